This design comes from an exercise in tuning for small area on the open sky130 flow, not from production work.
In this exercise RTL edits were held to simulation tests only and were not proved equivalent to the original.
The runs stand in the order in which they began. Some may have run side by side, so a run need not build on the results above it, and the first need not be the original design.
Not every run is shown, and edits may drop behaviour that the tests do not exercise.
The clock cells of runs 19 and 21 come from the design's own scripts or RTL, not from TritonCTS.
The clock input has no modelled driver; a real chip could not lean on it and would need a root buffer or a full tree.

===== flow/run.sh =====
#!/bin/bash
# synth_recipe.tcl (not shown) runs the flow's synth.tcl, then flattens the netlist and writes it again
# the make line also repeats each setting of config.mk as NAME=value (left out here)
make -C /OpenROAD-flow-scripts/flow DESIGN_CONFIG=/design/flow/config.mk WORK_HOME=/design/flow/orfs CLKGATE_MAP_FILE= SYNTH_SCRIPT=/design/flow/synth_recipe.tcl finish

===== flow/config.mk =====
export PLATFORM = sky130hd
export DESIGN_NAME = cl_shell_top
export DESIGN_NICKNAME = cl_shell_top
export VERILOG_FILES = /design/flow/design.v
export SDC_FILE = /design/flow/constraint.sdc
export NUM_CORES = 4
export LEC_CHECK = 0
export CAP_MARGIN = 20
export CORE_MARGIN = 2
export CORE_UTILIZATION = 35
export SLEW_MARGIN = 20

===== flow/constraint.sdc =====
create_clock -name core_clock -period 5.0 [get_ports {clk_main_a0}]
set_input_delay 1.0000 -clock core_clock [delete_from_list [all_inputs] [get_ports {clk_main_a0}]]
set_output_delay 1.0000 -clock core_clock [all_outputs]
set_load 0.01 [all_outputs]

===== flow/design.v =====
package shell_glue_pkg;
   localparam int NUM_DDR   = 4;       
   localparam int DDR_A_BIT = 0;
   localparam int DDR_B_BIT = 1;
   localparam int DDR_C_BIT = 2;       
   localparam int DDR_D_BIT = 3;
   localparam int NUM_STAT_CH      = 3;
   localparam int STAT_PIPE_STAGES = 8;    
   localparam int RST_PIPE_STAGES  = 4;    
   localparam int STAT_ADDR_W = 8;
   localparam int STAT_DATA_W = 32;
   localparam int STAT_INT_W  = 8;
   localparam int HOST_ID_W = 6;
   localparam int CORE_ID_W = 16;
   localparam int ID_PAD_W  = CORE_ID_W - HOST_ID_W;    
   typedef struct packed {
      logic                   wr;       
      logic                   rd;       
      logic [STAT_ADDR_W-1:0] addr;     
      logic [STAT_DATA_W-1:0] wdata;    
   } stat_req_t;
   typedef struct packed {
      logic                   ack;      
      logic [STAT_INT_W-1:0]  intr;     
      logic [STAT_DATA_W-1:0] rdata;    
   } stat_rsp_t;
   localparam int STAT_REQ_W = 2 + STAT_ADDR_W + STAT_DATA_W;
   localparam int STAT_RSP_W = 1 + STAT_INT_W + STAT_DATA_W;
endpackage
`timescale 1ns/1ps
import shell_glue_pkg::*;
module lib_pipe
#(
   parameter int WIDTH  = 1,                  
   parameter int STAGES = RST_PIPE_STAGES     
)
(
   input  logic             clk_main_a0,
   input  logic             rst_n,
   input  logic [WIDTH-1:0] in_bus,
   output logic [WIDTH-1:0] out_bus
);
   logic [WIDTH-1:0] pipe_q [STAGES];    
   always_ff @(posedge clk_main_a0 or negedge rst_n)
   begin
      if (!rst_n)
      begin
         for (int i = 0; i < STAGES; i++)
         begin
            pipe_q[i] <= '0;              
         end
      end
      else
      begin
         pipe_q[0] <= in_bus;
         for (int i = 1; i < STAGES; i++)
         begin
            pipe_q[i] <= pipe_q[i-1];     
         end
      end
   end
   assign out_bus = pipe_q[STAGES-1];
endmodule
`timescale 1ns/1ps
import shell_glue_pkg::*;
module rst_sync_tree
(
   input  logic clk_main_a0,
   input  logic sync_rst_n,      
   output logic local_rst_n,     
   output logic ddr_rst_n,       
   output logic core_rst_n       
);
   logic pre_sync_rst_n;         
   always_ff @(posedge clk_main_a0 or negedge sync_rst_n)
   begin
      if (!sync_rst_n)
      begin
         pre_sync_rst_n <= 1'b0;
         local_rst_n    <= 1'b0;
      end
      else
      begin
         pre_sync_rst_n <= 1'b1;
         local_rst_n    <= pre_sync_rst_n;
      end
   end
   lib_pipe #(
      .WIDTH  (1),
      .STAGES (RST_PIPE_STAGES)
   ) ddr_rst_pipe (
      .clk_main_a0 (clk_main_a0),
      .rst_n       (local_rst_n),
      .in_bus      (local_rst_n),
      .out_bus     (ddr_rst_n)
   );
   lib_pipe #(
      .WIDTH  (1),
      .STAGES (RST_PIPE_STAGES)
   ) core_rst_pipe (
      .clk_main_a0 (clk_main_a0),
      .rst_n       (local_rst_n),
      .in_bus      (local_rst_n),
      .out_bus     (core_rst_n)
   );
endmodule
`timescale 1ns/1ps
import shell_glue_pkg::*;
module flr_ready_monitor
(
   input  logic                   clk_main_a0,
   input  logic                   local_rst_n,
   input  logic                   flr_assert,      
   output logic                   flr_done,        
   input  logic [NUM_STAT_CH-1:0] ctrl_ready,      
   input  logic                   ddr_c_ready,     
   output logic [NUM_DDR-1:0]     ddr_ready
);
   logic flr_assert_q;       
   logic ddr_c_ready_q;      
   always_ff @(posedge clk_main_a0 or negedge local_rst_n)
   begin
      if (!local_rst_n)
      begin
         flr_assert_q <= 1'b0;
         flr_done     <= 1'b0;
      end
      else
      begin
         flr_assert_q <= flr_assert;
         flr_done     <= flr_assert_q && !flr_done;
      end
   end
   always_ff @(posedge clk_main_a0 or negedge local_rst_n)
   begin
      if (!local_rst_n)
         ddr_c_ready_q <= 1'b0;
      else
         ddr_c_ready_q <= ddr_c_ready;     
   end
   assign ddr_ready[DDR_A_BIT] = ctrl_ready[0];
   assign ddr_ready[DDR_B_BIT] = ctrl_ready[1];
   assign ddr_ready[DDR_C_BIT] = ddr_c_ready_q;
   assign ddr_ready[DDR_D_BIT] = ctrl_ready[2];
endmodule
`timescale 1ns/1ps
import shell_glue_pkg::*;
module ddr_stat_bridge
(
   input  logic      clk_main_a0,
   input  logic      local_rst_n,
   input  logic [NUM_STAT_CH*STAT_REQ_W-1:0] stat_req_in,
   output logic [NUM_STAT_CH*STAT_REQ_W-1:0] stat_req_out,
   input  logic [NUM_STAT_CH*STAT_RSP_W-1:0] stat_rsp_in,
   output logic [NUM_STAT_CH*STAT_RSP_W-1:0] stat_rsp_out
);
   localparam int REQ_W = STAT_REQ_W;    
   localparam int RSP_W = STAT_RSP_W;    
   for (genvar ch = 0; ch < NUM_STAT_CH; ch++)
   begin : g_stat_ch
      logic [REQ_W-1:0] req_flat;        
      logic [RSP_W-1:0] rsp_flat;        
      lib_pipe #(
         .WIDTH  (REQ_W),
         .STAGES (STAT_PIPE_STAGES)
      ) req_pipe (
         .clk_main_a0 (clk_main_a0),
         .rst_n       (local_rst_n),
         .in_bus      (stat_req_in[ch*REQ_W +: REQ_W]),
         .out_bus     (req_flat)
      );
      lib_pipe #(
         .WIDTH  (RSP_W),
         .STAGES (STAT_PIPE_STAGES)
      ) rsp_pipe (
         .clk_main_a0 (clk_main_a0),
         .rst_n       (local_rst_n),
         .in_bus      (stat_rsp_in[ch*RSP_W +: RSP_W]),
         .out_bus     (rsp_flat)
      );
      assign stat_req_out[ch*REQ_W +: REQ_W] = req_flat;
      assign stat_rsp_out[ch*RSP_W +: RSP_W] = rsp_flat;
   end
endmodule
`timescale 1ns/1ps
import shell_glue_pkg::*;
module cl_shell_top
(
   input  logic                   clk_main_a0,
   input  logic                   sync_rst_n,        
   output logic                   ddr_rst_n,         
   output logic                   core_rst_n,        
   input  logic                   flr_assert,
   output logic                   flr_done,
   input  logic [NUM_STAT_CH-1:0] ctrl_ready,        
   input  logic                   ddr_c_ready,       
   output logic [NUM_DDR-1:0]     ddr_ready,
   input  logic [NUM_STAT_CH*STAT_REQ_W-1:0] stat_req_in,
   output logic [NUM_STAT_CH*STAT_REQ_W-1:0] stat_req_out,
   input  logic [NUM_STAT_CH*STAT_RSP_W-1:0] stat_rsp_in,
   output logic [NUM_STAT_CH*STAT_RSP_W-1:0] stat_rsp_out,
   input  logic [HOST_ID_W-1:0]   host_awid,
   input  logic [HOST_ID_W-1:0]   host_arid,
   output logic [HOST_ID_W-1:0]   host_bid,
   output logic [HOST_ID_W-1:0]   host_rid,
   output logic [CORE_ID_W-1:0]   core_awid,
   output logic [CORE_ID_W-1:0]   core_arid,
   input  logic [CORE_ID_W-1:0]   core_bid,
   input  logic [CORE_ID_W-1:0]   core_rid
);
   logic local_rst_n;      
   rst_sync_tree rst_tree (
      .clk_main_a0 (clk_main_a0),
      .sync_rst_n  (sync_rst_n),
      .local_rst_n (local_rst_n),
      .ddr_rst_n   (ddr_rst_n),
      .core_rst_n  (core_rst_n)
   );
   flr_ready_monitor status_mon (
      .clk_main_a0 (clk_main_a0),
      .local_rst_n (local_rst_n),
      .flr_assert  (flr_assert),
      .flr_done    (flr_done),
      .ctrl_ready  (ctrl_ready),
      .ddr_c_ready (ddr_c_ready),
      .ddr_ready   (ddr_ready)
   );
   ddr_stat_bridge stat_bridge (
      .clk_main_a0  (clk_main_a0),
      .local_rst_n  (local_rst_n),
      .stat_req_in  (stat_req_in),
      .stat_req_out (stat_req_out),
      .stat_rsp_in  (stat_rsp_in),
      .stat_rsp_out (stat_rsp_out)
   );
   assign core_awid = {{ID_PAD_W{1'b0}}, host_awid};
   assign core_arid = {{ID_PAD_W{1'b0}}, host_arid};
   assign host_bid  = core_bid[HOST_ID_W-1:0];
   assign host_rid  = core_rid[HOST_ID_W-1:0];
endmodule

==> results of run 1 <==
[worst register-to-register path: cells and delay by family (launching register included)]
kind | cells | cell delay (ns)
DFF | 1 | 0.86
buffers and inverters | 2 | 1.03
[final cells by class]
cell class,instances,area share
Sequential cell,2001,0.779
Clock buffer,277,0.0851
Timing Repair Buffer,538,0.0847
Tap cell,1903,0.0370
Clock inverter,67,0.0128
Multi-Input combinational cell,22,0.00144
Antenna cell,1,0.0000389
[cell usage after synthesis]
cell,n,area [sq um]
dfrtp_1,2001,50100
conb_1,2,7.51
buf_4,49,368
nor2b_4,1,13.8
[per-layer routing]
| metal | global-route usage | up-vias | routed length (um) |
|---|---|---|---|
| met5 | 0 | - | 169 |
| met4 | 0.0453 | 28 | 2360 |
| met3 | 0.0459 | 195 | 6090 |
| met2 | 0.171 | 464 | 38200 |
| met1 | 0.131 | 9604 | 30000 |
| li1 | - | 7700 | - |
[registers in the layout (all words and copies together) (netlist names)]
| name | count |
|---|---|
| rst_tree.ddr_rst_pipe.pipe_q | 4 |
| stat_bridge.g_stat_ch.req_pipe.pipe_q | 1008 |
| rst_tree.pre_sync_rst_n | 1 |
| rst_tree.local_rst_n | 1 |
| status_mon.ddr_c_ready_q | 1 |
| status_mon.flr_done | 1 |
| stat_bridge.g_stat_ch.rsp_pipe.pipe_q | 984 |
| status_mon.flr_assert_q | 1 |
[worst min path at each step]
| stage | from | end | slack (ns) | depth (start not counted) |
|---|---|---|---|---|
| CTS | stat_bridge.g_stat_ch[0].rsp_pipe.pipe_q[5][19] | stat_bridge.g_stat_ch[0].rsp_pipe.pipe_q[6][19] | 0.32 | 0 |
| detailed placement | rst_tree.ddr_rst_pipe.pipe_q[0] | rst_tree.ddr_rst_pipe.pipe_q[1] | 0.33 | 0 |
| floorplan | rst_tree.ddr_rst_pipe.pipe_q[0] | rst_tree.ddr_rst_pipe.pipe_q[1] | 0.33 | 0 |
| finish | stat_bridge.g_stat_ch[0].rsp_pipe.pipe_q[2][30] | stat_bridge.g_stat_ch[0].rsp_pipe.pipe_q[3][30] | 0.32 | 0 |
| global placement | stat_bridge.g_stat_ch[0].rsp_pipe.pipe_q[3][21] | stat_bridge.g_stat_ch[0].rsp_pipe.pipe_q[4][21] | 0.33 | 0 |
| global route | stat_bridge.g_stat_ch[0].rsp_pipe.pipe_q[2][30] | stat_bridge.g_stat_ch[0].rsp_pipe.pipe_q[3][30] | 0.33 | 0 |
[cells by family after synthesis]
| logic type | share of synthesized area |
|---|---|
| flip-flops | 0.992 |
| buffers and inverters | 0.00729 |
| other | 0.000149 |
| AND/OR/NAND/NOR | 0.000273 |
[metrics by stage]
step | setup WS (ns) | cells | hold slack, ns | util
CTS | 2.05 | 4808 | 0.323 | 0.449
detailed placement | 2.75 | 4464 | 0.335 | 0.405
floorplan | -14.06 | 2072 | 0.331 | -
finish | 2.15 | 4809 | 0.318 | 0.449
global placement | 2.80 | 4464 | 0.331 | 0.405
global route | 2.06 | 4808 | 0.330 | 0.449
==> results.toml, run 1 <==
[synth]
avgSynthCellArea_sq_um = 24.6
syn_inst = 2053
synthDistinctLibCells = 4
yosys_warnings = 8
yosysSeqAreaShare = 0.992
syn_area_sq_um = 50500
synth-seq-cells = 2001

[timing]
rsz0062_at_grt = "no"
fin_crit_sh = 0.571
worstMarginPinSlew_ns = 0.992
max_slew_margin = 0.338
hold_violations = 0
setup_violations = 0
min_period_ns = 2.85
max_clock_freq_ghz = 0.351
fin_worst_skew_ns = 0.0408
drv_slew = 0
tns_ns = 0

[setup_path]
r2r_start = "rst_tree.local_rst_n"
crit_required_ns = 4.00
crit_chain = "clkdlybuf4s50_1"
r2r_end = "stat_bridge.g_stat_ch[1].req_pipe.pipe_q[0][4]"
crit_path_max_incr_delay_ns = 0.64
end_kind = "output port"
reg2reg_slack_ns = 2.92
critPathCapture = "stat_req_out[12]"
cp_num_buf_inv = 1
path_max_fanout = 1
slowest_stage = "clkdlybuf4s50_1"
startpoint_type = "register"
crit_type = "reg2out"
cp-startpoint = "stat_bridge.g_stat_ch[0].req_pipe.pipe_q[7][12]"
crit_family = "buffers and inverters"
reg2reg_depth = 2
cp.arrival_ns = 1.85
worst-path-stages = 1

[cells_and_area]
fillerInstances = 12000
nNetsFinal = 3051
final_common_cell = "dfrtp_1"
layout-area-overhead-vs-synth_pct = 27.4
drive_above_1_share = 0.113
final_cell_mix = "dfrtp_1 (2,000), clkdlybuf4s50_1 (505), clkbuf_16 (192), clkbuf_1 (50), clkbuf_8 (35)"
seq_area_sq_um = 50100
multiInputGateArea_sq_um = 92.6
final_area_sq_um = 64300

[floorplan]
die_area_sq_um = 147000
ios = 600
die_w_um = 384
start_util = 0.352
rows = 139
die_h_um = 384
core_area_sq_um = 143000

[cts]
cts_inserted_buffers = 188
path_clk_slew_ns = 0.06
cts_root_buffer = "clkbuf_16"
cts_tree = "done"
cts.path.max_buffers = 3
clkSinkCount = 2001
postCtsHoldBufs = 0
cts_resized = 0
worstSkewPairLatency_ns = 0.78
h-tree-depth = 4
cts.repair_timing.setup_buffer_count = 0

[placed_design]
gp_congestion = 0.740
dpl-instance-area_sq_um = 58000
hpwl_um = 46600
portBuffers = 505

[detailed_routing]
drtIter0Drc = 853
drt-total-wl_um = 76900
drc = 0
avgRoutedWirePerCell_um = 16.0
viasPerCell = 3.74
num_vias = 18000
ant_nets = 0
drt_first_pass_iters = 4

[global_route]
gr-total-overflow = 0
grt_antenna_before_repair = 18
grt_max_degree = 189
grt_pass1_vias = 20600
grt_pass1_wl_um = 120000
grt.total_usage = 0.108

[run]
drv_cap = 0

[hold_path]
worstHoldPathType = "reg2reg"

[outcome]
status = "timing/DRC/antenna clean"
Power of run 1 is not shown: the default activity estimate is doubtful for this run.
==> inputs of run 2 (changes only) <==
--- a/flow/design.v
+++ b/flow/design.v
@@ -36,27 +36,16 @@
 )
 (
    input  logic             clk_main_a0,
-   input  logic             rst_n,
    input  logic [WIDTH-1:0] in_bus,
    output logic [WIDTH-1:0] out_bus
 );
    logic [WIDTH-1:0] pipe_q [STAGES];    
-   always_ff @(posedge clk_main_a0 or negedge rst_n)
-   begin
-      if (!rst_n)
-      begin
-         for (int i = 0; i < STAGES; i++)
-         begin
-            pipe_q[i] <= '0;              
-         end
-      end
-      else
-      begin
-         pipe_q[0] <= in_bus;
-         for (int i = 1; i < STAGES; i++)
-         begin
-            pipe_q[i] <= pipe_q[i-1];     
-         end
+   always_ff @(posedge clk_main_a0)
+   begin
+      pipe_q[0] <= in_bus;
+      for (int i = 1; i < STAGES; i++)
+      begin
+         pipe_q[i] <= pipe_q[i-1];     
       end
    end
    assign out_bus = pipe_q[STAGES-1];
@@ -69,9 +58,11 @@
    input  logic sync_rst_n,      
    output logic local_rst_n,     
    output logic ddr_rst_n,       
-   output logic core_rst_n       
+   output logic core_rst_n,      
+   output logic stat_ok          
 );
    logic pre_sync_rst_n;         
+   logic [STAT_PIPE_STAGES-1:0] rel_q;    
    always_ff @(posedge clk_main_a0 or negedge sync_rst_n)
    begin
       if (!sync_rst_n)
@@ -85,24 +76,16 @@
          local_rst_n    <= pre_sync_rst_n;
       end
    end
-   lib_pipe #(
-      .WIDTH  (1),
-      .STAGES (RST_PIPE_STAGES)
-   ) ddr_rst_pipe (
-      .clk_main_a0 (clk_main_a0),
-      .rst_n       (local_rst_n),
-      .in_bus      (local_rst_n),
-      .out_bus     (ddr_rst_n)
-   );
-   lib_pipe #(
-      .WIDTH  (1),
-      .STAGES (RST_PIPE_STAGES)
-   ) core_rst_pipe (
-      .clk_main_a0 (clk_main_a0),
-      .rst_n       (local_rst_n),
-      .in_bus      (local_rst_n),
-      .out_bus     (core_rst_n)
-   );
+   always_ff @(posedge clk_main_a0 or negedge sync_rst_n)
+   begin
+      if (!sync_rst_n)
+         rel_q <= '0;
+      else
+         rel_q <= {rel_q[STAT_PIPE_STAGES-2:0], local_rst_n};
+   end
+   assign ddr_rst_n  = rel_q[RST_PIPE_STAGES-1];
+   assign core_rst_n = rel_q[RST_PIPE_STAGES-1];
+   assign stat_ok    = rel_q[STAT_PIPE_STAGES-1];
 endmodule
 `timescale 1ns/1ps
 import shell_glue_pkg::*;
@@ -148,7 +131,7 @@
 module ddr_stat_bridge
 (
    input  logic      clk_main_a0,
-   input  logic      local_rst_n,
+   input  logic      stat_ok,
    input  logic [NUM_STAT_CH*STAT_REQ_W-1:0] stat_req_in,
    output logic [NUM_STAT_CH*STAT_REQ_W-1:0] stat_req_out,
    input  logic [NUM_STAT_CH*STAT_RSP_W-1:0] stat_rsp_in,
@@ -156,6 +139,8 @@
 );
    localparam int REQ_W = STAT_REQ_W;    
    localparam int RSP_W = STAT_RSP_W;    
+   localparam int REQ_PAY_W = STAT_ADDR_W + STAT_DATA_W;    
+   localparam int RSP_PAY_W = STAT_DATA_W;                  
    for (genvar ch = 0; ch < NUM_STAT_CH; ch++)
    begin : g_stat_ch
       logic [REQ_W-1:0] req_flat;        
@@ -165,7 +150,6 @@
          .STAGES (STAT_PIPE_STAGES)
       ) req_pipe (
          .clk_main_a0 (clk_main_a0),
-         .rst_n       (local_rst_n),
          .in_bus      (stat_req_in[ch*REQ_W +: REQ_W]),
          .out_bus     (req_flat)
       );
@@ -174,12 +158,15 @@
          .STAGES (STAT_PIPE_STAGES)
       ) rsp_pipe (
          .clk_main_a0 (clk_main_a0),
-         .rst_n       (local_rst_n),
          .in_bus      (stat_rsp_in[ch*RSP_W +: RSP_W]),
          .out_bus     (rsp_flat)
       );
-      assign stat_req_out[ch*REQ_W +: REQ_W] = req_flat;
-      assign stat_rsp_out[ch*RSP_W +: RSP_W] = rsp_flat;
+      assign stat_req_out[ch*REQ_W + REQ_PAY_W +: 2] =
+         req_flat[REQ_PAY_W +: 2] & {2{stat_ok}};
+      assign stat_req_out[ch*REQ_W +: REQ_PAY_W] = req_flat[REQ_PAY_W-1:0];
+      assign stat_rsp_out[ch*RSP_W + RSP_PAY_W +: RSP_W-RSP_PAY_W] =
+         rsp_flat[RSP_PAY_W +: RSP_W-RSP_PAY_W] & {(RSP_W-RSP_PAY_W){stat_ok}};
+      assign stat_rsp_out[ch*RSP_W +: RSP_PAY_W] = rsp_flat[RSP_PAY_W-1:0];
    end
 endmodule
 `timescale 1ns/1ps
@@ -209,12 +196,14 @@
    input  logic [CORE_ID_W-1:0]   core_rid
 );
    logic local_rst_n;      
+   logic stat_ok;          
    rst_sync_tree rst_tree (
       .clk_main_a0 (clk_main_a0),
       .sync_rst_n  (sync_rst_n),
       .local_rst_n (local_rst_n),
       .ddr_rst_n   (ddr_rst_n),
-      .core_rst_n  (core_rst_n)
+      .core_rst_n  (core_rst_n),
+      .stat_ok     (stat_ok)
    );
    flr_ready_monitor status_mon (
       .clk_main_a0 (clk_main_a0),
@@ -227,7 +216,7 @@
    );
    ddr_stat_bridge stat_bridge (
       .clk_main_a0  (clk_main_a0),
-      .local_rst_n  (local_rst_n),
+      .stat_ok      (stat_ok),
       .stat_req_in  (stat_req_in),
       .stat_req_out (stat_req_out),
       .stat_rsp_in  (stat_rsp_in),
==> run 2 against run 1 <==
First-iteration DRC count is 30% lower. Fmax fell by 17%. Clock skew down 0.017 ns. Critical endpoint is now stat_rsp_out[122].
==> results.toml, run 2 <==
[outcome]
status = "timing/DRC/antenna clean"

[timing]
drv_slew = 0
max_slew_margin = 0.489
setup_violations = 0
fin_crit_sh = 0.688
holdWs_ns = 0.0520
rsz0062_at_grt = "no"
hold_violations = 0
max_clock_freq_ghz = 0.291
tns_ns = 0
fin_worst_skew_ns = 0.0238
worstMarginPinSlew_ns = 0.766
min_period_ns = 3.44

[floorplan]
die_area_sq_um = 124000
ios = 600
die_h_um = 352
start_util = 0.354
rows = 127
core_area_sq_um = 120000
die_w_um = 352

[placed_design]
dpl-instance-area_sq_um = 47600
gp_congestion = 0.707
portBuffers = 505
hpwl_um = 33700

[global_route]
grt_pass1_wl_um = 80200
grt_pass1_vias = 14800
grt.total_usage = 0.0866
gr-total-overflow = 0
grt_max_degree = 34
grt_antenna_before_repair = 13

[synth]
synth-seq-cells = 2005
syn_inst = 2309
synth_top_area_frac = 0.939
avgSynthCellArea_sq_um = 18.4
async_flop_share = 0.00648
synth_top_area_cell = "dfxtp_1"
yosys-top-cells-area = "dfxtp_1 (94%), buf_4 (4.7%), dfrtp_1 (0.77%), and2_2 (0.58%), clkbuf_2 (0.035%)"
synth-edff-count = 0
syn_area_sq_um = 42500
synthDistinctLibCells = 7
synth_most_common_cell = "dfxtp_1"
synth_ff_type = "dfxtp_1"
yosysSeqAreaShare = 0.947
synthTopCellsByCount = "dfxtp_1 (1,992), buf_4 (265), and2_2 (33)"
yosys_warnings = 6

[cts]
cts.path.max_buffers = 3
cts_inserted_buffers = 183
cts_root_buffer = "clkbuf_16"
path_clk_slew_ns = 0.06
cts.repair_timing.setup_buffer_count = 0
cts_tree = "done"
cts_resized = 0
worstSkewPairLatency_ns = 0.78
clkSinkCount = 2005
postCtsHoldBufs = 0
h-tree-depth = 4

[cells_and_area]
final_cell_mix = "dfxtp_1 (1,992), clkdlybuf4s50_1 (505), clkbuf_16 (187), clkbuf_1 (41), clkinv_2 (36)"
top_regs = "stat_bridge.g_stat_ch.req_pipe.pipe_q: 1008 flops, stat_bridge.g_stat_ch.rsp_pipe.pipe_q: 984 flops, rst_tree.rel_q: 8 flops"
final_area_sq_um = 53900
largest_reg_flops = 1008
drive_above_1_share = 0.115
final_common_cell = "dfxtp_1"
top_register = "stat_bridge.g_stat_ch.req_pipe.pipe_q"
layout-area-overhead-vs-synth_pct = 27.0
nNetsFinal = 3050

[detailed_routing]
drt-total-wl_um = 53900
viasPerCell = 3.37
drtIter0Drc = 597
drt_first_pass_iters = 4
num_vias = 15300
avgRoutedWirePerCell_um = 11.9
ant_nets = 0
drc = 0

[setup_path]
crit_type = "reg2out"
reg2reg_slack_ns = 4.41
path_max_fanout = 33
startpoint_type = "register"
r2r_start = "status_mon.flr_assert_q"
reg2reg_depth = 1
slowest_stage = "dfrtp_1"
crit_chain = "and2_2 > clkdlybuf4s50_1"
crit_family = "flip-flops"
crit_path_max_incr_delay_ns = 0.83
cp.arrival_ns = 2.44
end_kind = "output port"
cp_num_buf_inv = 1
crit_required_ns = 4.00
r2r_end = "status_mon.flr_done"

[hold_path]
worstHoldPathType = "reg2async"

[run]
drv_cap = 0
[run 2: changes by cell type after synthesis, sizes merged]
| cell | change |
|---|---|
| buf | +216 |
| clkbuf | +3 |
| and2 | +33 |
| dfrtp | -1988 |
| dfxtp | +1992 |
[run 2: layout make-up]
cell class / count / area (sq um)
Clock inverter: 84 / 1090
Sequential cell: 2005 / 40200
Antenna cell: 3 / 7.51
Clock buffer: 257 / 5230
Multi-Input combinational cell: 55 / 333
Timing Repair Buffer: 505 / 5050
Tap cell: 1612 / 2020
Fill cell: 10400 / 66200
[run 2: worst max-delay path by stage]
stage | start | endpoint | slack [ns] | depth (start not counted)
after floorplan | host_arid[0] | core_arid[0] | 2.88 | 1
after global placement | rst_tree.rel_q[7] | stat_rsp_out[116] | 2.32 | 2
after detailed placement | rst_tree.rel_q[7] | stat_rsp_out[81] | 2.28 | 2
after CTS | rst_tree.rel_q[7] | stat_rsp_out[81] | 1.38 | 2
after global routing | rst_tree.rel_q[7] | stat_rsp_out[81] | 1.33 | 2
final | rst_tree.rel_q[7] | stat_rsp_out[122] | 1.56 | 2
[run 2: through the flow]
step,util,instances,setup WS [ns]
after CTS,0.449,4518,1.38
after global placement,0.396,4177,2.32
after global routing,0.449,4521,1.33
after floorplan,-,2328,2.88
final,0.449,4521,1.56
after detailed placement,0.396,4177,2.28
[run 2: cell families after synthesis]
| group | after synthesis | synth area share |
|---|---|---|
| buffers and inverters | 268 | 0.0472 |
| DFF | 2005 | 0.947 |
| other | 2 | 0.000177 |
| and+or+nand+nor | 34 | 0.00598 |
[run 2: per-layer routing]
metal	vias up	wire length (um)	GRT usage	part of all wire
met2	429	27200	0.149	0.50
li1	7732	-	-	-
met4	20	2130	0.0538	0.040
met1	6896	19500	0.0795	0.36
met3	174	4950	0.0466	0.092
met5	-	125	0	0.0023
Power of run 2 is not shown: the default activity estimate is doubtful for this run.
==> inputs of run 3 (changes only) <==
==> flow/flow/run.sh (new file) <==
#!/bin/bash
# Standard ORFS layout with a smaller port buffer and a leaner clock tree.
# make's full output goes to make.log; each ORFS step logs under orfs/logs.
set -o pipefail
bash standard.sh BUFFER_PORTS_ARGS='-buffer_cell sky130_fd_sc_hd__buf_1' CTS_ARGS='-sink_clustering_enable -repair_clock_nets -dont_use_dummy_load -buf_list {sky130_fd_sc_hd__clkbuf_8 sky130_fd_sc_hd__clkbuf_16} -sink_clustering_size 30 -sink_clustering_max_diameter 100' finish > make.log 2>&1
==> flow/standard.sh (new file) <==
#!/bin/bash
# synth_recipe.tcl (not shown) runs the flow's synth.tcl, then flattens the netlist and writes it again
# the make line also repeats each setting of config.mk as NAME=value (left out here)
make -C /OpenROAD-flow-scripts/flow DESIGN_CONFIG=/design/flow/config.mk WORK_HOME=/design/flow/orfs CLKGATE_MAP_FILE= SYNTH_SCRIPT=/design/flow/synth_recipe.tcl "${@:-finish}"
removed: flow/run.sh
==> run 3 against run 2 <==
Largest cell class unchanged. Fmax rose by 15%. Routed wire length down 7.9%. Critical path depth unchanged. First-iteration DRC count shrank 6.0%. Cell count fell by 5.7%.
==> results.toml, run 3 <==
[cells_and_area]
layout-area-overhead-vs-synth_pct = 9.57
fillerInstances = 11100
largest_reg_flops = 1008
top_register = "stat_bridge.g_stat_ch.req_pipe.pipe_q"
final_common_cell = "dfxtp_1"
drive_above_1_share = 0.0438
finalNonFillerCells = 4263
multiInputGateArea_sq_um = 333
final_cell_mix = "dfxtp_1 (1,992), buf_1 (505), clkbuf_16 (83), and2_2 (33), conb_1 (21)"
top_regs = "stat_bridge.g_stat_ch.req_pipe.pipe_q: 1008 flops, stat_bridge.g_stat_ch.rsp_pipe.pipe_q: 984 flops, rst_tree.rel_q: 8 flops"
nNetsFinal = 2950
seq_area_sq_um = 40200

[setup_path]
r2r_start = "status_mon.flr_assert_q"
crit_chain = "and2_2 > buf_1"
crit_type = "reg2out"
reg2reg_depth = 1
startpoint_type = "register"
cp.arrival_ns = 1.99
r2r_end = "status_mon.flr_done"
reg2reg_slack_ns = 4.42
crit_path_max_incr_delay_ns = 0.87
crit_required_ns = 4.00
path_max_fanout = 33
end_kind = "output port"
critPathCapture = "stat_rsp_out[32]"
slowest_stage = "dfrtp_1"
cp-startpoint = "rst_tree.rel_q[7]"

[global_route]
grt.total_usage = 0.0777
gr-total-overflow = 0
grt_max_degree = 34
grt_pass1_wl_um = 73600
grt_pass1_vias = 13600
grt_antenna_before_repair = 7

[detailed_routing]
drtIter0Drc = 561
ant_nets = 0
viasPerCell = 3.36
num_vias = 14300
drt-total-wl_um = 49700
avgRoutedWirePerCell_um = 11.7
drt_first_pass_iters = 4
drc = 0

[synth]
syn_inst = 2309
synth_most_common_cell = "dfxtp_1"
yosysSeqAreaShare = 0.947
syn_area_sq_um = 42500
synth-edff-count = 0
synthDistinctLibCells = 7
yosys_warnings = 6
synth_top_area_frac = 0.939
synth_top_area_cell = "dfxtp_1"
yosys-top-cells-area = "dfxtp_1 (94%), buf_4 (4.7%), dfrtp_1 (0.77%), and2_2 (0.58%), clkbuf_2 (0.035%)"
async_flop_share = 0.00648
avgSynthCellArea_sq_um = 18.4
synthTopCellsByCount = "dfxtp_1 (1,992), buf_4 (265), and2_2 (33)"
synth_ff_type = "dfxtp_1"
synth-seq-cells = 2005

[cts]
path_clk_slew_ns = 0.10
cts.repair_timing.setup_buffer_count = 0
h-tree-depth = 3
worstSkewPairLatency_ns = 0.66
cts.path.max_buffers = 3
clkSinkCount = 2005
cts_root_buffer = "clkbuf_16"
cts_resized = 0
cts_inserted_buffers = 83
cts_tree = "done"
postCtsHoldBufs = 0

[timing]
worstMarginPinSlew_ns = 0.806
min_period_ns = 2.99
max_slew_margin = 0.463
rsz0062_at_grt = "no"
fin_worst_skew_ns = 0.0752
hold_violations = 0
drv_slew = 0
max_clock_freq_ghz = 0.334
fin_crit_sh = 0.599
setup_violations = 0
tns_ns = 0

[floorplan]
rows = 127
ios = 600
die_area_sq_um = 124000
die_h_um = 352
start_util = 0.354
core_area_sq_um = 120000
die_w_um = 352

[placed_design]
dp.cells = 4177
gp_congestion = 0.711
portBuffers = 505
hpwl_um = 32500

[outcome]
status = "timing/DRC/antenna clean"

[run]
drv_cap = 0

[hold_path]
worstHoldPathType = "reg2async"
[run 3: changes by cell type in the layout (fill, tap and decap cells not counted), sizes merged]
cell	previous run	this run
clkinv	50	0
clkdlybuf4s50	505	0
inv	15	0
buf	0	505
bufinv	15	0
clkinvlp	4	0
clkbuf	257	83
[run 3: cells by family (layout without fill, tap and decap cells)]
| family | count (synthesis) | in the layout | share of synthesized area |
|---|---|---|---|
| buffers and inverters | 268 | 588 | 0.0472 |
| other | 2 | 24 | 0.000177 |
| flip-flops | 2005 | 2005 | 0.947 |
| AND/OR/NAND/NOR | 34 | 34 | 0.00598 |
[run 3: worst max-delay path: cells and delay by family, from the launching register on]
family	cells	cell delay, ns
buf+inv	1	0.16
simple gates	1	0.28
flops	1	0.87
[run 3: how the worst min path moves through the flow]
stage / cells after the start / start / endpoint / slack [ns]
final: 0 / rst_tree.local_rst_n / status_mon.ddr_c_ready_q / 0.06
after global placement: 0 / rst_tree.local_rst_n / status_mon.flr_done / 0.05
after floorplan: 0 / rst_tree.local_rst_n / status_mon.ddr_c_ready_q / 0.03
after CTS: 0 / rst_tree.local_rst_n / status_mon.ddr_c_ready_q / 0.06
after detailed placement: 0 / rst_tree.local_rst_n / status_mon.flr_assert_q / 0.05
after global routing: 0 / rst_tree.local_rst_n / status_mon.flr_assert_q / 0.08
[run 3: per-stage QoR]
stage	worst slack (ns)	hold slack, ns	utilization	instance area [sq um]
2_1_floorplan	2.88	0.0341	-	42500
3_3_place_gp	2.72	0.0450	0.370	44400
3_5_place_dp	2.64	0.0509	0.370	44400
4_1_cts	1.86	0.0620	0.387	46500
5_1_grt	1.75	0.0763	0.387	46500
6_report	2.01	0.0588	0.387	46500
[run 3: metal layers]
metal / track usage / up-vias / share of wire
met4: 0.0368 / 6 / 0.044
met5: 0 / - / 0.00054
met3: 0.0277 / 135 / 0.063
met2: 0.136 / 337 / 0.49
met1: 0.0829 / 6497 / 0.40
li1: - / 7364 / -
[run 3: cell type report]
cell class,instances,area share
diodes,3,0.000161
well taps,1612,0.0433
flip-flops and latches,2005,0.864
repair buffers,505,0.0407
clock buffers,83,0.0446
multi-input cells,55,0.00715
Power of run 3 is not shown: the default activity estimate is doubtful for this run.
==> inputs of run 4 (changes only) <==
==> flow/flow/run.sh (replaced) <==
#!/bin/bash
# Standard ORFS layout with a smaller port buffer and a leaner clock tree.
# make's full output goes to make.log; each ORFS step logs under orfs/logs.
set -o pipefail
bash standard.sh BUFFER_PORTS_ARGS='-buffer_cell sky130_fd_sc_hd__buf_1' finish > make.log 2>&1
==> run 4 against run 3 <==
Setup slack got worse by 0.073 ns. Count of clock-buffer cells in the layout is 157 higher. First-iteration DRC count is 5.9% lower. Sequential share of layout area is 7.3 points lower. Synthesized cell count did not move. Sequential cell count unchanged. Clock skew is 0.053 ns lower. Via count increased by 5.3%. Utilization is 3.6 points higher. Routed wire length increased by 5.4%. Design area grew 9.3%. Global-route usage grew 0.58 points. Critical path type unchanged. Critical endpoint unchanged.
==> results.toml, run 4 <==
[outcome]
status = "timing/DRC/antenna clean"

[cells_and_area]
top_register = "stat_bridge.g_stat_ch.req_pipe.pipe_q"
final_common_cell = "dfxtp_1"
layout-area-overhead-vs-synth_pct = 19.8
drive_above_1_share = 0.117
nNetsFinal = 3046
final_cell_mix = "dfxtp_1 (1,992), buf_1 (505), clkbuf_16 (184), clkbuf_8 (34), and2_2 (33)"
fin_util = 0.423
largest_reg_flops = 1008
top_regs = "stat_bridge.g_stat_ch.req_pipe.pipe_q: 1008 flops, stat_bridge.g_stat_ch.rsp_pipe.pipe_q: 984 flops, rst_tree.rel_q: 8 flops"

[cts]
cts.repair_timing.setup_buffer_count = 0
cts.path.max_buffers = 3
worstSkewPairLatency_ns = 0.75
cts_resized = 0
cts_inserted_buffers = 179
postCtsHoldBufs = 0
cts_tree = "done"
path_clk_slew_ns = 0.06
h-tree-depth = 4
clkSinkCount = 2005
cts_root_buffer = "clkbuf_16"

[timing]
worstMarginPinSlew_ns = 0.795
max_clock_freq_ghz = 0.326
setup_violations = 0
max_slew_margin = 0.470
fin_crit_sh = 0.613
min_period_ns = 3.07
fin_worst_skew_ns = 0.0221
rsz0062_at_grt = "no"
tns_ns = 0
drv_slew = 0
hold_violations = 0

[detailed_routing]
drt-total-wl_um = 52400
viasPerCell = 3.35
ant_nets = 0
num_vias = 15100
drt_first_pass_iters = 4
drtIter0Drc = 528
avgRoutedWirePerCell_um = 11.6
drc = 0

[floorplan]
die_w_um = 352
die_area_sq_um = 124000
core_area_sq_um = 120000
start_util = 0.354
die_h_um = 352
rows = 127
ios = 600

[setup_path]
crit_family = "flip-flops"
worst-path-stages = 2
slowest_stage = "dfrtp_1"
crit_path_max_incr_delay_ns = 0.85
crit_chain = "and2_2 > buf_1"
crit_required_ns = 4.00
path_max_fanout = 33
cp_num_buf_inv = 1
end_kind = "output port"
reg2reg_depth = 1
r2r_end = "status_mon.flr_done"
reg2reg_slack_ns = 4.42
startpoint_type = "register"
cp.arrival_ns = 2.07
r2r_start = "status_mon.flr_assert_q"
crit_type = "reg2out"

[global_route]
gr-total-overflow = 0
grt_pass1_vias = 14900
grt_max_degree = 34
grt_antenna_before_repair = 7
grt_pass1_wl_um = 78700
grt.total_usage = 0.0835

[synth]
synth_top_area_frac = 0.939
synth-edff-count = 0
synthDistinctLibCells = 7
synthTopCellsByCount = "dfxtp_1 (1,992), buf_4 (265), and2_2 (33)"
yosys-top-cells-area = "dfxtp_1 (94%), buf_4 (4.7%), dfrtp_1 (0.77%), and2_2 (0.58%), clkbuf_2 (0.035%)"
syn_inst = 2309
synth_ff_type = "dfxtp_1"
synth-seq-cells = 2005
yosys_warnings = 6
syn_area_sq_um = 42500
avgSynthCellArea_sq_um = 18.4
yosysSeqAreaShare = 0.947
synth_most_common_cell = "dfxtp_1"
synth_top_area_cell = "dfxtp_1"
async_flop_share = 0.00648

[placed_design]
gp_congestion = 0.711
hpwl_um = 32500
portBuffers = 505

[run]
drv_cap = 0

[hold_path]
worstHoldPathType = "reg2async"
==> run 4: cell counts after synthesis <==
Identical to the previous run, type by type.
==> run 4: layer usage <==
layer | GRT usage | part of all wire | vias up
met2 | 0.143 | 0.50 | 428
li1 | - | - | 7717
met5 | 0 | 0.00052 | -
met3 | 0.0366 | 0.071 | 154
met4 | 0.0503 | 0.040 | 6
met1 | 0.0839 | 0.39 | 6801
==> run 4: worst max path at each step <==
stage                      start                end
6_report       rst_tree.rel_q[7]   stat_rsp_out[32]
5_1_grt        rst_tree.rel_q[7]   stat_rsp_out[32]
4_1_cts        rst_tree.rel_q[7]   stat_rsp_out[32]
3_5_place_dp   rst_tree.rel_q[7]   stat_rsp_out[32]
3_3_place_gp   rst_tree.rel_q[7]  stat_req_out[125]
2_1_floorplan       host_arid[0]       core_arid[0]
==> run 4: layout make-up <==
class,instances,area (sq um)
Tap cell,1612,2020
Clock inverter,88,1240
Fill cell,10700,69300
Antenna cell,4,10.0
Multi-Input combinational cell,55,333
Clock buffer,240,5150
Timing Repair Buffer,505,1900
Sequential cell,2005,40200
==> run 4: logic make-up (layout without fill, tap and decap cells) <==
family | count (synthesis) | after routing | synth area share
buffers and inverters | 268 | 833 | 0.0472
DFF | 2005 | 2005 | 0.947
other | 2 | 25 | 0.000177
and+or+nand+nor | 34 | 34 | 0.00598
==> run 4: per-stage QoR <==
step,hold slack (ns),worst slack (ns),cells,area (sq um)
6_report,0.0552,1.93,4509,50900
5_1_grt,0.0718,1.67,4508,50900
4_1_cts,0.0582,1.77,4505,50800
3_5_place_dp,0.0509,2.64,4177,44400
3_3_place_gp,0.0450,2.72,4177,44400
2_1_floorplan,0.0341,2.88,2328,42500
Power of run 4 is not shown: the default activity estimate is doubtful for this run.
==> inputs of run 5 (changes only) <==
==> flow/flow/run.sh (replaced) <==
#!/bin/bash
# Standard ORFS layout with a smaller port buffer and a leaner clock tree.
# make's full output goes to make.log; each ORFS step logs under orfs/logs.
set -o pipefail
bash standard.sh BUFFER_PORTS_ARGS='-buffer_cell sky130_fd_sc_hd__buf_1' CTS_ARGS='-sink_clustering_enable -repair_clock_nets -dont_use_dummy_load -buf_list {sky130_fd_sc_hd__clkbuf_8 sky130_fd_sc_hd__clkbuf_16} -sink_clustering_size 30 -sink_clustering_max_diameter 100' finish > make.log 2>&1
--- a/flow/config.mk
+++ b/flow/config.mk
@@ -7,5 +7,5 @@
 export LEC_CHECK = 0
 export CAP_MARGIN = 20
 export CORE_MARGIN = 2
-export CORE_UTILIZATION = 35
+export CORE_UTILIZATION = 60
 export SLEW_MARGIN = 20
==> run 5 against run 4 <==
Still clean. Via count shrank 4.7%. Setup slack improved by 0.027 ns. Fmax is 0.89% higher. Global-route usage is 5.3 points higher. Worst hold slack better by 0.0016 ns. Cell count decreased by 20%. Register-to-register slack about the same. Sequential cell count did not move. Utilization rose by 23 points.
==> results.toml, run 5 <==
[cells_and_area]
drive_above_1_share = 0.0413
top_register = "stat_bridge.g_stat_ch.req_pipe.pipe_q"
layout-area-overhead-vs-synth_pct = 7.22
final_cell_mix = "dfxtp_1 (1,992), buf_1 (505), clkbuf_16 (76), and2_2 (33), conb_1 (21)"
fin_util = 0.650
largest_reg_flops = 1008
final_common_cell = "dfxtp_1"
nNetsFinal = 2943
top_regs = "stat_bridge.g_stat_ch.req_pipe.pipe_q: 1008 flops, stat_bridge.g_stat_ch.rsp_pipe.pipe_q: 984 flops, rst_tree.rel_q: 8 flops"
fillerInstances = 5015

[synth]
synth_most_common_cell = "dfxtp_1"
synth_top_area_cell = "dfxtp_1"
yosysSeqAreaShare = 0.947
synthTopCellsByCount = "dfxtp_1 (1,992), buf_4 (265), and2_2 (33)"
synthDistinctLibCells = 7
yosys_warnings = 6
syn_area_sq_um = 42500
synth_top_area_frac = 0.939
avgSynthCellArea_sq_um = 18.4
synth-seq-cells = 2005
synth_ff_type = "dfxtp_1"
syn_inst = 2309
synth-edff-count = 0
async_flop_share = 0.00648
yosys-top-cells-area = "dfxtp_1 (94%), buf_4 (4.7%), dfrtp_1 (0.77%), and2_2 (0.58%), clkbuf_2 (0.035%)"

[setup_path]
startpoint_type = "register"
cp.arrival_ns = 2.04
cp_num_buf_inv = 1
crit_type = "reg2out"
crit_family = "flip-flops"
crit_chain = "and2_2 > buf_1"
crit_required_ns = 4.00
slowest_stage = "dfrtp_1"
end_kind = "output port"
path_max_fanout = 33
crit_path_max_incr_delay_ns = 0.94

[timing]
max_slew_margin = 0.399
fin_crit_sh = 0.608
min_period_ns = 3.04
max_clock_freq_ghz = 0.329
fin_worst_skew_ns = 0.0290
hold_violations = 0
drv_slew = 0
tns_ns = 0
worstMarginPinSlew_ns = 0.901
setup_violations = 0
holdWs_ns = 0.0568
rsz0062_at_grt = "no"

[floorplan]
start_util = 0.606
rows = 97
die_area_sq_um = 72900
core_area_sq_um = 70000
die_h_um = 270
die_w_um = 270
ios = 600

[cts]
worstSkewPairLatency_ns = 0.63
cts_resized = 0
cts.repair_timing.setup_buffer_count = 0
cts.path.max_buffers = 3
cts_tree = "done"
postCtsHoldBufs = 0
h-tree-depth = 3
clkSinkCount = 2005
cts_inserted_buffers = 76
path_clk_slew_ns = 0.10
cts_root_buffer = "clkbuf_16"

[detailed_routing]
viasPerCell = 4.01
drt-total-wl_um = 51200
drt_first_pass_iters = 4
num_vias = 14400
drtIter0Drc = 607
avgRoutedWirePerCell_um = 14.3
drc = 0
ant_nets = 0

[global_route]
grt_pass1_vias = 14000
grt.total_usage = 0.137
grt_max_degree = 34
gr-total-overflow = 0
grt_antenna_before_repair = 19
grt_pass1_wl_um = 74900

[placed_design]
gp_congestion = 0.769
hpwl_um = 35100
portBuffers = 505

[outcome]
status = "timing/DRC/antenna clean"

[run]
drv_cap = 0

[hold_path]
worstHoldPathType = "reg2async"
run 5: cell counts after synthesis:
Identical to the previous run, type by type.
run 5: kinds of logic after synthesis:
family | count (synthesis) | share of synthesized area
and+or+nand+nor | 34 | 0.00598
DFF | 2005 | 0.947
other | 2 | 0.000177
buffers and inverters | 268 | 0.0472
run 5: cell type report:
| type | count | area, sq um | share of cell area |
|---|---|---|---|
| multi-input combinational | 55 | 333 | 0.00731 |
| clock buffer | 76 | 1900 | 0.0418 |
| tap | 940 | 1180 | 0.0258 |
| sequential | 2005 | 40200 | 0.883 |
| timing repair buffer | 505 | 1900 | 0.0416 |
| antenna | 10 | 25.0 | 0.000550 |
run 5: worst paths after layout:
kind / start / slack (ns) / cells past startpoint / to
max in group asynchronous: sync_rst_n / 4.38 / 1 / rst_tree.rel_q[7]
hold reg to reg: rst_tree.local_rst_n / 0.06 / 0 / status_mon.flr_done
setup reg to reg: status_mon.flr_assert_q / 4.41 / 1 / status_mon.flr_done
hold / removal: rst_tree.local_rst_n / 0.06 / 0 / status_mon.flr_done
min in group core_clock: stat_bridge.g_stat_ch[1].req_pipe.pipe_q[2][30] / 0.31 / 0 / stat_bridge.g_stat_ch[1].req_pipe.pipe_q[3][30]
setup / recovery: rst_tree.rel_q[7] / 1.96 / 2 / stat_rsp_out[116]
run 5: stage by stage:
| step | setup WS [ns] | area (sq um) | instances |
|---|---|---|---|
| 2_1_floorplan | 2.88 | 42500 | 2328 |
| 3_3_place_gp | 2.67 | 43600 | 3505 |
| 3_5_place_dp | 2.58 | 43600 | 3505 |
| 4_1_cts | 1.86 | 45500 | 3581 |
| 5_1_grt | 1.75 | 45500 | 3591 |
| 6_report | 1.96 | 45500 | 3591 |
run 5: routing by layer:
layer	track usage	part of all wire
met1	0.146	0.39
met5	0	0.0021
met4	0.0662	0.041
met2	0.238	0.50
met3	0.0509	0.073
Power of run 5 is not shown: the default activity estimate is doubtful for this run.
==> inputs of run 6 (changes only) <==
==> flow/flow/run.sh (replaced) <==
#!/bin/bash
# Standard ORFS layout with a smaller port buffer and a leaner clock tree.
# make's full output goes to make.log; each ORFS step logs under orfs/logs.
set -o pipefail
bash standard.sh BUFFER_PORTS_ARGS='-buffer_cell sky130_fd_sc_hd__buf_1' CTS_ARGS='-sink_clustering_enable -repair_clock_nets -dont_use_dummy_load -buf_list {sky130_fd_sc_hd__clkbuf_8} -sink_clustering_size 20 -sink_clustering_max_diameter 60' finish > make.log 2>&1
==> run 6 against run 5 <==
Count of clock-buffer cells in the layout is 35 higher. Clock skew is 0.029 ns higher. First-iteration DRC count is 4.4% lower. Cell count is 1.0% higher. Still clean on timing, DRC and antenna. Setup slack worse by 0.081 ns. Critical path type unchanged. Area after synthesis stayed put. Die area stayed put. Via count is 1.2% higher. Critical endpoint unchanged. Fmax is 2.6% lower.
==> results.toml, run 6 <==
[global_route]
gr-total-overflow = 0
grt_antenna_before_repair = 21
grt_pass1_wl_um = 74800
grt.total_usage = 0.136
grt_max_degree = 34
grt_pass1_vias = 14400

[timing]
hold_violations = 0
fin_worst_skew_ns = 0.0584
max_slew_margin = 0.397
tns_ns = 0
rsz0062_at_grt = "no"
drv_slew = 0
min_period_ns = 3.12
fin_crit_sh = 0.624
worstMarginPinSlew_ns = 0.905
setup_violations = 0
layout_setup_ws_ns = 1.88
max_clock_freq_ghz = 0.320

[cts]
h-tree-depth = 3
path_clk_slew_ns = 0.11
worstSkewPairLatency_ns = 0.73
cts_tree = "done"
cts_root_buffer = "clkbuf_8"
cts_inserted_buffers = 111
cts_resized = 0
postCtsHoldBufs = 0
cts.repair_timing.setup_buffer_count = 0
clkSinkCount = 2005
cts.path.max_buffers = 3

[floorplan]
start_util = 0.606
die_h_um = 270
die_area_sq_um = 72900
rows = 97
die_w_um = 270
core_area_sq_um = 70000
ios = 600

[detailed_routing]
drt-total-wl_um = 50700
ant_nets = 0
avgRoutedWirePerCell_um = 14.0
drtIter0Drc = 580
num_vias = 14600
drt_first_pass_iters = 4
viasPerCell = 4.01
drc = 0

[synth]
synth_most_common_cell = "dfxtp_1"
synthTopCellsByCount = "dfxtp_1 (1,992), buf_4 (265), and2_2 (33)"
synth_top_area_cell = "dfxtp_1"
yosys-top-cells-area = "dfxtp_1 (94%), buf_4 (4.7%), dfrtp_1 (0.77%), and2_2 (0.58%), clkbuf_2 (0.035%)"
synth-seq-cells = 2005
syn_area_sq_um = 42500
synthDistinctLibCells = 7
syn_inst = 2309
async_flop_share = 0.00648
synth_ff_type = "dfxtp_1"
yosysSeqAreaShare = 0.947
synth-edff-count = 0
avgSynthCellArea_sq_um = 18.4
yosys_warnings = 6
synth_top_area_frac = 0.939

[cells_and_area]
top_register = "stat_bridge.g_stat_ch.req_pipe.pipe_q"
drive_above_1_share = 0.0538
nNetsFinal = 2978
largest_reg_flops = 1008
layout-area-overhead-vs-synth_pct = 6.35
fillerInstances = 5084
final_common_cell = "dfxtp_1"
top_regs = "stat_bridge.g_stat_ch.req_pipe.pipe_q: 1008 flops, stat_bridge.g_stat_ch.rsp_pipe.pipe_q: 984 flops, rst_tree.rel_q: 8 flops"
final_cell_mix = "dfxtp_1 (1,992), buf_1 (505), clkbuf_8 (111), and2_2 (33), conb_1 (21)"
multiInputGateArea_sq_um = 333
seq_area_sq_um = 40200

[hold_path]
worstHoldPathType = "reg2async"

[placed_design]
hpwl_um = 35100
portBuffers = 505
dp_slack_ns = 2.58
gp_congestion = 0.769

[setup_path]
crit_type = "reg2out"
cp-startpoint = "rst_tree.rel_q[7]"
crit_required_ns = 4.00
critPathCapture = "stat_rsp_out[116]"
reg2reg_slack_ns = 4.41
r2r_start = "status_mon.flr_assert_q"
startpoint_type = "register"
cp.arrival_ns = 2.12
r2r_end = "status_mon.flr_done"
reg2reg_depth = 1
end_kind = "output port"
path_max_fanout = 33

[outcome]
status = "timing/DRC/antenna clean"

[run]
drv_cap = 0
## run 6: worst min path at each step
stage                               from                       end  slack (ns)  depth (start not counted)
CTS                 rst_tree.local_rst_n       status_mon.flr_done        0.06                          0
floorplan           rst_tree.local_rst_n  status_mon.ddr_c_ready_q        0.03                          0
detailed placement  rst_tree.local_rst_n       status_mon.flr_done        0.05                          0
finish              rst_tree.local_rst_n  status_mon.ddr_c_ready_q        0.06                          0
global placement    rst_tree.local_rst_n       status_mon.flr_done        0.05                          0
global route        rst_tree.local_rst_n  status_mon.ddr_c_ready_q        0.07                          0
## run 6: cells by family (layout without fill, tap and decap cells)
family	count (synthesis)	in the layout	share of synthesized area
flip-flops	2005	2005	0.947
AND/OR/NAND/NOR	34	34	0.00598
other	2	33	0.000177
buffers and inverters	268	616	0.0472
## run 6: cell type report
cell class / instances / share of cell area
Antenna cell: 12 / 0.000665
Tap cell: 940 / 0.0260
Multi-Input combinational cell: 55 / 0.00737
Sequential cell: 2005 / 0.890
Clock buffer: 111 / 0.0338
Timing Repair Buffer: 505 / 0.0420
## run 6: through the flow
| stage | hold slack (ns) | cell area [sq um] | utilization | instances |
|---|---|---|---|---|
| floorplan | 0.0341 | 42500 | - | 2328 |
| global placement | 0.0454 | 43600 | 0.623 | 3505 |
| detailed placement | 0.0550 | 43600 | 0.623 | 3505 |
| CTS | 0.0631 | 45100 | 0.645 | 3616 |
| global route | 0.0747 | 45200 | 0.645 | 3628 |
| finish | 0.0562 | 45200 | 0.645 | 3628 |
## run 6: per-layer routing
metal  GRT usage  share of wire  up-vias
met1       0.142           0.39     6605
met4      0.0692          0.040       18
li1            -              -     7410
met3      0.0530          0.075      148
met5           0         0.0021        -
met2       0.237           0.50      381
## run 6: worst max-delay path, cell delays in order, from the launching register on
cell and delay [ns]:
dfrtp_1 0.95, and2_2 0.28, buf_1 0.17
Power of run 6 is not shown: the default activity estimate is doubtful for this run.
==> inputs of run 7 (changes only) <==
==> flow/flow/run.sh (replaced) <==
#!/bin/bash
# Standard ORFS layout with a smaller port buffer and a leaner clock tree.
# make's full output goes to make.log; each ORFS step logs under orfs/logs.
set -o pipefail
bash standard.sh BUFFER_PORTS_ARGS='-buffer_cell sky130_fd_sc_hd__buf_1' CTS_ARGS='-sink_clustering_enable -repair_clock_nets -dont_use_dummy_load -buf_list {sky130_fd_sc_hd__clkbuf_8 sky130_fd_sc_hd__clkbuf_16} -sink_clustering_size 30 -sink_clustering_max_diameter 100' finish > make.log 2>&1
--- a/flow/config.mk
+++ b/flow/config.mk
@@ -7,5 +7,5 @@
 export LEC_CHECK = 0
 export CAP_MARGIN = 20
 export CORE_MARGIN = 2
-export CORE_UTILIZATION = 60
+export CORE_UTILIZATION = 75
 export SLEW_MARGIN = 20
==> run 7 against run 6 <==
Area after synthesis stayed put. Utilization is 16 points higher. Count of clock-buffer cells in the layout is 35 lower. Die area is 20% lower. Sequential cell count stayed put.
==> results.toml, run 7 <==
[outcome]
status = "timing/DRC/antenna clean"

[floorplan]
start_util = 0.756
die_w_um = 242
ios = 600
rows = 87
die_area_sq_um = 58500
core_area_sq_um = 56200
die_h_um = 242

[detailed_routing]
wl_met1_um = 22600
routed.top_layer = "met5"
avgRoutedWirePerCell_um = 17.2
drt-total-wl_um = 58700
ant_nets = 0
wl_met2_um = 29100
drt_first_pass_iters = 4
drtIter0Drc = 613
num_vias = 14600
drc = 0
wl_met3_um = 4590
viasPerCell = 4.28

[cells_and_area]
largest_reg_flops = 1008
fin_util = 0.807
final_cell_mix = "dfxtp_1 (1,992), buf_1 (505), clkbuf_16 (76), and2_2 (33), conb_1 (21)"
final_area_sq_um = 45300
top_regs = "stat_bridge.g_stat_ch.req_pipe.pipe_q: 1008 flops, stat_bridge.g_stat_ch.rsp_pipe.pipe_q: 984 flops, rst_tree.rel_q: 8 flops"
fillerInstances = 2825
drive_above_1_share = 0.0413
nNetsFinal = 2943
top_register = "stat_bridge.g_stat_ch.req_pipe.pipe_q"
layout-area-overhead-vs-synth_pct = 6.71
final_common_cell = "dfxtp_1"

[cts]
cts.path.max_buffers = 3
h-tree-depth = 3
cts_inserted_buffers = 76
postCtsHoldBufs = 0
path_clk_slew_ns = 0.10
clkSinkCount = 2005
cts_tree = "done"
cts_root_buffer = "clkbuf_16"
cts.repair_timing.setup_buffer_count = 0
cts_resized = 0
worstSkewPairLatency_ns = 0.65

[synth]
synthTopCellsByCount = "dfxtp_1 (1,992), buf_4 (265), and2_2 (33)"
synth_top_area_frac = 0.939
synth-seq-cells = 2005
synth-simple-area-share = 0.00598
synthAdderAreaFrac = 0
synth_top_area_cell = "dfxtp_1"
yosys_warnings = 6
synth-edff-count = 0
synth_compound_area_frac = 0
syn_area_sq_um = 42500
synthMuxAreaShare = 0
synth_ff_type = "dfxtp_1"
synthDistinctLibCells = 7
yosys-top-cells-area = "dfxtp_1 (94%), buf_4 (4.7%), dfrtp_1 (0.77%), and2_2 (0.58%), clkbuf_2 (0.035%)"
synth_comb_area_leader = "buffers and inverters"
synth_most_common_cell = "dfxtp_1"
async_flop_share = 0.00648
avgSynthCellArea_sq_um = 18.4
yosysSeqAreaShare = 0.947
synth_xor_area_frac = 0
syn_inst = 2309

[timing]
fin_crit_sh = 0.628
rsz0062_at_grt = "no"
tns_ns = 0
drv_slew = 0
setup_violations = 0
fin_worst_skew_ns = 0.0342
layout_setup_ws_ns = 1.86
max_clock_freq_ghz = 0.319
worstMarginPinSlew_ns = 1.03
hold_violations = 0
min_period_ns = 3.14
max_slew_margin = 0.311

[setup_path]
crit_type = "reg2out"
startpoint_type = "register"
crit_required_ns = 4.00
cp.arrival_ns = 2.14
path_max_fanout = 33
end_kind = "output port"

[placed_design]
dpl-instance-area_sq_um = 43400
hpwl_um = 37100
gp_congestion = 0.772
portBuffers = 505
dp_slack_ns = 2.49

[hold_path]
worstHoldPathType = "reg2async"

[global_route]
grt_max_degree = 34
grt_pass1_vias = 14800
grt_pass1_wl_um = 82600
grt_antenna_before_repair = 26
grt.total_usage = 0.193
gr-total-overflow = 0

[run]
drv_cap = 0
-- run 7: changes by cell type in the layout (fill, tap and decap cells not counted), sizes merged --
cell and change:
clkbuf -35, diode +4
-- run 7: path summary, 6_finish.rpt --
path	start	endpoint	slack (ns)	cells past startpoint
min in group core_clock	stat_bridge.g_stat_ch[1].rsp_pipe.pipe_q[6][36]	stat_bridge.g_stat_ch[1].rsp_pipe.pipe_q[7][36]	0.31	0
max in group asynchronous	sync_rst_n	rst_tree.rel_q[7]	4.34	1
max reg2reg	rst_tree.local_rst_n	rst_tree.rel_q[0]	4.39	0
min	rst_tree.local_rst_n	status_mon.ddr_c_ready_q	0.09	0
min reg2reg	rst_tree.local_rst_n	status_mon.ddr_c_ready_q	0.09	0
max	rst_tree.rel_q[7]	stat_rsp_out[34]	1.86	2
-- run 7: layer usage --
metal,vias up,track usage
met5,-,0
met4,18,0.0839
met3,138,0.0672
met2,410,0.333
met1,6697,0.217
li1,7359,-
-- run 7: layout make-up --
| type | count | area [sq um] | area share |
|---|---|---|---|
| antenna | 16 | 40.0 | 0.000883 |
| timing repair buffer | 505 | 1900 | 0.0418 |
| tap | 756 | 946 | 0.0209 |
| clock buffer | 76 | 1900 | 0.0420 |
| sequential | 2005 | 40200 | 0.887 |
| multi-input combinational | 55 | 333 | 0.00734 |
-- run 7: logic make-up (layout without fill, tap and decap cells) --
family | after synthesis | in the layout
buffers and inverters | 268 | 581
flip-flops | 2005 | 2005
other | 2 | 37
AND/OR/NAND/NOR | 34 | 34
-- run 7: critical path, cell delays in order (launching register included) --
cell and delay (ns):
dfrtp_1 1.04, and2_2 0.29, buf_1 0.19
-- run 7: metrics by stage --
step / hold slack (ns) / instances
3_3_place_gp: 0.0745 / 3321
6_report: 0.0863 / 3413
2_1_floorplan: 0.0341 / 2328
4_1_cts: 0.0951 / 3397
3_5_place_dp: 0.0815 / 3321
5_1_grt: 0.101 / 3409
Power of run 7 is not shown: the default activity estimate is doubtful for this run.
==> inputs of run 8 (changes only) <==
--- a/flow/design.v
+++ b/flow/design.v
@@ -62,7 +62,6 @@
    output logic stat_ok          
 );
    logic pre_sync_rst_n;         
-   logic [STAT_PIPE_STAGES-1:0] rel_q;    
    always_ff @(posedge clk_main_a0 or negedge sync_rst_n)
    begin
       if (!sync_rst_n)
@@ -76,16 +75,29 @@
          local_rst_n    <= pre_sync_rst_n;
       end
    end
-   always_ff @(posedge clk_main_a0 or negedge sync_rst_n)
-   begin
-      if (!sync_rst_n)
-         rel_q <= '0;
-      else
-         rel_q <= {rel_q[STAT_PIPE_STAGES-2:0], local_rst_n};
-   end
-   assign ddr_rst_n  = rel_q[RST_PIPE_STAGES-1];
-   assign core_rst_n = rel_q[RST_PIPE_STAGES-1];
-   assign stat_ok    = rel_q[STAT_PIPE_STAGES-1];
+   logic [1:0] jc_q;             
+   logic       ddr_q;            
+   logic       stat_q;           
+   logic       wrap;             
+   assign wrap = jc_q[1] & ~jc_q[0];
+   always_ff @(posedge clk_main_a0 or negedge local_rst_n)
+   begin
+      if (!local_rst_n)
+      begin
+         jc_q   <= 2'b00;
+         ddr_q  <= 1'b0;
+         stat_q <= 1'b0;
+      end
+      else
+      begin
+         jc_q   <= {jc_q[0], ~jc_q[1]};
+         ddr_q  <= ddr_q | wrap;
+         stat_q <= stat_q | (ddr_q & wrap);
+      end
+   end
+   assign ddr_rst_n  = ddr_q;
+   assign core_rst_n = ddr_q;
+   assign stat_ok    = stat_q;
 endmodule
 `timescale 1ns/1ps
 import shell_glue_pkg::*;
==> flow/flow/run.sh (replaced) <==
#!/bin/bash
# Standard ORFS layout with a smaller port buffer and a leaner clock tree.
# make's full output goes to make.log; each ORFS step logs under orfs/logs.
set -o pipefail
bash standard.sh BUFFER_PORTS_ARGS='-buffer_cell sky130_fd_sc_hd__buf_1' RECOVER_POWER=100 CTS_ARGS='-sink_clustering_enable -repair_clock_nets -dont_use_dummy_load -buf_list {sky130_fd_sc_hd__clkbuf_16} -sink_clustering_size 36 -sink_clustering_max_diameter 50' finish > make.log 2>&1
--- a/flow/config.mk
+++ b/flow/config.mk
@@ -7,5 +7,5 @@
 export LEC_CHECK = 0
 export CAP_MARGIN = 20
 export CORE_MARGIN = 2
-export CORE_UTILIZATION = 75
+export CORE_UTILIZATION = 60
 export SLEW_MARGIN = 20
==> run 8 against run 7 <==
Largest cell class unchanged. Die area grew 24%. Non-clock buffer count unchanged. Critical endpoint is now stat_rsp_out[122]. Still clean. Clock skew rose by 0.0092 ns.
==> results.toml, run 8 <==
[outcome]
status = "timing/DRC/antenna clean"

[timing]
tns_ns = 0
fin_crit_sh = 0.604
drv_slew = 0
min_period_ns = 3.02
worstMarginPinSlew_ns = 0.859
hold_violations = 0
max_clock_freq_ghz = 0.331
rsz0062_at_grt = "no"
max_slew_margin = 0.428
fin_worst_skew_ns = 0.0434
setup_violations = 0

[setup_path]
crit_type = "reg2out"
end_kind = "output port"
reg2reg_slack_ns = 3.79
startpoint_type = "register"
path_max_fanout = 34
cp.arrival_ns = 2.02
r2r_start = "rst_tree.stat_q"
r2r_end = "rst_tree.stat_q"
reg2reg_depth = 1
crit_required_ns = 4.00

[cells_and_area]
fillerInstances = 4873
top_regs = "stat_bridge.g_stat_ch.req_pipe.pipe_q: 1008 flops, stat_bridge.g_stat_ch.rsp_pipe.pipe_q: 984 flops, rst_tree.jc_q: 2 flops"
final_common_cell = "dfxtp_1"
final_cell_mix = "dfxtp_1 (1,992), buf_1 (502), clkbuf_16 (119), and2_2 (33), conb_1 (21)"
layout-area-overhead-vs-synth_pct = 9.73
nNetsFinal = 2986
fin_util = 0.664
top_register = "stat_bridge.g_stat_ch.req_pipe.pipe_q"
largest_reg_flops = 1008
drive_above_1_share = 0.0570

[detailed_routing]
drtIter0Drc = 623
drt_first_pass_iters = 4
num_vias = 14600
drt-total-wl_um = 51200
viasPerCell = 4.01
ant_nets = 0
avgRoutedWirePerCell_um = 14.1
drc = 0

[placed_design]
gp_congestion = 0.779
portBuffers = 505
hpwl_um = 34600

[cts]
cts.path.max_buffers = 3
h-tree-depth = 3
worstSkewPairLatency_ns = 0.67
clkSinkCount = 2001
cts_resized = 0
cts.repair_timing.setup_buffer_count = 0
cts_root_buffer = "clkbuf_16"
path_clk_slew_ns = 0.08
cts_tree = "done"
postCtsHoldBufs = 0
cts_inserted_buffers = 119

[floorplan]
ios = 600
die_h_um = 270
die_area_sq_um = 72800
start_util = 0.605
die_w_um = 270
core_area_sq_um = 70000
rows = 97

[synth]
synthDistinctLibCells = 10
avgSynthCellArea_sq_um = 18.4
syn_inst = 2309
synth_ff_type = "dfxtp_1"
synth_most_common_cell = "dfxtp_1"
synth-edff-count = 0
async_flop_share = 0.00450
synth-seq-cells = 2001
synth_top_area_frac = 0.941
yosysSeqAreaShare = 0.946
yosys-top-cells-area = "dfxtp_1 (94%), buf_4 (4.7%), and2_2 (0.58%), dfrtp_1 (0.53%), clkbuf_2 (0.035%)"
syn_area_sq_um = 42400
synth_top_area_cell = "dfxtp_1"
yosys_warnings = 6
synthTopCellsByCount = "dfxtp_1 (1,992), buf_4 (265), and2_2 (33)"

[global_route]
grt.total_usage = 0.139
grt_max_degree = 37
grt_pass1_wl_um = 76100
grt_antenna_before_repair = 16
grt_pass1_vias = 14400
gr-total-overflow = 0

[run]
drv_cap = 0

[hold_path]
worstHoldPathType = "reg2async"
-- run 8: cell types whose count changed after synthesis, sizes merged --
cell / delta
a21o: +1
dfrtp: -4
a31o: +1
inv: +2
-- run 8: cell families after synthesis --
group	after synthesis	synth area share
buffers and inverters	270	0.0475
AOI/OAI and AO/OA	2	0.000384
other	2	0.000177
and+or+nand+nor	34	0.00599
DFF	2001	0.946
-- run 8: how the worst max path moves through the flow --
stage                    start                end  slack [ns]  cells after the start
2_1_floorplan     host_arid[0]       core_arid[0]        2.88                      1
4_1_cts        rst_tree.stat_q  stat_rsp_out[122]        1.90                      2
6_report       rst_tree.stat_q  stat_rsp_out[122]        1.98                      2
5_1_grt        rst_tree.stat_q  stat_rsp_out[122]        1.74                      2
3_5_place_dp   rst_tree.stat_q  stat_rsp_out[122]        2.61                      2
3_3_place_gp   rst_tree.stat_q  stat_rsp_out[116]        2.72                      2
-- run 8: critical path: stages, from the launching register on --
cell and delay, ns:
dfrtp_1 0.91, and2_2 0.29, buf_1 0.17
-- run 8: metal layers --
metal / part of all wire / global-route usage
met1: 0.40 / 0.153
met3: 0.069 / 0.0501
met2: 0.50 / 0.246
met4: 0.028 / 0.0497
met5: 0.0025 / 0
-- run 8: metrics by stage --
step           hold slack, ns  std cells  worst slack, ns  area [sq um]
6_report                0.109       3627             1.98         46500
5_1_grt                0.0765       3625             1.74         46500
4_1_cts                0.0716       3624             1.90         46500
3_5_place_dp            0.107       3505             2.61         43500
3_3_place_gp            0.100       3505             2.72         43500
2_1_floorplan          0.0815       2328             2.88         42500
-- run 8: area by class of cell --
cell class | count | area [sq um] | share of cell area
clock buffers | 119 | 2980 | 0.0640
flip-flops and latches | 2001 | 40100 | 0.862
diodes | 3 | 7.51 | 0.000161
repair buffers | 505 | 1900 | 0.0407
multi-input cells | 57 | 349 | 0.00750
well taps | 940 | 1180 | 0.0253
inverters | 2 | 7.51 | 0.000161
Power of run 8 is not shown: the default activity estimate is doubtful for this run.
==> inputs of run 9 (changes only) <==
==> flow/flow/run.sh (replaced) <==
#!/bin/bash
# Standard ORFS layout with a smaller port buffer and a leaner clock tree.
# make's full output goes to make.log; each ORFS step logs under orfs/logs.
set -o pipefail
bash standard.sh BUFFER_PORTS_ARGS='-buffer_cell sky130_fd_sc_hd__buf_1' RECOVER_POWER=100 CTS_ARGS='-sink_clustering_enable -repair_clock_nets -dont_use_dummy_load -buf_list {sky130_fd_sc_hd__clkbuf_8} -sink_clustering_size 23 -sink_clustering_max_diameter 50' finish > make.log 2>&1
==> run 9 against run 8 <==
Global-route usage about the same. Die area unchanged. Routed wire length decreased by 1.2%. Area after synthesis unchanged. Critical endpoint unchanged. Still clean. Largest cell class unchanged.
==> results.toml, run 9 <==
[timing]
min_period_ns = 3.10
rsz0062_at_grt = "no"
setup_violations = 0
hold_violations = 0
worstMarginPinSlew_ns = 0.854
max_slew_margin = 0.430
tns_ns = 0
max_clock_freq_ghz = 0.323
layout_setup_ws_ns = 1.90
fin_worst_skew_ns = 0.0532
drv_slew = 0
fin_crit_sh = 0.619

[synth]
synth-edff-count = 0
avgSynthCellArea_sq_um = 18.4
yosysSeqAreaShare = 0.946
synthMuxAreaShare = 0
yosys-top-cells-area = "dfxtp_1 (94%), buf_4 (4.7%), and2_2 (0.58%), dfrtp_1 (0.53%), clkbuf_2 (0.035%)"
synth_compound_area_frac = 0.000384
syn_area_sq_um = 42400
synth_top_area_frac = 0.941
synth_top_area_cell = "dfxtp_1"
synth-simple-area-share = 0.00599
synth-seq-cells = 2001
yosys_warnings = 6
async_flop_share = 0.00450
synth_most_common_cell = "dfxtp_1"
synthTopCellsByCount = "dfxtp_1 (1,992), buf_4 (265), and2_2 (33)"
syn_inst = 2309
synth_xor_area_frac = 0
synth_ff_type = "dfxtp_1"
synthAdderAreaFrac = 0
synth_comb_area_leader = "buffers and inverters"
synthDistinctLibCells = 10

[cells_and_area]
top_regs = "stat_bridge.g_stat_ch.req_pipe.pipe_q: 1008 flops, stat_bridge.g_stat_ch.rsp_pipe.pipe_q: 984 flops, rst_tree.jc_q: 2 flops"
drive_above_1_share = 0.0608
largest_reg_flops = 1008
nNetsFinal = 2998
final_cell_mix = "dfxtp_1 (1,992), buf_1 (502), clkbuf_8 (130), and2_2 (33), conb_1 (21)"
top_register = "stat_bridge.g_stat_ch.req_pipe.pipe_q"
final_area_sq_um = 45300
final_common_cell = "dfxtp_1"
fillerInstances = 5027
layout-area-overhead-vs-synth_pct = 6.96

[setup_path]
crit_type = "reg2out"
end_kind = "output port"
cp.arrival_ns = 2.10
slowest_stage = "dfrtp_1"
crit_chain = "and2_2 > buf_1"
crit_required_ns = 4.00
startpoint_type = "register"
crit_path_max_incr_delay_ns = 0.91
path_max_fanout = 34

[cts]
cts.path.max_buffers = 3
worstSkewPairLatency_ns = 0.75
clkSinkCount = 2001
cts_inserted_buffers = 130
path_clk_slew_ns = 0.09
cts.repair_timing.setup_buffer_count = 0
cts_root_buffer = "clkbuf_8"
h-tree-depth = 4
cts_tree = "done"

[hold_path]
worstHoldPathType = "reg2async"

[global_route]
grt_pass1_vias = 14400
gr-total-overflow = 0
grt_pass1_wl_um = 75500
grt_antenna_before_repair = 16
grt_max_degree = 35
grt.total_usage = 0.139

[placed_design]
gp_congestion = 0.779
hpwl_um = 34600
dp_slack_ns = 2.61
dpl-instance-area_sq_um = 43500
portBuffers = 505

[floorplan]
start_util = 0.605
die_area_sq_um = 72800
die_w_um = 270
core_area_sq_um = 70000
rows = 97
ios = 600
die_h_um = 270

[detailed_routing]
drc = 0
drt-total-wl_um = 50600
drt_first_pass_iters = 4
avgRoutedWirePerCell_um = 13.9
ant_nets = 0
num_vias = 14600
drtIter0Drc = 647
viasPerCell = 4.01

[outcome]
status = "timing/DRC/antenna clean"

[run]
drv_cap = 0
-- run 9: cell counts after synthesis --
No cell type changed its count.
-- run 9: cell type report --
class	count	area, sq um	area share
inverter	2	7.51	0.000166
multi-input combinational	57	349	0.00770
timing repair buffer	506	1910	0.0420
clock buffer	130	1790	0.0395
antenna	5	12.5	0.000276
tap	940	1180	0.0259
sequential	2001	40100	0.884
-- run 9: timing repair --
item                      CTS  global route
hold endpoints to repair    2             0
hold buffers                1             0
gates resized for setup     0             0
-- run 9: path summary, 6_finish.rpt --
path	start	to	slack [ns]	cells past startpoint
min	rst_tree.local_rst_n	status_mon.flr_assert_q	0.11	0
min reg2reg	rst_tree.local_rst_n	status_mon.flr_assert_q	0.11	0
max in group asynchronous	sync_rst_n	rst_tree.pre_sync_rst_n	4.30	2
max	rst_tree.stat_q	stat_rsp_out[122]	1.90	2
min in group core_clock	stat_bridge.g_stat_ch[2].req_pipe.pipe_q[1][31]	stat_bridge.g_stat_ch[2].req_pipe.pipe_q[2][31]	0.28	0
max reg2reg	rst_tree.stat_q	rst_tree.stat_q	3.80	1
-- run 9: stage by stage --
stage                util  hold WS, ns  cells
floorplan               -       0.0815   2328
detailed placement  0.622        0.107   3505
global placement    0.622        0.100   3505
CTS                 0.647        0.117   3636
finish              0.648        0.111   3641
global route        0.647        0.140   3637
-- run 9: cells by family (layout without fill, tap and decap cells) --
family	count (synthesis)	count (layout)
flip-flops	2001	2001
AND/OR/NAND/NOR	34	34
buffers and inverters	270	638
other	2	26
AO/OA/AOI/OAI	2	2
-- run 9: critical path, delay by kind of cell (launching register included) --
| family | cells | cell delay [ns] |
|---|---|---|
| buf+inv | 1 | 0.17 |
| flops | 1 | 0.91 |
| simple gates | 1 | 0.29 |
-- run 9: routing by layer --
| layer | global-route usage | vias up | part of all wire |
|---|---|---|---|
| met2 | 0.241 | 390 | 0.50 |
| met4 | 0.0575 | 20 | 0.028 |
| li1 | - | 7448 | - |
| met1 | 0.152 | 6589 | 0.40 |
| met5 | 0 | - | 0.0022 |
| met3 | 0.0547 | 145 | 0.075 |
Power of run 9 is not shown: the default activity estimate is doubtful for this run.
==> inputs of run 10 (changes only) <==
==> flow/flow/run.sh (replaced) <==
#!/bin/bash
# Standard ORFS layout with a smaller port buffer and a leaner clock tree.
# make's full output goes to make.log; each ORFS step logs under orfs/logs.
set -o pipefail
bash standard.sh BUFFER_PORTS_ARGS='-buffer_cell sky130_fd_sc_hd__buf_1' RECOVER_POWER=100 CTS_ARGS='-sink_clustering_enable -repair_clock_nets -dont_use_dummy_load -buf_list {sky130_fd_sc_hd__clkbuf_4} -sink_clustering_size 11 -sink_clustering_max_diameter 40' finish > make.log 2>&1
==> run 10 against run 9 <==
Worst hold slack improved by 0.0028 ns. First-iteration DRC count is 22% lower. Area after synthesis unchanged. Count of clock-buffer cells in the layout increased by 74. Register-to-register slack worse by 0.03 ns. Design area rose by 4.3%.
==> results.toml, run 10 <==
[outcome]
status = "timing/DRC/antenna clean"

[synth]
synth_ff_type = "dfxtp_1"
synthDistinctLibCells = 10
synth-seq-cells = 2001
syn_area_sq_um = 42400
synth_top_area_cell = "dfxtp_1"
synth_top_area_frac = 0.941
syn_inst = 2309
synthTopCellsByCount = "dfxtp_1 (1,992), buf_4 (265), and2_2 (33)"
yosys-top-cells-area = "dfxtp_1 (94%), buf_4 (4.7%), and2_2 (0.58%), dfrtp_1 (0.53%), clkbuf_2 (0.035%)"
synth-edff-count = 0
yosys_warnings = 6
async_flop_share = 0.00450
yosysSeqAreaShare = 0.946
synth_most_common_cell = "dfxtp_1"
avgSynthCellArea_sq_um = 18.4

[floorplan]
ios = 600
core_area_sq_um = 70000
die_area_sq_um = 72800
rows = 97
start_util = 0.605
die_w_um = 270
die_h_um = 270

[timing]
min_period_ns = 3.35
tns_ns = 0
fin_crit_sh = 0.669
setup_violations = 0
worstMarginPinSlew_ns = 0.895
fin_worst_skew_ns = 0.0796
drv_slew = 0
rsz0062_at_grt = "no"
hold_violations = 0
max_slew_margin = 0.404
max_clock_freq_ghz = 0.299

[placed_design]
gp_congestion = 0.779
hpwl_um = 34600
portBuffers = 505
dpl-instance-area_sq_um = 43500

[cts]
postCtsHoldBufs = 221
clkSinkCount = 2001
path_clk_slew_ns = 0.10
cts_inserted_buffers = 204
cts_resized = 0
cts_root_buffer = "clkbuf_4"
worstSkewPairLatency_ns = 0.98
cts_tree = "done"
cts.path.max_buffers = 3
h-tree-depth = 4
cts.repair_timing.setup_buffer_count = 0

[setup_path]
reg2reg_slack_ns = 3.77
crit_required_ns = 4.00
r2r_end = "rst_tree.stat_q"
end_kind = "output port"
cp-startpoint = "rst_tree.stat_q"
critPathCapture = "stat_rsp_out[122]"
crit_type = "reg2out"
r2r_start = "rst_tree.stat_q"
reg2reg_depth = 1
path_max_fanout = 34
cp.arrival_ns = 2.35
startpoint_type = "register"

[detailed_routing]
viasPerCell = 4.05
drc = 0
num_vias = 16000
avgRoutedWirePerCell_um = 13.5
ant_nets = 0
drt_first_pass_iters = 4
drtIter0Drc = 505
drt-total-wl_um = 53000

[cells_and_area]
final_cell_mix = "dfxtp_1 (1,992), buf_1 (500), dlygate4sd3_1 (221), clkbuf_4 (204), and2_2 (33)"
top_regs = "stat_bridge.g_stat_ch.req_pipe.pipe_q: 1008 flops, stat_bridge.g_stat_ch.rsp_pipe.pipe_q: 984 flops, rst_tree.jc_q: 2 flops"
drive_above_1_share = 0.0796
final_area_sq_um = 47300
largest_reg_flops = 1008
nNetsFinal = 3292
layout-area-overhead-vs-synth_pct = 11.6
top_register = "stat_bridge.g_stat_ch.req_pipe.pipe_q"
final_common_cell = "dfxtp_1"

[global_route]
grt_pass1_vias = 16100
grt_antenna_before_repair = 16
grt.total_usage = 0.147
gr-total-overflow = 0
grt_pass1_wl_um = 80900
grt_max_degree = 35

[run]
drv_cap = 0

[hold_path]
worstHoldPathType = "reg2async"
## run 10: cell types whose count changed in the layout (fill, tap and decap cells not counted), sizes merged
| cell | previous run | this run |
|---|---|---|
| clkbuf | 133 | 209 |
| diode | 5 | 7 |
| dlygate4sd3 | 1 | 221 |
| buf | 502 | 500 |
## run 10: worst max-delay path, cell delays in order (launching register included)
cell and delay [ns]:
dfrtp_1 0.94, and2_2 0.29, buf_1 0.18
## run 10: per-layer routing
metal	GRT usage	wire, um	vias up
met2	0.249	26300	457
met3	0.0564	3930	145
met4	0.0791	1780	20
li1	-	-	8113
met1	0.158	20900	7219
met5	0	124	-
## run 10: final cells by class
type	count	area [sq um]
Timing Repair Buffer	726	4110
Inverter	2	7.51
Tap cell	940	1180
Fill cell	4818	22700
Sequential cell	2001	40100
Antenna cell	7	17.5
Clock buffer	204	1530
Multi-Input combinational cell	57	349
## run 10: metrics by stage
step / hold WS, ns / setup slack [ns] / cells / utilization
floorplan: 0.0815 / 2.88 / 2328 / -
global placement: 0.100 / 2.72 / 3505 / 0.622
detailed placement: 0.107 / 2.61 / 3505 / 0.622
CTS: 0.00000389 / 1.46 / 3930 / 0.675
global route: 0.0556 / 1.36 / 3935 / 0.675
finish: 0.114 / 1.65 / 3937 / 0.675
## run 10: worst min path at each step
stage	slack [ns]	to	cells past startpoint	start
6_report	0.11	rst_tree.stat_q	0	rst_tree.local_rst_n
5_1_grt	0.06	stat_bridge.g_stat_ch[1].rsp_pipe.pipe_q[0][40]	1	stat_rsp_in[81]
4_1_cts	0.000004	stat_bridge.g_stat_ch[2].rsp_pipe.pipe_q[0][5]	1	stat_rsp_in[87]
3_5_place_dp	0.11	rst_tree.ddr_q	0	rst_tree.local_rst_n
3_3_place_gp	0.10	rst_tree.stat_q	0	rst_tree.local_rst_n
2_1_floorplan	0.08	rst_tree.ddr_q	0	rst_tree.local_rst_n
## run 10: cells by family (layout without fill, tap and decap cells)
logic type,after synthesis,after routing,synth area share
AO/OA/AOI/OAI,2,2,0.000384
buffers and inverters,270,932,0.0475
flip-flops,2001,2001,0.946
other,2,28,0.000177
AND/OR/NAND/NOR,34,34,0.00599
Power of run 10 is not shown: the default activity estimate is doubtful for this run.
==> inputs of run 11 (changes only) <==
==> flow/flow/run.sh (replaced) <==
#!/bin/bash
# Standard ORFS layout with a smaller port buffer and a leaner clock tree.
# make's full output goes to make.log; each ORFS step logs under orfs/logs.
set -o pipefail
bash standard.sh BUFFER_PORTS_ARGS='-buffer_cell sky130_fd_sc_hd__buf_1' RECOVER_POWER=100 CTS_ARGS='-sink_clustering_enable -repair_clock_nets -dont_use_dummy_load -buf_list {sky130_fd_sc_hd__clkbuf_8} -sink_clustering_size 20 -sink_clustering_max_diameter 60' finish > make.log 2>&1
==> run 11 against run 10 <==
Highest routed layer unchanged. Worst hold slack improved by 0.00092 ns. Global-route usage decreased by 0.99 points. Design area down 4.7%. Setup slack better by 0.26 ns. Register-to-register slack about the same. First-iteration DRC count grew 17%. Die area unchanged. Fmax increased by 8.6%.
==> results.toml, run 11 <==
[outcome]
status = "timing/DRC/antenna clean"

[global_route]
grt_max_degree = 35
gr-total-overflow = 0
grt.total_usage = 0.137
grt_pass1_vias = 14300
grt_antenna_before_repair = 16
grt_pass1_wl_um = 75100

[cts]
cts_resized = 0
worstSkewPairLatency_ns = 0.70
cts_inserted_buffers = 111
cts_root_buffer = "clkbuf_8"
clkSinkCount = 2001
cts.path.max_buffers = 3
cts.repair_timing.setup_buffer_count = 0
path_clk_slew_ns = 0.11
h-tree-depth = 3
cts_tree = "done"

[timing]
rsz0062_at_grt = "no"
hold_violations = 0
drv_slew = 0
fin_crit_sh = 0.617
setup_violations = 0
fin_worst_skew_ns = 0.0420
max_clock_freq_ghz = 0.324
min_period_ns = 3.08
tns_ns = 0
worstMarginPinSlew_ns = 0.875
max_slew_margin = 0.417

[detailed_routing]
drtIter0Drc = 591
drt-total-wl_um = 50500
ant_nets = 0
drc = 0
num_vias = 14500
viasPerCell = 4.00
drt_first_pass_iters = 4
avgRoutedWirePerCell_um = 13.9

[synth]
synth_top_area_cell = "dfxtp_1"
synthDistinctLibCells = 10
synth_ff_type = "dfxtp_1"
synth_most_common_cell = "dfxtp_1"
syn_area_sq_um = 42400
async_flop_share = 0.00450
syn_inst = 2309
synth_top_area_frac = 0.941
avgSynthCellArea_sq_um = 18.4
synthTopCellsByCount = "dfxtp_1 (1,992), buf_4 (265), and2_2 (33)"
yosysSeqAreaShare = 0.946
synth-edff-count = 0
synth-seq-cells = 2001
yosys-top-cells-area = "dfxtp_1 (94%), buf_4 (4.7%), and2_2 (0.58%), dfrtp_1 (0.53%), clkbuf_2 (0.035%)"
yosys_warnings = 6

[floorplan]
die_area_sq_um = 72800
core_area_sq_um = 70000
ios = 600
die_w_um = 270
start_util = 0.605
rows = 97
die_h_um = 270

[setup_path]
path_max_fanout = 34
end_kind = "output port"
crit_required_ns = 4.00
startpoint_type = "register"
cp.arrival_ns = 2.08
reg2reg_depth = 1
crit_type = "reg2out"

[cells_and_area]
top_register = "stat_bridge.g_stat_ch.req_pipe.pipe_q"
drive_above_1_share = 0.0542
final_common_cell = "dfxtp_1"
fillerInstances = 5042
largest_reg_flops = 1008
top_regs = "stat_bridge.g_stat_ch.req_pipe.pipe_q: 1008 flops, stat_bridge.g_stat_ch.rsp_pipe.pipe_q: 984 flops, rst_tree.jc_q: 2 flops"
nNetsFinal = 2979
final_cell_mix = "dfxtp_1 (1,992), buf_1 (502), clkbuf_8 (111), and2_2 (33), conb_1 (21)"
layout-area-overhead-vs-synth_pct = 6.34
final_area_sq_um = 45100

[placed_design]
hpwl_um = 34600
gp_congestion = 0.779
dpl-instance-area_sq_um = 43500
portBuffers = 505

[hold_path]
worstHoldPathType = "reg2async"

[run]
drv_cap = 0
==> run 11: layout make-up <==
| class | instances | area, sq um | share of cell area |
|---|---|---|---|
| antenna | 4 | 10.0 | 0.000222 |
| clock buffer | 111 | 1530 | 0.0339 |
| inverter | 2 | 7.51 | 0.000167 |
| multi-input combinational | 57 | 349 | 0.00774 |
| sequential | 2001 | 40100 | 0.890 |
| tap | 940 | 1180 | 0.0261 |
| timing repair buffer | 506 | 1910 | 0.0423 |
==> run 11: logic make-up after synthesis <==
kind of cell / count (synthesis) / share of synthesized area
AO/OA/AOI/OAI: 2 / 0.000384
AND/OR/NAND/NOR: 34 / 0.00599
other: 2 / 0.000177
flip-flops: 2001 / 0.946
buffers and inverters: 270 / 0.0475
==> run 11: final timing paths <==
check | startpoint | endpoint | slack (ns)
max | rst_tree.stat_q | stat_rsp_out[122] | 1.92
min | rst_tree.local_rst_n | rst_tree.jc_q[1] | 0.11
max reg2reg | rst_tree.stat_q | rst_tree.stat_q | 3.78
min reg2reg | rst_tree.local_rst_n | rst_tree.jc_q[1] | 0.11
max in group asynchronous | sync_rst_n | rst_tree.local_rst_n | 4.26
min in group core_clock | stat_bridge.g_stat_ch[2].req_pipe.pipe_q[0][38] | stat_bridge.g_stat_ch[2].req_pipe.pipe_q[1][38] | 0.30
==> run 11: worst max-delay path, stage by stage, from the launching register on <==
cell and delay (ns):
dfrtp_1 0.93, and2_2 0.29, buf_1 0.17
==> run 11: per-layer routing <==
layer,GRT usage,vias up,part of all wire
li1,-,7392,-
met3,0.0528,110,0.076
met1,0.153,6562,0.40
met2,0.240,389,0.50
met4,0.0446,24,0.024
met5,0,-,0.0029
==> run 11: what timing repair did <==
action,4_1_cts,5_1_grt
hold endpoints to repair,2,0
hold buffers,1,0
endpoints found under the setup margin,0,0
==> run 11: per-stage QoR <==
stage	worst slack (ns)	utilization	hold WS, ns	instances
after global placement	2.72	0.622	0.100	3505
after detailed placement	2.61	0.622	0.107	3505
after floorplan	2.88	-	0.0815	2328
final	1.92	0.644	0.115	3621
after CTS	1.81	0.644	0.120	3617
after global routing	1.66	0.644	0.145	3618
Power of run 11 is not shown: the default activity estimate is doubtful for this run.
==> inputs of run 12 (changes only) <==
==> flow/flow/run.sh (replaced) <==
#!/bin/bash
set -o pipefail
W=$(pwd)
cp "$FLOW_SDC" "$W/flow_constraint.sdc"
echo "set_max_transition 0.115 -clock_path [all_clocks]" >> "$W/flow_constraint.sdc"
bash standard.sh SDC_FILE="$W/flow_constraint.sdc" BUFFER_PORTS_ARGS='-buffer_cell sky130_fd_sc_hd__buf_1' CTS_ARGS='-sink_clustering_enable -repair_clock_nets -dont_use_dummy_load -buf_list {sky130_fd_sc_hd__clkbuf_8} -sink_clustering_size 22 -sink_clustering_max_diameter 60' finish > make.log 2>&1
--- a/flow/config.mk
+++ b/flow/config.mk
@@ -7,5 +7,6 @@
 export LEC_CHECK = 0
 export CAP_MARGIN = 20
 export CORE_MARGIN = 2
-export CORE_UTILIZATION = 60
+export CORE_UTILIZATION = 70
+export PLACE_DENSITY = 0.85
 export SLEW_MARGIN = 20
==> run 12 against run 11 <==
Cell count is 4.5% lower. Die area is 14% lower. Register-to-register slack better by 0.05 ns. Highest routed layer unchanged.
==> results.toml, run 12 <==
[setup_path]
worst-path-stages = 2
r2r_end = "rst_tree.stat_q"
startpoint_type = "register"
end_kind = "output port"
path_max_fanout = 34
cp_num_buf_inv = 1
reg2reg_depth = 1
cp-startpoint = "rst_tree.stat_q"
critPathCapture = "stat_req_out[41]"
slowest_stage = "dfrtp_1"
cp.arrival_ns = 2.01
crit_chain = "and2_2 > buf_1"
reg2reg_slack_ns = 3.83
r2r_start = "rst_tree.stat_q"
crit_path_max_incr_delay_ns = 0.88
crit_required_ns = 4.00
crit_family = "flip-flops"
crit_type = "reg2out"

[cells_and_area]
final_common_cell = "dfxtp_1"
largest_reg_flops = 1008
top_register = "stat_bridge.g_stat_ch.req_pipe.pipe_q"
drive_above_1_share = 0.0510
fillerInstances = 3156
nNetsFinal = 2969
top_regs = "stat_bridge.g_stat_ch.req_pipe.pipe_q: 1008 flops, stat_bridge.g_stat_ch.rsp_pipe.pipe_q: 984 flops, rst_tree.jc_q: 2 flops"
layout-area-overhead-vs-synth_pct = 5.58
final_area_sq_um = 44800
final_cell_mix = "dfxtp_1 (1,992), buf_1 (505), clkbuf_8 (102), and2_2 (33), conb_1 (21)"

[placed_design]
dpl-instance-area_sq_um = 43300
hpwl_um = 40300
dp_slack_ns = 2.69
gp_congestion = 0.771
portBuffers = 505

[synth]
yosys-top-cells-area = "dfxtp_1 (94%), buf_4 (4.7%), and2_2 (0.58%), dfrtp_1 (0.53%), clkbuf_2 (0.035%)"
syn_inst = 2309
synth_top_area_frac = 0.941
synth-seq-cells = 2001
synth_most_common_cell = "dfxtp_1"
syn_area_sq_um = 42400
synth_top_area_cell = "dfxtp_1"
synthDistinctLibCells = 10
synthTopCellsByCount = "dfxtp_1 (1,992), buf_4 (265), and2_2 (33)"
synth_ff_type = "dfxtp_1"
yosys_warnings = 6
yosysSeqAreaShare = 0.946
synth-edff-count = 0
avgSynthCellArea_sq_um = 18.4
async_flop_share = 0.00450

[detailed_routing]
ant_nets = 0
drt-total-wl_um = 57700
avgRoutedWirePerCell_um = 16.7
drt_first_pass_iters = 4
drc = 0
num_vias = 14600
viasPerCell = 4.23
drtIter0Drc = 516

[floorplan]
core_area_sq_um = 60100
die_h_um = 250
die_w_um = 250
start_util = 0.705
rows = 90
die_area_sq_um = 62500
ios = 600

[timing]
fin_worst_skew_ns = 0.0961
hold_violations = 0
setup_violations = 0
drv_slew = 0
rsz0062_at_grt = "no"
max_clock_freq_ghz = 0.332
layout_setup_ws_ns = 1.99
max_slew_margin = 0.471
tns_ns = 0
worstMarginPinSlew_ns = 0.793
fin_crit_sh = 0.602
min_period_ns = 3.01

[outcome]
status = "timing/DRC/antenna clean"

[global_route]
grt_max_degree = 35
gr-total-overflow = 0
busiest_layer = "met2"
grt_pass1_wl_um = 82700
use_met1 = 0.181
use_met3 = 0.0559
grt_pass1_vias = 15400
grt_use_met2 = 0.337
grt.total_usage = 0.179
grt_antenna_before_repair = 10

[cts]
path_clk_slew_ns = 0.12
worstSkewPairLatency_ns = 0.72
cts.path.max_buffers = 3
clkSinkCount = 2001
cts_resized = 0
cts.repair_timing.setup_buffer_count = 0
cts_root_buffer = "clkbuf_8"
postCtsHoldBufs = 0
h-tree-depth = 3
cts_tree = "done"
cts_inserted_buffers = 102

[run]
drv_cap = 0

[hold_path]
worstHoldPathType = "in2async"
## run 12: layout make-up
class	instances	area, sq um	share of cell area
diodes	9	22.5	0.000503
repair buffers	505	1900	0.0423
multi-input cells	57	349	0.00780
flip-flops and latches	2001	40100	0.896
inverters	2	7.51	0.000168
clock buffers	102	1400	0.0314
well taps	782	978	0.0219
## run 12: logic make-up (layout without fill, tap and decap cells)
logic type | Yosys count | after routing | share of synthesized area
compound gates | 2 | 2 | 0.000384
other cells | 2 | 30 | 0.000177
flops | 2001 | 2001 | 0.946
buf+inv | 270 | 609 | 0.0475
simple gates | 34 | 34 | 0.00599
## run 12: worst min-delay path by stage
stage,cells after the start,start,to
floorplan,0,rst_tree.local_rst_n,rst_tree.ddr_q
global placement,0,rst_tree.local_rst_n,status_mon.flr_done
detailed placement,0,rst_tree.local_rst_n,rst_tree.jc_q[1]
CTS,1,sync_rst_n,rst_tree.local_rst_n
global route,1,sync_rst_n,rst_tree.pre_sync_rst_n
finish,1,sync_rst_n,rst_tree.local_rst_n
## run 12: routing by layer
metal	vias up	wire length, um
met5	-	39
met4	6	1620
met3	114	3930
met2	407	30700
met1	6725	21400
li1	7380	-
## run 12: per-stage QoR
| stage | std cells | utilization | hold slack, ns |
|---|---|---|---|
| 2_1_floorplan | 2328 | - | 0.0815 |
| 3_3_place_gp | 3347 | 0.721 | 0.0914 |
| 3_5_place_dp | 3347 | 0.721 | 0.103 |
| 4_1_cts | 3449 | 0.744 | 0.0181 |
| 5_1_grt | 3455 | 0.744 | 0.0566 |
| 6_report | 3458 | 0.744 | 0.0936 |
Power of run 12 is not shown: the default activity estimate is doubtful for this run.
==> inputs of run 13 (changes only) <==
==> flow/flow/run.sh (replaced) <==
#!/bin/bash
# Standard ORFS layout with a smaller port buffer and a leaner clock tree.
# make's full output goes to make.log; each ORFS step logs under orfs/logs.
set -o pipefail
bash standard.sh BUFFER_PORTS_ARGS='-buffer_cell sky130_fd_sc_hd__buf_1' CTS_ARGS='-sink_clustering_enable -repair_clock_nets -dont_use_dummy_load -buf_list {sky130_fd_sc_hd__clkbuf_8} -sink_clustering_size 22 -sink_clustering_max_diameter 60' finish > make.log 2>&1
==> run 13 against run 12 <==
Critical path depth stayed put. Highest routed layer unchanged. Cell count is the same. Design area is the same. Global-route usage did not move.
==> results.toml, run 13 <==
[cells_and_area]
layout-area-overhead-vs-synth_pct = 5.58
nNetsFinal = 2969
finalNonFillerCells = 3458
final_common_cell = "dfxtp_1"
top_regs = "stat_bridge.g_stat_ch.req_pipe.pipe_q: 1008 flops, stat_bridge.g_stat_ch.rsp_pipe.pipe_q: 984 flops, rst_tree.jc_q: 2 flops"
fillerInstances = 3156
largest_reg_flops = 1008
drive_above_1_share = 0.0510
final_cell_mix = "dfxtp_1 (1,992), buf_1 (505), clkbuf_8 (102), and2_2 (33), conb_1 (21)"
top_register = "stat_bridge.g_stat_ch.req_pipe.pipe_q"
seq_area_sq_um = 40100
fin_util = 0.744
multiInputGateArea_sq_um = 349

[synth]
synth-seq-cells = 2001
synth_compound_area_frac = 0.000384
synthMuxAreaShare = 0
yosysSeqAreaShare = 0.946
syn_area_sq_um = 42400
avgSynthCellArea_sq_um = 18.4
synth_ff_type = "dfxtp_1"
yosys_warnings = 6
synth_xor_area_frac = 0
synth_most_common_cell = "dfxtp_1"
synth-simple-area-share = 0.00599
synth_top_area_cell = "dfxtp_1"
yosys-top-cells-area = "dfxtp_1 (94%), buf_4 (4.7%), and2_2 (0.58%), dfrtp_1 (0.53%), clkbuf_2 (0.035%)"
async_flop_share = 0.00450
synthTopCellsByCount = "dfxtp_1 (1,992), buf_4 (265), and2_2 (33)"
synthDistinctLibCells = 10
synth-edff-count = 0
synth_top_area_frac = 0.941
synthAdderAreaFrac = 0
synth_comb_area_leader = "buffers and inverters"
syn_inst = 2309

[cts]
cts_inserted_buffers = 102
cts_tree = "done"
cts_resized = 0
postCtsHoldBufs = 0
clkSinkCount = 2001
cts_root_buffer = "clkbuf_8"
h-tree-depth = 3
cts.path.max_buffers = 3
cts.repair_timing.setup_buffer_count = 0
path_clk_slew_ns = 0.12
worstSkewPairLatency_ns = 0.72

[timing]
hold_violations = 0
fin_worst_skew_ns = 0.0961
min_period_ns = 3.01
max_clock_freq_ghz = 0.332
max_slew_margin = 0.471
fin_crit_sh = 0.602
drv_slew = 0
setup_violations = 0
tns_ns = 0
worstMarginPinSlew_ns = 0.793
rsz0062_at_grt = "no"

[global_route]
grt.total_usage = 0.179
grt_antenna_before_repair = 10
grt_pass1_vias = 15400
grt_pass1_wl_um = 82700
grt_max_degree = 35
gr-total-overflow = 0

[hold_path]
worstHoldPathType = "in2async"

[floorplan]
die_area_sq_um = 62500
rows = 90
die_h_um = 250
ios = 600
start_util = 0.705
die_w_um = 250
core_area_sq_um = 60100

[detailed_routing]
drt_first_pass_iters = 4
drtIter0Drc = 516
num_vias = 14600
avgRoutedWirePerCell_um = 16.7
drt-total-wl_um = 57700
drc = 0
viasPerCell = 4.23
ant_nets = 0

[setup_path]
startpoint_type = "register"
cp.arrival_ns = 2.01
crit_type = "reg2out"
end_kind = "output port"
crit_required_ns = 4.00
path_max_fanout = 34

[run]
drv_cap = 0

[placed_design]
hpwl_um = 40300
dp.cells = 3347
portBuffers = 505
gp_congestion = 0.771

[outcome]
status = "timing/DRC/antenna clean"
-- run 13: area by class of cell --
cell class                      instances  area share
Multi-Input combinational cell         57     0.00780
Sequential cell                      2001       0.896
Timing Repair Buffer                  505      0.0423
Tap cell                              782      0.0219
Inverter                                2    0.000168
Antenna cell                            9    0.000503
Clock buffer                          102      0.0314
-- run 13: worst max-delay path, cell delays in order, from the launching register on --
cell and delay (ns):
dfrtp_1 0.88, and2_2 0.29, buf_1 0.17
-- run 13: per-stage QoR --
stage | hold slack, ns | setup WS [ns] | instance area [sq um]
after CTS | 0.0181 | 1.87 | 44700
after global routing | 0.0566 | 1.81 | 44800
final | 0.0936 | 1.99 | 44800
after detailed placement | 0.103 | 2.69 | 43300
after global placement | 0.0914 | 2.82 | 43300
after floorplan | 0.0815 | 2.88 | 42500
-- run 13: logic make-up after synthesis --
family                 Yosys count
AO/OA/AOI/OAI                    2
buffers and inverters          270
flip-flops                    2001
other                            2
AND/OR/NAND/NOR                 34
-- run 13: per-layer routing --
metal,vias up,global-route usage,share of wire
met5,-,0,0.00068
met1,6725,0.181,0.37
met2,407,0.337,0.53
met4,6,0.0756,0.028
li1,7380,-,-
met3,114,0.0559,0.068
-- run 13: path summary, 6_finish.rpt --
path                                                                 startpoint  slack [ns]                                              end  cells past startpoint
worst min register to register                             rst_tree.local_rst_n        0.11                              status_mon.flr_done                      0
worst min-delay path                                                 sync_rst_n        0.09                             rst_tree.local_rst_n                      1
worst max-delay path                                            rst_tree.stat_q        1.99                                 stat_req_out[41]                      2
worst max register to register                                  rst_tree.stat_q        3.83                                  rst_tree.stat_q                      1
min in group core_clock         stat_bridge.g_stat_ch[2].rsp_pipe.pipe_q[0][21]        0.28  stat_bridge.g_stat_ch[2].rsp_pipe.pipe_q[1][21]                      0
max in group asynchronous                                  rst_tree.local_rst_n        4.69                         status_mon.ddr_c_ready_q                      0
Power of run 13 is not shown: the default activity estimate is doubtful for this run.
==> inputs of run 14 (changes only) <==
==> flow/flow/run.sh (replaced) <==
#!/bin/bash
# Standard ORFS layout with a smaller port buffer and a leaner clock tree.
# make's full output goes to make.log; each ORFS step logs under orfs/logs.
set -o pipefail
bash standard.sh BUFFER_PORTS_ARGS='-buffer_cell sky130_fd_sc_hd__buf_1' CTS_ARGS='-sink_clustering_enable -repair_clock_nets -dont_use_dummy_load -buf_list {sky130_fd_sc_hd__clkbuf_8} -sink_clustering_size 22 -sink_clustering_max_diameter 50' finish > make.log 2>&1
--- a/flow/config.mk
+++ b/flow/config.mk
@@ -7,6 +7,6 @@
 export LEC_CHECK = 0
 export CAP_MARGIN = 20
 export CORE_MARGIN = 2
-export CORE_UTILIZATION = 70
-export PLACE_DENSITY = 0.85
+export CORE_UTILIZATION = 65
+export PLACE_DENSITY = 0.8
 export SLEW_MARGIN = 20
==> run 14 against run 13 <==
Cell count increased by 2.3%. Critical endpoint unchanged. Die area increased by 7.6%. Design area increased by 0.54%. Utilization decreased by 4.6 points. Setup slack improved by 0.021 ns. Largest cell class unchanged. Synthesized cell count unchanged.
==> results.toml, run 14 <==
[cts]
cts_tree = "done"
worstSkewPairLatency_ns = 0.74
cts.path.max_buffers = 3
clkSinkCount = 2001
h-tree-depth = 3
cts_root_buffer = "clkbuf_8"
cts_inserted_buffers = 113
path_clk_slew_ns = 0.11

[detailed_routing]
drt_first_pass_iters = 4
drc = 0
drt-total-wl_um = 58200
num_vias = 14800
drtIter0Drc = 526
avgRoutedWirePerCell_um = 16.4
viasPerCell = 4.17
ant_nets = 0

[global_route]
gr-total-overflow = 0
grt_pass1_wl_um = 83500
grt.total_usage = 0.167
grt_max_degree = 35
grt_pass1_vias = 16000
grt_antenna_before_repair = 13

[setup_path]
crit_path_max_incr_delay_ns = 0.85
cp.arrival_ns = 1.99
end_kind = "output port"
path_max_fanout = 34
crit_chain = "and2_2 > buf_1"
crit_type = "reg2out"
startpoint_type = "register"
crit_required_ns = 4.00
reg2reg_slack_ns = 3.84
slowest_stage = "dfrtp_1"

[synth]
synthTopCellsByCount = "dfxtp_1 (1,992), buf_4 (265), and2_2 (33)"
syn_inst = 2309
synth_top_area_cell = "dfxtp_1"
synth-seq-cells = 2001
yosysSeqAreaShare = 0.946
synthDistinctLibCells = 10
synth_top_area_frac = 0.941
synthAdderAreaFrac = 0
yosys_warnings = 6
avgSynthCellArea_sq_um = 18.4
synth_compound_area_frac = 0.000384
synth_xor_area_frac = 0
synth-simple-area-share = 0.00599
synth_comb_area_leader = "buffers and inverters"
synth_most_common_cell = "dfxtp_1"
synth-edff-count = 0
yosys-top-cells-area = "dfxtp_1 (94%), buf_4 (4.7%), and2_2 (0.58%), dfrtp_1 (0.53%), clkbuf_2 (0.035%)"
async_flop_share = 0.00450
synth_ff_type = "dfxtp_1"
synthMuxAreaShare = 0
syn_area_sq_um = 42400

[placed_design]
gp_congestion = 0.759
portBuffers = 505
hpwl_um = 39500

[timing]
hold_violations = 0
fin_worst_skew_ns = 0.104
max_slew_margin = 0.488
setup_violations = 0
fin_crit_sh = 0.598
min_period_ns = 2.99
worstMarginPinSlew_ns = 0.768
drv_slew = 0
max_clock_freq_ghz = 0.334
tns_ns = 0
rsz0062_at_grt = "no"

[cells_and_area]
nNetsFinal = 2981
layout-area-overhead-vs-synth_pct = 6.15
largest_reg_flops = 1008
top_regs = "stat_bridge.g_stat_ch.req_pipe.pipe_q: 1008 flops, stat_bridge.g_stat_ch.rsp_pipe.pipe_q: 984 flops, rst_tree.jc_q: 2 flops"
drive_above_1_share = 0.0549
final_common_cell = "dfxtp_1"
final_cell_mix = "dfxtp_1 (1,992), buf_1 (505), clkbuf_8 (113), and2_2 (33), conb_1 (21)"
top_register = "stat_bridge.g_stat_ch.req_pipe.pipe_q"

[hold_path]
worstHoldPathType = "reg2async"

[floorplan]
ios = 600
die_w_um = 259
start_util = 0.658
rows = 93
core_area_sq_um = 64500
die_h_um = 259
die_area_sq_um = 67300

[outcome]
status = "timing/DRC/antenna clean"

[run]
drv_cap = 0
[run 14: cell counts after synthesis]
Identical to the previous run, type by type.
[run 14: kinds of logic (layout without fill, tap and decap cells)]
| group | count (synthesis) | in the layout |
|---|---|---|
| other cells | 2 | 25 |
| buf+inv | 270 | 621 |
| compound gates | 2 | 2 |
| simple gates | 34 | 34 |
| flops | 2001 | 2001 |
[run 14: timing repair]
| item | CTS | global route |
|---|---|---|
| resized for setup | 0 | 0 |
| endpoints found under the hold margin | 1 | 0 |
| setup buffers | 0 | 0 |
| hold buffers | 1 | 0 |
[run 14: worst max-delay path, delay by kind of cell (launching register included)]
family        cells  cell delay, ns
buf+inv           1            0.18
flops             1            0.85
simple gates      1            0.29
[run 14: layout make-up]
| class | count | area (sq um) |
|---|---|---|
| Timing Repair Buffer | 506 | 1910 |
| Clock buffer | 113 | 1560 |
| Antenna cell | 4 | 10.0 |
| Multi-Input combinational cell | 57 | 349 |
| Sequential cell | 2001 | 40100 |
| Fill cell | 3756 | 19500 |
| Inverter | 2 | 7.51 |
| Tap cell | 855 | 1070 |
[run 14: final timing paths]
kind	end	from	cells after the start
worst max-delay path	stat_req_out[41]	rst_tree.stat_q	2
worst min-delay path	rst_tree.jc_q[0]	rst_tree.local_rst_n	0
worst max register to register	rst_tree.stat_q	rst_tree.stat_q	1
worst min register to register	rst_tree.jc_q[0]	rst_tree.local_rst_n	0
max in group asynchronous	rst_tree.pre_sync_rst_n	sync_rst_n	2
min in group core_clock	stat_bridge.g_stat_ch[1].rsp_pipe.pipe_q[5][7]	stat_bridge.g_stat_ch[1].rsp_pipe.pipe_q[4][7]	0
[run 14: metrics by stage]
step | instance area, sq um | setup WS, ns | std cells | utilization | hold slack [ns]
2_1_floorplan | 42500 | 2.88 | 2328 | - | 0.0815
3_3_place_gp | 43400 | 2.83 | 3420 | 0.674 | 0.0905
3_5_place_dp | 43400 | 2.69 | 3420 | 0.674 | 0.124
4_1_cts | 45000 | 1.90 | 3534 | 0.698 | 0.132
5_1_grt | 45000 | 1.84 | 3537 | 0.698 | 0.145
6_report | 45000 | 2.01 | 3538 | 0.698 | 0.124
[run 14: metal layers]
layer / up-vias / track usage / wire (um)
li1: 7396 / - / -
met1: 6803 / 0.159 / 20600
met2: 414 / 0.324 / 31900
met3: 137 / 0.0502 / 3470
met4: 18 / 0.0774 / 2120
met5: - / 0 / 124
Power of run 14 is not shown: the default activity estimate is doubtful for this run.
==> inputs of run 15 (changes only) <==
==> flow/flow/run.sh (replaced) <==
#!/bin/bash
# Standard ORFS layout with a smaller port buffer and a leaner clock tree:
# TritonCTS builds the tree from clkbuf_8 without dummy loads, then
# flow/post_cts.tcl sizes each leaf buffer to the smallest clkbuf that meets
# a clock-pin slew target. make's full output goes to make.log; each ORFS
# step logs under orfs/logs.
set -o pipefail
W=$(pwd)
bash standard.sh LEAF_SLEW_TARGET=0.118 POST_CTS_TCL="$W/flow/post_cts.tcl" BUFFER_PORTS_ARGS='-buffer_cell sky130_fd_sc_hd__buf_1' CTS_ARGS='-sink_clustering_enable -repair_clock_nets -dont_use_dummy_load -buf_list {sky130_fd_sc_hd__clkbuf_8} -sink_clustering_size 22 -sink_clustering_max_diameter 60' finish > make.log 2>&1
==> flow/flow/post_cts.tcl (new file) <==
set leaf_sizes {sky130_fd_sc_hd__clkbuf_4 sky130_fd_sc_hd__clkbuf_8 sky130_fd_sc_hd__clkbuf_16}
set leaf_target $::env(LEAF_SLEW_TARGET)
estimate_parasitics -placement
proc leaf_worst_slew { net } {
  set w 0.0
  foreach pin [get_pins -of_objects $net -filter "direction==input"] {
    foreach e {rise fall} {
      set s [get_property $pin slew_max_$e]
      if {$s > $w} { set w $s }
    }
  }
  return $w
}
set n_changed 0
foreach net [get_nets clknet_leaf_*] {
  set drv [lindex [get_pins -of_objects $net -filter "direction==output"] 0]
  set inst [get_cells -of_objects $drv]
  set old [get_property $inst ref_name]
  set chosen ""
  foreach size $leaf_sizes {
    replace_cell $inst $size
    set w [leaf_worst_slew $net]
    if {$w < $leaf_target} { set chosen $size; break }
  }
  if {$chosen eq ""} { set chosen [lindex $leaf_sizes end] }
  if {$chosen ne $old} { incr n_changed }
  puts "LEAF [get_full_name $inst] $old -> $chosen [format %.4f $w]"
}
puts "LEAF resized $n_changed leaf buffers"
detailed_placement
check_placement -verbose
estimate_parasitics -placement
--- a/flow/config.mk
+++ b/flow/config.mk
@@ -7,6 +7,6 @@
 export LEC_CHECK = 0
 export CAP_MARGIN = 20
 export CORE_MARGIN = 2
-export CORE_UTILIZATION = 65
-export PLACE_DENSITY = 0.8
+export CORE_UTILIZATION = 70
+export PLACE_DENSITY = 0.85
 export SLEW_MARGIN = 20
==> run 15 against run 14 <==
Sequential share of layout area up 0.22 points. Routed wire length decreased by 0.31%. Utilization is 4.8 points higher. Fmax decreased by 0.98%. Die area down 7.0%.
==> results.toml, run 15 <==
[run]
drv_cap = 0

[cells_and_area]
fillerInstances = 3151
layout-area-overhead-vs-synth_pct = 5.89
top_regs = "stat_bridge.g_stat_ch.req_pipe.pipe_q: 1008 flops, stat_bridge.g_stat_ch.rsp_pipe.pipe_q: 984 flops, rst_tree.jc_q: 2 flops"
nNetsFinal = 2969
drive_above_1_share = 0.0510
largest_reg_flops = 1008
final_cell_mix = "dfxtp_1 (1,992), buf_1 (505), clkbuf_8 (89), and2_2 (33), conb_1 (21)"
top_register = "stat_bridge.g_stat_ch.req_pipe.pipe_q"
final_common_cell = "dfxtp_1"

[setup_path]
end_kind = "output port"
reg2reg_depth = 1
startpoint_type = "register"
path_max_fanout = 34
cp.arrival_ns = 2.02
crit_type = "reg2out"
r2r_end = "rst_tree.stat_q"
reg2reg_slack_ns = 3.82
r2r_start = "rst_tree.stat_q"
crit_required_ns = 4.00

[synth]
synthAdderAreaFrac = 0
synth-seq-cells = 2001
synth_xor_area_frac = 0
synth-edff-count = 0
avgSynthCellArea_sq_um = 18.4
synth_top_area_frac = 0.941
synth_ff_type = "dfxtp_1"
yosys-top-cells-area = "dfxtp_1 (94%), buf_4 (4.7%), and2_2 (0.58%), dfrtp_1 (0.53%), clkbuf_2 (0.035%)"
syn_area_sq_um = 42400
synthMuxAreaShare = 0
synth_top_area_cell = "dfxtp_1"
yosysSeqAreaShare = 0.946
yosys_warnings = 6
synth_comb_area_leader = "buffers and inverters"
synth_compound_area_frac = 0.000384
syn_inst = 2309
async_flop_share = 0.00450
synthTopCellsByCount = "dfxtp_1 (1,992), buf_4 (265), and2_2 (33)"
synth-simple-area-share = 0.00599
synth_most_common_cell = "dfxtp_1"
synthDistinctLibCells = 10

[timing]
tns_ns = 0
hold_violations = 0
worstMarginPinSlew_ns = 0.810
setup_violations = 0
rsz0062_at_grt = "no"
max_clock_freq_ghz = 0.331
fin_worst_skew_ns = 0.107
fin_crit_sh = 0.604
drv_slew = 0
max_slew_margin = 0.460
min_period_ns = 3.02

[global_route]
grt_pass1_wl_um = 83400
grt_max_degree = 35
grt_pass1_vias = 15500
grt.total_usage = 0.180
gr-total-overflow = 0
grt_antenna_before_repair = 10

[floorplan]
rows = 90
die_w_um = 250
core_area_sq_um = 60100
die_h_um = 250
ios = 600
start_util = 0.705
die_area_sq_um = 62500

[placed_design]
gp_congestion = 0.771
hpwl_um = 40300
portBuffers = 505

[detailed_routing]
drtIter0Drc = 551
drc = 0
drt_first_pass_iters = 4
viasPerCell = 4.24
ant_nets = 0
drt-total-wl_um = 58000
avgRoutedWirePerCell_um = 16.8
num_vias = 14700

[outcome]
status = "timing/DRC/antenna clean"

[cts]
path_clk_slew_ns = 0.11
worstSkewPairLatency_ns = 0.73
clkSinkCount = 2001
cts_tree = "done"

[hold_path]
worstHoldPathType = "in2async"
run 15: cell counts after synthesis:
Identical to the previous run, type by type.
run 15: cell type report:
type                    instances  area, sq um  share of cell area
well taps                     782          978              0.0218
flip-flops and latches       2001        40100               0.893
inverters                       2         7.51            0.000167
repair buffers                505         1900              0.0422
multi-input cells              57          349             0.00778
diodes                          9         22.5            0.000502
clock buffers                 102         1530              0.0341
run 15: kinds of logic (layout without fill, tap and decap cells):
group                  after synthesis  after routing
DFF                               2001           2001
and+or+nand+nor                     34             34
AOI/OAI and AO/OA                    2              2
other                                2             30
buffers and inverters              270            609
run 15: per-stage QoR:
stage                     std cells  setup WS, ns  area [sq um]  utilization  hold slack [ns]
after detailed placement       3347          2.69         43300        0.721            0.103
after floorplan                2328          2.88         42500            -           0.0815
after global placement         3347          2.82         43300        0.721           0.0914
final                          3458          1.98         44900        0.747            0.101
after global routing           3455          1.81         44900        0.746           0.0606
run 15: how the worst max path moves through the flow:
stage	startpoint	slack, ns	end	cells past startpoint
after floorplan	host_arid[0]	2.88	core_arid[0]	1
after global placement	rst_tree.stat_q	2.82	stat_rsp_out[121]	2
after detailed placement	rst_tree.stat_q	2.69	stat_req_out[125]	2
after global routing	rst_tree.stat_q	1.81	stat_req_out[41]	2
final	rst_tree.stat_q	1.98	stat_req_out[41]	2
run 15: critical path, cell delays in order, from the launching register on:
cell and delay [ns]:
dfrtp_1 0.89, and2_2 0.30, buf_1 0.17
run 15: metal layers:
metal,part of all wire,wire length [um],up-vias,track usage
li1,-,-,7386,-
met1,0.37,21200,6744,0.182
met2,0.54,31100,414,0.341
met3,0.069,4000,112,0.0563
met4,0.029,1670,6,0.0768
met5,0.00067,39,-,0
Power of run 15 is not shown: the default activity estimate is doubtful for this run.
==> inputs of run 16 (changes only) <==
==> flow/flow/run.sh (replaced) <==
#!/bin/bash
# Standard ORFS layout with a smaller port buffer and a leaner clock tree:
# TritonCTS builds the tree from clkbuf_8 without dummy loads, then
# flow/post_cts.tcl sizes each leaf buffer to the smallest clkbuf that meets
# a clock-pin slew target. make's full output goes to make.log; each ORFS
# step logs under orfs/logs.
set -o pipefail
W=$(pwd)
bash standard.sh LEAF_SLEW_TARGET=0.118 POST_CTS_TCL="$W/flow/post_cts.tcl" BUFFER_PORTS_ARGS='-buffer_cell sky130_fd_sc_hd__buf_1' CTS_ARGS='-sink_clustering_enable -repair_clock_nets -dont_use_dummy_load -buf_list {sky130_fd_sc_hd__clkbuf_8} -sink_clustering_size 28 -sink_clustering_max_diameter 70' finish > make.log 2>&1
==> run 16 against run 15 <==
Global-route usage increased by 2.8 points. Design area increased by 0.92%. First-iteration DRC count increased by 5.1%. Largest cell class unchanged.
==> results.toml, run 16 <==
[timing]
max_slew_margin = 0.397
hold_violations = 0
tns_ns = 0
max_clock_freq_ghz = 0.318
fin_worst_skew_ns = 0.0701
worstMarginPinSlew_ns = 0.905
layout_setup_ws_ns = 1.85
setup_violations = 0
drv_slew = 0
min_period_ns = 3.15
holdWs_ns = 0.0572
rsz0062_at_grt = "no"
fin_crit_sh = 0.629

[placed_design]
hpwl_um = 40300
dp_slack_ns = 2.69
gp_congestion = 0.771
portBuffers = 505

[cells_and_area]
drive_above_1_share = 0.0438
fillerInstances = 3110
final_cell_mix = "dfxtp_1 (1,992), buf_1 (505), clkbuf_16 (72), and2_2 (33), conb_1 (21)"
layout-area-overhead-vs-synth_pct = 6.86
final_common_cell = "dfxtp_1"
top_regs = "stat_bridge.g_stat_ch.req_pipe.pipe_q: 1008 flops, stat_bridge.g_stat_ch.rsp_pipe.pipe_q: 984 flops, rst_tree.jc_q: 2 flops"
top_register = "stat_bridge.g_stat_ch.req_pipe.pipe_q"
nNetsFinal = 2949
largest_reg_flops = 1008

[cts]
worstSkewPairLatency_ns = 0.75
path_clk_slew_ns = 0.10
clkSinkCount = 2001
cts_tree = "done"

[floorplan]
die_w_um = 250
core_area_sq_um = 60100
die_h_um = 250
die_area_sq_um = 62500
ios = 600
rows = 90
start_util = 0.705

[setup_path]
crit_type = "reg2out"
crit_required_ns = 4.00
crit_chain = "and2_2 > buf_1"
cp.arrival_ns = 2.15
startpoint_type = "register"
crit_path_max_incr_delay_ns = 0.95
path_max_fanout = 34
end_kind = "output port"
slowest_stage = "dfrtp_1"

[detailed_routing]
ant_nets = 0
viasPerCell = 4.35
drt_first_pass_iters = 4
avgRoutedWirePerCell_um = 19.5
num_vias = 15000
drtIter0Drc = 579
drt-total-wl_um = 67100
drc = 0

[synth]
synth_ff_type = "dfxtp_1"
async_flop_share = 0.00450
synth-edff-count = 0
yosys-top-cells-area = "dfxtp_1 (94%), buf_4 (4.7%), and2_2 (0.58%), dfrtp_1 (0.53%), clkbuf_2 (0.035%)"
synth_top_area_frac = 0.941
yosysSeqAreaShare = 0.946
synthDistinctLibCells = 10
synth_most_common_cell = "dfxtp_1"
syn_inst = 2309
synthTopCellsByCount = "dfxtp_1 (1,992), buf_4 (265), and2_2 (33)"
avgSynthCellArea_sq_um = 18.4
synth_top_area_cell = "dfxtp_1"
synth-seq-cells = 2001
syn_area_sq_um = 42400
yosys_warnings = 6

[global_route]
grt_max_degree = 35
grt_antenna_before_repair = 12
gr-total-overflow = 0
grt_pass1_vias = 16400
grt.total_usage = 0.208
grt_pass1_wl_um = 94800

[run]
drv_cap = 0

[outcome]
status = "timing/DRC/antenna clean"

[hold_path]
worstHoldPathType = "in2async"
[run 16: cell counts after synthesis]
No cell type changed its count.
[run 16: through the flow]
| stage | area, sq um | util | cells |
|---|---|---|---|
| after floorplan | 42500 | - | 2328 |
| after global placement | 43300 | 0.721 | 3347 |
| after detailed placement | 43300 | 0.721 | 3347 |
| after global routing | 45300 | 0.753 | 3436 |
| final | 45300 | 0.753 | 3440 |
[run 16: layout make-up]
class / count / area [sq um] / share of cell area
Antenna cell: 11 / 27.5 / 0.000608
Clock buffer: 82 / 1940 / 0.0428
Inverter: 2 / 7.51 / 0.000166
Multi-Input combinational cell: 57 / 349 / 0.00771
Sequential cell: 2001 / 40100 / 0.885
Tap cell: 782 / 978 / 0.0216
Timing Repair Buffer: 505 / 1900 / 0.0418
[run 16: cell families after synthesis]
logic type | count (synthesis) | synth area share
other cells | 2 | 0.000177
simple gates | 34 | 0.00599
buf+inv | 270 | 0.0475
compound gates | 2 | 0.000384
flops | 2001 | 0.946
[run 16: final timing paths]
path	start	endpoint	slack, ns	cells after the start
max in group asynchronous	rst_tree.local_rst_n	status_mon.flr_done	4.69	0
hold reg to reg	rst_tree.local_rst_n	rst_tree.jc_q[1]	0.11	0
setup reg to reg	rst_tree.stat_q	rst_tree.stat_q	3.76	1
setup / recovery	rst_tree.stat_q	stat_req_out[41]	1.85	2
hold / removal	sync_rst_n	rst_tree.local_rst_n	0.06	1
min in group core_clock	stat_bridge.g_stat_ch[1].req_pipe.pipe_q[1][32]	stat_bridge.g_stat_ch[1].req_pipe.pipe_q[2][32]	0.26	0
[run 16: layer usage]
layer,routed length [um],up-vias,global-route usage
li1,-,7351,-
met4,1990,8,0.0835
met2,37200,436,0.406
met3,3960,120,0.0565
met5,54,-,0
met1,23900,7037,0.206
[run 16: critical path: cells and delay by family, from the launching register on]
kind / cells / cell delay (ns)
AND/OR/NAND/NOR: 1 / 0.31
buffers and inverters: 1 / 0.18
flip-flops: 1 / 0.95
Power of run 16 is not shown: the default activity estimate is doubtful for this run.
==> inputs of run 17 (changes only) <==
==> flow/flow/run.sh (replaced) <==
#!/bin/bash
# Standard ORFS layout with a smaller port buffer and a leaner clock tree.
# make's full output goes to make.log; each ORFS step logs under orfs/logs.
set -o pipefail
bash standard.sh BUFFER_PORTS_ARGS='-buffer_cell sky130_fd_sc_hd__buf_1' CTS_ARGS='-sink_clustering_enable -repair_clock_nets -dont_use_dummy_load -buf_list {sky130_fd_sc_hd__buf_6} -sink_clustering_size 19 -sink_clustering_max_diameter 55' finish > make.log 2>&1
removed: flow/flow/post_cts.tcl
==> run 17 against run 16 <==
Highest routed layer unchanged. Routed wire length down 13%. Setup slack better by 0.18 ns. Design area down 1.4%. Fmax up 6.1%.
==> results.toml, run 17 <==
[global_route]
grt_pass1_vias = 15900
gr-total-overflow = 0
grt_antenna_before_repair = 9
grt_pass1_wl_um = 84600
grt.total_usage = 0.183
grt_max_degree = 35

[run]
drv_cap = 0

[cts]
postCtsHoldBufs = 0
path_clk_slew_ns = 0.12
clkSinkCount = 2001
h-tree-depth = 3
worstSkewPairLatency_ns = 0.70
cts_resized = 0
cts.path.max_buffers = 3
cts_root_buffer = "buf_6"
cts_tree = "done"
cts.repair_timing.setup_buffer_count = 0
cts_inserted_buffers = 117

[timing]
hold_violations = 0
max_slew_margin = 0.474
holdWs_ns = 0.108
worstMarginPinSlew_ns = 0.789
max_clock_freq_ghz = 0.337
drv_slew = 0
setup_violations = 0
fin_crit_sh = 0.593
rsz0062_at_grt = "no"
min_period_ns = 2.96
fin_worst_skew_ns = 0.0866
tns_ns = 0

[outcome]
status = "timing/DRC/antenna clean"

[synth]
yosys-top-cells-area = "dfxtp_1 (94%), buf_4 (4.7%), and2_2 (0.58%), dfrtp_1 (0.53%), clkbuf_2 (0.035%)"
synth_compound_area_frac = 0.000384
synth_ff_type = "dfxtp_1"
synth-seq-cells = 2001
synthMuxAreaShare = 0
syn_area_sq_um = 42400
yosys_warnings = 6
synth_most_common_cell = "dfxtp_1"
async_flop_share = 0.00450
synth-edff-count = 0
synth_xor_area_frac = 0
synthAdderAreaFrac = 0
avgSynthCellArea_sq_um = 18.4
yosysSeqAreaShare = 0.946
syn_inst = 2309
synthDistinctLibCells = 10
synthTopCellsByCount = "dfxtp_1 (1,992), buf_4 (265), and2_2 (33)"
synth_top_area_frac = 0.941
synth-simple-area-share = 0.00599
synth_top_area_cell = "dfxtp_1"
synth_comb_area_leader = "buffers and inverters"

[detailed_routing]
drtIter0Drc = 472
viasPerCell = 4.27
drt-total-wl_um = 58500
avgRoutedWirePerCell_um = 16.9
ant_nets = 0
num_vias = 14800
drc = 0
drt_first_pass_iters = 4

[setup_path]
reg2reg_depth = 1
r2r_end = "rst_tree.stat_q"
crit_chain = "and2_2 > buf_1"
crit_required_ns = 4.00
crit_path_max_incr_delay_ns = 0.87
slowest_stage = "dfrtp_1"
r2r_start = "rst_tree.stat_q"
reg2reg_slack_ns = 3.83
crit_type = "reg2out"
crit_family = "flip-flops"
cp_num_buf_inv = 1
startpoint_type = "register"
path_max_fanout = 34
cp.arrival_ns = 1.96
end_kind = "output port"

[floorplan]
die_h_um = 250
rows = 90
die_w_um = 250
ios = 600
start_util = 0.705
core_area_sq_um = 60100
die_area_sq_um = 62500

[cells_and_area]
final_area_sq_um = 44700
final_common_cell = "dfxtp_1"
fin_util = 0.743
top_register = "stat_bridge.g_stat_ch.req_pipe.pipe_q"
largest_reg_flops = 1008
nNetsFinal = 2984
drive_above_1_share = 0.0563
top_regs = "stat_bridge.g_stat_ch.req_pipe.pipe_q: 1008 flops, stat_bridge.g_stat_ch.rsp_pipe.pipe_q: 984 flops, rst_tree.jc_q: 2 flops"
final_cell_mix = "dfxtp_1 (1,992), buf_1 (505), buf_6 (117), and2_2 (33), conb_1 (21)"
layout-area-overhead-vs-synth_pct = 5.38

[placed_design]
portBuffers = 505
dpl-instance-area_sq_um = 43300
gp_congestion = 0.771
hpwl_um = 40300

[hold_path]
worstHoldPathType = "reg2async"
run 17: cell counts after synthesis:
Identical to the previous run, type by type.
run 17: how the worst max path moves through the flow:
stage	from	endpoint	slack (ns)	cells after the start
final	rst_tree.stat_q	stat_rsp_out[75]	2.04	2
after global routing	rst_tree.stat_q	stat_rsp_out[75]	1.84	2
after CTS	rst_tree.stat_q	stat_rsp_out[75]	1.91	2
after detailed placement	rst_tree.stat_q	stat_req_out[125]	2.69	2
after global placement	rst_tree.stat_q	stat_rsp_out[121]	2.82	2
after floorplan	host_arid[0]	core_arid[0]	2.88	1
run 17: layout make-up:
| cell class | count | area (sq um) |
|---|---|---|
| Sequential cell | 2001 | 40100 |
| Fill cell | 3228 | 15500 |
| Timing Repair Buffer | 505 | 1900 |
| Clock buffer | 117 | 1320 |
| Tap cell | 782 | 978 |
| Multi-Input combinational cell | 57 | 349 |
| Antenna cell | 9 | 22.5 |
| Inverter | 2 | 7.51 |
run 17: kinds of logic after synthesis:
kind of cell | Yosys count
flip-flops | 2001
AO/OA/AOI/OAI | 2
AND/OR/NAND/NOR | 34
other | 2
buffers and inverters | 270
run 17: per-stage QoR:
stage / std cells / setup WS [ns]
after CTS: 3464 / 1.91
after global routing: 3469 / 1.84
final: 3473 / 2.04
after floorplan: 2328 / 2.88
after global placement: 3347 / 2.82
after detailed placement: 3347 / 2.69
run 17: per-layer routing:
| layer | up-vias | routed length [um] | GRT usage |
|---|---|---|---|
| li1 | 7443 | - | - |
| met1 | 6820 | 21400 | 0.182 |
| met2 | 441 | 31400 | 0.345 |
| met3 | 116 | 3790 | 0.0571 |
| met4 | 6 | 1870 | 0.0826 |
| met5 | - | 40 | 0 |
Power of run 17 is not shown: the default activity estimate is doubtful for this run.
==> inputs of run 18 (changes only) <==
==> flow/flow/run.sh (replaced) <==
#!/bin/bash
# Standard ORFS layout with a smaller port buffer and a leaner clock tree:
# TritonCTS builds the tree without dummy loads, then flow/post_cts_inv.tcl
# turns the root and leaf clock buffers into inverters sized to a clock-pin
# slew target. make's full output goes to make.log; each ORFS step logs
# under orfs/logs.
set -o pipefail
W=$(pwd)
bash standard.sh LEAF_SLEW_TARGET=0.120 POST_CTS_TCL="$W/flow/post_cts_inv.tcl" BUFFER_PORTS_ARGS='-buffer_cell sky130_fd_sc_hd__buf_1' CTS_ARGS='-sink_clustering_enable -repair_clock_nets -dont_use_dummy_load -buf_list {sky130_fd_sc_hd__clkbuf_8} -sink_clustering_size 22 -sink_clustering_max_diameter 60' finish > make.log 2>&1
==> flow/flow/post_cts_inv.tcl (new file) <==
set inv_sizes {sky130_fd_sc_hd__inv_4 sky130_fd_sc_hd__inv_6 sky130_fd_sc_hd__inv_8 sky130_fd_sc_hd__inv_12 sky130_fd_sc_hd__inv_16}
set root_inv sky130_fd_sc_hd__inv_16
set leaf_target $::env(LEAF_SLEW_TARGET)
set db [ord::get_db]
set block [ord::get_db_block]

# Replace buffer inst (A -> X) by an inverter (A -> Y) of master in place.
proc buf_to_inv { inst master_name } {
  global db block
  set name [$inst getName]
  set a [[$inst findITerm A] getNet]
  set x [[$inst findITerm X] getNet]
  set loc [$inst getLocation]
  set orient [$inst getOrient]
  odb::dbInst_destroy $inst
  set new [odb::dbInst_create $block [$db findMaster $master_name] $name]
  [$new findITerm A] connect $a
  [$new findITerm Y] connect $x
  $new setOrient $orient
  $new setLocation [lindex $loc 0] [lindex $loc 1]
  $new setPlacementStatus PLACED
  return $new
}

proc net_driver_inst { net_name } {
  global block
  set net [$block findNet $net_name]
  foreach it [$net getITerms] {
    if {[$it isOutputSignal]} { return [$it getInst] }
  }
  return ""
}

proc leaf_worst_slew { net_name } {
  set w 0.0
  foreach pin [get_pins -of_objects [get_nets $net_name] -filter "direction==input"] {
    foreach e {rise fall} {
      set s [get_property $pin slew_max_$e]
      if {$s > $w} { set w $s }
    }
  }
  return $w
}

# Every flip-flop must hang off a leaf net, and every leaf net off the root
# through the same number of buffers, or the parity argument above fails.
set clk_port_net [$block findNet clk_main_a0]
set root [net_driver_inst clknet_0_clk_main_a0]
set ok 1
foreach it [$clk_port_net getITerms] {
  if {[$it getInst] ne $root} { set ok 0 }
}
foreach inst [$block getInsts] {
  set ck [$inst findITerm CLK]
  if {$ck eq "NULL" || $ck eq ""} continue
  set n [$ck getNet]
  if {$n eq "NULL" || ![string match clknet_leaf_* [$n getName]]} { set ok 0 }
}
if {!$ok} {
  puts "CLKINV clock tree shape not as expected; leaving it as built"
} else {
  buf_to_inv $root $root_inv
  set leaves {}
  foreach net [$block getNets] {
    if {[string match clknet_leaf_* [$net getName]]} { lappend leaves [$net getName] }
  }
  estimate_parasitics -placement
  foreach n $leaves {
    set inst [buf_to_inv [net_driver_inst $n] [lindex $inv_sizes 0]]
    set sta_inst [get_cells [$inst getName]]
    set chosen ""
    foreach size $inv_sizes {
      replace_cell $sta_inst $size
      set w [leaf_worst_slew $n]
      if {$w < $leaf_target} { set chosen $size; break }
    }
    puts "CLKINV $n $size [format %.4f $w]"
  }
  detailed_placement
  check_placement -verbose
  estimate_parasitics -placement
  report_clock_skew
  report_check_types -max_slew -max_capacitance -violators
}
==> run 18 against run 17 <==
The flow now stops in 4_1_cts. Synthesized cell count is the same. Area after synthesis stayed put.
==> results.toml, run 18 <==
[placed_design]
portBuffers = 505
dp.cells = 3347
dpl-instance-area_sq_um = 43300
gp_congestion = 0.771
hpwl_um = 40300

[synth]
synth_top_area_frac = 0.941
yosys-top-cells-area = "dfxtp_1 (94%), buf_4 (4.7%), and2_2 (0.58%), dfrtp_1 (0.53%), clkbuf_2 (0.035%)"
syn_inst = 2309
synth-simple-area-share = 0.00599
synth_top_area_cell = "dfxtp_1"
synth_most_common_cell = "dfxtp_1"
synthMuxAreaShare = 0
syn_area_sq_um = 42400
synth_ff_type = "dfxtp_1"
synth-edff-count = 0
synth_xor_area_frac = 0
synthDistinctLibCells = 10
synthAdderAreaFrac = 0
synthTopCellsByCount = "dfxtp_1 (1,992), buf_4 (265), and2_2 (33)"
async_flop_share = 0.00450
synth_compound_area_frac = 0.000384
avgSynthCellArea_sq_um = 18.4
synth_comb_area_leader = "buffers and inverters"
synth-seq-cells = 2001
yosysSeqAreaShare = 0.946
yosys_warnings = 6

[outcome]
error = "Error: cts.tcl, 90 can't read \"block\": no such variable"
status = "stopped before the end"
lastStage = "4_1_cts"

[floorplan]
die_h_um = 250
start_util = 0.705
ios = 600
die_w_um = 250
rows = 90

[cts]
clkSinkCount = 2001
-- run 18: how the worst max path moves through the flow --
stage               startpoint           endpoint  slack [ns]  cells after the start
2_1_floorplan     host_arid[0]       core_arid[0]        2.88                      1
3_3_place_gp   rst_tree.stat_q  stat_rsp_out[121]        2.82                      2
3_5_place_dp   rst_tree.stat_q  stat_req_out[125]        2.69                      2
-- run 18: cell families after synthesis --
group,after synthesis
buffers and inverters,270
flip-flops,2001
AND/OR/NAND/NOR,34
AO/OA/AOI/OAI,2
other,2
-- run 18: stage by stage --
stage / setup WS [ns] / hold WS (ns)
2_1_floorplan: 2.88 / 0.0815
3_3_place_gp: 2.82 / 0.0914
3_5_place_dp: 2.69 / 0.103
==> inputs of run 19 (changes only) <==
==> flow/flow/run.sh (replaced) <==
#!/bin/bash
# Standard ORFS layout with a smaller port buffer and a leaner clock tree:
# TritonCTS builds the tree without dummy loads, then flow/post_cts_inv.tcl
# turns the root and leaf clock buffers into inverters sized to a clock-pin
# slew target. make's full output goes to make.log; each ORFS step logs
# under orfs/logs.
set -o pipefail
W=$(pwd)
bash standard.sh LEAF_SLEW_TARGET=0.120 POST_CTS_TCL="$W/flow/post_cts_inv.tcl" BUFFER_PORTS_ARGS='-buffer_cell sky130_fd_sc_hd__buf_1' CTS_ARGS='-sink_clustering_enable -repair_clock_nets -dont_use_dummy_load -buf_list {sky130_fd_sc_hd__buf_4} -sink_clustering_size 14 -sink_clustering_max_diameter 45' finish > make.log 2>&1
--- a/flow/flow/post_cts_inv.tcl
+++ b/flow/flow/post_cts_inv.tcl
@@ -1,12 +1,14 @@
 set inv_sizes {sky130_fd_sc_hd__inv_4 sky130_fd_sc_hd__inv_6 sky130_fd_sc_hd__inv_8 sky130_fd_sc_hd__inv_12 sky130_fd_sc_hd__inv_16}
 set root_inv sky130_fd_sc_hd__inv_16
 set leaf_target $::env(LEAF_SLEW_TARGET)
-set db [ord::get_db]
-set block [ord::get_db_block]
+set ::clkinv_db [ord::get_db]
+set ::clkinv_block [ord::get_db_block]
+set block $::clkinv_block
 
 # Replace buffer inst (A -> X) by an inverter (A -> Y) of master in place.
 proc buf_to_inv { inst master_name } {
-  global db block
+  set db $::clkinv_db
+  set block $::clkinv_block
   set name [$inst getName]
   set a [[$inst findITerm A] getNet]
   set x [[$inst findITerm X] getNet]
@@ -23,7 +25,7 @@
 }
 
 proc net_driver_inst { net_name } {
-  global block
+  set block $::clkinv_block
   set net [$block findNet $net_name]
   foreach it [$net getITerms] {
     if {[$it isOutputSignal]} { return [$it getInst] }
==> run 19 against run 18 <==
The run now finishes clean. Area after synthesis did not move. Synthesized cell count unchanged.
==> results.toml, run 19 <==
[outcome]
status = "timing/DRC/antenna clean"

[synth]
synth-seq-cells = 2001
syn_area_sq_um = 42400
async_flop_share = 0.00450
yosys_warnings = 6
synth-simple-area-share = 0.00599
synth_most_common_cell = "dfxtp_1"
synthMuxAreaShare = 0
synthTopCellsByCount = "dfxtp_1 (1,992), buf_4 (265), and2_2 (33)"
yosysSeqAreaShare = 0.946
synth_xor_area_frac = 0
syn_inst = 2309
synthAdderAreaFrac = 0
synth_top_area_cell = "dfxtp_1"
synth_compound_area_frac = 0.000384
yosys-top-cells-area = "dfxtp_1 (94%), buf_4 (4.7%), and2_2 (0.58%), dfrtp_1 (0.53%), clkbuf_2 (0.035%)"
avgSynthCellArea_sq_um = 18.4
synthDistinctLibCells = 10
synth_top_area_frac = 0.941
synth-edff-count = 0
synth_comb_area_leader = "buffers and inverters"
synth_ff_type = "dfxtp_1"

[cells_and_area]
seq_area_sq_um = 40100
multiInputGateArea_sq_um = 349
drive_above_1_share = 0.0725
largest_reg_flops = 1008
final_cell_mix = "dfxtp_1 (1,992), buf_1 (505), inv_4 (147), and2_2 (33), conb_1 (21)"
fillerInstances = 3377
top_regs = "stat_bridge.g_stat_ch.req_pipe.pipe_q: 1008 flops, stat_bridge.g_stat_ch.rsp_pipe.pipe_q: 984 flops, rst_tree.jc_q: 2 flops"
layout-area-overhead-vs-synth_pct = 4.81
top_register = "stat_bridge.g_stat_ch.req_pipe.pipe_q"
final_common_cell = "dfxtp_1"
final_area_sq_um = 44400
nNetsFinal = 3032

[floorplan]
die_w_um = 250
die_h_um = 250
start_util = 0.705
ios = 600
core_area_sq_um = 60100
rows = 90
die_area_sq_um = 62500

[hold_path]
worstHoldPathType = "reg2async"

[setup_path]
crit_chain = "and2_2 > buf_1"
reg2reg_slack_ns = 3.84
reg2reg_depth = 1
startpoint_type = "register"
path_max_fanout = 34
critPathCapture = "stat_rsp_out[79]"
cp.arrival_ns = 1.75
crit_type = "reg2out"
r2r_end = "rst_tree.stat_q"
r2r_start = "rst_tree.stat_q"
cp-startpoint = "rst_tree.stat_q"
crit_required_ns = 4.00
slowest_stage = "dfrtp_1"
crit_path_max_incr_delay_ns = 0.86
end_kind = "output port"

[timing]
worstMarginPinSlew_ns = 0.788
setup_violations = 0
max_slew_margin = 0.475
max_clock_freq_ghz = 0.363
holdWs_ns = 0.109
fin_crit_sh = 0.551
rsz0062_at_grt = "no"
drv_slew = 0
min_period_ns = 2.75
hold_violations = 0
fin_worst_skew_ns = 0.0986
layout_setup_ws_ns = 2.25
tns_ns = 0

[detailed_routing]
viasPerCell = 4.26
drtIter0Drc = 474
routed.top_layer = "met5"
num_vias = 15000
drc = 0
drt_first_pass_iters = 4
wl_met2_um = 30100
avgRoutedWirePerCell_um = 16.1
wl_met3_um = 3790
wl_met1_um = 20800
drt-total-wl_um = 56700
ant_nets = 0

[placed_design]
gp_congestion = 0.771
hpwl_um = 40300
portBuffers = 505
dpl-instance-area_sq_um = 43300
dp_slack_ns = 2.69

[global_route]
grt.total_usage = 0.179
gr-total-overflow = 0
grt_antenna_before_repair = 10
grt_pass1_vias = 15800
grt_max_degree = 35
grt_pass1_wl_um = 82400

[cts]
clkSinkCount = 2001
path_clk_slew_ns = 0.11
worstSkewPairLatency_ns = 0.46

[run]
drv_cap = 0
[run 19: stage by stage]
stage                     cells   util
after global placement     3347  0.721
after global routing       3518  0.739
after floorplan            2328      -
final                      3523  0.739
after detailed placement   3347  0.721
[run 19: area by class of cell, without the clock buffers]
cell class / instances / share of cell area
inverter: 150 / 0.0213
antenna: 11 / 0.000620
tap: 782 / 0.0220
timing repair buffer: 506 / 0.0429
multi-input combinational: 57 / 0.00786
sequential: 2001 / 0.903
[run 19: metal layers]
layer	vias up	track usage
li1	7603	-
met1	6807	0.175
met2	453	0.331
met3	143	0.0631
met4	6	0.0943
met5	-	0
[run 19: cell families after synthesis]
| group | Yosys count |
|---|---|
| simple gates | 34 |
| buf+inv | 270 |
| flops | 2001 |
| other cells | 2 |
| compound gates | 2 |
[run 19: worst min path at each step]
stage,start,endpoint,slack [ns],depth (start not counted)
2_1_floorplan,rst_tree.local_rst_n,rst_tree.ddr_q,0.08,0
3_3_place_gp,rst_tree.local_rst_n,status_mon.flr_done,0.09,0
3_5_place_dp,rst_tree.local_rst_n,rst_tree.jc_q[1],0.10,0
5_1_grt,rst_tree.local_rst_n,rst_tree.jc_q[1],0.15,0
6_report,rst_tree.local_rst_n,status_mon.flr_done,0.11,0
[run 19: critical path: cells and delay by family (launching register included)]
family,cells,cell delay [ns]
buffers and inverters,1,0.16
DFF,1,0.86
and+or+nand+nor,1,0.29
Power of run 19 is not shown: the default activity estimate is doubtful for this run.
==> inputs of run 20 (changes only) <==
==> flow/flow/run.sh (replaced) <==
#!/bin/bash
# Standard ORFS layout with a smaller port buffer and a leaner clock tree.
# make's full output goes to make.log; each ORFS step logs under orfs/logs.
set -o pipefail
bash standard.sh BUFFER_PORTS_ARGS='-buffer_cell sky130_fd_sc_hd__buf_1' CTS_ARGS='-sink_clustering_enable -repair_clock_nets -dont_use_dummy_load -buf_list {sky130_fd_sc_hd__buf_4} -sink_clustering_size 14 -sink_clustering_max_diameter 45' finish > make.log 2>&1
removed: flow/flow/post_cts_inv.tcl
==> run 20 against run 19 <==
Still clean on timing, DRC and antenna. Register-to-register slack is essentially flat. Cell count is essentially flat. Worst hold slack got worse by 0.0018 ns. Critical path depth unchanged. Sequential cell count is the same. Die area stayed put. Clock skew is 0.0074 ns lower. Design area up 0.40%. Setup slack worse by 0.40 ns. Critical endpoint unchanged. Highest routed layer unchanged.
==> results.toml, run 20 <==
[outcome]
status = "timing/DRC/antenna clean"

[cells_and_area]
largest_reg_flops = 1008
seq_area_sq_um = 40100
fillerInstances = 3294
multiInputGateArea_sq_um = 349
final_common_cell = "dfxtp_1"
drive_above_1_share = 0.0725
layout-area-overhead-vs-synth_pct = 5.22
top_register = "stat_bridge.g_stat_ch.req_pipe.pipe_q"
nNetsFinal = 3032
top_regs = "stat_bridge.g_stat_ch.req_pipe.pipe_q: 1008 flops, stat_bridge.g_stat_ch.rsp_pipe.pipe_q: 984 flops, rst_tree.jc_q: 2 flops"
final_cell_mix = "dfxtp_1 (1,992), buf_1 (505), buf_4 (164), and2_2 (33), conb_1 (21)"

[placed_design]
hpwl_um = 40300
portBuffers = 505
gp_congestion = 0.771

[setup_path]
reg2reg_slack_ns = 3.83
crit_required_ns = 4.00
cp.arrival_ns = 2.16
end_kind = "output port"
r2r_end = "rst_tree.stat_q"
r2r_start = "rst_tree.stat_q"
reg2reg_depth = 1
cp-startpoint = "rst_tree.stat_q"
path_max_fanout = 34
critPathCapture = "stat_rsp_out[79]"
startpoint_type = "register"
crit_type = "reg2out"

[synth]
synth_ff_type = "dfxtp_1"
yosys-top-cells-area = "dfxtp_1 (94%), buf_4 (4.7%), and2_2 (0.58%), dfrtp_1 (0.53%), clkbuf_2 (0.035%)"
syn_inst = 2309
synth_most_common_cell = "dfxtp_1"
synthTopCellsByCount = "dfxtp_1 (1,992), buf_4 (265), and2_2 (33)"
avgSynthCellArea_sq_um = 18.4
yosysSeqAreaShare = 0.946
synthDistinctLibCells = 10
async_flop_share = 0.00450
synth_top_area_cell = "dfxtp_1"
synth_top_area_frac = 0.941
syn_area_sq_um = 42400
yosys_warnings = 6
synth-seq-cells = 2001
synth-edff-count = 0

[cts]
cts_tree = "done"
cts_resized = 0
clkSinkCount = 2001
cts_inserted_buffers = 164
path_clk_slew_ns = 0.12
worstSkewPairLatency_ns = 0.85
cts_root_buffer = "buf_4"
h-tree-depth = 4
cts.path.max_buffers = 3

[timing]
fin_worst_skew_ns = 0.0911
min_period_ns = 3.16
fin_crit_sh = 0.631
drv_slew = 0
hold_violations = 0
worstMarginPinSlew_ns = 0.796
max_slew_margin = 0.469
tns_ns = 0
max_clock_freq_ghz = 0.317
setup_violations = 0
rsz0062_at_grt = "no"

[floorplan]
die_w_um = 250
rows = 90
die_area_sq_um = 62500
start_util = 0.705
die_h_um = 250
ios = 600
core_area_sq_um = 60100

[detailed_routing]
drc = 0
num_vias = 14900
drtIter0Drc = 511
avgRoutedWirePerCell_um = 16.2
drt_first_pass_iters = 5
viasPerCell = 4.22
drt-total-wl_um = 56900
ant_nets = 0

[global_route]
grt_pass1_wl_um = 82400
gr-total-overflow = 0
grt.total_usage = 0.179
grt_max_degree = 35
grt_pass1_vias = 15900
grt_antenna_before_repair = 11

[hold_path]
worstHoldPathType = "reg2async"

[run]
drv_cap = 0
[run 20: changes by cell type in the layout (fill, tap and decap cells not counted)]
cell	before	now
inv_16	1	0
buf_4	16	164
inv_4	147	0
diode_2	11	13
[run 20: worst min path at each step]
stage	startpoint	endpoint	slack, ns	depth (start not counted)
2_1_floorplan	rst_tree.local_rst_n	rst_tree.ddr_q	0.08	0
3_3_place_gp	rst_tree.local_rst_n	status_mon.flr_done	0.09	0
3_5_place_dp	rst_tree.local_rst_n	rst_tree.jc_q[1]	0.10	0
4_1_cts	stat_rsp_in[110]	stat_bridge.g_stat_ch[2].rsp_pipe.pipe_q[0][28]	0.09	1
5_1_grt	stat_req_in[18]	stat_bridge.g_stat_ch[0].req_pipe.pipe_q[0][18]	0.1	1
6_report	rst_tree.local_rst_n	status_mon.flr_done	0.11	0
[run 20: kinds of logic (layout without fill, tap and decap cells)]
| group | Yosys count | after routing | synth area share |
|---|---|---|---|
| buf+inv | 270 | 672 | 0.0475 |
| compound gates | 2 | 2 | 0.000384 |
| flops | 2001 | 2001 | 0.946 |
| other cells | 2 | 34 | 0.000177 |
| simple gates | 34 | 34 | 0.00599 |
[run 20: critical path: stages, from the launching register on]
cell and delay (ns):
dfrtp_1 0.87, and2_2 0.30, buf_1 0.16
[run 20: cell type report]
class / instances / share of cell area
Sequential cell: 2001 / 0.899
Multi-Input combinational cell: 57 / 0.00783
Inverter: 2 / 0.000168
Clock buffer: 164 / 0.0276
Timing Repair Buffer: 506 / 0.0427
Antenna cell: 13 / 0.000729
Tap cell: 782 / 0.0219
[run 20: per-layer routing]
| metal | vias to the layer above | global-route usage | wire [um] |
|---|---|---|---|
| met4 | 6 | 0.0938 | 1760 |
| met5 | - | 0 | 40 |
| met1 | 6795 | 0.174 | 21000 |
| met2 | 452 | 0.332 | 30300 |
| li1 | 7503 | - | - |
| met3 | 130 | 0.0633 | 3780 |
[run 20: through the flow]
step	hold WS (ns)	instance area, sq um	std cells	util	setup slack (ns)
floorplan	0.0815	42500	2328	-	2.88
global placement	0.0914	43300	3347	0.721	2.82
detailed placement	0.103	43300	3347	0.721	2.69
CTS	0.0863	44600	3512	0.741	1.70
global route	0.0973	44600	3519	0.742	1.59
finish	0.107	44600	3525	0.742	1.84
[run 20: what timing repair did]
item,in CTS,in global routing
setup endpoints to repair,0,0
hold buffers,1,0
endpoints found under the hold margin,2,0
setup buffers,0,0
Power of run 20 is not shown: the default activity estimate is doubtful for this run.
==> inputs of run 21 (changes only) <==
==> flow/flow/run.sh (replaced) <==
#!/bin/bash
# Standard ORFS layout with a smaller port buffer and a leaner clock tree:
# TritonCTS builds the tree without dummy loads, then flow/post_cts_inv.tcl
# turns the root and leaf clock buffers into inverters sized to a clock-pin
# slew target. make's full output goes to make.log; each ORFS step logs
# under orfs/logs.
set -o pipefail
W=$(pwd)
bash standard.sh LEAF_SLEW_TARGET=0.118 POST_CTS_TCL="$W/flow/post_cts_inv.tcl" BUFFER_PORTS_ARGS='-buffer_cell sky130_fd_sc_hd__buf_1' CTS_ARGS='-sink_clustering_enable -repair_clock_nets -dont_use_dummy_load -buf_list {sky130_fd_sc_hd__buf_4} -sink_clustering_size 14 -sink_clustering_max_diameter 45' finish > make.log 2>&1
==> flow/flow/post_cts_inv.tcl (new file) <==
set inv_sizes {sky130_fd_sc_hd__inv_4 sky130_fd_sc_hd__inv_6 sky130_fd_sc_hd__inv_8 sky130_fd_sc_hd__inv_12 sky130_fd_sc_hd__inv_16}
set root_inv sky130_fd_sc_hd__inv_16
set leaf_target $::env(LEAF_SLEW_TARGET)
set ::clkinv_db [ord::get_db]
set ::clkinv_block [ord::get_db_block]
set block $::clkinv_block

# Replace buffer inst (A -> X) by an inverter (A -> Y) of master in place.
proc buf_to_inv { inst master_name } {
  set db $::clkinv_db
  set block $::clkinv_block
  set name [$inst getName]
  set a [[$inst findITerm A] getNet]
  set x [[$inst findITerm X] getNet]
  set loc [$inst getLocation]
  set orient [$inst getOrient]
  odb::dbInst_destroy $inst
  set new [odb::dbInst_create $block [$db findMaster $master_name] $name]
  [$new findITerm A] connect $a
  [$new findITerm Y] connect $x
  $new setOrient $orient
  $new setLocation [lindex $loc 0] [lindex $loc 1]
  $new setPlacementStatus PLACED
  return $new
}

proc net_driver_inst { net_name } {
  set block $::clkinv_block
  set net [$block findNet $net_name]
  foreach it [$net getITerms] {
    if {[$it isOutputSignal]} { return [$it getInst] }
  }
  return ""
}

proc leaf_worst_slew { net_name } {
  set w 0.0
  foreach pin [get_pins -of_objects [get_nets $net_name] -filter "direction==input"] {
    foreach e {rise fall} {
      set s [get_property $pin slew_max_$e]
      if {$s > $w} { set w $s }
    }
  }
  return $w
}

# Every flip-flop must hang off a leaf net, and every leaf net off the root
# through the same number of buffers, or the parity argument above fails.
set clk_port_net [$block findNet clk_main_a0]
set root [net_driver_inst clknet_0_clk_main_a0]
set ok 1
foreach it [$clk_port_net getITerms] {
  if {[$it getInst] ne $root} { set ok 0 }
}
foreach inst [$block getInsts] {
  set ck [$inst findITerm CLK]
  if {$ck eq "NULL" || $ck eq ""} continue
  set n [$ck getNet]
  if {$n eq "NULL" || ![string match clknet_leaf_* [$n getName]]} { set ok 0 }
}
if {!$ok} {
  puts "CLKINV clock tree shape not as expected; leaving it as built"
} else {
  buf_to_inv $root $root_inv
  set leaves {}
  foreach net [$block getNets] {
    if {[string match clknet_leaf_* [$net getName]]} { lappend leaves [$net getName] }
  }
  foreach n $leaves {
    buf_to_inv [net_driver_inst $n] [lindex $inv_sizes 0]
  }
  foreach n $leaves {
    set sta_inst [get_cells [[net_driver_inst $n] getName]]
    foreach size $inv_sizes {
      replace_cell $sta_inst $size
      estimate_parasitics -placement
      set w [leaf_worst_slew $n]
      if {$w < $leaf_target} { break }
    }
    puts "CLKINV $n $size [format %.4f $w]"
  }
  detailed_placement
  check_placement -verbose
  estimate_parasitics -placement
  report_clock_skew
  report_check_types -max_slew -max_capacitance -violators
}
==> run 21 against run 20 <==
Synthesized cell count did not move. Utilization fell by 0.14 points. First-iteration DRC count fell by 7.6%. Register-to-register slack barely moved. Sequential cell count did not move. Cell count barely moved. Routed wire length fell by 0.63%. Fmax rose by 15%. Die area did not move. Critical endpoint unchanged.
==> results.toml, run 21 <==
[outcome]
status = "timing/DRC/antenna clean"

[synth]
synth_top_area_cell = "dfxtp_1"
synth-edff-count = 0
synth_xor_area_frac = 0
yosys-top-cells-area = "dfxtp_1 (94%), buf_4 (4.7%), and2_2 (0.58%), dfrtp_1 (0.53%), clkbuf_2 (0.035%)"
synth_comb_area_leader = "buffers and inverters"
syn_area_sq_um = 42400
synth-simple-area-share = 0.00599
synthDistinctLibCells = 10
avgSynthCellArea_sq_um = 18.4
async_flop_share = 0.00450
yosys_warnings = 6
synthTopCellsByCount = "dfxtp_1 (1,992), buf_4 (265), and2_2 (33)"
synthAdderAreaFrac = 0
synth_compound_area_frac = 0.000384
synth_most_common_cell = "dfxtp_1"
synthMuxAreaShare = 0
yosysSeqAreaShare = 0.946
synth_ff_type = "dfxtp_1"
synth-seq-cells = 2001
syn_inst = 2309
synth_top_area_frac = 0.941

[global_route]
grt.total_usage = 0.179
grt_pass1_wl_um = 82400
grt_pass1_vias = 15800
grt_max_degree = 35
grt_antenna_before_repair = 10
gr-total-overflow = 0

[placed_design]
hpwl_um = 40300
portBuffers = 505
gp_congestion = 0.771

[cells_and_area]
multiInputGateArea_sq_um = 349
final_common_cell = "dfxtp_1"
largest_reg_flops = 1008
layout-area-overhead-vs-synth_pct = 5.03
top_regs = "stat_bridge.g_stat_ch.req_pipe.pipe_q: 1008 flops, stat_bridge.g_stat_ch.rsp_pipe.pipe_q: 984 flops, rst_tree.jc_q: 2 flops"
nNetsFinal = 3032
drive_above_1_share = 0.0725
seq_area_sq_um = 40100
fin_util = 0.740
final_cell_mix = "dfxtp_1 (1,992), buf_1 (505), inv_4 (109), inv_6 (38), and2_2 (33)"
fillerInstances = 3341
top_register = "stat_bridge.g_stat_ch.req_pipe.pipe_q"

[detailed_routing]
num_vias = 15000
ant_nets = 0
viasPerCell = 4.26
drt_first_pass_iters = 4
drtIter0Drc = 472
drc = 0
avgRoutedWirePerCell_um = 16.1
drt-total-wl_um = 56600

[setup_path]
crit_type = "reg2out"
end_kind = "output port"
startpoint_type = "register"
crit_required_ns = 4.00
path_max_fanout = 34
cp.arrival_ns = 1.75

[floorplan]
die_w_um = 250
rows = 90
core_area_sq_um = 60100
ios = 600
die_h_um = 250
start_util = 0.705
die_area_sq_um = 62500

[timing]
tns_ns = 0
min_period_ns = 2.75
rsz0062_at_grt = "no"
drv_slew = 0
max_clock_freq_ghz = 0.364
fin_crit_sh = 0.549
worstMarginPinSlew_ns = 0.779
hold_violations = 0
max_slew_margin = 0.480
fin_worst_skew_ns = 0.110
setup_violations = 0

[hold_path]
worstHoldPathType = "reg2async"

[cts]
clkSinkCount = 2001
path_clk_slew_ns = 0.11
worstSkewPairLatency_ns = 0.49

[run]
drv_cap = 0
run 21: cell counts after synthesis:
Identical to the previous run, type by type.
run 21: final timing paths:
| path | from | slack [ns] | end | cells after the start |
|---|---|---|---|---|
| worst min-delay path | rst_tree.local_rst_n | 0.11 | status_mon.flr_done | 0 |
| max in group asynchronous | sync_rst_n | 4.01 | rst_tree.local_rst_n | 2 |
| worst max-delay path | rst_tree.stat_q | 2.25 | stat_rsp_out[79] | 2 |
| min in group core_clock | stat_bridge.g_stat_ch[0].req_pipe.pipe_q[5][20] | 0.22 | stat_bridge.g_stat_ch[0].req_pipe.pipe_q[6][20] | 0 |
| worst max register to register | rst_tree.stat_q | 3.84 | rst_tree.stat_q | 1 |
| worst min register to register | rst_tree.local_rst_n | 0.11 | status_mon.flr_done | 0 |
run 21: stage by stage:
step | cell area, sq um | setup slack [ns] | hold WS [ns] | std cells
2_1_floorplan | 42500 | 2.88 | 0.0815 | 2328
3_3_place_gp | 43300 | 2.82 | 0.0914 | 3347
3_5_place_dp | 43300 | 2.69 | 0.103 | 3347
5_1_grt | 44500 | 2.06 | 0.149 | 3518
6_report | 44500 | 2.25 | 0.108 | 3523
run 21: logic make-up after synthesis:
kind of cell / after synthesis
flip-flops: 2001
buffers and inverters: 270
AND/OR/NAND/NOR: 34
AO/OA/AOI/OAI: 2
other: 2
run 21: final cells by class, without the clock buffers:
cell class	instances	area share
sequential	2001	0.901
antenna	11	0.000618
inverter	150	0.0234
multi-input combinational	57	0.00784
tap	782	0.0220
timing repair buffer	506	0.0428
run 21: worst max-delay path: stages (launching register included):
cell,delay [ns]
dfrtp_1,0.86
and2_2,0.29
buf_1,0.16
run 21: metal layers:
metal | up-vias | track usage | wire length [um]
met1 | 6806 | 0.174 | 20700
met5 | - | 0 | 40
met3 | 143 | 0.0631 | 3770
met4 | 6 | 0.0943 | 1930
li1 | 7611 | - | -
met2 | 449 | 0.331 | 30100
Power of run 21 is not shown: the default activity estimate is doubtful for this run.
==> inputs of run 22 (changes only) <==
==> flow/flow/run.sh (replaced) <==
#!/bin/bash
# Standard ORFS layout with a smaller port buffer (buf_1), a leaner clock tree
# (buf_4 leaf buffers in small clusters, no dummy loads), and the output mask
# gates started at drive strength 1 (flow/pre_floorplan.tcl). make's full
# output goes to make.log; each ORFS step logs under orfs/logs.
set -o pipefail
W=$(pwd)
bash standard.sh PRE_FLOORPLAN_TCL="$W/flow/pre_floorplan.tcl" BUFFER_PORTS_ARGS='-buffer_cell sky130_fd_sc_hd__buf_1' CTS_ARGS='-sink_clustering_enable -repair_clock_nets -dont_use_dummy_load -buf_list {sky130_fd_sc_hd__buf_4} -sink_clustering_size 14 -sink_clustering_max_diameter 45' finish > make.log 2>&1
==> flow/flow/pre_floorplan.tcl (new file) <==
# Before floorplanning: synthesis maps the statistics output masks to
# drive-strength-2 cells, but each drives only its port buffer. Start them at
# drive strength 1; the resizer still sizes up any that need it.
foreach inst [get_cells *] {
  set m [get_property $inst ref_name]
  if {[regexp {^(sky130_fd_sc_hd__[a-z0-9]+)_2$} $m -> base] && ![string match *df* $base] && ![string match *clk* $base]} {
    replace_cell $inst ${base}_1
    puts "DOWNSIZE [get_full_name $inst] $m -> ${base}_1"
  }
}
removed: flow/flow/post_cts_inv.tcl
==> run 22 against run 21 <==
Design area hardly changed. Area after synthesis hardly changed. Critical path depth stayed put. Die area hardly changed. Utilization is 0.062 points higher. Register-to-register slack worse by 0.12 ns. Global-route usage is 0.65 points higher. Still clean on timing, DRC and antenna. Sequential cell count stayed put. Routed wire length is 3.9% higher. Via count is 0.69% higher. First-iteration DRC count is 0.85% lower.
==> results.toml, run 22 <==
[cts]
cts_root_buffer = "buf_4"
cts_inserted_buffers = 165
cts.repair_timing.setup_buffer_count = 0
worstSkewPairLatency_ns = 0.84
path_clk_slew_ns = 0.12
cts_tree = "done"
clkSinkCount = 2001
cts_resized = 0
h-tree-depth = 4
cts.path.max_buffers = 3

[placed_design]
dp_slack_ns = 2.61
gp_congestion = 0.809
portBuffers = 505
hpwl_um = 41900
dp.cells = 3347
dpl-instance-area_sq_um = 43300

[timing]
rsz0062_at_grt = "no"
min_period_ns = 3.32
max_clock_freq_ghz = 0.301
hold_violations = 0
layout_setup_ws_ns = 1.68
fin_crit_sh = 0.664
tns_ns = 0
max_slew_margin = 0.326
setup_violations = 0
worstMarginPinSlew_ns = 1.01
fin_worst_skew_ns = 0.103
drv_slew = 0

[setup_path]
cp-startpoint = "rst_tree.stat_q"
crit_type = "reg2out"
r2r_end = "rst_tree.stat_q"
path_max_fanout = 34
cp.arrival_ns = 2.32
startpoint_type = "register"
end_kind = "output port"
crit_required_ns = 4.00
reg2reg_depth = 1
reg2reg_slack_ns = 3.72
r2r_start = "rst_tree.stat_q"

[synth]
synth_most_common_cell = "dfxtp_1"
async_flop_share = 0.00450
synth_top_area_cell = "dfxtp_1"
synthTopCellsByCount = "dfxtp_1 (1,992), buf_4 (265), and2_2 (33)"
synth-edff-count = 0
synthDistinctLibCells = 10
synth_top_area_frac = 0.941
synth-seq-cells = 2001
yosysSeqAreaShare = 0.946
yosys-top-cells-area = "dfxtp_1 (94%), buf_4 (4.7%), and2_2 (0.58%), dfrtp_1 (0.53%), clkbuf_2 (0.035%)"
avgSynthCellArea_sq_um = 18.3
syn_area_sq_um = 42400
syn_inst = 2309
yosys_warnings = 6
synth_ff_type = "dfxtp_1"

[cells_and_area]
final_area_sq_um = 44600
top_regs = "stat_bridge.g_stat_ch.req_pipe.pipe_q: 1008 flops, stat_bridge.g_stat_ch.rsp_pipe.pipe_q: 984 flops, rst_tree.jc_q: 2 flops"
nNetsFinal = 3033
fillerInstances = 3346
final_cell_mix = "dfxtp_1 (1,992), buf_1 (505), buf_4 (165), and2_1 (33), conb_1 (21)"
finalNonFillerCells = 3522
final_common_cell = "dfxtp_1"
largest_reg_flops = 1008
layout-area-overhead-vs-synth_pct = 5.22
drive_above_1_share = 0.0604
top_register = "stat_bridge.g_stat_ch.req_pipe.pipe_q"

[hold_path]
worstHoldPathType = "reg2async"

[floorplan]
core_area_sq_um = 60100
die_w_um = 250
die_h_um = 250
die_area_sq_um = 62500
rows = 90
ios = 600
start_util = 0.704

[global_route]
grt_antenna_before_repair = 22
gr-total-overflow = 0
grt_pass1_wl_um = 84800
grt.total_usage = 0.186
grt_max_degree = 35
grt_pass1_vias = 16200

[detailed_routing]
viasPerCell = 4.29
drc = 0
avgRoutedWirePerCell_um = 16.7
num_vias = 15100
drtIter0Drc = 468
drt_first_pass_iters = 4
ant_nets = 0
drt-total-wl_um = 58800

[run]
drv_cap = 0

[outcome]
status = "timing/DRC/antenna clean"
[run 22: cell counts after synthesis]
No cell type changed its count.
[run 22: cell type report]
| cell class | count | area (sq um) | area share |
|---|---|---|---|
| Antenna cell | 9 | 22.5 | 0.000505 |
| Clock buffer | 165 | 1240 | 0.0278 |
| Inverter | 2 | 7.51 | 0.000168 |
| Multi-Input combinational cell | 57 | 308 | 0.00691 |
| Sequential cell | 2001 | 40100 | 0.900 |
| Tap cell | 782 | 978 | 0.0220 |
| Timing Repair Buffer | 506 | 1910 | 0.0428 |
[run 22: kinds of logic (layout without fill, tap and decap cells)]
logic type,count (synthesis),after routing,synth area share
other,2,30,0.000177
flip-flops,2001,2001,0.946
buffers and inverters,270,673,0.0475
AO/OA/AOI/OAI,2,2,0.000384
AND/OR/NAND/NOR,34,34,0.00599
[run 22: stage by stage]
| stage | hold WS (ns) | utilization |
|---|---|---|
| 6_report | 0.114 | 0.741 |
| 5_1_grt | 0.0977 | 0.741 |
| 4_1_cts | 0.0468 | 0.741 |
| 2_1_floorplan | 0.0815 | - |
| 3_5_place_dp | 0.113 | 0.720 |
| 3_3_place_gp | 0.0923 | 0.720 |
[run 22: metal layers]
layer	vias to the layer above	track usage	wire, um
li1	7500	-	-
met1	6929	0.172	20500
met2	494	0.348	31700
met3	174	0.0733	4230
met4	22	0.0932	2150
met5	-	0	141
[run 22: repair_timing]
item / in CTS / in global routing
setup endpoints to repair: 0 / 0
hold buffers: 1 / 0
endpoints found under the hold margin: 2 / 0
[run 22: worst max-delay path, stage by stage (launching register included)]
cell,delay [ns]
dfrtp_1,1.02
and2_1,0.25
buf_1,0.19
[run 22: worst max path at each step]
stage,endpoint,cells past startpoint
global placement,stat_rsp_out[37],2
global route,stat_rsp_out[122],2
finish,stat_rsp_out[33],2
CTS,stat_rsp_out[39],2
floorplan,core_arid[0],1
detailed placement,stat_rsp_out[117],2
Power of run 22 is not shown: the default activity estimate is doubtful for this run.
==> inputs of run 23 (changes only) <==
==> flow/flow/run.sh (replaced) <==
#!/bin/bash
# Standard ORFS layout with a smaller port buffer (buf_1), a leaner clock tree
# (buf_4 leaf buffers in small clusters, no dummy loads), and the output mask
# gates started at drive strength 1 (flow/pre_floorplan.tcl). make's full
# output goes to make.log; each ORFS step logs under orfs/logs.
set -o pipefail
W=$(pwd)
bash standard.sh PRE_FLOORPLAN_TCL="$W/flow/pre_floorplan.tcl" BUFFER_PORTS_ARGS='-buffer_cell sky130_fd_sc_hd__buf_1' CTS_ARGS='-sink_clustering_enable -repair_clock_nets -dont_use_dummy_load -buf_list {sky130_fd_sc_hd__buf_4} -sink_clustering_size 13 -sink_clustering_max_diameter 45' finish > make.log 2>&1
==> run 23 against run 22 <==
Global-route usage decreased by 0.057 points. Worst hold slack got worse by 0.0039 ns. Design area grew 0.21%. Count of clock-buffer cells in the layout rose by 11. Area after synthesis unchanged. Critical path type unchanged.
==> results.toml, run 23 <==
[outcome]
status = "timing/DRC/antenna clean"

[setup_path]
cp.arrival_ns = 2.30
startpoint_type = "register"
crit_type = "reg2out"
crit_required_ns = 4.00
path_max_fanout = 34
end_kind = "output port"

[floorplan]
die_h_um = 250
die_area_sq_um = 62500
ios = 600
rows = 90
core_area_sq_um = 60100
start_util = 0.704
die_w_um = 250

[synth]
async_flop_share = 0.00450
avgSynthCellArea_sq_um = 18.3
yosysSeqAreaShare = 0.946
synthAdderAreaFrac = 0
synth-seq-cells = 2001
synth-simple-area-share = 0.00599
synth_top_area_cell = "dfxtp_1"
synth_most_common_cell = "dfxtp_1"
synthMuxAreaShare = 0
yosys_warnings = 6
synth-edff-count = 0
syn_inst = 2309
synth_xor_area_frac = 0
synthDistinctLibCells = 10
synth_compound_area_frac = 0.000384
yosys-top-cells-area = "dfxtp_1 (94%), buf_4 (4.7%), and2_2 (0.58%), dfrtp_1 (0.53%), clkbuf_2 (0.035%)"
synthTopCellsByCount = "dfxtp_1 (1,992), buf_4 (265), and2_2 (33)"
synth_comb_area_leader = "buffers and inverters"
synth_ff_type = "dfxtp_1"
syn_area_sq_um = 42400
synth_top_area_frac = 0.941

[cells_and_area]
nNetsFinal = 3044
fin_util = 0.743
layout-area-overhead-vs-synth_pct = 5.44
final_common_cell = "dfxtp_1"
final_cell_mix = "dfxtp_1 (1,992), buf_1 (505), buf_4 (176), and2_1 (33), conb_1 (21)"
largest_reg_flops = 1008
top_regs = "stat_bridge.g_stat_ch.req_pipe.pipe_q: 1008 flops, stat_bridge.g_stat_ch.rsp_pipe.pipe_q: 984 flops, rst_tree.jc_q: 2 flops"
drive_above_1_share = 0.0642
final_area_sq_um = 44700
top_register = "stat_bridge.g_stat_ch.req_pipe.pipe_q"

[run]
drv_cap = 0

[detailed_routing]
drt_first_pass_iters = 4
drc = 0
drtIter0Drc = 498
avgRoutedWirePerCell_um = 16.6
drt-total-wl_um = 58900
num_vias = 15200
ant_nets = 0
viasPerCell = 4.29

[placed_design]
hpwl_um = 41900
gp_congestion = 0.809
portBuffers = 505
dp_slack_ns = 2.61
dpl-instance-area_sq_um = 43300

[cts]
cts_tree = "done"
h-tree-depth = 4
cts.repair_timing.setup_buffer_count = 0
path_clk_slew_ns = 0.11
worstSkewPairLatency_ns = 0.86
cts_inserted_buffers = 176
clkSinkCount = 2001
cts_resized = 0
cts_root_buffer = "buf_4"
cts.path.max_buffers = 3

[timing]
layout_setup_ws_ns = 1.70
drv_slew = 0
hold_violations = 0
tns_ns = 0
min_period_ns = 3.30
setup_violations = 0
max_clock_freq_ghz = 0.303
max_slew_margin = 0.351
worstMarginPinSlew_ns = 0.974
fin_worst_skew_ns = 0.0714
fin_crit_sh = 0.661
rsz0062_at_grt = "no"

[hold_path]
worstHoldPathType = "reg2async"

[global_route]
grt_antenna_before_repair = 22
grt_pass1_vias = 16200
grt.total_usage = 0.185
gr-total-overflow = 0
grt_pass1_wl_um = 84800
grt_max_degree = 35
==> run 23: cell counts after synthesis <==
No cell type changed its count.
==> run 23: worst max-delay path, cell delays in order, from the launching register on <==
cell     delay [ns]
dfrtp_1        1.00
and2_1         0.24
buf_1          0.19
==> run 23: logic make-up (layout without fill, tap and decap cells) <==
family	Yosys count	in the layout
AO/OA/AOI/OAI	2	2
buffers and inverters	270	684
flip-flops	2001	2001
other	2	34
AND/OR/NAND/NOR	34	34
==> run 23: metrics by stage <==
stage | instances | hold WS, ns
6_report | 3537 | 0.110
5_1_grt | 3531 | 0.0872
2_1_floorplan | 2328 | 0.0815
4_1_cts | 3524 | 0.0830
3_5_place_dp | 3347 | 0.113
3_3_place_gp | 3347 | 0.0923
==> run 23: repair_timing <==
item / 4_1_cts / 5_1_grt
endpoints found under the hold margin: 2 / 0
setup endpoints to repair: 0 / 0
hold buffers: 1 / 0
==> run 23: cell type report <==
| cell class | instances | area [sq um] |
|---|---|---|
| sequential | 2001 | 40100 |
| antenna | 13 | 32.5 |
| tap | 782 | 978 |
| inverter | 2 | 7.51 |
| fill | 3340 | 15500 |
| multi-input combinational | 57 | 308 |
| clock buffer | 176 | 1320 |
| timing repair buffer | 506 | 1910 |
==> run 23: routing by layer <==
layer  share of wire  global-route usage  vias up
li1                -                   -     7529
met1            0.35               0.174     6954
met2            0.54               0.347      512
met3           0.071              0.0722      155
met4           0.036              0.0908       20
met5          0.0022                   0        -
==> run 23: final timing paths <==
kind / start / endpoint / slack [ns] / cells after the start
setup reg to reg: rst_tree.stat_q / rst_tree.stat_q / 3.75 / 1
min in group core_clock: stat_req_in[47] / stat_bridge.g_stat_ch[1].req_pipe.pipe_q[0][5] / 0.22 / 1
hold reg to reg: rst_tree.local_rst_n / rst_tree.stat_q / 0.11 / 0
setup / recovery: rst_tree.stat_q / stat_rsp_out[122] / 1.70 / 2
hold / removal: rst_tree.local_rst_n / rst_tree.stat_q / 0.11 / 0
max in group asynchronous: sync_rst_n / rst_tree.pre_sync_rst_n / 4.42 / 2
Power of run 23 is not shown: the default activity estimate is doubtful for this run.
==> inputs of run 24 (changes only) <==
==> flow/flow/run.sh (replaced) <==
#!/bin/bash
# Standard ORFS layout with a smaller port buffer (buf_1), a leaner clock tree
# (buf_4 leaf buffers in small clusters, no dummy loads), and the output mask
# gates started at drive strength 1 (flow/pre_floorplan.tcl). make's full
# output goes to make.log; each ORFS step logs under orfs/logs.
set -o pipefail
W=$(pwd)
bash standard.sh PRE_FLOORPLAN_TCL="$W/flow/pre_floorplan.tcl" BUFFER_PORTS_ARGS='-buffer_cell sky130_fd_sc_hd__buf_1' CTS_ARGS='-sink_clustering_enable -repair_clock_nets -dont_use_dummy_load -buf_list {sky130_fd_sc_hd__buf_4} -sink_clustering_size 14 -sink_clustering_max_diameter 40' finish > make.log 2>&1
==> run 24 against run 23 <==
Setup slack improved by 0.011 ns. Register-to-register slack about the same. Critical endpoint is now stat_rsp_out[80]. Via count decreased by 0.27%. Worst hold slack improved by 0.0043 ns. Die area unchanged. Critical path depth unchanged. Sequential share of layout area increased by 0.14 points.
==> results.toml, run 24 <==
[setup_path]
cp.arrival_ns = 2.29
r2r_start = "rst_tree.stat_q"
crit_type = "reg2out"
path_max_fanout = 34
reg2reg_slack_ns = 3.75
startpoint_type = "register"
r2r_end = "rst_tree.stat_q"
end_kind = "output port"
crit_required_ns = 4.00
reg2reg_depth = 1

[timing]
tns_ns = 0
max_slew_margin = 0.345
rsz0062_at_grt = "no"
min_period_ns = 3.29
fin_worst_skew_ns = 0.0756
drv_slew = 0
fin_crit_sh = 0.659
setup_violations = 0
hold_violations = 0
worstMarginPinSlew_ns = 0.982
max_clock_freq_ghz = 0.304

[cts]
path_clk_slew_ns = 0.12
clkSinkCount = 2001
cts.path.max_buffers = 3
worstSkewPairLatency_ns = 0.82
cts.repair_timing.setup_buffer_count = 0
cts_root_buffer = "buf_4"
h-tree-depth = 4
cts_inserted_buffers = 167
cts_tree = "done"

[detailed_routing]
viasPerCell = 4.29
drt_first_pass_iters = 4
drc = 0
drtIter0Drc = 506
drt-total-wl_um = 58500
ant_nets = 0
num_vias = 15100
avgRoutedWirePerCell_um = 16.6

[synth]
synth-seq-cells = 2001
syn_inst = 2309
synth-edff-count = 0
synthTopCellsByCount = "dfxtp_1 (1,992), buf_4 (265), and2_2 (33)"
yosys-top-cells-area = "dfxtp_1 (94%), buf_4 (4.7%), and2_2 (0.58%), dfrtp_1 (0.53%), clkbuf_2 (0.035%)"
synth_top_area_frac = 0.941
yosysSeqAreaShare = 0.946
syn_area_sq_um = 42400
synthDistinctLibCells = 10
synth_top_area_cell = "dfxtp_1"
synth_most_common_cell = "dfxtp_1"
synth_ff_type = "dfxtp_1"
avgSynthCellArea_sq_um = 18.3
async_flop_share = 0.00450
yosys_warnings = 6

[cells_and_area]
top_regs = "stat_bridge.g_stat_ch.req_pipe.pipe_q: 1008 flops, stat_bridge.g_stat_ch.rsp_pipe.pipe_q: 984 flops, rst_tree.jc_q: 2 flops"
largest_reg_flops = 1008
fillerInstances = 3356
finalNonFillerCells = 3527
final_common_cell = "dfxtp_1"
seq_area_sq_um = 40100
final_area_sq_um = 44600
final_cell_mix = "dfxtp_1 (1,992), buf_1 (505), buf_4 (167), and2_1 (33), conb_1 (21)"
nNetsFinal = 3035
multiInputGateArea_sq_um = 308
top_register = "stat_bridge.g_stat_ch.req_pipe.pipe_q"
drive_above_1_share = 0.0611
layout-area-overhead-vs-synth_pct = 5.28

[floorplan]
die_h_um = 250
ios = 600
die_area_sq_um = 62500
core_area_sq_um = 60100
start_util = 0.704
die_w_um = 250
rows = 90

[global_route]
grt.total_usage = 0.184
grt_antenna_before_repair = 21
grt_pass1_wl_um = 84200
grt_max_degree = 35
gr-total-overflow = 0
grt_pass1_vias = 16000

[hold_path]
worstHoldPathType = "reg2async"

[outcome]
status = "timing/DRC/antenna clean"

[placed_design]
dp.cells = 3347
portBuffers = 505
hpwl_um = 41900
dpl-instance-area_sq_um = 43300
gp_congestion = 0.809

[run]
drv_cap = 0
run 24: cell counts after synthesis:
Identical to the previous run, type by type.
run 24: logic make-up (layout without fill, tap and decap cells):
| group | Yosys count | in the layout | share of synthesized area |
|---|---|---|---|
| flip-flops | 2001 | 2001 | 0.946 |
| other | 2 | 33 | 0.000177 |
| buffers and inverters | 270 | 675 | 0.0475 |
| AO/OA/AOI/OAI | 2 | 2 | 0.000384 |
| AND/OR/NAND/NOR | 34 | 34 | 0.00599 |
run 24: metrics by stage:
step	utilization	worst slack (ns)	hold slack, ns
global placement	0.720	2.77	0.0923
finish	0.741	1.71	0.114
floorplan	-	2.88	0.0815
global route	0.741	1.50	0.0869
CTS	0.741	1.58	0.0790
detailed placement	0.720	2.61	0.113
run 24: cell type report:
class / instances / share of cell area
flip-flops and latches: 2001 / 0.899
repair buffers: 506 / 0.0427
clock buffers: 167 / 0.0281
well taps: 782 / 0.0219
multi-input cells: 57 / 0.00690
diodes: 12 / 0.000673
inverters: 2 / 0.000168
run 24: what timing repair did:
item                                   in CTS  in global routing
endpoints found under the hold margin       2                  0
resized for setup                           0                  0
hold buffers                                1                  0
run 24: per-layer routing:
metal | track usage | share of wire
met5 | 0 | 0.0022
met4 | 0.0910 | 0.033
met3 | 0.0709 | 0.070
met2 | 0.344 | 0.54
met1 | 0.173 | 0.36
run 24: critical path, stage by stage, from the launching register on:
cell	delay, ns
dfrtp_1	1.01
and2_1	0.25
buf_1	0.20
run 24: worst max path at each step:
| stage | from | end |
|---|---|---|
| after floorplan | host_arid[0] | core_arid[0] |
| after CTS | rst_tree.stat_q | stat_rsp_out[39] |
| after global routing | rst_tree.stat_q | stat_rsp_out[80] |
| final | rst_tree.stat_q | stat_rsp_out[80] |
| after detailed placement | rst_tree.stat_q | stat_rsp_out[117] |
| after global placement | rst_tree.stat_q | stat_rsp_out[37] |
Power of run 24 is not shown: the default activity estimate is doubtful for this run.

[static timing again, ports no longer ideal]
No port has a modelled driver above. Below, the same layouts with a new extraction and two added sets of constraints. Step 1 assumes that a clkbuf_16 drives the clock port and a buf_2 every other input. Step 2 also shifts input and output timing later by t, the mid clock arrival at the registers, as if the neighbouring blocks saw the same clock. Slacks: ideal ports / drivers / drivers and shift; pairs: ideal ports / drivers.
| run | t, ns | slack for setup (ns) | latest minus earliest clock arrival (ns) |
|---|---|---|---|
| run 1 | 0.837 | 2.147 / 2.073 / 2.909 | 0.042 / 0.041 |
| run 2 | 0.831 | 1.561 / 1.498 / 2.329 | 0.033 / 0.033 |
| run 3 | 0.693 | 2.006 / 1.941 / 2.634 | 0.084 / 0.084 |
| run 4 | 0.811 | 1.933 / 1.866 / 2.677 | 0.029 / 0.030 |
| run 5 | 0.683 | 1.960 / 1.896 / 2.580 | 0.046 / 0.045 |
| run 6 | 0.752 | 1.879 / 1.819 / 2.572 | 0.074 / 0.075 |
| run 7 | 0.682 | 1.862 / 1.804 / 2.486 | 0.055 / 0.055 |
| run 8 | 0.713 | 1.979 / 1.916 / 2.628 | 0.081 / 0.081 |
| run 9 | 0.779 | 1.903 / 1.846 / 2.626 | 0.094 / 0.093 |
| run 10 | 0.989 | 1.653 / 1.591 / 2.580 | 0.127 / 0.127 |
| run 11 | 0.746 | 1.917 / 1.860 / 2.606 | 0.067 / 0.067 |
| run 12 | 0.737 | 1.989 / 1.929 / 2.666 | 0.100 / 0.100 |
| run 13 | 0.737 | 1.989 / 1.929 / 2.666 | 0.100 / 0.100 |
| run 14 | 0.748 | 2.010 / 1.950 / 2.698 | 0.121 / 0.121 |
| run 15 | 0.739 | 1.981 / 1.920 / 2.659 | 0.108 / 0.108 |
| run 16 | 0.784 | 1.854 / 1.793 / 2.577 | 0.081 / 0.080 |
| run 17 | 0.713 | 2.036 / 1.978 / 2.691 | 0.107 / 0.107 |
| run 19 | 0.507 | 2.246 / 2.155 / 2.663 | 0.118 / 0.119 |
| run 20 | 0.866 | 1.843 / 1.786 / 2.652 | 0.112 / 0.112 |
| run 21 | 0.531 | 2.254 / 2.164 / 2.695 | 0.147 / 0.146 |
| run 22 | 0.862 | 1.679 / 1.622 / 2.484 | 0.133 / 0.133 |
| run 23 | 0.868 | 1.696 / 1.639 / 2.507 | 0.118 / 0.118 |
| run 24 | 0.852 | 1.707 / 1.648 / 2.500 | 0.114 / 0.114 |
After both steps setup and hold are still met in every run listed.
